This is an optimization exercise on Yosys and OpenROAD, whose aim is small area and few clock cycles, not a production implementation.
Where RTL was checked, it was by simulation tests only, not by an equivalence proof against the original.
Runs are listed by start time; runs that overlapped did not see each other's results, and the first one shown may already differ from the original design.
Not every run is shown, and edits may drop behaviour that the tests do not exercise.
Function not checked in runs 5 and 6: the RTL went through the layout flow alone.
Power is estimated from default activity; no workload was simulated.

### design/flow/run.sh
#!/bin/bash
# synth_recipe.tcl (not shown) runs the flow's synth.tcl, then flattens the netlist and writes it again
# the make line also repeats each setting of config.mk as NAME=value (left out here)
make -C /OpenROAD-flow-scripts/flow DESIGN_CONFIG=/design/flow/config.mk WORK_HOME=/design/flow/orfs CLKGATE_MAP_FILE= SYNTH_SCRIPT=/design/flow/synth_recipe.tcl finish
### design/flow/config.mk
export PLATFORM = sky130hd
export DESIGN_NAME = md5_msg_sched
export DESIGN_NICKNAME = md5_msg_sched
export VERILOG_FILES = /design/flow/design.v
export SDC_FILE = /design/flow/constraint.sdc
export NUM_CORES = 4
export LEC_CHECK = 0
export CAP_MARGIN = 20
export CORE_MARGIN = 2
export CORE_UTILIZATION = 40
export SLEW_MARGIN = 20
### design/flow/constraint.sdc
create_clock -name core_clock -period 6.0 [get_ports {clk}]
set_input_delay 1.2000 -clock core_clock [delete_from_list [all_inputs] [get_ports {clk}]]
set_output_delay 1.2000 -clock core_clock [all_outputs]
set_load 0.01 [all_outputs]
### design/flow/design.v
module md5_msg_sched #(
    parameter logic [31:0] IV_A = 32'h67452301,
    parameter logic [31:0] IV_B = 32'hEFCDAB89,
    parameter logic [31:0] IV_C = 32'h98BADCFE,
    parameter logic [31:0] IV_D = 32'h10325476
) (
    input  logic            clk,
    input  logic            reset,
    input  logic            in_valid,
    input  logic [7:0]      in_data,
    input  logic            in_last,
    output logic            in_ready,
    output logic            core_start,
    output logic [511:0]    core_block,
    output logic [31:0]     core_a,
    output logic [31:0]     core_b,
    output logic [31:0]     core_c,
    output logic [31:0]     core_d,
    input  logic            core_done,
    input  logic [31:0]     core_ra,
    input  logic [31:0]     core_rb,
    input  logic [31:0]     core_rc,
    input  logic [31:0]     core_rd,
    output logic [127:0]    digest,
    output logic            digest_valid,
    output logic [7:0]      hex_data,
    output logic            hex_wren
);
    typedef enum logic [2:0] {
        ST_FILL   = 3'd0,
        ST_ISSUE  = 3'd1,
        ST_WAIT   = 3'd2,
        ST_PADBLK = 3'd3,
        ST_FINAL  = 3'd4
        , ST_HEX  = 3'd5
    } state_t;
    state_t        state, state_next;
    logic [5:0]    byte_cnt;
    logic [60:0]   msg_len;
    logic [31:0]   cha, chb, chc, chd;
    logic [511:0]  block;
    logic [127:0]  digest_r;
    logic          fin;
    logic          pad_pend;
    logic          pad80;
    logic          accept;
    logic          in_ready_c;
    logic          core_start_c;
    logic          digest_valid_c;
    logic [5:0]    slot_nxt;
    assign slot_nxt = byte_cnt + 6'd1;
    always_ff @(posedge clk or posedge reset) begin
        if (reset) state <= ST_FILL;
        else       state <= state_next;
    end
    logic [5:0] hex_cnt;
    logic [3:0] hex_nib;
    logic [7:0] hex_char;
    always_comb begin
        hex_nib  = digest_r[{hex_cnt[4:1], ~hex_cnt[0], 2'b00} +: 4];
        hex_char = (hex_nib < 4'd10) ? (8'h30 + {4'h0, hex_nib}) : (8'h57 + {4'h0, hex_nib});
    end
    assign hex_wren = (state == ST_HEX);
    assign hex_data = (state != ST_HEX) ? 8'h00 : ((hex_cnt == 6'd32) ? 8'h0D : hex_char);
    always_comb begin
        state_next   = state;
        in_ready_c     = 1'b0;
        accept       = 1'b0;
        core_start_c   = 1'b0;
        digest_valid_c = 1'b0;
        case (state)
            ST_FILL: begin
                in_ready_c = 1'b1;
                accept   = in_valid;
                if (accept && (in_last || byte_cnt == 6'd63)) state_next = ST_ISSUE;
            end
            ST_ISSUE: begin
                core_start_c = 1'b1;
                state_next = ST_WAIT;
            end
            ST_WAIT: begin
                if (core_done) begin
                    if (fin)           state_next = ST_FINAL;
                    else if (pad_pend) state_next = ST_PADBLK;
                    else               state_next = ST_FILL;
                end
            end
            ST_PADBLK: state_next = ST_ISSUE;
            ST_FINAL: begin
                digest_valid_c = 1'b1;
                state_next = ST_HEX;
            end
            ST_HEX: if (hex_cnt == 6'd32) state_next = ST_FILL;
            default: state_next = ST_FILL;
        endcase
    end
    always_ff @(posedge clk or posedge reset) begin
        if (reset) begin
            byte_cnt <= 6'd0;
            msg_len  <= 61'd0;
            cha      <= IV_A;
            chb      <= IV_B;
            chc      <= IV_C;
            chd      <= IV_D;
            block    <= 512'd0;
            digest_r <= 128'd0;
            fin      <= 1'b0;
            pad_pend <= 1'b0;
            pad80    <= 1'b0;
            hex_cnt  <= 6'd0;
        end else begin
            case (state)
                ST_FILL: begin
                    if (accept) begin
                        block[{byte_cnt, 3'b000} +: 8] <= in_data;
                        byte_cnt <= byte_cnt + 6'd1;
                        msg_len  <= msg_len + 61'd1;
                        if (in_last) begin
                            if (byte_cnt != 6'd63) block[{slot_nxt, 3'b000} +: 8] <= 8'h80;
                            if (byte_cnt <= 6'd54) begin
                                block[511:448] <= {msg_len + 61'd1, 3'b000};
                                fin <= 1'b1;
                            end else begin
                                pad_pend <= 1'b1;
                                pad80    <= (byte_cnt == 6'd63);
                            end
                        end
                    end
                end
                ST_WAIT: begin
                    if (core_done) begin
                        cha <= cha + core_ra;
                        chb <= chb + core_rb;
                        chc <= chc + core_rc;
                        chd <= chd + core_rd;
                        if (fin) begin
                            digest_r <= {chd + core_rd, chc + core_rc,
                                         chb + core_rb, cha + core_ra};
                        end else if (!pad_pend) begin
                            block    <= 512'd0;
                            byte_cnt <= 6'd0;
                        end
                    end
                end
                ST_PADBLK: begin
                    block    <= {{msg_len, 3'b000}, 440'd0, (pad80 ? 8'h80 : 8'h00)};
                    fin      <= 1'b1;
                    pad_pend <= 1'b0;
                end
                ST_FINAL: begin
                    cha      <= IV_A;
                    chb      <= IV_B;
                    chc      <= IV_C;
                    chd      <= IV_D;
                    msg_len  <= 61'd0;
                    byte_cnt <= 6'd0;
                    block    <= 512'd0;
                    fin      <= 1'b0;
                    pad80    <= 1'b0;
                    hex_cnt  <= 6'd0;
                end
                ST_HEX: hex_cnt <= hex_cnt + 6'd1;
                default: ;
            endcase
        end
    end
    assign in_ready     = in_ready_c;
    assign core_start   = core_start_c;
    assign core_block   = block;
    assign core_a       = cha;
    assign core_b       = chb;
    assign core_c       = chc;
    assign core_d       = chd;
    assign digest       = digest_r;
    assign digest_valid = digest_valid_c;
endmodule
==> results.toml, run 1 <==
[outcome]
status = "complete, no violations"

[power_and_ir_drop]
ir_drop_mv = 0.444
p_per_area_nw_per_um2 = 501
p_leak_nw = 24.6
power.total_mw = 28.4

[finish]
nets = 5383
syn2layout_area_growth_pct = 32.8
instances_no_fill = 6583
drive_gt1_share_pct = 7.91
final_util_pct = 53.7
fillers = 9459

[synth]
async_flop_share_pct = 100
synthTopCellsByCount = "783 x dfrtp_1, 612 x nand2_1, 433 x a22o_1"
ys.flop_type = "dfrtp_1"
syn_inst = 4265
synthesis.area_sq_um = 42800
syn_nets = 4544
ys_seq_area_share_pct = 49.7
synth_top_area_share_pct = 45.8
post-synth-top-area-cell = "dfrtp_1"
ys_seq_elements = 847
synth_edf_count = 0
yosysUniqueCellTypes = 91
synth_warnings = 1
synthTopCellsByArea = "dfrtp_1 46%, a22o_1 8.9%, nand2_1 5.4%"
yosysMostFrequentCell = "dfrtp_1"
syn_area_per_cell_sq_um = 10.0

[die]
coreArea_sq_um = 106000
start_util_pct = 40.5
fp.dieH_microns = 331
die-area_sq_um = 110000
die_w_microns = 331
pin_count = 921
rows = 119

[sta]
rsz0062_at_grt = "no"
fmax_mhz = 174
worst_pin_slew_ns = 1.24
period_share_pct = 95.5
finalClockSkew_ns = 0.0294
fin_crit_ns = 5.73
slew_violations = 0
hold_violations = 0
setup_viol = 0
max-slew-margin-rel_pct = 16.8
holdWs_ns = 0.486

[routing]
ant_nets = 0
viasPerCell = 6.06
first_pass_iters = 8
wl_per_cell_microns = 30.2
dr.first_iter.drc_count = 4017
vias = 39900
wirelength_microns = 199000
drc_errors = 0

[clock_tree]
numCtsBuffers = 94
clk_pin_slew_ns = 0.06
cts_hold_buffers = 0
clkLatencyLatePin_ns = 0.70
cts_tree = "done"
cts-root-buf = "clkbuf_16"
cts_sinks = 847
clockBufferDepth = 3
cts_setup_buffers = 0
htree_levels = 3
cts.repair.resized = 0

[placed_design]
dp_hpwl_microns = 146000
io_buffers = 919
routabilityCongestion = 0.979
dp.cells = 6398

[grt]
antenna_found_initial = 17
grt_first_pass_wirelength_microns = 281000
grt_max_degree = 164
grt_overflow = 0
track_usage_pct = 35.2
grt_pass1_vias = 38000

[worst_setup_path]
cp.required_ns = 4.80
critical_path_class = "flop to output pin"
start_kind = "flop"
arrival_ns = 4.53
critPathMaxFanout = 26
end_kind = "output pin"

[job]
drv_cap = 0

[hold_path]
hold_class = "flop to flop"
[worst paths after layout]
| path | cells past startpoint | start | slack [ns] | endpoint |
|---|---|---|---|---|
| worst max-delay path | 9 | hex_cnt[1] | 0.27 | hex_data[0] |
| min in group asynchronous | 2 | reset | 1.04 | chd[0] |
| worst min register to register | 2 | block[490] | 0.49 | block[490] |
| max in group asynchronous | 3 | reset | 3.63 | block[249] |
| worst max register to register | 12 | byte_cnt[0] | 1.26 | block[472] |
| worst min-delay path | 2 | block[490] | 0.49 | block[490] |
[critical path, stage by stage (launching register included)]
cell and delay [ns]:
dfrtp_2 0.84, buf_4 0.34, mux4_2 0.33, mux4_2 0.48
mux2i_1 0.31, and2_1 0.22, nor2_1 0.08, xor2_1 0.16
a21oi_1 0.43, clkdlybuf4s50_1 0.63
[where the power goes]
group	leakage, nW	internal [mW]	switching (mW)	total (mW)
clock	1.59	3.57	2.60	6.18
sequential	11.3	7.11	1.51	8.62
combinational	11.7	5.34	8.30	13.6
[layout make-up]
cell class / instances / area (sq um) / share of cell area [%]
flip-flops and latches: 847 / 21300 / 37.5
multi-input cells: 3103 / 20400 / 35.9
repair buffers: 997 / 9880 / 17.4
clock buffers: 141 / 2740 / 4.82
well taps: 1391 / 1740 / 3.06
clock inverters: 35 / 524 / 0.923
inverters: 61 / 233 / 0.410
diodes: 8 / 20.0 / 0.0352
[metal layers]
layer  track usage (%)  up-vias  share of wire [%]
met5                 0        -              0.037
met4              16.7       12                5.4
met3              9.78      430                9.9
met2              55.3     2199                 46
met1              44.9    19800                 39
li1                  -    17400                  -
[flip-flops by register name (all words and copies together) (netlist names)]
register	cells
block	512
byte_cnt	6
cha	32
chb	32
chc	32
chd	32
digest_r	128
fin	1
hex_cnt	6
msg_len	61
pad80	1
pad_pend	1
state	3
[cells by family after synthesis]
kind of cell / synth area share (%)
compound gates: 24.4
xor+xnor: 3.09
fa+ha+maj: 4.11
buf+inv: 2.85
flops: 49.7
mux: 3.29
other cells: 0.00876
simple gates: 12.6
[cell usage in the layout (no fill, tap or decap), types with 19 or more instances in the layout]
cell type and count:
nand3_1 91, o2bb2ai_1 38, clkbuf_1 26, clkbuf_16 94, o31ai_1 39, mux4_2 40, nand2_1 608, clkdlybuf4s50_1 912
a22o_1 433, o21ai_1 66, mux2_2 20, and2_1 23, inv_1 58, mux2i_1 28, a32o_1 28, nor2_1 268
o22a_1 43, dfrtp_1 781, xor2_1 46, a21oi_1 269, clkbuf_8 21, and3_1 55, nor3_1 57, xnor2_1 105
o21ai_0 325, dfstp_2 64, nand2b_1 20, a31oi_1 33, buf_4 66, ha_1 134, a21o_1 52, nor2b_1 19
nand4_1 23
[through the flow]
step	TNS (ns)	setup WS, ns	instance area (sq um)
2_1_floorplan	-5536.08	-6.79	42800
4_1_cts	0	0.209	56800
6_report	0	0.268	56800
5_1_grt	0	0.113	56800
3_3_place_gp	0	0.978	53500
3_5_place_dp	0	0.946	53500
Testbench counts, summed over its fixed seeds: cycles 26,314.
==> inputs of run 2 (changes only) <==
==> design/flow/design.v (replaced) <==
module md5_msg_sched #(
    parameter logic [31:0] IV_A = 32'h67452301,
    parameter logic [31:0] IV_B = 32'hEFCDAB89,
    parameter logic [31:0] IV_C = 32'h98BADCFE,
    parameter logic [31:0] IV_D = 32'h10325476
) (
    input  logic            clk,
    input  logic            reset,
    input  logic            in_valid,
    input  logic [7:0]      in_data,
    input  logic            in_last,
    output logic            in_ready,
    output logic            core_start,
    output logic [511:0]    core_block,
    output logic [31:0]     core_a,
    output logic [31:0]     core_b,
    output logic [31:0]     core_c,
    output logic [31:0]     core_d,
    input  logic            core_done,
    input  logic [31:0]     core_ra,
    input  logic [31:0]     core_rb,
    input  logic [31:0]     core_rc,
    input  logic [31:0]     core_rd,
    output logic [127:0]    digest,
    output logic            digest_valid,
    output logic [7:0]      hex_data,
    output logic            hex_wren
);
    typedef enum logic [1:0] {
        ST_INIT  = 2'd0,    
        ST_FILL  = 2'd1,    
        ST_PAD80 = 2'd2,    
        ST_READY = 2'd3     
    } state_t;
    typedef enum logic [1:0] {
        K_NORMAL = 2'd0,    
        K_FIN    = 2'd1,    
        K_PREPAD = 2'd2,    
        K_PAD    = 2'd3     
    } kind_t;
    state_t        state;
    kind_t         kind;
    logic          p63;         
    logic          busy;        
    logic          busy_fin;    
    logic [60:0]   msg_len;     
    logic [511:0]  block;
    logic [31:0]   cha, chb, chc, chd;
    logic          hex_act;
    logic [5:0]    hex_cnt;
    logic          ch_held;     
    logic          accept, issue, clr_all, pad_wr, len_blk;
    logic [5:0]    slot;
    logic          at63;
    assign slot     = msg_len[5:0];
    assign ch_held  = hex_act & (hex_cnt != 6'd32);
    assign issue    = (state == ST_READY) & ~busy & ~ch_held;
    assign in_ready = (state == ST_FILL) | (issue & (kind != K_PREPAD));
    assign accept   = in_valid & in_ready;
    assign at63     = ~issue & (slot == 6'd63);
    assign clr_all  = issue | (state == ST_INIT);
    assign pad_wr   = (state == ST_PAD80);
    assign len_blk  = (kind == K_FIN) | (kind == K_PAD);
    always_ff @(posedge clk or posedge reset) begin
        if (reset) begin
            state    <= ST_INIT;
            kind     <= K_NORMAL;
            p63      <= 1'b0;
            busy     <= 1'b0;
            busy_fin <= 1'b0;
            hex_act  <= 1'b0;
        end else begin
            case (state)
                ST_INIT:  state <= ST_FILL;
                ST_PAD80: state <= ST_READY;
                ST_READY: if (issue) begin
                    if (kind == K_PREPAD) kind  <= K_PAD;
                    else                  state <= ST_FILL;
                end
                default: ;
            endcase
            if (accept) begin
                if (in_last) begin
                    p63   <= at63;
                    kind  <= (issue | (slot <= 6'd54)) ? K_FIN : K_PREPAD;
                    state <= at63 ? ST_READY : ST_PAD80;
                end else if (at63) begin
                    kind  <= K_NORMAL;
                    state <= ST_READY;
                end
            end
            if (issue) begin
                busy     <= 1'b1;
                busy_fin <= len_blk;
            end else if (core_done) begin
                busy     <= 1'b0;
            end
            if (core_done & busy & busy_fin) hex_act <= 1'b1;
            else if (hex_act & (hex_cnt == 6'd32)) hex_act <= 1'b0;
        end
    end
    always_ff @(posedge clk) begin
        if (core_done & busy & busy_fin) hex_cnt <= 6'd0;
        else                             hex_cnt <= hex_cnt + 6'd1;
    end
    always_ff @(posedge clk) begin
        if ((state == ST_INIT) | (issue & len_blk)) msg_len <= {60'd0, accept};
        else if (accept)                             msg_len <= msg_len + 61'd1;
    end
    logic [7:0] bus, bus0;
    assign bus  = clr_all ? 8'h00 : (pad_wr ? 8'h80 : in_data);
    assign bus0 = clr_all ? (accept ? in_data : ((kind == K_PREPAD) & p63 ? 8'h80 : 8'h00))
                          : (pad_wr ? 8'h80 : in_data);
    genvar gi;
    generate
        for (gi = 0; gi < 64; gi++) begin : g_slot
            logic en;
            assign en = clr_all | ((slot == gi) & (accept | pad_wr));
            always_ff @(posedge clk) begin
                if (en) block[8*gi +: 8] <= (gi == 0) ? bus0 : bus;
            end
        end
    endgenerate
    assign core_block = {block[511:451] | (len_blk ? msg_len : 61'd0), block[450:0]};
    always_ff @(posedge clk) begin
        if ((state == ST_INIT) | (hex_act & (hex_cnt == 6'd31))) begin
            cha <= IV_A;
            chb <= IV_B;
            chc <= IV_C;
            chd <= IV_D;
        end else if (core_done & busy) begin
            cha <= cha + core_ra;
            chb <= chb + core_rb;
            chc <= chc + core_rc;
            chd <= chd + core_rd;
        end
    end
    assign core_start   = issue;
    assign core_a       = cha;
    assign core_b       = chb;
    assign core_c       = chc;
    assign core_d       = chd;
    assign digest       = {chd, chc, chb, cha};
    assign digest_valid = hex_act & (hex_cnt == 6'd0);
    logic [3:0] hex_nib;
    assign hex_nib  = digest[{hex_cnt[4:1], ~hex_cnt[0], 2'b00} +: 4];
    assign hex_wren = hex_act;
    assign hex_data = hex_cnt[5] ? 8'h0D
                    : ((hex_nib < 4'd10) ? {4'h3, hex_nib} : {4'h6, hex_nib - 4'd9});
endmodule
==> run 2 against run 1 <==
  * Still clean on timing, DRC and antenna
  * Maximum frequency rose by 3.1%
  * Final cell count fell by 28%
  * Critical path depth fell by 2
  * Critical endpoint is now hex_data[1]
  * Largest power group unchanged
==> results.toml, run 2 <==
[die]
fp.dieH_microns = 303
rows = 109
coreArea_sq_um = 88500
die_w_microns = 303
start_util_pct = 40.4
die-area_sq_um = 91900
pin_count = 921

[synth]
post-synth-top-area-cell = "edfxtp_1"
synth_top_area_share_pct = 43.0
yosysUniqueCellTypes = 77
syn_nets = 3392
synthesis.area_sq_um = 35800
syn_area_per_cell_sq_um = 11.5
syn_inst = 3116
synthTopCellsByCount = "582 x buf_4, 513 x edfxtp_1, 241 x nand2_1"
synth_warnings = 1
yosysMostFrequentCell = "buf_4"
synthTopCellsByArea = "edfxtp_1 43%, buf_4 12%, dfxtp_1 11%"
async_flop_share_pct = 1.12
ys_seq_area_share_pct = 54.4
ys_seq_elements = 715
synth_edf_count = 513
ys.flop_type = "edfxtp_1"

[finish]
largest_reg_flops = 512
regMostFlops = "block"
design_area_sq_um = 44900
nets = 3789
instances_no_fill = 4743
final_common_cell = "clkdlybuf4s50_1"
syn2layout_area_growth_pct = 25.5
final_cell_mix = "919 x clkdlybuf4s50_1, 513 x edfxtp_1, 240 x nand2_1"
drive_gt1_share_pct = 7.69
reg_top3 = "block x512, msg_len x61"

[power_and_ir_drop]
p_leak_nw = 17.0
ir_drop_mv = 0.290
p_per_area_nw_per_um2 = 605

[clock_tree]
clkLatencyLatePin_ns = 0.64
cts_setup_buffers = 0
cts_hold_buffers = 0
cts_sinks = 715
cts-root-buf = "clkbuf_16"
htree_levels = 3
clockBufferDepth = 3
cts.repair.resized = 0
clk_pin_slew_ns = 0.06
cts_tree = "done"
numCtsBuffers = 78

[placed_design]
routabilityCongestion = 0.956
dpl_cell_area_sq_um = 42300
dp.cells = 4597
dp_hpwl_microns = 94400
io_buffers = 919

[routing]
wl_per_cell_microns = 26.5
dr.first_iter.drc_count = 1911
ant_nets = 0
viasPerCell = 5.26
first_pass_iters = 7
vias = 25000
drc_errors = 0
wirelength_microns = 126000

[worst_setup_path]
critical_path_class = "flop to output pin"
cp.required_ns = 4.80
worst_path_largest_cell_delay_ns = 0.85
critPathMaxFanout = 24
start_kind = "flop"
worstPathCellList = "buf_4 -> mux4_2 -> mux4_2 -> mux2i_1 -> a21oi_1 -> a211oi_1 -> clkdlybuf4s50_1"
path_common_cell = "mux4_2"
end_kind = "output pin"
cpMaxStageDelayCell = "dfxtp_2"
arrival_ns = 4.36

[sta]
worst_pin_slew_ns = 1.11
setup_viol = 0
fin_crit_ns = 5.56
period_share_pct = 92.6
fmax_mhz = 180
slew_violations = 0
rsz0062_at_grt = "no"
finalClockSkew_ns = 0.0435
tns_ns = 0
max-slew-margin-rel_pct = 25.2
hold_violations = 0

[grt]
grt_pass1_vias = 24100
grt_max_degree = 86
grt_overflow = 0
grt_first_pass_wirelength_microns = 174000
track_usage_pct = 26.3
antenna_found_initial = 10

[outcome]
status = "complete, no violations"

[hold_path]
hold_class = "flop to flop"

[job]
drv_cap = 0
==> run 2: changes by cell type in the layout (fill, tap and decap cells not counted), moves of 43 or more <==
cell	previous run	this run
a21o_1	52	130
nand2_1	608	240
dfstp_2	64	0
o21ai_1	66	19
nor2_1	268	140
a22o_1	433	3
o22a_1	43	0
dfxtp_1	0	192
edfxtp_1	0	513
a21oi_1	269	181
o21ai_0	325	163
dfrtp_1	781	7
==> run 2: critical path: cells and delay by family (launching register included) <==
family,cells,cell delay (ns)
AO/OA/AOI/OAI,2,0.58
buffers and inverters,2,0.91
flip-flops,1,0.85
multiplexers,3,1.40
==> run 2: power breakdown <==
group | leakage (nW) | switching (mW) | total (mW) | internal, mW
registers | 6.53 | 1.55 | 9.33 | 7.78
clock network | 1.26 | 2.06 | 4.89 | 2.83
logic | 9.19 | 6.92 | 13.0 | 6.05
==> run 2: final timing paths <==
| path | end | start | slack (ns) | depth (start not counted) |
|---|---|---|---|---|
| min | hex_act | busy_fin | 0.47 | 2 |
| min in group asynchronous | hex_act | reset | 0.82 | 2 |
| min reg2reg | hex_act | busy_fin | 0.47 | 2 |
| max in group asynchronous | kind[1] | reset | 4.90 | 2 |
| max reg2reg | block[120] | hex_cnt[0] | 1.59 | 9 |
| max | hex_data[1] | hex_cnt[1] | 0.44 | 7 |
==> run 2: cell families after synthesis <==
logic type,count (synthesis),share of synthesized area (%)
flip-flops,715,54.4
XOR/XNOR,140,3.43
buffers and inverters,734,13.9
adder cells (fa/ha/maj),135,4.80
AO/OA/AOI/OAI,674,11.7
multiplexers,49,2.77
AND/OR/NAND/NOR,668,8.95
other,1,0.0105
==> run 2: cell type report <==
| cell class | instances | area [sq um] |
|---|---|---|
| diodes | 4 | 10.0 |
| flip-flops and latches | 715 | 19500 |
| clock inverters | 46 | 572 |
| clock buffers | 95 | 2030 |
| multi-input cells | 1667 | 11400 |
| inverters | 57 | 214 |
| repair buffers | 994 | 9750 |
| well taps | 1165 | 1460 |
| fillers | 7854 | 43600 |
==> run 2: through the flow <==
step	util [%]	power, mW	setup WS, ns	hold WS, ns
floorplan	-	16.7	1.76	0.450
global placement	47.8	22.4	1.02	0.474
detailed placement	47.8	22.4	0.981	0.489
CTS	50.7	27.4	0.346	0.469
global route	50.8	28.6	0.163	0.514
finish	50.8	27.2	0.443	0.474
==> run 2: layer usage <==
layer	up-vias	wire, microns	global-route usage (%)	share of wire [%]
li1	11500	-	-	-
met1	12200	48300	31.4	38
met2	1066	62900	45.9	50
met3	210	9410	6.13	7.5
met4	10	4970	10.2	4.0
met5	-	75	0	0.060
Testbench counts for the RTL of run 2, summed over its fixed seeds: cycles 18,337.
==> inputs of run 3 (changes only) <==
==> design/flow/flow/run.sh (new file) <==
#!/bin/bash
# Standard ORFS layout, but the port buffers that global placement inserts are the smallest
# buffer (buf_1) instead of the default pick; every input and output port still gets one.
set -euo pipefail
export BUFFER_PORTS_ARGS="-buffer_cell sky130_fd_sc_hd__buf_1"
bash standard.sh > standard_make.log 2>&1
==> design/flow/standard.sh (new file) <==
#!/bin/bash
# synth_recipe.tcl (not shown) runs the flow's synth.tcl, then flattens the netlist and writes it again
# the make line also repeats each setting of config.mk as NAME=value (left out here)
make -C /OpenROAD-flow-scripts/flow DESIGN_CONFIG=/design/flow/config.mk WORK_HOME=/design/flow/orfs CLKGATE_MAP_FILE= SYNTH_SCRIPT=/design/flow/synth_recipe.tcl "${@:-finish}"
removed: design/flow/run.sh
==> run 3 against run 2 <==
  * Still clean
  * Routed wire length decreased by 5.3%
  * Final cell count is 0.17% lower
  * Register-to-register slack is essentially flat
  * Clock skew shrank 0.016 ns
  * Sequential power about the same
  * Largest cell class unchanged
  * Highest routed layer unchanged
==> results.toml, run 3 <==
[clock_tree]
cts_setup_buffers = 0
cts-root-buf = "clkbuf_16"
cts_tree = "done"
clkLatencyLatePin_ns = 0.64
clockBufferDepth = 3
htree_levels = 3
cts_hold_buffers = 0
cts.repair.resized = 0
clk_pin_slew_ns = 0.06
cts_sinks = 715
numCtsBuffers = 77

[finish]
syn2layout_area_growth_pct = 9.10
reg_top3 = "block x512, msg_len x61"
regMostFlops = "block"
final_common_cell = "buf_1"
nets = 3779
largest_reg_flops = 512
drive_gt1_share_pct = 7.41
fillers = 8411
final_cell_mix = "919 x buf_1, 513 x edfxtp_1, 240 x nand2_1"

[routing]
vias = 25000
dr.first_iter.drc_count = 2046
first_pass_iters = 7
viasPerCell = 5.29
ant_nets = 0
drc_errors = 0
wl_per_cell_microns = 25.1
wirelength_microns = 119000

[power_and_ir_drop]
power_frac_clock_pct = 19.5
power_frac_seq_pct = 38.6
combinationalPowerShare_pct = 41.9
ir_drop_mv = 0.290
netSwitchingFraction_pct = 42.8
p_leak_nw = 14.4
p_sw_mw = 10.4
internal_power_mw = 13.9
p_per_area_nw_per_um2 = 621

[worst_setup_path]
r2r_cells = 10
end_kind = "output pin"
arrival_ns = 4.18
critPathMaxFanout = 28
start_kind = "flop"
critical_path_class = "flop to output pin"
cpMaxStageDelayCell = "dfxtp_2"
worstPathCellList = "buf_4 -> mux4_2 -> mux4_2 -> mux2i_1 -> a21oi_1 -> a211oi_1 -> buf_1"
path_common_cell = "mux4_2"
cp.required_ns = 4.80
worst_path_largest_cell_delay_ns = 0.90

[synth]
synthTopCellsByCount = "582 x buf_4, 513 x edfxtp_1, 241 x nand2_1"
yosysMostFrequentCell = "buf_4"
syn_nets = 3392
syn_inst = 3116
synth_warnings = 1
ys.flop_type = "edfxtp_1"
synth_top_area_share_pct = 43.0
async_flop_share_pct = 1.12
ys_seq_elements = 715
synth_edf_count = 513
syn_area_per_cell_sq_um = 11.5
ys_seq_area_share_pct = 54.4
synthesis.area_sq_um = 35800
synthTopCellsByArea = "edfxtp_1 43%, buf_4 12%, dfxtp_1 11%"
post-synth-top-area-cell = "edfxtp_1"
yosysUniqueCellTypes = 77

[sta]
rsz0062_at_grt = "no"
max-slew-margin-rel_pct = 28.4
hold_violations = 0
slew_violations = 0
period_share_pct = 89.7
holdWs_ns = 0.497
tns_ns = 0
fin_crit_ns = 5.38
finalClockSkew_ns = 0.0278
worst_pin_slew_ns = 1.07
setup_viol = 0
fmax_mhz = 186

[grt]
grt_max_degree = 82
track_usage_pct = 24.7
grt_pass1_vias = 23000
grt_first_pass_wirelength_microns = 165000
antenna_found_initial = 9
grt_overflow = 0

[hold_path]
hold_class = "flop to flop"
worst_hold_path.num_cells = 2

[placed_design]
io_buffers = 919
dp_hpwl_microns = 88500
routabilityCongestion = 0.948

[die]
coreArea_sq_um = 88500
die-area_sq_um = 91900
die_w_microns = 303
fp.dieH_microns = 303
rows = 109
start_util_pct = 40.4
pin_count = 921

[job]
drv_cap = 0

[outcome]
status = "complete, no violations"
[run 3: layer usage]
metal | wire length [microns] | track usage [%] | part of all wire (%) | vias up
met1 | 47200 | 31.0 | 40 | 12200
met3 | 8870 | 4.56 | 7.5 | 172
li1 | - | - | - | 11500
met4 | 4070 | 9.18 | 3.4 | 4
met5 | 25 | 0 | 0.021 | -
met2 | 58900 | 42.3 | 49 | 1166
[run 3: worst paths after layout]
path / startpoint / end / slack [ns]
min in group asynchronous: reset / p63 / 0.58
worst max register to register: hex_cnt[1] / block[184] / 1.60
worst min-delay path: p63 / p63 / 0.50
worst min register to register: p63 / p63 / 0.50
worst max-delay path: hex_cnt[1] / hex_data[1] / 0.62
max in group asynchronous: reset / kind[0] / 5.15
[run 3: area by class of cell]
class                      count  area [sq um]  area share (%)
sequential                   715         19500            49.9
multi-input combinational   1667         11400            29.2
timing repair buffer         985          3940            10.1
clock buffer                 105          2120            5.44
tap                         1165          1460            3.73
clock inverter                35           395            1.01
inverter                      57           214           0.548
antenna                        6          15.0          0.0384
[run 3: metrics by stage]
step / power [mW] / instance area [sq um] / cells / utilization (%) / worst slack, ns
6_report: 24.2 / 39100 / 4735 / 44.1 / 0.620
5_1_grt: 25.5 / 39100 / 4735 / 44.1 / 0.352
4_1_cts: 24.4 / 39000 / 4728 / 44.1 / 0.550
3_5_place_dp: 19.6 / 36500 / 4588 / 41.3 / 1.21
3_3_place_gp: 19.5 / 36500 / 4588 / 41.2 / 1.31
2_1_floorplan: 16.7 / 35800 / 3116 / - / 1.76
[run 3: cell families after synthesis]
group,Yosys count,synth area share (%)
AO/OA/AOI/OAI,674,11.7
XOR/XNOR,140,3.43
AND/OR/NAND/NOR,668,8.95
buffers and inverters,734,13.9
other,1,0.0105
multiplexers,49,2.77
flip-flops,715,54.4
adder cells (fa/ha/maj),135,4.80
[run 3: worst max-delay path, delay by kind of cell (launching register included)]
family,cells,cell delay [ns]
mux,3,1.47
buf+inv,2,0.52
compound gates,2,0.66
flops,1,0.90
[run 3: power by group through the flow]
stage	clock [mW]	sequential (mW)	combinational, mW
floorplan	0	8.76	7.92
global placement	0	9.44	10.1
CTS	4.82	9.37	10.2
detailed placement	0	9.46	10.1
finish	4.72	9.36	10.2
global route	5.01	9.52	11.0
==> inputs of run 4 (changes only) <==
--- a/design/flow/config.mk
+++ b/design/flow/config.mk
@@ -8,4 +8,5 @@
 export CAP_MARGIN = 20
 export CORE_MARGIN = 2
 export CORE_UTILIZATION = 40
+export CTS_BUF_LIST = sky130_fd_sc_hd__clkbuf_4
 export SLEW_MARGIN = 20
==> run 4 against run 3 <==
  * Still clean
  * Design area shrank 0.28%
  * Global-route usage is 0.28 points higher
  * Sequential power about the same
  * Highest routed layer unchanged
==> results.toml, run 4 <==
[outcome]
status = "complete, no violations"

[grt]
grt_max_degree = 82
track_usage_pct = 25.0
grt_overflow = 0
grt_pass1_vias = 23900
grt_first_pass_wirelength_microns = 166000
antenna_found_initial = 10

[placed_design]
routabilityCongestion = 0.948
dp_hpwl_microns = 88500
io_buffers = 919
preCtsSetupSlack_ns = 1.21
dpl_cell_area_sq_um = 36500

[clock_tree]
cts_sinks = 715
clkLatencyLatePin_ns = 1.08
cts_tree = "done"
clk_pin_slew_ns = 0.06
cts-root-buf = "clkbuf_4"
cts_setup_buffers = 0
numCtsBuffers = 188
htree_levels = 4
clockBufferDepth = 3

[synth]
ys_seq_area_share_pct = 54.4
synth_top_area_share_pct = 43.0
yosysUniqueCellTypes = 77
syn_nets = 3392
synth_edf_count = 513
syn_area_per_cell_sq_um = 11.5
post-synth-top-area-cell = "edfxtp_1"
async_flop_share_pct = 1.12
synth_warnings = 1
ys_seq_elements = 715
synthesis.area_sq_um = 35800
synthTopCellsByArea = "edfxtp_1 43%, buf_4 12%, dfxtp_1 11%"
ys.flop_type = "edfxtp_1"
synthTopCellsByCount = "582 x buf_4, 513 x edfxtp_1, 241 x nand2_1"
syn_inst = 3116
yosysMostFrequentCell = "buf_4"

[hold_path]
hold_class = "primary input to flop"

[finish]
design_area_sq_um = 38900
nets = 3890
syn2layout_area_growth_pct = 8.79
final_common_cell = "buf_1"
reg_top3 = "block x512, msg_len x61"
fillers = 8525
final_cell_mix = "919 x buf_1, 513 x edfxtp_1, 264 x clkbuf_4"
regMostFlops = "block"
largest_reg_flops = 512
drive_gt1_share_pct = 11.5

[power_and_ir_drop]
p_sw_mw = 10.4
power_frac_clock_pct = 17.9
p_per_area_nw_per_um2 = 611
netSwitchingFraction_pct = 43.6
ir_drop_mv = 0.290
power_frac_seq_pct = 39.3
internal_power_mw = 13.4
p_leak_nw = 14.6
power.total_mw = 23.8
combinationalPowerShare_pct = 42.7

[die]
die-area_sq_um = 91900
die_w_microns = 303
pin_count = 921
fp.dieH_microns = 303
coreArea_sq_um = 88500
rows = 109
start_util_pct = 40.4

[sta]
tns_ns = 0
fmax_mhz = 182
rsz0062_at_grt = "no"
finalClockSkew_ns = 0.0665
period_share_pct = 91.7
max-slew-margin-rel_pct = 27.3
finalWorstSetupSlack_ns = 0.499
holdWs_ns = 0.401
hold_violations = 0
worst_pin_slew_ns = 1.08
fin_crit_ns = 5.50
setup_viol = 0
slew_violations = 0

[worst_setup_path]
start_kind = "flop"
cp.required_ns = 4.80
critPathMaxFanout = 28
arrival_ns = 4.30
end_kind = "output pin"
critical_path_class = "flop to output pin"

[routing]
vias = 25800
viasPerCell = 5.23
ant_nets = 0
first_pass_iters = 5
drc_errors = 0
wl_per_cell_microns = 24.4
dr.first_iter.drc_count = 1962
wirelength_microns = 120000

[job]
drv_cap = 0
==> run 4: power by group through the flow <==
stage          Clock, mW  Sequential [mW]  Combinational (mW)
2_1_floorplan          0             8.76                7.92
3_3_place_gp           0             9.44                10.1
3_5_place_dp           0             9.46                10.1
4_1_cts             4.40             9.37                10.2
5_1_grt             4.64             9.51                11.0
6_report            4.27             9.36                10.2
==> run 4: metrics by stage <==
| step | std cells | utilization [%] |
|---|---|---|
| CTS | 4918 | 44.0 |
| global placement | 4588 | 41.2 |
| global route | 4929 | 44.0 |
| detailed placement | 4588 | 41.3 |
| floorplan | 3116 | - |
| finish | 4930 | 44.0 |
==> run 4: cells by family (layout without fill, tap and decap cells) <==
| logic type | after synthesis | after routing | share of synthesized area, % |
|---|---|---|---|
| other cells | 1 | 13 | 0.0105 |
| xor+xnor | 140 | 140 | 3.43 |
| mux | 49 | 49 | 2.77 |
| fa+ha+maj | 135 | 135 | 4.80 |
| simple gates | 668 | 668 | 8.95 |
| buf+inv | 734 | 1371 | 13.9 |
| flops | 715 | 715 | 54.4 |
| compound gates | 674 | 674 | 11.7 |
==> run 4: final timing paths <==
check | start | end | slack, ns | cells past startpoint
max | hex_cnt[1] | hex_data[1] | 0.50 | 7
min | in_last | state[0] | 0.40 | 2
max reg2reg | hex_cnt[1] | block[263] | 1.66 | 10
min reg2reg | p63 | p63 | 0.49 | 2
max in group asynchronous | reset | kind[0] | 4.99 | 3
min in group asynchronous | reset | busy | 0.74 | 3
==> run 4: layout make-up <==
class | instances | area, sq um | share of cell area, %
flip-flops and latches | 715 | 19500 | 50.1
multi-input cells | 1667 | 11400 | 29.3
repair buffers | 985 | 3950 | 10.1
clock buffers | 264 | 1980 | 5.09
well taps | 1165 | 1460 | 3.74
clock inverters | 65 | 405 | 1.04
inverters | 57 | 214 | 0.549
diodes | 12 | 30.0 | 0.0771
==> run 4: layer usage <==
layer,track usage [%],vias to the layer above,part of all wire (%)
met5,0,-,0.021
met4,9.69,4,3.3
met3,6.03,194,8.1
met2,42.7,1258,50
met1,30.3,12500,39
li1,-,11900,-
==> run 4: timing repair <==
action	4_1_cts	5_1_grt
setup endpoints to repair	1	0
gates resized for setup	1	0
hold endpoints to repair	8	0
hold buffers	1	0
==> run 4: worst max-delay path: stages (launching register included) <==
cell and delay (ns):
dfxtp_4 0.66, buf_4 0.30, mux4_2 0.53, mux4_2 0.46
mux2i_1 0.46, a21oi_1 0.30, a211oi_1 0.35, buf_1 0.18
==> inputs of run 5 (changes only) <==
--- a/design/flow/design.v
+++ b/design/flow/design.v
@@ -122,6 +122,20 @@
         end
     endgenerate
     assign core_block = {block[511:451] | (len_blk ? msg_len : 61'd0), block[450:0]};
+    logic [127:0] ch_all, r_all, sum_all;
+    assign ch_all = {chd, chc, chb, cha};
+    assign r_all  = {core_rd, core_rc, core_rb, core_ra};
+    genvar gw, gk;
+    generate
+        for (gw = 0; gw < 4; gw++) begin : g_word
+            logic [32/4:0] cy;
+            assign cy[0] = 1'b0;
+            for (gk = 0; gk < 32/4; gk++) begin : g_blk
+                assign {cy[gk+1], sum_all[32*gw + 4*gk +: 4]} =
+                    {1'b0, ch_all[32*gw + 4*gk +: 4]} + {1'b0, r_all[32*gw + 4*gk +: 4]} + {4'd0, cy[gk]};
+            end
+        end
+    endgenerate
     always_ff @(posedge clk) begin
         if ((state == ST_INIT) | (hex_act & (hex_cnt == 6'd31))) begin
             cha <= IV_A;
@@ -129,10 +143,10 @@
             chc <= IV_C;
             chd <= IV_D;
         end else if (core_done & busy) begin
-            cha <= cha + core_ra;
-            chb <= chb + core_rb;
-            chc <= chc + core_rc;
-            chd <= chd + core_rd;
+            cha <= sum_all[31:0];
+            chb <= sum_all[63:32];
+            chc <= sum_all[95:64];
+            chd <= sum_all[127:96];
         end
     end
     assign core_start   = issue;
--- a/design/flow/config.mk
+++ b/design/flow/config.mk
@@ -8,5 +8,4 @@
 export CAP_MARGIN = 20
 export CORE_MARGIN = 2
 export CORE_UTILIZATION = 40
-export CTS_BUF_LIST = sky130_fd_sc_hd__clkbuf_4
 export SLEW_MARGIN = 20
==> run 5 against run 4 <==
  * Synthesized cell count down 14%
  * Clock-buffer cell count is 166 lower
  * Largest cell class unchanged
  * Largest power group unchanged
  * Sequential share of layout area rose by 0.82 points
  * Global-route usage down 1.1 points
  * Now fails the layout checks on negative setup slack
  * First-iteration DRC count fell by 30%
  * Die area down 6.1%
  * Routed wire length is 11% lower
  * Design area is 1.6% lower
  * Synthesized area fell by 6.2%
==> results.toml, run 5 <==
[clock_tree]
cts_tree = "done"
clkLatencyLatePin_ns = 0.63
numCtsBuffers = 78
cts_sinks = 715
clk_pin_slew_ns = 0.06
cts_hold_buffers = 0
cts-root-buf = "clkbuf_16"
clockBufferDepth = 3
htree_levels = 3

[power_and_ir_drop]
internal_power_mw = 13.9
ir_drop_mv = 0.294
power_frac_clock_pct = 20.7
p_per_area_nw_per_um2 = 609
p_leak_nw = 14.5
combinationalPowerShare_pct = 42.0
netSwitchingFraction_pct = 40.2
p_sw_mw = 9.37
power_frac_seq_pct = 37.3

[routing]
dr.first_iter.drc_count = 1380
ant_nets = 0
first_pass_iters = 6
vias = 21600
viasPerCell = 4.98
drc_errors = 0
wl_per_cell_microns = 24.7
wirelength_microns = 107000

[die]
rows = 106
start_util_pct = 40.3
die-area_sq_um = 86300
pin_count = 921
die_w_microns = 294
coreArea_sq_um = 83400
fp.dieH_microns = 294

[worst_setup_path]
critical_path_class = "primary input to flop"
path_common_cell = "a21o_1"
arrival_ns = 9.82
start_kind = "primary input"
critPathMaxFanout = 2
worst_path_largest_cell_delay_ns = 0.37
r2r_cells = 34
cpMaxStageDelayCell = "fa_2"
cp.required_ns = 6.55
end_kind = "flop"

[grt]
grt_overflow = 0
track_usage_pct = 23.8
grt_pass1_vias = 20500
grt_max_degree = 78
grt_first_pass_wirelength_microns = 148000
antenna_found_initial = 6

[finish]
regMostFlops = "block"
syn2layout_area_growth_pct = 14.1
nets = 3506
drive_gt1_share_pct = 14.9
reg_top3 = "block x512, msg_len x61"
instances_no_fill = 4344
final_common_cell = "buf_1"
largest_reg_flops = 512
final_cell_mix = "915 x buf_1, 513 x edfxtp_1, 244 x nand2_1"

[synth]
post-synth-top-area-cell = "edfxtp_1"
yosysUniqueCellTypes = 52
syn_inst = 2674
synthTopCellsByArea = "edfxtp_1 46%, buf_4 13%, dfxtp_1 12%"
ys_seq_elements = 715
synthTopCellsByCount = "582 x buf_4, 513 x edfxtp_1, 248 x nand2_1"
ys.flop_type = "edfxtp_1"
synth_warnings = 1
yosysMostFrequentCell = "buf_4"
synth_top_area_share_pct = 45.9
syn_nets = 2978
synthesis.area_sq_um = 33600
synth_edf_count = 513
syn_area_per_cell_sq_um = 12.6
async_flop_share_pct = 1.12
ys_seq_area_share_pct = 58.0

[hold_path]
worst_hold_path.num_cells = 2
hold_class = "flop to flop"

[sta]
rsz0062_at_grt = "yes"
hold_violations = 0
finalWorstSetupSlack_ns = -3.28
fmax_mhz = 108
tns_ns = -86.17
worst_pin_slew_ns = 1.15
setup_viol = 51
finalClockSkew_ns = 0.0287
slew_violations = 0
period_share_pct = 155
max-slew-margin-rel_pct = 22.8
fin_crit_ns = 9.28

[job]
drv_cap = 0

[placed_design]
dp_hpwl_microns = 79500
io_buffers = 919
dp.cells = 4174
routabilityCongestion = 0.875

[outcome]
status = "complete, but fails checks"
failed_checks = "negative setup slack"
[run 5: changes by cell type in the layout (fill, tap and decap cells not counted), moves of 15 or more]
cell	delta
buf_4	+125
and3_1	-15
a21oi_2	+16
clkinv_1	-35
nor2_1	-48
fa_2	+60
clkbuf_16	+79
clkbuf_4	-264
inv_1	-26
clkbuf_1	+18
a21oi_1	-101
o21ai_0	-115
ha_1	-33
xor2_1	-29
[run 5: power groups by stage]
stage	clock network (mW)	logic (mW)	registers, mW
detailed placement	0	9.53	8.79
global route	5.10	10.6	8.86
floorplan	0	6.57	8.49
CTS	4.92	9.71	8.70
finish	4.83	9.79	8.70
global placement	0	9.45	8.78
[run 5: final cells by class]
cell class / instances / area [sq um]
Antenna cell: 6 / 15.0
Clock buffer: 98 / 2060
Clock inverter: 38 / 499
Fill cell: 7699 / 45100
Inverter: 37 / 139
Multi-Input combinational cell: 1250 / 9710
Sequential cell: 715 / 19500
Tap cell: 1080 / 1350
Timing Repair Buffer: 1120 / 5040
[run 5: final timing paths]
kind	from	to	slack (ns)
worst max-delay path	core_rd[0]	chd[31]	-3.28
worst max register to register	chd[0]	chd[31]	-2.95
worst min register to register	busy_fin	busy_fin	0.50
max in group asynchronous	reset	kind[0]	5.17
min in group asynchronous	reset	busy	0.52
worst min-delay path	busy_fin	busy_fin	0.50
[run 5: logic make-up (layout without fill, tap and decap cells)]
logic type	after synthesis	in the layout	synth area share [%]
buf+inv	709	1293	14.5
mux	39	39	2.25
other cells	1	7	0.0112
xor+xnor	113	113	2.95
fa+ha+maj	163	163	7.41
flops	715	715	58.0
compound gates	391	391	7.42
simple gates	543	543	7.39
[run 5: per-layer routing]
layer  part of all wire [%]  wire (microns)  global-route usage, %
met1                     39           41500                   29.0
met2                     51           54900                   42.1
met3                    7.5            8060                   5.60
met4                    2.5            2670                   6.62
met5                 0.0084               9                      0
[run 5: critical path, delay by kind of cell]
family | cells | cell delay, ns
adder cells (fa/ha/maj) | 15 | 5.08
AO/OA/AOI/OAI | 17 | 3.05
AND/OR/NAND/NOR | 1 | 0.30
buffers and inverters | 1 | 0.09
XOR/XNOR | 1 | 0.08
[run 5: stage by stage]
stage                     utilization, %  area [sq um]  setup WS (ns)  hold WS (ns)  total power [mW]
final                               45.9         38300          -3.28         0.501              23.3
after global routing                45.9         38300          -3.48         0.511              24.6
after CTS                           45.6         38100          -3.19         0.484              23.3
after detailed placement            42.3         35300          -3.84         0.483              18.3
after global placement              42.3         35300          -3.81         0.483              18.2
after floorplan                        -         33900          -3.48         0.438              15.1
[run 5: what timing repair did]
action                                  4_1_cts  5_1_grt
setup buffers                                14       17
endpoints found under the setup margin       49       54
gates resized for setup                      28       22
pin swaps                                    38       26
gates cloned                                  0        0
hold endpoints to repair                      0        0
==> inputs of run 6 (changes only) <==
--- a/design/flow/design.v
+++ b/design/flow/design.v
@@ -128,11 +128,11 @@
     genvar gw, gk;
     generate
         for (gw = 0; gw < 4; gw++) begin : g_word
-            logic [32/4:0] cy;
+            logic [32/8:0] cy;
             assign cy[0] = 1'b0;
-            for (gk = 0; gk < 32/4; gk++) begin : g_blk
-                assign {cy[gk+1], sum_all[32*gw + 4*gk +: 4]} =
-                    {1'b0, ch_all[32*gw + 4*gk +: 4]} + {1'b0, r_all[32*gw + 4*gk +: 4]} + {4'd0, cy[gk]};
+            for (gk = 0; gk < 32/8; gk++) begin : g_blk
+                assign {cy[gk+1], sum_all[32*gw + 8*gk +: 8]} =
+                    {1'b0, ch_all[32*gw + 8*gk +: 8]} + {1'b0, r_all[32*gw + 8*gk +: 8]} + {8'd0, cy[gk]};
             end
         end
     endgenerate
==> run 6 against run 5 <==
  * The layout still fails its checks (negative setup slack)
  * Hold slack lost 0.026 ns
  * Non-clock buffer count grew 51
  * Clock skew grew 0.030 ns
  * Sequential share of layout area shrank 1.5 points
  * Global-route usage shrank 0.14 points
  * Design area grew 3.0%
  * Synthesized cell count grew 5.5%
==> results.toml, run 6 <==
[clock_tree]
clk_pin_slew_ns = 0.06
htree_levels = 3
clockBufferDepth = 3
cts_sinks = 715
cts_tree = "done"
numCtsBuffers = 77
clkLatencyLatePin_ns = 0.64
cts-root-buf = "clkbuf_16"

[synth]
syn_nets = 3108
synth_top_area_share_pct = 45.1
ys_seq_elements = 715
async_flop_share_pct = 1.12
yosysMostFrequentCell = "buf_4"
syn_inst = 2820
synth_warnings = 1
synth_edf_count = 513
yosysUniqueCellTypes = 65
ys.flop_type = "edfxtp_1"
ys_seq_area_share_pct = 57.1
syn_area_per_cell_sq_um = 12.1
synthesis.area_sq_um = 34100
post-synth-top-area-cell = "edfxtp_1"
synthTopCellsByArea = "edfxtp_1 45%, buf_4 13%, dfxtp_1 11%"
synthTopCellsByCount = "580 x buf_4, 513 x edfxtp_1, 194 x dfxtp_1"

[finish]
instances_no_fill = 4611
nets = 3689
regMostFlops = "block"
design_area_sq_um = 39500
final_common_cell = "buf_1"
final_cell_mix = "913 x buf_1, 513 x edfxtp_1, 239 x buf_4"
largest_reg_flops = 512
syn2layout_area_growth_pct = 15.6
drive_gt1_share_pct = 15.2
reg_top3 = "block x512, msg_len x61"
final_util_pct = 46.5

[sta]
holdWs_ns = 0.475
worst_pin_slew_ns = 1.13
rsz0062_at_grt = "yes"
period_share_pct = 118
setup_viol = 29
slew_violations = 0
fmax_mhz = 142
finalClockSkew_ns = 0.0587
finalWorstSetupSlack_ns = -1.06
tns_ns = -16.31
hold_violations = 0
max-slew-margin-rel_pct = 23.8
fin_crit_ns = 7.06

[hold_path]
hold_class = "flop to flop"
worstHoldStart = "busy_fin"

[die]
pin_count = 921
start_util_pct = 40.2
rows = 107
die_w_microns = 296
fp.dieH_microns = 296
die-area_sq_um = 87700
coreArea_sq_um = 84900

[power_and_ir_drop]
power_frac_seq_pct = 36.4
power.total_mw = 24.1
p_sw_mw = 9.76
combinationalPowerShare_pct = 43.2
netSwitchingFraction_pct = 40.5
ir_drop_mv = 0.348
internal_power_mw = 14.4
power_frac_clock_pct = 20.3
p_per_area_nw_per_um2 = 611
p_leak_nw = 14.8

[worst_setup_path]
critical_path.startpoint = "core_ra[0]"
arrival_ns = 7.51
end_kind = "flop"
cpMaxStageDelayCell = "fa_2"
r2r_start = "cha[0]"
cp.required_ns = 6.45
worst_path_largest_cell_delay_ns = 0.38
critical_path_class = "primary input to flop"
start_kind = "primary input"
critPathMaxFanout = 2

[grt]
antenna_found_initial = 3
grt_overflow = 0
grt_pass1_vias = 21700
track_usage_pct = 23.7
grt_max_degree = 175
grt_first_pass_wirelength_microns = 152000

[placed_design]
dp.cells = 4373
preCtsSetupSlack_ns = -1.58
routabilityCongestion = 0.908
dp_hpwl_microns = 77900
io_buffers = 919
dpl_cell_area_sq_um = 35900

[routing]
wl_per_cell_microns = 23.5
wirelength_microns = 108000
ant_nets = 0
viasPerCell = 4.98
dr.first_iter.drc_count = 1458
first_pass_iters = 5
vias = 23000
drc_errors = 0

[outcome]
failed_checks = "negative setup slack"
status = "complete, but fails checks"

[job]
drv_cap = 0
## run 6: changes by cell type in the layout (fill, tap and decap cells not counted), sizes merged, moves of 32 or more
cell,previous run,this run
a21o,141,93
buf,1120,1170
fa,60,28
nand2,248,188
nor2,94,130
o21ai,86,125
## run 6: area by class of cell
class / count / area (sq um)
timing repair buffer: 1171 / 5450
tap: 1144 / 1430
clock inverter: 54 / 633
clock buffer: 87 / 1990
fill: 7777 / 45400
antenna: 4 / 10.0
multi-input combinational: 1381 / 10200
sequential: 715 / 19500
inverter: 55 / 206
## run 6: critical path: cells and delay by family
| family | cells | cell delay (ns) |
|---|---|---|
| AO/OA/AOI/OAI | 20 | 2.79 |
| XOR/XNOR | 1 | 0.16 |
| adder cells (fa/ha/maj) | 8 | 2.66 |
| buffers and inverters | 2 | 0.25 |
| AND/OR/NAND/NOR | 6 | 0.47 |
## run 6: per-layer routing
metal	wire [microns]	vias up	GRT usage [%]
met5	0	-	0
met4	3490	0	8.19
met3	7980	162	5.13
met2	56500	977	43.0
met1	40400	11200	27.4
li1	-	10600	-
## run 6: cell families (layout without fill, tap and decap cells)
family,Yosys count,in the layout,synth area share (%)
multiplexers,54,54,2.39
other,1,5,0.0110
XOR/XNOR,143,143,3.67
AND/OR/NAND/NOR,580,580,8.13
buffers and inverters,724,1367,14.4
adder cells (fa/ha/maj),147,147,6.00
AO/OA/AOI/OAI,456,456,8.34
flip-flops,715,715,57.1
## run 6: timing repair
item | 4_1_cts | 5_1_grt
resized for setup | 43 | 34
setup buffers | 114 | 16
pin swaps | 45 | 30
hold buffers | 0 | 0
setup endpoints to repair | 28 | 35
## run 6: power by group through the flow
stage          logic (mW)  registers [mW]  clock network [mW]
2_1_floorplan        6.99            8.53                   0
3_3_place_gp         9.69            8.86                   0
3_5_place_dp         9.73            8.88                   0
4_1_cts              10.4            8.79                4.99
5_1_grt              11.3            8.95                5.17
6_report             10.4            8.79                4.91
## run 6: worst paths after layout
path	slack, ns	cells after the start	end
min in group asynchronous	0.63	2	p63
hold / removal	0.48	2	busy_fin
max in group asynchronous	5.08	2	kind[0]
setup reg to reg	-0.70	36	cha[30]
hold reg to reg	0.48	2	busy_fin
setup / recovery	-1.06	37	cha[30]
==> inputs of run 7 (changes only) <==
--- a/design/flow/design.v
+++ b/design/flow/design.v
@@ -122,20 +122,6 @@
         end
     endgenerate
     assign core_block = {block[511:451] | (len_blk ? msg_len : 61'd0), block[450:0]};
-    logic [127:0] ch_all, r_all, sum_all;
-    assign ch_all = {chd, chc, chb, cha};
-    assign r_all  = {core_rd, core_rc, core_rb, core_ra};
-    genvar gw, gk;
-    generate
-        for (gw = 0; gw < 4; gw++) begin : g_word
-            logic [32/8:0] cy;
-            assign cy[0] = 1'b0;
-            for (gk = 0; gk < 32/8; gk++) begin : g_blk
-                assign {cy[gk+1], sum_all[32*gw + 8*gk +: 8]} =
-                    {1'b0, ch_all[32*gw + 8*gk +: 8]} + {1'b0, r_all[32*gw + 8*gk +: 8]} + {8'd0, cy[gk]};
-            end
-        end
-    endgenerate
     always_ff @(posedge clk) begin
         if ((state == ST_INIT) | (hex_act & (hex_cnt == 6'd31))) begin
             cha <= IV_A;
@@ -143,10 +129,10 @@
             chc <= IV_C;
             chd <= IV_D;
         end else if (core_done & busy) begin
-            cha <= sum_all[31:0];
-            chb <= sum_all[63:32];
-            chc <= sum_all[95:64];
-            chd <= sum_all[127:96];
+            cha <= cha + core_ra;
+            chb <= chb + core_rb;
+            chc <= chc + core_rc;
+            chd <= chd + core_rd;
         end
     end
     assign core_start   = issue;
==> design/flow/flow/run.sh (replaced) <==
#!/bin/bash
# Standard ORFS layout, with two changes to how it is made:
#  - the port buffers that global placement inserts are the smallest buffer (buf_1) instead of
#    the default pick; every input and output port still gets one;
#  - clock tree: clkbuf_8 buffers, larger sink clusters, no dummy loads.
set -euo pipefail
export BUFFER_PORTS_ARGS="-buffer_cell sky130_fd_sc_hd__buf_1"
export CTS_ARGS="-sink_clustering_enable -repair_clock_nets -buf_list sky130_fd_sc_hd__clkbuf_8 -sink_clustering_size 12 -sink_clustering_max_diameter 45 -dont_use_dummy_load"
bash standard.sh > standard_make.log 2>&1
==> run 7 against run 6 <==
  * Now clean on timing, DRC and antenna
  * Synthesized cell count rose by 10%
  * Register-to-register slack gained 2.3 ns
  * Sequential share of layout area rose by 2.1 points
  * Clock-buffer cell count rose by 10
  * Critical endpoint is now hex_data[1]
  * Largest cell class unchanged
  * Largest power group unchanged
==> results.toml, run 7 <==
[outcome]
status = "complete, no violations"

[power_and_ir_drop]
netSwitchingFraction_pct = 44.2
p_per_area_nw_per_um2 = 597
power_frac_seq_pct = 41.4
internal_power_mw = 12.6
power_frac_clock_pct = 13.7
p_sw_mw = 9.98
ir_drop_mv = 0.290
p_leak_nw = 13.9
combinationalPowerShare_pct = 44.9

[clock_tree]
clockBufferDepth = 3
cts_sinks = 715
cts.repair.resized = 0
numCtsBuffers = 97
cts_setup_buffers = 0
clkLatencyLatePin_ns = 0.75
cts-root-buf = "clkbuf_8"
cts_hold_buffers = 0
cts_tree = "done"
htree_levels = 3
clk_pin_slew_ns = 0.06

[routing]
wirelength_microns = 119000
vias = 24900
ant_nets = 0
dr.first_iter.drc_count = 1938
drc_errors = 0
first_pass_iters = 5
wl_per_cell_microns = 25.3
viasPerCell = 5.30

[die]
coreArea_sq_um = 88500
start_util_pct = 40.4
die_w_microns = 303
die-area_sq_um = 91900
fp.dieH_microns = 303
pin_count = 921
rows = 109

[job]
drv_cap = 0

[finish]
nets = 3798
syn2layout_area_growth_pct = 5.80
regMostFlops = "block"
final_cell_mix = "919 x buf_1, 513 x edfxtp_1, 240 x nand2_1"
largest_reg_flops = 512
fillers = 8531
drive_gt1_share_pct = 6.99
final_common_cell = "buf_1"
seq_area_sq_um = 19500
multi_input_comb_area_sq_um = 11400
reg_top3 = "block x512, msg_len x61"
final_util_pct = 42.8

[sta]
worst_pin_slew_ns = 1.07
rsz0062_at_grt = "no"
slew_violations = 0
period_share_pct = 90.8
hold_violations = 0
fmax_mhz = 184
finalClockSkew_ns = 0.0765
tns_ns = 0
fin_crit_ns = 5.45
finalWorstSetupSlack_ns = 0.554
setup_viol = 0
max-slew-margin-rel_pct = 27.6

[synth]
async_flop_share_pct = 1.12
syn_inst = 3116
syn_area_per_cell_sq_um = 11.5
synthMuxAreaShare_pct = 2.77
synthTopCellsByCount = "582 x buf_4, 513 x edfxtp_1, 241 x nand2_1"
syn_nets = 3392
synth-compound-area-share_pct = 11.7
ys_seq_elements = 715
synth_warnings = 1
yosysMostFrequentCell = "buf_4"
ys.flop_type = "edfxtp_1"
synth_edf_count = 513
synth-xor-area-share_pct = 3.43
synthesis.area_sq_um = 35800
synth_comb_area_leader = "buffers and inverters"
ys_seq_area_share_pct = 54.4
yosys.area_share.simple_pct = 8.95
synth_top_area_share_pct = 43.0
synthTopCellsByArea = "edfxtp_1 43%, buf_4 12%, dfxtp_1 11%"
yosysUniqueCellTypes = 77
synthAdderAreaFrac_pct = 4.80
post-synth-top-area-cell = "edfxtp_1"

[grt]
grt_first_pass_wirelength_microns = 164000
met2_usage_pct = 41.9
grt_max_degree = 82
track_usage_pct = 24.6
groute.layer.met3.usage_pct = 5.03
top_usage_layer = "met2"
antenna_found_initial = 12
grt_pass1_vias = 23000
grt_overflow = 0
met1_usage_pct = 30.4

[worst_setup_path]
critPathBufInv = 2
critPathTopFamily = "multiplexers"
end_kind = "output pin"
path_common_cell = "mux4_2"
cp.required_ns = 4.80
cpMaxStageDelayCell = "dfxtp_2"
critical_path_class = "flop to output pin"
arrival_ns = 4.25
critPathMaxFanout = 28
start_kind = "flop"
worst_path_largest_cell_delay_ns = 0.91
worstPathCellList = "buf_4 -> mux4_2 -> mux4_2 -> mux2i_1 -> a21oi_1 -> a211oi_1 -> buf_1"

[placed_design]
dp_hpwl_microns = 88500
preCtsSetupSlack_ns = 1.21
io_buffers = 919
routabilityCongestion = 0.948

[hold_path]
hold_class = "primary input to asynchronous set/reset pin"
-- run 7: cell count changes after synthesis, moves of 18 or more --
cell     before  now
o21ai_0      95  180
a21oi_1     122  181
nand2_1     188  241
a21o_1       93  130
o21ai_1      29    3
fa_1         28    4
nor3_1       46   23
mux2i_1      31    9
a31oi_1       1   21
and3_1       18   38
mux4_2       22   40
-- run 7: logic make-up after synthesis --
kind of cell,Yosys count
buf+inv,734
flops,715
compound gates,674
simple gates,668
xor+xnor,140
fa+ha+maj,135
mux,49
other cells,1
-- run 7: area by class of cell --
type | count | area share (%)
Antenna cell | 10 | 0.0661
Inverter | 57 | 0.565
Tap cell | 1165 | 3.85
Timing Repair Buffer | 984 | 10.4
Multi-Input combinational cell | 1667 | 30.1
Sequential cell | 715 | 51.5
Clock buffer | 97 | 3.53
-- run 7: path summary, 6_finish.rpt --
kind,start,endpoint,slack (ns),cells past startpoint
setup reg to reg,hex_cnt[1],block[121],1.58,9
min in group core_clock,p63,p63,0.49,2
hold reg to reg,p63,p63,0.49,2
max in group asynchronous,reset,kind[0],5.25,2
setup / recovery,hex_cnt[1],hex_data[1],0.55,7
hold / removal,reset,busy_fin,0.49,2
-- run 7: stage by stage --
step	instances	power (mW)	cell area [sq um]	hold slack, ns
after floorplan	3116	16.7	35800	0.450
after global placement	4588	19.5	36500	0.469
after detailed placement	4588	19.6	36500	0.478
after CTS	4685	22.7	37800	0.421
after global routing	4694	23.9	37900	0.456
final	4695	22.6	37900	0.492
-- run 7: power groups by stage --
stage	sequential, mW	combinational, mW	clock, mW
global placement	9.44	10.1	0
CTS	9.36	10.2	3.17
detailed placement	9.46	10.1	0
floorplan	8.76	7.92	0
global route	9.51	11.0	3.35
finish	9.36	10.1	3.09
-- run 7: layer usage --
metal  routed length [microns]  share of wire (%)
met4                      4160                3.5
met5                        29              0.024
met1                     47100                 40
met3                      8900                7.5
met2                     58600                 49
Testbench counts for the RTL of run 7, summed over its fixed seeds: cycles 18,337.
==> inputs of run 8 (changes only) <==
--- a/design/flow/design.v
+++ b/design/flow/design.v
@@ -122,6 +122,22 @@
         end
     endgenerate
     assign core_block = {block[511:451] | (len_blk ? msg_len : 61'd0), block[450:0]};
+    function automatic [31:0] add32(input [31:0] x, input [31:0] y);
+        reg [31:0] p, pp, gg;
+        integer i, j;
+        begin
+            p  = x ^ y;
+            pp = p;
+            gg = x & y;
+        for (i = 0; i < 5; i = i + 1)
+            for (j = 0; j < 32; j = j + 1)
+                if ((j >> i) & 1) begin
+                    gg[j] = gg[j] | pp[j] & gg[((j >> i) << i) - 1];
+                    pp[j] = pp[j] & pp[((j >> i) << i) - 1];
+                end
+            add32 = p ^ {gg[30:0], 1'b0};
+        end
+    endfunction
     always_ff @(posedge clk) begin
         if ((state == ST_INIT) | (hex_act & (hex_cnt == 6'd31))) begin
             cha <= IV_A;
@@ -129,10 +145,10 @@
             chc <= IV_C;
             chd <= IV_D;
         end else if (core_done & busy) begin
-            cha <= cha + core_ra;
-            chb <= chb + core_rb;
-            chc <= chc + core_rc;
-            chd <= chd + core_rd;
+            cha <= add32(cha, core_ra);
+            chb <= add32(chb, core_rb);
+            chc <= add32(chc, core_rc);
+            chd <= add32(chd, core_rd);
         end
     end
     assign core_start   = issue;
==> design/flow/flow/run.sh (replaced) <==
#!/bin/bash
# Standard ORFS layout, but the port buffers that global placement inserts are the smallest
# buffer (buf_1) instead of the default pick; every input and output port still gets one.
set -euo pipefail
export BUFFER_PORTS_ARGS="-buffer_cell sky130_fd_sc_hd__buf_1"
bash standard.sh > standard_make.log 2>&1
==> run 8 against run 7 <==
  * Critical path depth shrank 1
  * Clock power grew 51%
  * Design area shrank 0.45%
  * Critical path type unchanged
  * Total power shrank 1.6%
  * Critical endpoint unchanged
  * Still clean
==> results.toml, run 8 <==
[outcome]
status = "complete, no violations"

[finish]
final_cell_mix = "919 x buf_1, 513 x edfxtp_1, 219 x nand2_1"
largest_reg_flops = 512
regMostFlops = "block"
reg_top3 = "block x512, msg_len x61"
syn2layout_area_growth_pct = 9.67
nets = 3519
final_common_cell = "buf_1"
drive_gt1_share_pct = 7.95

[clock_tree]
cts.repair.resized = 0
cts-root-buf = "clkbuf_16"
clockBufferDepth = 3
cts_hold_buffers = 0
cts_tree = "done"
clkLatencyLatePin_ns = 0.64
htree_levels = 3
cts_sinks = 715
cts_setup_buffers = 0
numCtsBuffers = 77
clk_pin_slew_ns = 0.06

[routing]
ant_nets = 0
first_pass_iters = 5
wirelength_microns = 113000
dr.first_iter.drc_count = 1712
vias = 22700
drc_errors = 0
viasPerCell = 5.11
wl_per_cell_microns = 25.5

[synth]
synth_edf_count = 513
synthesis.area_sq_um = 34400
synthTopCellsByArea = "edfxtp_1 45%, buf_4 13%, dfxtp_1 11%"
synthMuxAreaShare_pct = 2.78
yosysMostFrequentCell = "buf_4"
synthAdderAreaFrac_pct = 5.79
syn_nets = 3121
synth_comb_area_leader = "buffers and inverters"
synthTopCellsByCount = "580 x buf_4, 513 x edfxtp_1, 220 x nand2_1"
yosys.area_share.simple_pct = 7.87
yosysUniqueCellTypes = 79
syn_inst = 2833
syn_area_per_cell_sq_um = 12.1
post-synth-top-area-cell = "edfxtp_1"
synth_top_area_share_pct = 44.8
ys_seq_area_share_pct = 56.7
async_flop_share_pct = 1.12
synth-compound-area-share_pct = 9.16
ys.flop_type = "edfxtp_1"
synth_warnings = 1
ys_seq_elements = 715
synth-xor-area-share_pct = 3.39

[placed_design]
dp_hpwl_microns = 84300
io_buffers = 919
routabilityCongestion = 0.951

[job]
drv_cap = 0

[sta]
rsz0062_at_grt = "no"
slew_violations = 0
fmax_mhz = 201
setup_viol = 0
tns_ns = 0
max-slew-margin-rel_pct = 27.0
period_share_pct = 82.8
finalClockSkew_ns = 0.0496
worst_pin_slew_ns = 1.08
fin_crit_ns = 4.97
hold_violations = 0

[grt]
grt_first_pass_wirelength_microns = 159000
antenna_found_initial = 13
grt_max_degree = 65
track_usage_pct = 24.8
grt_pass1_vias = 21400
grt_overflow = 0

[power_and_ir_drop]
p_leak_nw = 13.8
power.total_mw = 22.2
p_per_area_nw_per_um2 = 590
ir_drop_mv = 0.285

[worst_setup_path]
critPathTopFamily = "multiplexers"
worst_path_largest_cell_delay_ns = 0.76
path_common_cell = "mux4_2"
critPathMaxFanout = 36
critPathBufInv = 1
worstPathCellList = "mux4_2 -> mux4_2 -> mux2i_1 -> a21oi_1 -> a211oi_1 -> buf_1"
rrSetupSlack_ns = 1.42
cp.required_ns = 4.80
end_kind = "output pin"
cpMaxStageDelayCell = "dfxtp_4"
start_kind = "flop"
critical_path_class = "flop to output pin"
arrival_ns = 3.77

[hold_path]
hold_class = "primary input to asynchronous set/reset pin"

[die]
fp.dieH_microns = 297
rows = 107
die_w_microns = 297
die-area_sq_um = 88300
start_util_pct = 40.4
pin_count = 921
coreArea_sq_um = 85100
## run 8: kinds of logic (layout without fill, tap and decap cells)
| kind of cell | Yosys count | count (layout) |
|---|---|---|
| DFF | 715 | 715 |
| and+or+nand+nor | 567 | 567 |
| xor gates and xnor gates | 133 | 133 |
| other | 1 | 11 |
| adders and majority gates | 147 | 147 |
| muxes | 45 | 45 |
| AOI/OAI and AO/OA | 498 | 498 |
| buffers and inverters | 727 | 1188 |
## run 8: power by group
part	leakage, nW	switching (mW)	total [mW]	internal, mW
sequential	6.45	1.67	8.94	7.27
combinational	6.15	5.53	8.64	3.11
clock	1.22	2.06	4.67	2.61
total	13.8	9.26	22.2	13.0
## run 8: final cells by class
class | instances | area, sq um
well taps | 1144 | 1430
repair buffers | 987 | 3980
clock inverters | 47 | 498
inverters | 59 | 221
clock buffers | 95 | 2010
flip-flops and latches | 715 | 19500
fillers | 7943 | 47400
diodes | 10 | 25.0
multi-input cells | 1391 | 10000
## run 8: final timing paths
kind	depth (start not counted)	end	start
min in group core_clock	2	busy_fin	busy_fin
max reg2reg	10	block[364]	hex_cnt[0]
max	6	hex_data[1]	hex_cnt[1]
min	2	busy_fin	reset
min reg2reg	2	busy_fin	busy_fin
max in group asynchronous	2	hex_act	reset
## run 8: routing by layer
layer  wire length [microns]  GRT usage, %  vias to the layer above  part of all wire [%]
met2                   57100          43.6                     1051                    50
met4                    6980          13.8                        4                   6.2
met5                      26             0                        -                 0.023
met1                   41800          28.4                    11100                    37
met3                    7500          4.78                      239                   6.6
li1                        -             -                    10300                     -
## run 8: metrics by stage
| stage | cell area [sq um] | std cells | hold WS [ns] | util (%) | worst slack (ns) |
|---|---|---|---|---|---|
| after global placement | 35100 | 4294 | 0.480 | 41.3 | 1.23 |
| final | 37700 | 4448 | 0.489 | 44.3 | 1.03 |
| after global routing | 37700 | 4444 | 0.494 | 44.3 | 0.821 |
| after floorplan | 34400 | 2833 | 0.439 | - | 0.455 |
| after detailed placement | 35200 | 4295 | 0.480 | 41.3 | 1.26 |
| after CTS | 37700 | 4437 | 0.451 | 44.2 | 0.597 |
## run 8: worst reg2reg max path: stages, from the launching register on
cell and delay [ns]:
dfxtp_2 0.30, buf_4 0.28, inv_1 0.12, ha_1 0.15, nor4b_4 0.23, a21boi_1 0.21, o31ai_2 0.38, nand3_1 0.34
o21ai_1 0.26, nand3b_1 0.74, o21ai_0 1.21
Testbench counts for the RTL of run 8, summed over its fixed seeds: cycles 18,337.
==> inputs of run 9 (changes only) <==
==> design/flow/flow/run.sh (replaced) <==
#!/bin/bash
# Standard ORFS layout, with two changes to how it is made:
#  - the port buffers that global placement inserts are the smallest buffer (buf_1) instead of
#    the default pick; every input and output port still gets one;
#  - clock tree: clkbuf_8 buffers, larger sink clusters, no dummy loads.
set -euo pipefail
export BUFFER_PORTS_ARGS="-buffer_cell sky130_fd_sc_hd__buf_1"
export CTS_ARGS="-sink_clustering_enable -repair_clock_nets -buf_list sky130_fd_sc_hd__clkbuf_8 -sink_clustering_size 12 -sink_clustering_max_diameter 45 -dont_use_dummy_load"
bash standard.sh > standard_make.log 2>&1
==> run 9 against run 8 <==
  * Design area is 3.2% lower
  * Maximum frequency down 1.2%
  * Routed wire length shrank 0.69%
  * Setup slack lost 0.059 ns
==> results.toml, run 9 <==
[outcome]
status = "complete, no violations"

[routing]
wl_per_cell_microns = 25.6
first_pass_iters = 5
viasPerCell = 5.13
wirelength_microns = 113000
dr.first_iter.drc_count = 1426
ant_nets = 0
drc_errors = 0
vias = 22600

[placed_design]
io_buffers = 919
routabilityCongestion = 0.951
dp_hpwl_microns = 84300
dp.cells = 4295
dpl_cell_area_sq_um = 35200

[sta]
max-slew-margin-rel_pct = 26.1
slew_violations = 0
worst_pin_slew_ns = 1.10
fin_crit_ns = 5.03
hold_violations = 0
tns_ns = 0
fmax_mhz = 199
rsz0062_at_grt = "no"
finalClockSkew_ns = 0.0766
setup_viol = 0
period_share_pct = 83.8

[synth]
synth_edf_count = 513
syn_nets = 3121
yosysMostFrequentCell = "buf_4"
synthTopCellsByArea = "edfxtp_1 45%, buf_4 13%, dfxtp_1 11%"
post-synth-top-area-cell = "edfxtp_1"
syn_area_per_cell_sq_um = 12.1
async_flop_share_pct = 1.12
synth_comb_area_leader = "buffers and inverters"
synth_top_area_share_pct = 44.8
yosysUniqueCellTypes = 79
synth_warnings = 1
synthMuxAreaShare_pct = 2.78
yosys.area_share.simple_pct = 7.87
ys_seq_elements = 715
ys.flop_type = "edfxtp_1"
synth-compound-area-share_pct = 9.16
synthAdderAreaFrac_pct = 5.79
syn_inst = 2833
synthTopCellsByCount = "580 x buf_4, 513 x edfxtp_1, 220 x nand2_1"
synthesis.area_sq_um = 34400
ys_seq_area_share_pct = 56.7
synth-xor-area-share_pct = 3.39

[finish]
design_area_sq_um = 36500
nets = 3535
drive_gt1_share_pct = 7.49
regMostFlops = "block"
reg_top3 = "block x512, msg_len x61"
final_cell_mix = "919 x buf_1, 513 x edfxtp_1, 219 x nand2_1"
largest_reg_flops = 512
final_common_cell = "buf_1"
instances_no_fill = 4406
syn2layout_area_growth_pct = 6.13

[grt]
groute.layer.met3.usage_pct = 5.21
met1_usage_pct = 27.8
grt_overflow = 0
grt_max_degree = 65
met2_usage_pct = 42.7
top_usage_layer = "met2"
grt_pass1_vias = 21300
antenna_found_initial = 16
track_usage_pct = 24.6
grt_first_pass_wirelength_microns = 158000

[die]
coreArea_sq_um = 85100
rows = 107
die-area_sq_um = 88300
pin_count = 921
fp.dieH_microns = 297
start_util_pct = 40.4
die_w_microns = 297

[worst_setup_path]
r2r_cells = 10
start_kind = "flop"
worstPathCellList = "mux4_2 -> mux4_2 -> mux2i_1 -> a21oi_1 -> a211oi_1 -> buf_1"
worst-path-stages = 6
critPathBufInv = 1
critical_path_class = "flop to output pin"
cp.required_ns = 4.80
path_common_cell = "mux4_2"
arrival_ns = 3.83
timing.critical_path.to = "hex_data[1]"
cpMaxStageDelayCell = "dfxtp_4"
end_kind = "output pin"
reg2reg_to = "block[309]"
critical_path.startpoint = "hex_cnt[1]"
rrSetupSlack_ns = 1.40
critPathMaxFanout = 36
critPathTopFamily = "multiplexers"
worst_path_largest_cell_delay_ns = 0.76
r2r_start = "hex_cnt[0]"

[clock_tree]
clockBufferDepth = 3
cts_sinks = 715
htree_levels = 3
numCtsBuffers = 93
cts-root-buf = "clkbuf_8"
clk_pin_slew_ns = 0.05
clkLatencyLatePin_ns = 0.72
cts.repair.resized = 0
cts_hold_buffers = 0
cts_tree = "done"
cts_setup_buffers = 0

[power_and_ir_drop]
p_per_area_nw_per_um2 = 564
ir_drop_mv = 0.286
power.total_mw = 20.6
p_leak_nw = 13.3

[job]
drv_cap = 0

[hold_path]
hold_class = "primary input to asynchronous set/reset pin"
==> run 9: cell counts after synthesis <==
Identical to the previous run, type by type.
==> run 9: cell type report <==
type                       count  area (sq um)
tap                         1144          1430
timing repair buffer         987          3980
inverter                      59           221
multi-input combinational   1391         10000
clock buffer                  93          1280
antenna                       17          42.5
sequential                   715         19500
fill                        8102         48700
==> run 9: cells by family after synthesis <==
group,after synthesis
buffers and inverters,727
flip-flops,715
AND/OR/NAND/NOR,567
AO/OA/AOI/OAI,498
adder cells (fa/ha/maj),147
XOR/XNOR,133
multiplexers,45
other,1
==> run 9: how the worst min path moves through the flow <==
stage / from / to / depth (start not counted)
2_1_floorplan: busy_fin / busy_fin / 2
3_3_place_gp: busy_fin / busy_fin / 2
3_5_place_dp: busy_fin / busy_fin / 2
4_1_cts: reset / state[1] / 2
5_1_grt: reset / state[1] / 2
6_report: reset / p63 / 2
==> run 9: per-layer routing <==
metal	part of all wire (%)	vias up
met1	37	11000
met4	6.6	4
met2	50	1089
met3	7.1	249
li1	-	10300
met5	0.028	-
==> run 9: power breakdown <==
part / internal [mW] / total [mW] / switching (mW)
registers: 7.27 / 8.94 / 1.67
clock network: 1.36 / 3.00 / 1.63
logic: 3.11 / 8.63 / 5.52
==> run 9: per-stage QoR <==
step,hold slack [ns],utilization (%),worst slack [ns]
5_1_grt,0.434,42.8,0.745
3_3_place_gp,0.480,41.3,1.23
3_5_place_dp,0.480,41.3,1.26
6_report,0.451,42.9,0.972
4_1_cts,0.385,42.8,0.516
2_1_floorplan,0.439,-,0.455
==> inputs of run 10 (changes only) <==
==> design/flow/flow/run.sh (replaced) <==
#!/bin/bash
# Standard ORFS layout, with two changes to how it is made:
#  - the port buffers that global placement inserts are the smallest buffer (buf_1) instead of
#    the default pick; every input and output port still gets one;
#  - clock tree: clkbuf_8 buffers, larger sink clusters, no dummy loads.
set -euo pipefail
export BUFFER_PORTS_ARGS="-buffer_cell sky130_fd_sc_hd__buf_1"
export CTS_ARGS="-sink_clustering_enable -repair_clock_nets -buf_list sky130_fd_sc_hd__clkbuf_8 -sink_clustering_size 16 -sink_clustering_max_diameter 55 -dont_use_dummy_load"
bash standard.sh > standard_make.log 2>&1
==> run 10 against run 9 <==
  * Clock power fell by 12%
  * First-iteration DRC count rose by 6.8%
  * Routed wire length fell by 0.32%
  * Setup slack improved by 0.035 ns
  * Critical endpoint unchanged
  * Combinational power barely moved
  * Still clean
  * Design area fell by 0.80%
  * Clock skew rose by 0.043 ns
  * Critical path depth did not move
  * Clock-buffer cell count fell by 21
==> results.toml, run 10 <==
[synth]
syn_area_per_cell_sq_um = 12.1
post-synth-top-area-cell = "edfxtp_1"
synth_edf_count = 513
synthMuxAreaShare_pct = 2.78
ys_seq_area_share_pct = 56.7
yosysUniqueCellTypes = 79
synthTopCellsByArea = "edfxtp_1 45%, buf_4 13%, dfxtp_1 11%"
synth_comb_area_leader = "buffers and inverters"
yosys.area_share.simple_pct = 7.87
synthesis.area_sq_um = 34400
ys.flop_type = "edfxtp_1"
synth_top_area_share_pct = 44.8
syn_nets = 3121
synthAdderAreaFrac_pct = 5.79
async_flop_share_pct = 1.12
synth_warnings = 1
synth-compound-area-share_pct = 9.16
ys_seq_elements = 715
synth-xor-area-share_pct = 3.39
syn_inst = 2833
yosysMostFrequentCell = "buf_4"
synthTopCellsByCount = "580 x buf_4, 513 x edfxtp_1, 220 x nand2_1"

[die]
start_util_pct = 40.4
rows = 107
pin_count = 921
die-area_sq_um = 88300
coreArea_sq_um = 85100
die_w_microns = 297
fp.dieH_microns = 297

[power_and_ir_drop]
netSwitchingFraction_pct = 43.3
p_sw_mw = 8.74
power_frac_seq_pct = 44.2
p_per_area_nw_per_um2 = 557
power_frac_clock_pct = 13.0
internal_power_mw = 11.4
p_leak_nw = 13.1
combinationalPowerShare_pct = 42.8
power.total_mw = 20.2
ir_drop_mv = 0.302

[grt]
grt_first_pass_wirelength_microns = 157000
top_usage_layer = "met2"
met1_usage_pct = 28.0
grt_max_degree = 65
groute.layer.met3.usage_pct = 4.92
antenna_found_initial = 15
track_usage_pct = 24.6
grt_pass1_vias = 21200
met2_usage_pct = 42.6
grt_overflow = 0

[worst_setup_path]
end_kind = "output pin"
critical_path_class = "flop to output pin"
critPathMaxFanout = 36
start_kind = "flop"
cp.required_ns = 4.80
arrival_ns = 3.79

[sta]
slew_violations = 0
max-slew-margin-rel_pct = 26.7
setup_viol = 0
fin_crit_ns = 4.99
rsz0062_at_grt = "no"
worst_pin_slew_ns = 1.09
hold_violations = 0
fmax_mhz = 200
holdWs_ns = 0.420
finalClockSkew_ns = 0.119
tns_ns = 0
period_share_pct = 83.2
finalWorstSetupSlack_ns = 1.01

[hold_path]
hold_class = "primary input to asynchronous set/reset pin"

[finish]
final_util_pct = 42.5
design_area_sq_um = 36200
final_common_cell = "buf_1"
final_cell_mix = "919 x buf_1, 513 x edfxtp_1, 219 x nand2_1"
instances_no_fill = 4384
seq_area_sq_um = 19500
regMostFlops = "block"
nets = 3514
multi_input_comb_area_sq_um = 10000
largest_reg_flops = 512
reg_top3 = "block x512, msg_len x61"
drive_gt1_share_pct = 6.89
syn2layout_area_growth_pct = 5.28
fillers = 8110

[routing]
dr.first_iter.drc_count = 1523
wl_per_cell_microns = 25.6
viasPerCell = 5.13
first_pass_iters = 6
wirelength_microns = 112000
ant_nets = 0
vias = 22500
drc_errors = 0

[clock_tree]
clkLatencyLatePin_ns = 0.70
cts_hold_buffers = 0
cts_sinks = 715
cts.repair.resized = 0
clockBufferDepth = 3
htree_levels = 3
cts_setup_buffers = 0
numCtsBuffers = 72
clk_pin_slew_ns = 0.10
cts_tree = "done"
cts-root-buf = "clkbuf_8"

[placed_design]
routabilityCongestion = 0.951
dpl_cell_area_sq_um = 35200
io_buffers = 919
dp.cells = 4295
dp_hpwl_microns = 84300
preCtsSetupSlack_ns = 1.26

[outcome]
status = "complete, no violations"

[job]
drv_cap = 0
## run 10: cell types whose count changed in the layout (fill, tap and decap cells not counted)
| cell | change |
|---|---|
| o21ai_0 | +1 |
| diode_2 | -1 |
| o21ai_1 | -1 |
| clkbuf_8 | -21 |
## run 10: layout make-up
cell class / count / area share (%)
Antenna cell: 16 / 0.111
Clock buffer: 72 / 2.74
Sequential cell: 715 / 53.9
Tap cell: 1144 / 3.95
Inverter: 59 / 0.612
Timing Repair Buffer: 987 / 11.0
Multi-Input combinational cell: 1391 / 27.7
## run 10: kinds of logic (layout without fill, tap and decap cells)
group | Yosys count | in the layout
AO/OA/AOI/OAI | 498 | 498
XOR/XNOR | 133 | 133
adder cells (fa/ha/maj) | 147 | 147
buffers and inverters | 727 | 1118
flip-flops | 715 | 715
multiplexers | 45 | 45
other | 1 | 17
AND/OR/NAND/NOR | 567 | 567
## run 10: worst paths after layout
path                            start           to  slack [ns]  depth (start not counted)
min in group core_clock      busy_fin     busy_fin        0.50                          2
max                        hex_cnt[1]  hex_data[1]        1.01                          6
min reg2reg                  busy_fin     busy_fin        0.50                          2
max in group asynchronous       reset      kind[0]        5.17                          2
min                             reset     state[1]        0.42                          2
max reg2reg                hex_cnt[0]   block[322]        1.36                         10
## run 10: per-layer routing
metal  routed length, microns  vias to the layer above  share of wire (%)
met5                        0                        -                  0
met4                     7470                        0                6.7
met3                     7590                      242                6.8
met2                    55800                     1064                 50
met1                    41400                    10900                 37
li1                         -                    10200                  -
## run 10: power groups by stage
| stage | logic (mW) | clock network, mW | registers, mW |
|---|---|---|---|
| 6_report | 8.63 | 2.63 | 8.91 |
| 5_1_grt | 9.39 | 2.87 | 9.01 |
| 4_1_cts | 8.69 | 2.70 | 8.91 |
| 3_5_place_dp | 8.65 | 0 | 9.02 |
| 3_3_place_gp | 8.58 | 0 | 9.03 |
| 2_1_floorplan | 6.74 | 0 | 8.25 |
## run 10: worst max-delay path: stages (launching register included)
cell      delay, ns
dfxtp_4        0.77
mux4_2         0.60
mux4_2         0.50
mux2i_1        0.50
a21oi_1        0.29
a211oi_1       0.31
buf_1          0.18
==> inputs of run 11 (changes only) <==
--- a/design/flow/config.mk
+++ b/design/flow/config.mk
@@ -5,7 +5,7 @@
 export SDC_FILE = /design/flow/constraint.sdc
 export NUM_CORES = 4
 export LEC_CHECK = 0
-export CAP_MARGIN = 20
+export CAP_MARGIN = 0
 export CORE_MARGIN = 2
 export CORE_UTILIZATION = 40
-export SLEW_MARGIN = 20
+export SLEW_MARGIN = 0
==> run 11 against run 10 <==
  * First-iteration DRC count is 2.3% higher
  * Die area stayed put
  * Sequential power hardly changed
  * Sequential share of layout area is 0.10 points higher
  * Flip-flop and latch count stayed put
  * Critical endpoint unchanged
  * Clock skew is 0.013 ns higher
  * Still clean
==> results.toml, run 11 <==
[outcome]
status = "complete, no violations"

[grt]
grt_max_degree = 65
grt_pass1_vias = 21200
grt_overflow = 0
grt_first_pass_wirelength_microns = 158000
track_usage_pct = 24.7
antenna_found_initial = 16

[power_and_ir_drop]
ir_drop_mv = 0.285
p_per_area_nw_per_um2 = 557
p_leak_nw = 13.1

[sta]
tns_ns = 0
fin_crit_ns = 5.29
worst_pin_slew_ns = 1.13
max-slew-margin-rel_pct = 24.4
finalWorstSetupSlack_ns = 0.711
hold_violations = 0
slew_violations = 0
finalClockSkew_ns = 0.132
rsz0062_at_grt = "no"
fmax_mhz = 189
period_share_pct = 88.1
setup_viol = 0

[worst_setup_path]
reg2reg_to = "block[364]"
end_kind = "output pin"
cp.required_ns = 4.80
arrival_ns = 4.09
critical_path_class = "flop to output pin"
r2r_start = "hex_cnt[1]"
rrSetupSlack_ns = 1.26
critPathMaxFanout = 36
r2r_cells = 8
start_kind = "flop"

[finish]
seq_area_sq_um = 19500
final_util_pct = 42.4
regMostFlops = "block"
drive_gt1_share_pct = 6.77
multi_input_comb_area_sq_um = 10000
final_cell_mix = "919 x buf_1, 513 x edfxtp_1, 219 x nand2_1"
design_area_sq_um = 36100
syn2layout_area_growth_pct = 5.07
largest_reg_flops = 512
nets = 3510
final_common_cell = "buf_1"
reg_top3 = "block x512, msg_len x61"
fillers = 8077

[synth]
synthAdderAreaFrac_pct = 5.79
post-synth-top-area-cell = "edfxtp_1"
ys_seq_area_share_pct = 56.7
synthTopCellsByArea = "edfxtp_1 45%, buf_4 13%, dfxtp_1 11%"
syn_area_per_cell_sq_um = 12.1
yosys.area_share.simple_pct = 7.87
synthTopCellsByCount = "580 x buf_4, 513 x edfxtp_1, 220 x nand2_1"
synth-compound-area-share_pct = 9.16
syn_nets = 3121
yosysUniqueCellTypes = 79
ys.flop_type = "edfxtp_1"
synthesis.area_sq_um = 34400
synth_warnings = 1
async_flop_share_pct = 1.12
synth_edf_count = 513
synth_top_area_share_pct = 44.8
yosysMostFrequentCell = "buf_4"
synthMuxAreaShare_pct = 2.78
ys_seq_elements = 715
syn_inst = 2833
synth_comb_area_leader = "buffers and inverters"
synth-xor-area-share_pct = 3.39

[job]
drv_cap = 0

[routing]
vias = 22400
dr.first_iter.drc_count = 1558
wirelength_microns = 112000
first_pass_iters = 6
drc_errors = 0
viasPerCell = 5.11
ant_nets = 0
wl_per_cell_microns = 25.7

[placed_design]
routabilityCongestion = 0.951
preCtsSetupSlack_ns = 1.12
io_buffers = 919
dp_hpwl_microns = 84300
dpl_cell_area_sq_um = 35100

[clock_tree]
cts.repair.resized = 0
clockBufferDepth = 3
clk_pin_slew_ns = 0.10
cts-root-buf = "clkbuf_8"
clkLatencyLatePin_ns = 0.69
cts_tree = "done"
cts_setup_buffers = 0
cts_hold_buffers = 0
htree_levels = 3
numCtsBuffers = 70
cts_sinks = 715

[die]
pin_count = 921
coreArea_sq_um = 85100
die-area_sq_um = 88300
die_w_microns = 297
rows = 107
fp.dieH_microns = 297
start_util_pct = 40.4

[hold_path]
hold_class = "primary input to asynchronous set/reset pin"
run 11: cell types whose count changed in the layout (fill, tap and decap cells not counted), moves of 2 or more:
cell	before	now
clkbuf_8	72	70
o21ai_1	18	8
o21ai_0	108	118
diode_2	16	12
run 11: critical path: stages (launching register included):
cell and delay [ns]:
dfxtp_2 1.06, mux4_2 0.62, mux4_2 0.49, mux2i_1 0.51
a21oi_1 0.29, a211oi_1 0.30, buf_1 0.19
run 11: worst max-delay path by stage:
stage                          start           to  slack [ns]  depth (start not counted)
after global routing      hex_cnt[1]  hex_data[2]        0.41                          8
final                     hex_cnt[1]  hex_data[1]        0.71                          6
after detailed placement  hex_cnt[1]   block[130]        1.12                          8
after global placement    hex_cnt[1]   block[132]        1.23                          8
after CTS                 hex_cnt[1]  hex_data[1]        0.60                          6
after floorplan           hex_cnt[0]   block[103]        0.46                         10
run 11: routing by layer:
metal  vias up  wire, microns  GRT usage [%]
li1      10200              -              -
met1     10900          41200           28.0
met2      1031          56700           43.5
met3       221           7810           5.30
met4         6           6630           13.2
met5         -             36              0
run 11: per-stage QoR:
step | hold slack (ns) | instances | power [mW]
6_report | 0.436 | 4376 | 20.1
5_1_grt | 0.406 | 4372 | 21.2
4_1_cts | 0.355 | 4364 | 20.3
3_5_place_dp | 0.481 | 4294 | 17.7
3_3_place_gp | 0.480 | 4294 | 17.6
2_1_floorplan | 0.439 | 2833 | 15.0
run 11: where the power goes:
| part | total (mW) | internal (mW) | switching, mW |
|---|---|---|---|
| combinational | 8.59 | 3.09 | 5.50 |
| sequential | 8.93 | 7.26 | 1.67 |
| clock | 2.59 | 1.04 | 1.55 |
run 11: kinds of logic after synthesis:
logic type | count (synthesis)
AOI/OAI and AO/OA | 498
xor gates and xnor gates | 133
adders and majority gates | 147
buffers and inverters | 727
DFF | 715
muxes | 45
other | 1
and+or+nand+nor | 567
run 11: layout make-up:
cell class / instances / share of cell area (%)
inverter: 59 / 0.613
antenna: 12 / 0.0831
sequential: 715 / 54.0
multi-input combinational: 1391 / 27.8
timing repair buffer: 985 / 10.9
tap: 1144 / 3.96
clock buffer: 70 / 2.67
==> inputs of run 12 (changes only) <==
==> design/flow/config.mk (replaced) <==
export PLATFORM = sky130hd
export DESIGN_NAME = md5_msg_sched
export DESIGN_NICKNAME = md5_msg_sched
export VERILOG_FILES = /design/flow/design.v
export SDC_FILE = /design/flow/constraint.sdc
export NUM_CORES = 4
export LEC_CHECK = 0
export CAP_MARGIN = 20
export CORE_MARGIN = 2
export CORE_UTILIZATION = 60
export SLEW_MARGIN = 20
==> run 12 against run 11 <==
  * The flow now stops in I/O pin placement
  * Synthesized cell count stayed put
  * Synthesized area stayed put
==> results.toml, run 12 <==
[outcome]
status = "did not finish"
stop_stage = "I/O pin placement"
first-error = "[ERROR PPL-0024] Number of IO pins (921) exceeds maximum number of available positions (876). Increase the die perimeter from 973.46um to 1252.56um."

[synth]
synthTopCellsByCount = "580 x buf_4, 513 x edfxtp_1, 220 x nand2_1"
async_flop_share_pct = 1.12
synth_edf_count = 513
syn_nets = 3121
synth_top_area_share_pct = 44.8
synthesis.area_sq_um = 34400
yosysMostFrequentCell = "buf_4"
post-synth-top-area-cell = "edfxtp_1"
ys_seq_area_share_pct = 56.7
ys.flop_type = "edfxtp_1"
ys_seq_elements = 715
syn_area_per_cell_sq_um = 12.1
syn_inst = 2833
synth_warnings = 1
synthTopCellsByArea = "edfxtp_1 45%, buf_4 13%, dfxtp_1 11%"
yosysUniqueCellTypes = 79

[die]
die_w_microns = 243
rows = 87
start_util_pct = 60.9
fp.dieH_microns = 243
## run 12: cell counts after synthesis
Identical to the previous run, type by type.
## run 12: cells by family after synthesis
family                   Yosys count  share of synthesized area [%]
buffers and inverters            727                           14.3
flip-flops                       715                           56.7
AND/OR/NAND/NOR                  567                           7.87
AO/OA/AOI/OAI                    498                           9.16
adder cells (fa/ha/maj)          147                           5.79
XOR/XNOR                         133                           3.39
multiplexers                      45                           2.78
other                              1                         0.0109
==> inputs of run 13 (changes only) <==
==> design/flow/flow/run.sh (replaced) <==
#!/bin/bash
# Standard ORFS layout, with two changes to how it is made:
#  - the port buffers that global placement inserts are the smallest buffer (buf_1) instead of
#    the default pick; every input and output port still gets one;
#  - clock tree: clkbuf_8 buffers, larger sink clusters, no dummy loads.
set -euo pipefail
export BUFFER_PORTS_ARGS="-buffer_cell sky130_fd_sc_hd__buf_1"
export CTS_ARGS="-sink_clustering_enable -repair_clock_nets -buf_list sky130_fd_sc_hd__clkbuf_4 -sink_clustering_size 10 -sink_clustering_max_diameter 35 -dont_use_dummy_load"
bash standard.sh > standard_make.log 2>&1
==> design/flow/config.mk (replaced) <==
export PLATFORM = sky130hd
export DESIGN_NAME = md5_msg_sched
export DESIGN_NICKNAME = md5_msg_sched
export VERILOG_FILES = /design/flow/design.v
export SDC_FILE = /design/flow/constraint.sdc
export NUM_CORES = 4
export LEC_CHECK = 0
export CAP_MARGIN = 0
export CORE_MARGIN = 2
export CORE_UTILIZATION = 40
export SLEW_MARGIN = 0
==> run 13 against run 12 <==
  * Now clean on timing, DRC and antenna
  * Synthesized cell count is the same
  * Synthesized area is the same
==> results.toml, run 13 <==
[placed_design]
routabilityCongestion = 0.951
io_buffers = 919
preCtsSetupSlack_ns = 1.12
dp_hpwl_microns = 84300

[worst_setup_path]
cpMaxStageDelayCell = "dfxtp_2"
critPathBufInv = 1
r2r_cells = 8
arrival_ns = 4.38
r2r_start = "hex_cnt[1]"
worstPathCellList = "mux4_2 -> mux4_2 -> mux2i_1 -> a21oi_1 -> a211oi_1 -> buf_1"
critical_path_class = "flop to output pin"
critPathMaxFanout = 36
worst_path_largest_cell_delay_ns = 1.06
cp.required_ns = 4.80
start_kind = "flop"
critical_path.startpoint = "hex_cnt[1]"
worst-path-stages = 6
path_common_cell = "mux4_2"
critPathTopFamily = "multiplexers"
end_kind = "output pin"

[die]
die-area_sq_um = 88300
fp.dieH_microns = 297
die_w_microns = 297
start_util_pct = 40.4
coreArea_sq_um = 85100
pin_count = 921
rows = 107

[synth]
synthAdderAreaFrac_pct = 5.79
yosysMostFrequentCell = "buf_4"
synth-compound-area-share_pct = 9.16
ys.flop_type = "edfxtp_1"
syn_area_per_cell_sq_um = 12.1
yosys.area_share.simple_pct = 7.87
synthTopCellsByArea = "edfxtp_1 45%, buf_4 13%, dfxtp_1 11%"
synth_warnings = 1
synth-xor-area-share_pct = 3.39
synthMuxAreaShare_pct = 2.78
syn_inst = 2833
synth_edf_count = 513
ys_seq_area_share_pct = 56.7
yosysUniqueCellTypes = 79
synthTopCellsByCount = "580 x buf_4, 513 x edfxtp_1, 220 x nand2_1"
synth_comb_area_leader = "buffers and inverters"
ys_seq_elements = 715
syn_nets = 3121
synth_top_area_share_pct = 44.8
async_flop_share_pct = 1.12
post-synth-top-area-cell = "edfxtp_1"
synthesis.area_sq_um = 34400

[routing]
dr.first_iter.drc_count = 1470
drc_errors = 0
wl_per_cell_microns = 25.6
viasPerCell = 5.14
ant_nets = 0
first_pass_iters = 5
vias = 22700
wirelength_microns = 113000

[clock_tree]
cts_sinks = 715
cts_tree = "done"
clk_pin_slew_ns = 0.07
numCtsBuffers = 118
clockBufferDepth = 3
cts_setup_buffers = 0
cts_hold_buffers = 0
cts.repair.resized = 0
clkLatencyLatePin_ns = 0.96
cts-root-buf = "clkbuf_4"
htree_levels = 3

[power_and_ir_drop]
p_leak_nw = 13.1
p_per_area_nw_per_um2 = 555
ir_drop_mv = 0.300

[sta]
max-slew-margin-rel_pct = 22.7
finalClockSkew_ns = 0.136
setup_viol = 0
fmax_mhz = 179
tns_ns = 0
finalWorstSetupSlack_ns = 0.422
hold_violations = 0
rsz0062_at_grt = "no"
holdWs_ns = 0.222
fin_crit_ns = 5.58
period_share_pct = 93.0
worst_pin_slew_ns = 1.16
slew_violations = 0

[hold_path]
hold_class = "primary input to asynchronous set/reset pin"

[finish]
reg_top3 = "block x512, msg_len x61"
final_common_cell = "buf_1"
seq_area_sq_um = 19500
largest_reg_flops = 512
fillers = 8156
syn2layout_area_growth_pct = 4.86
regMostFlops = "block"
nets = 3558
drive_gt1_share_pct = 8.14
final_cell_mix = "919 x buf_1, 513 x edfxtp_1, 219 x nand2_1"
multi_input_comb_area_sq_um = 10000

[job]
drv_cap = 0

[grt]
track_usage_pct = 24.9
antenna_found_initial = 18
grt_max_degree = 65
grt_pass1_vias = 21600
grt_first_pass_wirelength_microns = 159000
grt_overflow = 0

[outcome]
status = "complete, no violations"
[run 13: cell counts after synthesis]
Identical to the previous run, type by type.
[run 13: routing by layer]
| metal | GRT usage [%] | vias to the layer above | share of wire [%] |
|---|---|---|---|
| li1 | - | 10400 | - |
| met1 | 28.0 | 11000 | 36 |
| met2 | 43.4 | 1113 | 50 |
| met3 | 5.32 | 264 | 7.5 |
| met4 | 14.7 | 12 | 6.2 |
| met5 | 0 | - | 0.066 |
[run 13: path summary, 6_finish.rpt]
kind | slack, ns | to
worst max-delay path | 0.42 | hex_data[1]
worst min-delay path | 0.22 | state[1]
worst max register to register | 1.25 | block[128]
worst min register to register | 0.50 | busy_fin
max in group asynchronous | 5.43 | hex_act
min in group core_clock | 0.50 | busy_fin
[run 13: kinds of logic after synthesis]
group / after synthesis
buf+inv: 727
flops: 715
simple gates: 567
compound gates: 498
fa+ha+maj: 147
xor+xnor: 133
mux: 45
other cells: 1
[run 13: metrics by stage]
stage                     std cells  util (%)  power, mW  instance area, sq um
after detailed placement       4294      41.3       17.7                 35100
after global placement         4294      41.3       17.6                 35100
after CTS                      4412      42.3       20.1                 36000
after floorplan                2833         -       15.0                 34400
final                          4425      42.3       20.0                 36000
after global routing           4421      42.3       21.1                 36000
[run 13: report_power, final]
group / internal [mW] / switching [mW] / total (mW)
Sequential: 7.26 / 1.67 / 8.93
Combinational: 3.09 / 5.51 / 8.61
Clock: 0.886 / 1.58 / 2.47
Total: 11.2 / 8.76 / 20.0
[run 13: worst reg2reg max path, cell delays in order, from the launching register on]
cell      delay, ns
dfxtp_2        1.06
inv_1          0.12
ha_1           0.22
nor4b_4        0.13
a21boi_1       0.44
or3_1          0.41
inv_1          0.25
nor2_4         0.91
o21ai_0        0.80
[run 13: final cells by class]
| type | count | area share [%] |
|---|---|---|
| sequential | 715 | 54.1 |
| multi-input combinational | 1391 | 27.8 |
| timing repair buffer | 985 | 10.9 |
| tap | 1144 | 3.97 |
| clock buffer | 118 | 2.46 |
| inverter | 59 | 0.614 |
| antenna | 13 | 0.0902 |
==> inputs of run 14 (changes only) <==
==> design/flow/flow/run.sh (replaced) <==
#!/bin/bash
# Standard ORFS layout, with two changes to how it is made:
#  - the port buffers that global placement inserts are the smallest buffer (buf_1) instead of
#    the default pick; every input and output port still gets one;
#  - clock tree: clkbuf_8 buffers, larger sink clusters, no dummy loads.
set -euo pipefail
export BUFFER_PORTS_ARGS="-buffer_cell sky130_fd_sc_hd__buf_1"
export CTS_ARGS="-sink_clustering_enable -repair_clock_nets -buf_list sky130_fd_sc_hd__clkbuf_8 -sink_clustering_size 20 -sink_clustering_max_diameter 65 -dont_use_dummy_load"
bash standard.sh > standard_make.log 2>&1
==> run 14 against run 13 <==
  * Still clean on timing, DRC and antenna
  * Sequential share of layout area is 0.29 points higher
  * Global-route usage is 0.30 points lower
  * Design area is 0.53% lower
  * Via count is 1.5% lower
  * Total power is 1.1% lower
  * Clock-buffer cell count is 67 lower
  * Critical path depth stayed put
  * Synthesized cell count stayed put
  * Sequential power hardly changed
  * Critical endpoint unchanged
==> results.toml, run 14 <==
[placed_design]
dp_hpwl_microns = 84300
io_buffers = 919
preCtsSetupSlack_ns = 1.12
routabilityCongestion = 0.951
dp.cells = 4294

[worst_setup_path]
cp.required_ns = 4.80
critPathBufInv = 1
worst_path_largest_cell_delay_ns = 1.06
worstPathCellList = "mux4_2 -> mux4_2 -> mux2i_1 -> a21oi_1 -> a211oi_1 -> buf_1"
critical_path_class = "flop to output pin"
r2r_start = "hex_cnt[1]"
r2r_cells = 8
start_kind = "flop"
critPathMaxFanout = 36
arrival_ns = 4.10
end_kind = "output pin"
cpMaxStageDelayCell = "dfxtp_2"
reg2reg_to = "block[260]"
path_common_cell = "mux4_2"
rrSetupSlack_ns = 1.25
critPathTopFamily = "multiplexers"

[routing]
vias = 22400
first_pass_iters = 5
wl_per_cell_microns = 25.8
wirelength_microns = 112000
drc_errors = 0
dr.first_iter.drc_count = 1522
viasPerCell = 5.14
ant_nets = 0

[sta]
rsz0062_at_grt = "no"
finalWorstSetupSlack_ns = 0.701
slew_violations = 0
hold_violations = 0
finalClockSkew_ns = 0.110
worst_pin_slew_ns = 1.19
period_share_pct = 88.3
tns_ns = 0
fmax_mhz = 189
setup_viol = 0
max-slew-margin-rel_pct = 20.1
fin_crit_ns = 5.30

[power_and_ir_drop]
p_per_area_nw_per_um2 = 552
power_frac_clock_pct = 11.4
p_sw_mw = 8.67
combinationalPowerShare_pct = 43.4
power.total_mw = 19.8
internal_power_mw = 11.1
netSwitchingFraction_pct = 43.8
p_leak_nw = 13.0
ir_drop_mv = 0.286
power_frac_seq_pct = 45.2

[clock_tree]
clockBufferDepth = 3
cts_setup_buffers = 0
clkLatencyLatePin_ns = 0.70
cts_tree = "done"
numCtsBuffers = 51
clk_pin_slew_ns = 0.11
cts.repair.resized = 0
cts_sinks = 715
cts-root-buf = "clkbuf_8"
cts_hold_buffers = 0
htree_levels = 2

[finish]
drive_gt1_share_pct = 6.22
multi_input_comb_area_sq_um = 10000
regMostFlops = "block"
final_common_cell = "buf_1"
fillers = 8103
seq_area_sq_um = 19500
syn2layout_area_growth_pct = 4.30
reg_top3 = "block x512, msg_len x61"
instances_no_fill = 4355
nets = 3491
final_cell_mix = "919 x buf_1, 513 x edfxtp_1, 219 x nand2_1"
largest_reg_flops = 512

[synth]
syn_area_per_cell_sq_um = 12.1
async_flop_share_pct = 1.12
post-synth-top-area-cell = "edfxtp_1"
synthesis.area_sq_um = 34400
syn_inst = 2833
synth_warnings = 1
syn_nets = 3121
yosysUniqueCellTypes = 79
synth_top_area_share_pct = 44.8
ys_seq_area_share_pct = 56.7
ys_seq_elements = 715
yosysMostFrequentCell = "buf_4"
synthTopCellsByCount = "580 x buf_4, 513 x edfxtp_1, 220 x nand2_1"
synth_edf_count = 513
ys.flop_type = "edfxtp_1"
synthTopCellsByArea = "edfxtp_1 45%, buf_4 13%, dfxtp_1 11%"

[die]
coreArea_sq_um = 85100
die_w_microns = 297
rows = 107
pin_count = 921
fp.dieH_microns = 297
start_util_pct = 40.4
die-area_sq_um = 88300

[grt]
grt_max_degree = 65
track_usage_pct = 24.6
grt_pass1_vias = 21200
grt_first_pass_wirelength_microns = 158000
antenna_found_initial = 16
grt_overflow = 0

[hold_path]
hold_class = "primary input to asynchronous set/reset pin"

[outcome]
status = "complete, no violations"

[job]
drv_cap = 0
run 14: cell counts after synthesis:
No cell type changed its count.
run 14: per-stage QoR:
stage	area [sq um]	hold slack (ns)	utilization, %
floorplan	34400	0.439	-
global placement	35100	0.480	41.3
detailed placement	35100	0.481	41.3
CTS	35800	0.370	42.1
global route	35800	0.422	42.1
finish	35900	0.430	42.1
run 14: worst reg2reg max path: cells and delay by family (launching register included):
family                   cells  cell delay [ns]
AND/OR/NAND/NOR              3             1.47
adder cells (fa/ha/maj)      1             0.23
AO/OA/AOI/OAI                2             1.23
flip-flops                   1             1.06
buffers and inverters        2             0.37
run 14: area by class of cell:
type	count	area share (%)
inverter	59	0.618
sequential	715	54.4
timing repair buffer	985	11.0
antenna	10	0.0698
tap	1144	3.99
clock buffer	51	1.96
multi-input combinational	1391	28.0
run 14: worst max path at each step:
stage,startpoint,to,slack [ns],cells after the start
global route,hex_cnt[1],hex_data[2],0.42,8
floorplan,hex_cnt[0],block[103],0.46,10
global placement,hex_cnt[1],block[132],1.23,8
finish,hex_cnt[1],hex_data[1],0.70,6
detailed placement,hex_cnt[1],block[130],1.12,8
CTS,hex_cnt[1],hex_data[1],0.61,6
run 14: cell families after synthesis:
logic type                 share of synthesized area (%)
AOI/OAI and AO/OA                                   9.16
xor gates and xnor gates                            3.39
adders and majority gates                           5.79
buffers and inverters                               14.3
DFF                                                 56.7
muxes                                               2.78
other                                             0.0109
and+or+nand+nor                                     7.87
run 14: power by group through the flow:
| stage | Sequential (mW) | Clock [mW] | Combinational [mW] |
|---|---|---|---|
| 2_1_floorplan | 8.25 | 0 | 6.74 |
| 6_report | 8.93 | 2.25 | 8.59 |
| 5_1_grt | 9.02 | 2.47 | 9.38 |
| 3_5_place_dp | 9.02 | 0 | 8.63 |
| 4_1_cts | 8.91 | 2.30 | 8.66 |
| 3_3_place_gp | 9.03 | 0 | 8.58 |
run 14: metal layers:
| layer | track usage [%] | share of wire (%) | vias to the layer above |
|---|---|---|---|
| met1 | 28.1 | 37 | 11000 |
| met5 | 0 | 0.069 | - |
| met4 | 13.5 | 6.4 | 12 |
| met3 | 4.94 | 6.9 | 229 |
| met2 | 43.1 | 50 | 1003 |
| li1 | - | - | 10200 |
==> inputs of run 15 (changes only) <==
--- a/design/flow/design.v
+++ b/design/flow/design.v
@@ -33,39 +33,40 @@
         ST_READY = 2'd3     
     } state_t;
     typedef enum logic [1:0] {
-        K_NORMAL = 2'd0,    
         K_FIN    = 2'd1,    
         K_PREPAD = 2'd2,    
         K_PAD    = 2'd3     
     } kind_t;
     state_t        state;
     kind_t         kind;
-    logic          p63;         
     logic          busy;        
     logic          busy_fin;    
     logic [60:0]   msg_len;     
-    logic [511:0]  block;
+    logic [503:0]  block;
     logic [31:0]   cha, chb, chc, chd;
     logic          hex_act;
     logic [5:0]    hex_cnt;
     logic          ch_held;     
-    logic          accept, issue, clr_all, pad_wr, len_blk;
+    logic          accept, can_issue, issue_rdy, issue_63, issue, clr_all, pad_wr, len_blk, len_out;
     logic [5:0]    slot;
     logic          at63;
-    assign slot     = msg_len[5:0];
-    assign ch_held  = hex_act & (hex_cnt != 6'd32);
-    assign issue    = (state == ST_READY) & ~busy & ~ch_held;
-    assign in_ready = (state == ST_FILL) | (issue & (kind != K_PREPAD));
-    assign accept   = in_valid & in_ready;
-    assign at63     = ~issue & (slot == 6'd63);
-    assign clr_all  = issue | (state == ST_INIT);
-    assign pad_wr   = (state == ST_PAD80);
-    assign len_blk  = (kind == K_FIN) | (kind == K_PAD);
+    assign slot      = msg_len[5:0];
+    assign at63      = (state == ST_FILL) & (slot == 6'd63);
+    assign ch_held   = hex_act & (hex_cnt != 6'd32);
+    assign can_issue = ~busy & ~ch_held;
+    assign issue_rdy = (state == ST_READY) & can_issue;
+    assign in_ready  = ((state == ST_FILL) & (~at63 | can_issue)) | (issue_rdy & (kind != K_PREPAD));
+    assign accept    = in_valid & in_ready;
+    assign issue_63  = at63 & accept;            
+    assign issue     = issue_rdy | issue_63;
+    assign clr_all   = issue | (state == ST_INIT);
+    assign pad_wr    = (state == ST_PAD80);
+    assign len_blk   = (kind == K_FIN) | (kind == K_PAD);
+    assign len_out   = (state == ST_READY) & len_blk;
     always_ff @(posedge clk or posedge reset) begin
         if (reset) begin
             state    <= ST_INIT;
-            kind     <= K_NORMAL;
-            p63      <= 1'b0;
+            kind     <= K_FIN;
             busy     <= 1'b0;
             busy_fin <= 1'b0;
             hex_act  <= 1'b0;
@@ -79,19 +80,18 @@
                 end
                 default: ;
             endcase
-            if (accept) begin
-                if (in_last) begin
-                    p63   <= at63;
-                    kind  <= (issue | (slot <= 6'd54)) ? K_FIN : K_PREPAD;
-                    state <= at63 ? ST_READY : ST_PAD80;
-                end else if (at63) begin
-                    kind  <= K_NORMAL;
+            if (accept & in_last) begin
+                if (at63) begin
+                    kind  <= K_PAD;
                     state <= ST_READY;
+                end else begin
+                    kind  <= (issue_rdy | (slot <= 6'd54)) ? K_FIN : K_PREPAD;
+                    state <= ST_PAD80;
                 end
             end
             if (issue) begin
                 busy     <= 1'b1;
-                busy_fin <= len_blk;
+                busy_fin <= len_out;
             end else if (core_done) begin
                 busy     <= 1'b0;
             end
@@ -104,16 +104,16 @@
         else                             hex_cnt <= hex_cnt + 6'd1;
     end
     always_ff @(posedge clk) begin
-        if ((state == ST_INIT) | (issue & len_blk)) msg_len <= {60'd0, accept};
+        if ((state == ST_INIT) | (issue & len_out)) msg_len <= {60'd0, accept};
         else if (accept)                             msg_len <= msg_len + 61'd1;
     end
     logic [7:0] bus, bus0;
     assign bus  = clr_all ? 8'h00 : (pad_wr ? 8'h80 : in_data);
-    assign bus0 = clr_all ? (accept ? in_data : ((kind == K_PREPAD) & p63 ? 8'h80 : 8'h00))
+    assign bus0 = clr_all ? (issue_rdy ? (accept ? in_data : 8'h00) : (issue_63 & in_last ? 8'h80 : 8'h00))
                           : (pad_wr ? 8'h80 : in_data);
     genvar gi;
     generate
-        for (gi = 0; gi < 64; gi++) begin : g_slot
+        for (gi = 0; gi < 63; gi++) begin : g_slot
             logic en;
             assign en = clr_all | ((slot == gi) & (accept | pad_wr));
             always_ff @(posedge clk) begin
@@ -121,7 +121,9 @@
             end
         end
     endgenerate
-    assign core_block = {block[511:451] | (len_blk ? msg_len : 61'd0), block[450:0]};
+    logic [7:0] top;
+    assign top = len_out ? msg_len[60:53] : ((state == ST_READY) ? {slot == 6'd63, 7'd0} : in_data);
+    assign core_block = {top, block[503:451] | (len_out ? msg_len[52:0] : 53'd0), block[450:0]};
     function automatic [31:0] add32(input [31:0] x, input [31:0] y);
         reg [31:0] p, pp, gg;
         integer i, j;
==> design/flow/flow/run.sh (replaced) <==
#!/bin/bash
# Standard ORFS layout, with two changes to how it is made:
#  - the port buffers that global placement inserts are the smallest buffer (buf_1) instead of
#    the default pick; every input and output port still gets one;
#  - clock tree: clkbuf_8 buffers, larger sink clusters, no dummy loads.
set -euo pipefail
export BUFFER_PORTS_ARGS="-buffer_cell sky130_fd_sc_hd__buf_1"
export CTS_ARGS="-sink_clustering_enable -repair_clock_nets -buf_list sky130_fd_sc_hd__clkbuf_8 -sink_clustering_size 16 -sink_clustering_max_diameter 55 -dont_use_dummy_load"
bash standard.sh > standard_make.log 2>&1
==> run 15 against run 14 <==
  * Non-clock buffer count is 34 lower
  * Hold slack improved by 0.063 ns
  * Synthesized area decreased by 0.98%
  * Critical path depth rose by 2
  * Clock skew rose by 0.012 ns
  * Setup slack better by 0.024 ns
  * Maximum frequency grew 0.45%
  * Highest routed layer unchanged
  * Design area down 0.76%
  * Core utilization increased by 0.27 points
  * Sequential share of layout area decreased by 0.33 points
  * Synthesized cell count shrank 0.81%
==> results.toml, run 15 <==
[outcome]
status = "complete, no violations"

[clock_tree]
cts_tree = "done"
clockBufferDepth = 3
cts-root-buf = "clkbuf_8"
cts_sinks = 706
numCtsBuffers = 70
cts.repair.resized = 0
htree_levels = 3
cts_hold_buffers = 0
clk_pin_slew_ns = 0.10
clkLatencyLatePin_ns = 0.68
cts_setup_buffers = 0

[sta]
period_share_pct = 87.9
finalWorstSetupSlack_ns = 0.725
setup_viol = 0
worst_pin_slew_ns = 1.29
holdWs_ns = 0.493
max-slew-margin-rel_pct = 12.9
hold_violations = 0
rsz0062_at_grt = "no"
finalClockSkew_ns = 0.122
fmax_mhz = 190
fin_crit_ns = 5.27
slew_violations = 0

[worst_setup_path]
end_kind = "output pin"
worstPathCellList = "mux4_2 -> mux4_2 -> mux2i_1 -> a21oi_1 -> nand2_1 -> xnor2_1 -> nand2_1 -> buf_1"
worst_path_largest_cell_delay_ns = 1.04
arrival_ns = 4.07
critPathMaxFanout = 35
start_kind = "flop"
critical_path_class = "flop to output pin"
r2r_start = "hex_cnt[0]"
critical_path.startpoint = "hex_cnt[1]"
cpMaxStageDelayCell = "dfxtp_2"
cp.required_ns = 4.80

[synth]
ys_seq_elements = 706
synth_warnings = 1
syn_nets = 3102
syn_area_per_cell_sq_um = 12.1
yosysUniqueCellTypes = 73
ys_seq_area_share_pct = 56.5
synthesis.area_sq_um = 34000
syn_inst = 2810
async_flop_share_pct = 0.992
ys.flop_type = "edfxtp_1"
post-synth-top-area-cell = "edfxtp_1"
synthTopCellsByCount = "581 x buf_4, 505 x edfxtp_1, 212 x nand2_1"
synth_top_area_share_pct = 44.5
synthTopCellsByArea = "edfxtp_1 45%, buf_4 13%, dfxtp_1 11%"
yosysMostFrequentCell = "buf_4"
synth_edf_count = 505

[die]
die_w_microns = 296
pin_count = 921
coreArea_sq_um = 84000
rows = 106
start_util_pct = 40.5
fp.dieH_microns = 296
die-area_sq_um = 87500

[routing]
viasPerCell = 5.11
drc_errors = 0
first_pass_iters = 5
dr.first_iter.drc_count = 1676
wirelength_microns = 106000
ant_nets = 0
wl_per_cell_microns = 24.6
vias = 22000

[hold_path]
hold_class = "flop to flop"
worstHoldStart = "msg_len[29]"

[placed_design]
io_buffers = 919
routabilityCongestion = 0.897
preCtsSetupSlack_ns = 1.27
dp_hpwl_microns = 79400

[finish]
final_cell_mix = "919 x buf_1, 505 x edfxtp_1, 211 x nand2_1"
largest_reg_flops = 504
reg_top3 = "block x504, msg_len x61"
nets = 3457
fillers = 7927
final_util_pct = 42.4
drive_gt1_share_pct = 5.69
regMostFlops = "block"
syn2layout_area_growth_pct = 4.53
final_common_cell = "buf_1"

[power_and_ir_drop]
power.total_mw = 22.5
ir_drop_mv = 0.318
p_per_area_nw_per_um2 = 633
p_leak_nw = 13.0

[grt]
track_usage_pct = 23.1
grt_overflow = 0
grt_first_pass_wirelength_microns = 146000
grt_max_degree = 69
antenna_found_initial = 5
grt_pass1_vias = 20400

[job]
drv_cap = 0
run 15: cell count changes after synthesis, moves of 5 or more:
cell,change
xor2_1,+7
a22o_1,+8
edfxtp_1,-8
and2_1,+12
nor2b_1,-11
a21o_1,-8
nand2_1,-8
or3_1,-6
nor4_1,+7
inv_1,+5
run 15: final timing paths:
kind / slack [ns] / endpoint / depth (start not counted)
worst min register to register: 0.49 / msg_len[29] / 2
worst max-delay path: 0.73 / hex_data[2] / 8
max in group asynchronous: 5.20 / kind[0] / 2
worst max register to register: 1.47 / block[157] / 9
worst min-delay path: 0.49 / msg_len[29] / 2
min in group asynchronous: 0.51 / kind[1] / 2
run 15: cells by family (layout without fill, tap and decap cells):
family | after synthesis | after routing | share of synthesized area, %
AOI/OAI and AO/OA | 484 | 484 | 8.82
and+or+nand+nor | 549 | 549 | 7.73
buffers and inverters | 732 | 1085 | 14.5
xor gates and xnor gates | 142 | 142 | 3.65
DFF | 706 | 706 | 56.5
muxes | 45 | 45 | 2.80
other | 1 | 7 | 0.0110
adders and majority gates | 151 | 151 | 5.99
run 15: layout make-up:
cell class              count  area, sq um  share of cell area (%)
diodes                      6         15.0                  0.0422
clock buffers              70          963                    2.71
inverters                  64          240                   0.675
multi-input cells        1372         9960                    28.0
flip-flops and latches    706        19200                    54.0
well taps                1134         1420                    3.99
repair buffers            951         3750                    10.5
run 15: power by group:
part	leakage [nW]	switching, mW	internal [mW]
clock	0.503	1.51	1.04
sequential	6.54	1.68	8.44
combinational	5.95	6.73	3.13
total	13.0	9.92	12.6
run 15: stage by stage:
step / area [sq um] / TNS (ns) / std cells
6_report: 35600 / 0 / 4303
5_1_grt: 35600 / 0 / 4301
4_1_cts: 35600 / 0 / 4297
3_5_place_dp: 34600 / 0 / 4227
3_3_place_gp: 34600 / 0 / 4227
2_1_floorplan: 34000 / -316.77 / 2810
run 15: routing by layer:
metal	global-route usage (%)	routed length (microns)
met4	9.14	4130
met3	4.65	8150
met1	27.0	39200
met2	41.5	54300
met5	0	12
run 15: worst max-delay path: cells and delay by family (launching register included):
family | cells | cell delay (ns)
muxes | 3 | 1.63
DFF | 1 | 1.04
AOI/OAI and AO/OA | 1 | 0.30
xor gates and xnor gates | 1 | 0.13
buffers and inverters | 1 | 0.14
and+or+nand+nor | 2 | 0.26
Testbench counts for the RTL of run 15, summed over its fixed seeds: cycles 18,326.
==> inputs of run 16 (changes only) <==
--- a/design/flow/config.mk
+++ b/design/flow/config.mk
@@ -8,4 +8,6 @@
 export CAP_MARGIN = 0
 export CORE_MARGIN = 2
 export CORE_UTILIZATION = 40
+export GPL_ROUTABILITY_DRIVEN = 0
+export GPL_TIMING_DRIVEN = 0
 export SLEW_MARGIN = 0
==> run 16 against run 15 <==
  * Clock skew up 0.013 ns
  * Register-to-register slack worse by 1.1 ns
  * Clock-buffer cell count down 2
  * Clock power about the same
  * Sequential power down 4%
  * Routed wire length up 13%
  * Hold slack better by 0.00085 ns
  * Highest routed layer unchanged
==> results.toml, run 16 <==
[finish]
regMostFlops = "block"
nets = 4166
reg_top3 = "block x504, msg_len x61"
final_util_pct = 48.3
final_common_cell = "buf_1"
multi_input_comb_area_sq_um = 9930
fillers = 7842
syn2layout_area_growth_pct = 19.1
largest_reg_flops = 504
drive_gt1_share_pct = 20.8
final_cell_mix = "929 x buf_1, 648 x buf_4, 505 x edfxtp_1"
seq_area_sq_um = 19200
design_area_sq_um = 40500

[synth]
syn_area_per_cell_sq_um = 12.1
synthTopCellsByCount = "581 x buf_4, 505 x edfxtp_1, 212 x nand2_1"
yosysMostFrequentCell = "buf_4"
synth_edf_count = 505
ys_seq_elements = 706
async_flop_share_pct = 0.992
synthesis.area_sq_um = 34000
ys_seq_area_share_pct = 56.5
synth_warnings = 1
syn_inst = 2810
synth_top_area_share_pct = 44.5
ys.flop_type = "edfxtp_1"
yosysUniqueCellTypes = 73
synthTopCellsByArea = "edfxtp_1 45%, buf_4 13%, dfxtp_1 11%"
syn_nets = 3102
post-synth-top-area-cell = "edfxtp_1"

[clock_tree]
clockBufferDepth = 3
cts.repair.resized = 7
cts_setup_buffers = 0
cts_tree = "done"
cts_sinks = 706
cts_hold_buffers = 0
clk_pin_slew_ns = 0.10
clkLatencyLatePin_ns = 0.69
cts-root-buf = "clkbuf_8"
numCtsBuffers = 68
htree_levels = 3

[outcome]
status = "complete, no violations"

[power_and_ir_drop]
p_sw_mw = 11.0
p_leak_nw = 16.1
netSwitchingFraction_pct = 42.4
power_frac_clock_pct = 10.0
power_frac_seq_pct = 37.6
ir_drop_mv = 0.255
combinationalPowerShare_pct = 52.4
internal_power_mw = 14.9
p_per_area_nw_per_um2 = 639

[sta]
worst_pin_slew_ns = 1.36
fmax_mhz = 172
hold_violations = 0
finalWorstSetupSlack_ns = 0.191
setup_viol = 0
max-slew-margin-rel_pct = 8.67
fin_crit_ns = 5.81
rsz0062_at_grt = "no"
holdWs_ns = 0.494
period_share_pct = 96.8
tns_ns = 0
slew_violations = 0
finalClockSkew_ns = 0.135

[die]
die-area_sq_um = 87500
pin_count = 921
start_util_pct = 40.5
coreArea_sq_um = 84000
rows = 106
fp.dieH_microns = 296
die_w_microns = 296

[worst_setup_path]
start_kind = "flop"
critPathMaxFanout = 10
critical_path_class = "flop to output pin"
cp.required_ns = 4.80
arrival_ns = 4.61
end_kind = "output pin"

[routing]
viasPerCell = 4.96
dr.first_iter.drc_count = 1749
ant_nets = 0
wirelength_microns = 120000
wl_per_cell_microns = 23.8
first_pass_iters = 7
vias = 24900
drc_errors = 0

[grt]
antenna_found_initial = 9
grt_pass1_vias = 23100
track_usage_pct = 26.2
grt_overflow = 0
grt_max_degree = 59
grt_first_pass_wirelength_microns = 164000

[hold_path]
hold_class = "flop to flop"

[placed_design]
dp_hpwl_microns = 95300
dpl_cell_area_sq_um = 39600
preCtsSetupSlack_ns = -0.844
io_buffers = 919

[job]
drv_cap = 0
[run 16: cell counts after synthesis]
Identical to the previous run, type by type.
[run 16: metrics by stage]
step | power, mW | instances
2_1_floorplan | 17.7 | 2810
3_3_place_gp | 23.1 | 4863
3_5_place_dp | 23.5 | 4937
4_1_cts | 26.1 | 5005
5_1_grt | 27.3 | 5012
6_report | 25.9 | 5014
[run 16: layer usage]
metal  wire length (microns)  track usage (%)  share of wire (%)  vias up
met5                      11                0             0.0092        -
met4                    4780             10.7                4.0        2
met3                    8410             4.35                7.0      206
met2                   60700             46.6                 51     1088
met1                   45600             31.4                 38    12100
li1                        -                -                  -    11500
[run 16: area by class of cell]
type,instances,share of cell area [%]
sequential,706,47.4
multi-input combinational,1372,24.5
buffer,668,11.6
timing repair buffer,994,9.99
tap,1134,3.50
clock buffer,68,2.31
inverter,64,0.593
antenna,8,0.0494
[run 16: cell families after synthesis]
kind of cell | after synthesis | synth area share [%]
AOI/OAI and AO/OA | 484 | 8.82
xor gates and xnor gates | 142 | 3.65
adders and majority gates | 151 | 5.99
buffers and inverters | 732 | 14.5
DFF | 706 | 56.5
muxes | 45 | 2.80
other | 1 | 0.0110
and+or+nand+nor | 549 | 7.73
[run 16: power by group through the flow]
stage	Combinational [mW]	Sequential, mW	Clock (mW)
2_1_floorplan	8.20	9.48	0
3_3_place_gp	13.1	9.99	0
3_5_place_dp	13.6	9.86	0
4_1_cts	13.7	9.75	2.64
5_1_grt	14.5	9.94	2.80
6_report	13.6	9.74	2.58
[run 16: critical path, cell delays in order (launching register included)]
cell and delay [ns]:
dfxtp_1 0.32, buf_2 0.29, buf_2 0.52, buf_2 0.56, mux4_2 0.69, mux4_2 0.49, mux2i_1 0.39, ha_1 0.32
a211oi_1 0.20, buf_1 0.25
[run 16: path summary, 6_finish.rpt]
kind / end / from / depth (start not counted) / slack [ns]
min reg2reg: msg_len[60] / msg_len[60] / 2 / 0.49
max reg2reg: block[128] / hex_cnt[0] / 20 / 0.34
min in group asynchronous: state[1] / reset / 2 / 0.50
max: hex_data[1] / hex_cnt[1] / 9 / 0.19
min: msg_len[60] / msg_len[60] / 2 / 0.49
max in group asynchronous: kind[0] / reset / 2 / 5.17
==> inputs of run 17 (changes only) <==
--- a/design/flow/config.mk
+++ b/design/flow/config.mk
@@ -7,7 +7,5 @@
 export LEC_CHECK = 0
 export CAP_MARGIN = 0
 export CORE_MARGIN = 2
-export CORE_UTILIZATION = 40
-export GPL_ROUTABILITY_DRIVEN = 0
-export GPL_TIMING_DRIVEN = 0
+export CORE_UTILIZATION = 45
 export SLEW_MARGIN = 0
==> run 17 against run 16 <==
  * Still clean
  * Routed wire length is 13% lower
  * Core utilization down 0.83 points
  * Final cell count fell by 17%
  * Via count down 9.8%
  * Synthesized cell count unchanged
  * Clock power is 2% lower
  * Critical path type unchanged
  * Critical endpoint is now hex_data[2]
  * Highest routed layer unchanged
==> results.toml, run 17 <==
[grt]
grt_first_pass_wirelength_microns = 148000
grt_pass1_vias = 21500
top_usage_layer = "met2"
met2_usage_pct = 44.9
antenna_found_initial = 6
grt_max_degree = 71
track_usage_pct = 25.9
groute.layer.met3.usage_pct = 6.17
grt_overflow = 0
met1_usage_pct = 31.2

[sta]
finalWorstSetupSlack_ns = 0.814
slew_violations = 0
fin_crit_ns = 5.19
hold_violations = 0
max-slew-margin-rel_pct = 15.4
fmax_mhz = 193
period_share_pct = 86.4
rsz0062_at_grt = "no"
worst_pin_slew_ns = 1.26
setup_viol = 0
finalClockSkew_ns = 0.131

[routing]
viasPerCell = 5.39
ant_nets = 0
drc_errors = 0
wl_per_cell_microns = 25.1
first_pass_iters = 5
wirelength_microns = 104000
dr.first_iter.drc_count = 2018
vias = 22400

[outcome]
status = "complete, no violations"

[clock_tree]
clkLatencyLatePin_ns = 0.69
htree_levels = 3
cts_sinks = 706
cts.repair.resized = 0
cts_tree = "done"
numCtsBuffers = 69
cts-root-buf = "clkbuf_8"
clk_pin_slew_ns = 0.09
cts_setup_buffers = 0
cts_hold_buffers = 0
clockBufferDepth = 3

[synth]
ys_seq_elements = 706
synthesis.area_sq_um = 34000
syn_nets = 3102
syn_inst = 2810
synthTopCellsByArea = "edfxtp_1 45%, buf_4 13%, dfxtp_1 11%"
post-synth-top-area-cell = "edfxtp_1"
yosysMostFrequentCell = "buf_4"
ys.flop_type = "edfxtp_1"
async_flop_share_pct = 0.992
yosysUniqueCellTypes = 73
syn_area_per_cell_sq_um = 12.1
ys_seq_area_share_pct = 56.5
synth_edf_count = 505
synthTopCellsByCount = "581 x buf_4, 505 x edfxtp_1, 212 x nand2_1"
synth_warnings = 1
synth_top_area_share_pct = 44.5

[placed_design]
preCtsSetupSlack_ns = 1.39
routabilityCongestion = 0.945
dpl_cell_area_sq_um = 34500
io_buffers = 919
dp_hpwl_microns = 78400

[die]
rows = 100
fp.dieH_microns = 279
die-area_sq_um = 77900
pin_count = 921
coreArea_sq_um = 74700
die_w_microns = 279
start_util_pct = 45.6

[worst_setup_path]
arrival_ns = 3.99
cpMaxStageDelayCell = "dfxtp_2"
critPathTopFamily = "multiplexers"
worst-path-stages = 8
end_kind = "output pin"
worst_path_largest_cell_delay_ns = 1.05
critical_path_class = "flop to output pin"
critPathBufInv = 1
cp.required_ns = 4.80
r2r_cells = 9
start_kind = "flop"
critPathMaxFanout = 35
worstPathCellList = "mux4_2 -> mux4_2 -> mux2i_1 -> a21oi_1 -> nand2_1 -> xnor2_1 -> nand2_1 -> buf_1"

[finish]
drive_gt1_share_pct = 6.19
regMostFlops = "block"
nets = 3476
multi_input_comb_area_sq_um = 9950
largest_reg_flops = 504
seq_area_sq_um = 19200
final_util_pct = 47.5
final_common_cell = "buf_1"
final_cell_mix = "919 x buf_1, 505 x edfxtp_1, 211 x nand2_1"
fillers = 6723
reg_top3 = "block x504, msg_len x61"
design_area_sq_um = 35400
syn2layout_area_growth_pct = 4.14

[power_and_ir_drop]
power.total_mw = 22.6
p_per_area_nw_per_um2 = 639
ir_drop_mv = 0.400
p_leak_nw = 13.1

[hold_path]
hold_class = "primary input to asynchronous set/reset pin"

[job]
drv_cap = 0
run 17: cell families after synthesis:
logic type / synth area share (%)
AO/OA/AOI/OAI: 8.82
multiplexers: 2.80
AND/OR/NAND/NOR: 7.73
adder cells (fa/ha/maj): 5.99
XOR/XNOR: 3.65
buffers and inverters: 14.5
flip-flops: 56.5
other: 0.0110
run 17: cell type report:
type	instances	area share, %
repair buffers	971	10.9
flip-flops and latches	706	54.2
inverters	64	0.678
well taps	969	3.42
clock buffers	69	2.68
multi-input cells	1372	28.1
diodes	6	0.0424
run 17: where the power goes:
part	total (mW)	internal, mW	leakage (nW)	switching [mW]
clock network	2.54	1.03	0.496	1.52
logic	10.0	3.21	6.04	6.79
registers	10.1	8.43	6.54	1.68
total	22.6	12.7	13.1	9.98
run 17: layer usage:
layer  up-vias  routed length (microns)
met1     11000                    39900
li1      10100                        -
met3       209                     8550
met5         -                       30
met4         4                     4080
met2      1154                    52000
run 17: worst paths after layout:
check,slack (ns),start,to
setup / recovery,0.81,hex_cnt[1],hex_data[2]
hold reg to reg,0.50,msg_len[60],msg_len[60]
max in group asynchronous,5.24,reset,kind[0]
setup reg to reg,1.58,hex_cnt[1],block[141]
hold / removal,0.46,reset,busy_fin
min in group core_clock,0.50,msg_len[60],msg_len[60]
run 17: stage by stage:
| step | hold slack, ns | setup TNS [ns] | instances |
|---|---|---|---|
| final | 0.458 | 0 | 4157 |
| after global routing | 0.430 | 0 | 4154 |
| after CTS | 0.390 | 0 | 4151 |
| after detailed placement | 0.485 | 0 | 4082 |
| after global placement | 0.476 | 0 | 4082 |
| after floorplan | 0.454 | -316.77 | 2810 |
==> inputs of run 18 (changes only) <==
--- a/design/flow/design.v
+++ b/design/flow/design.v
@@ -47,13 +47,16 @@
     logic          hex_act;
     logic [5:0]    hex_cnt;
     logic          ch_held;     
+    logic [11:0]   cy;          
+    logic          cy_any;
     logic          accept, can_issue, issue_rdy, issue_63, issue, clr_all, pad_wr, len_blk, len_out;
     logic [5:0]    slot;
     logic          at63;
     assign slot      = msg_len[5:0];
     assign at63      = (state == ST_FILL) & (slot == 6'd63);
     assign ch_held   = hex_act & (hex_cnt != 6'd32);
-    assign can_issue = ~busy & ~ch_held;
+    assign cy_any    = |cy;
+    assign can_issue = ~busy & ~ch_held & ~cy_any;
     assign issue_rdy = (state == ST_READY) & can_issue;
     assign in_ready  = ((state == ST_FILL) & (~at63 | can_issue)) | (issue_rdy & (kind != K_PREPAD));
     assign accept    = in_valid & in_ready;
@@ -70,6 +73,7 @@
             busy     <= 1'b0;
             busy_fin <= 1'b0;
             hex_act  <= 1'b0;
+            cy       <= 12'd0;
         end else begin
             case (state)
                 ST_INIT:  state <= ST_FILL;
@@ -97,11 +101,12 @@
             end
             if (core_done & busy & busy_fin) hex_act <= 1'b1;
             else if (hex_act & (hex_cnt == 6'd32)) hex_act <= 1'b0;
+            cy <= cy_nxt;
         end
     end
     always_ff @(posedge clk) begin
         if (core_done & busy & busy_fin) hex_cnt <= 6'd0;
-        else                             hex_cnt <= hex_cnt + 6'd1;
+        else if (~cy_any)                hex_cnt <= hex_cnt + 6'd1;
     end
     always_ff @(posedge clk) begin
         if ((state == ST_INIT) | (issue & len_out)) msg_len <= {60'd0, accept};
@@ -124,33 +129,44 @@
     logic [7:0] top;
     assign top = len_out ? msg_len[60:53] : ((state == ST_READY) ? {slot == 6'd63, 7'd0} : in_data);
     assign core_block = {top, block[503:451] | (len_out ? msg_len[52:0] : 53'd0), block[450:0]};
-    function automatic [31:0] add32(input [31:0] x, input [31:0] y);
-        reg [31:0] p, pp, gg;
-        integer i, j;
-        begin
-            p  = x ^ y;
-            pp = p;
-            gg = x & y;
-        for (i = 0; i < 5; i = i + 1)
-            for (j = 0; j < 32; j = j + 1)
-                if ((j >> i) & 1) begin
-                    gg[j] = gg[j] | pp[j] & gg[((j >> i) << i) - 1];
-                    pp[j] = pp[j] & pp[((j >> i) << i) - 1];
+    logic [127:0] ch_all, r_all, sum_all;
+    logic [11:0]  cy_nxt;
+    assign ch_all = {chd, chc, chb, cha};
+    assign r_all  = {core_rd, core_rc, core_rb, core_ra} & {128{core_done & busy}};
+    genvar gw, gb;
+    generate
+        for (gw = 0; gw < 4; gw++) begin : g_word
+            logic [32:0] c;
+            for (gb = 0; gb < 32; gb++) begin : g_bit
+                logic x, y;
+                assign x = ch_all[32*gw + gb];
+                assign y = r_all[32*gw + gb];
+                if (gb % 8 == 0) begin : g_cin
+                    if (gb == 0) begin : g_lsb
+                        assign c[gb] = 1'b0;
+                    end else begin : g_kept
+                        assign c[gb] = cy[3*gw + gb/8 - 1];
+                    end
                 end
-            add32 = p ^ {gg[30:0], 1'b0};
+                assign sum_all[32*gw + gb] = x ^ y ^ c[gb];
+                if (gb % 8 == 7) begin : g_cout
+                    if (gb != 31) begin : g_keep
+                        assign cy_nxt[3*gw + gb/8] = (x & y) | (c[gb] & (x | y));
+                    end
+                end else begin : g_carry
+                    assign c[gb+1] = (x & y) | (c[gb] & (x | y));
+                end
+            end
         end
-    endfunction
+    endgenerate
     always_ff @(posedge clk) begin
         if ((state == ST_INIT) | (hex_act & (hex_cnt == 6'd31))) begin
             cha <= IV_A;
             chb <= IV_B;
             chc <= IV_C;
             chd <= IV_D;
-        end else if (core_done & busy) begin
-            cha <= add32(cha, core_ra);
-            chb <= add32(chb, core_rb);
-            chc <= add32(chc, core_rc);
-            chd <= add32(chd, core_rd);
+        end else begin
+            {chd, chc, chb, cha} <= sum_all;
         end
     end
     assign core_start   = issue;
@@ -159,10 +175,10 @@
     assign core_c       = chc;
     assign core_d       = chd;
     assign digest       = {chd, chc, chb, cha};
-    assign digest_valid = hex_act & (hex_cnt == 6'd0);
+    assign digest_valid = hex_act & ~cy_any & (hex_cnt == 6'd0);
     logic [3:0] hex_nib;
     assign hex_nib  = digest[{hex_cnt[4:1], ~hex_cnt[0], 2'b00} +: 4];
-    assign hex_wren = hex_act;
+    assign hex_wren = hex_act & ~cy_any;
     assign hex_data = hex_cnt[5] ? 8'h0D
                     : ((hex_nib < 4'd10) ? {4'h3, hex_nib} : {4'h6, hex_nib - 4'd9});
 endmodule
--- a/design/flow/config.mk
+++ b/design/flow/config.mk
@@ -7,5 +7,5 @@
 export LEC_CHECK = 0
 export CAP_MARGIN = 0
 export CORE_MARGIN = 2
-export CORE_UTILIZATION = 45
+export CORE_UTILIZATION = 40
 export SLEW_MARGIN = 0
==> run 18 against run 17 <==
  * Hold slack improved by 0.037 ns
  * Clock-buffer cell count increased by 3
  * Synthesized cell count shrank 6.7%
  * Setup slack gained 0.068 ns
  * Synthesized area down 0.33%
  * Global-route usage fell by 3.0 points
  * Largest cell class unchanged
  * Largest power group unchanged
  * Highest routed layer unchanged
==> results.toml, run 18 <==
[synth]
syn_inst = 2623
yosysUniqueCellTypes = 71
synthesis.area_sq_um = 33900
synthTopCellsByCount = "715 x buf_4, 505 x edfxtp_1, 194 x dfxtp_1"
ys_seq_area_share_pct = 57.5
yosysMostFrequentCell = "buf_4"
synth_warnings = 1
async_flop_share_pct = 2.65
synth_top_area_share_pct = 44.7
synth_edf_count = 505
syn_area_per_cell_sq_um = 12.9
ys_seq_elements = 718
ys.flop_type = "edfxtp_1"
syn_nets = 2899
post-synth-top-area-cell = "edfxtp_1"
synthTopCellsByArea = "edfxtp_1 45%, buf_4 16%, dfxtp_1 11%"

[routing]
first_pass_iters = 5
dr.first_iter.drc_count = 1398
vias = 19700
wirelength_microns = 103000
wl_per_cell_microns = 25.7
viasPerCell = 4.92
drc_errors = 0
ant_nets = 0

[grt]
grt_pass1_vias = 18900
grt_first_pass_wirelength_microns = 142000
grt_overflow = 0
antenna_found_initial = 17
track_usage_pct = 22.9
grt_max_degree = 100

[power_and_ir_drop]
ir_drop_mv = 0.353
power_frac_clock_pct = 13.6
netSwitchingFraction_pct = 42.5
internal_power_mw = 11.1
combinationalPowerShare_pct = 39.6
p_per_area_nw_per_um2 = 558
power.total_mw = 19.3
power_frac_seq_pct = 46.8
p_sw_mw = 8.23
p_leak_nw = 12.6

[worst_setup_path]
end_kind = "output pin"
worst_path_largest_cell_delay_ns = 0.88
critPathTopFamily = "multiplexers"
cp.required_ns = 4.80
worst-path-stages = 7
critical_path_class = "flop to output pin"
critPathMaxFanout = 26
worstPathCellList = "buf_4 -> mux4_2 -> mux4_2 -> mux2i_1 -> ha_1 -> a221oi_1 -> buf_1"
critPathBufInv = 2
arrival_ns = 3.92
r2r_cells = 10
path_common_cell = "mux4_2"
start_kind = "flop"
cpMaxStageDelayCell = "dfxtp_2"

[sta]
rsz0062_at_grt = "no"
fmax_mhz = 195
hold_violations = 0
setup_viol = 0
slew_violations = 0
tns_ns = 0
fin_crit_ns = 5.12
worst_pin_slew_ns = 1.21
period_share_pct = 85.3
max-slew-margin-rel_pct = 18.6
finalClockSkew_ns = 0.133

[clock_tree]
cts.repair.resized = 0
clockBufferDepth = 3
cts_sinks = 718
cts_tree = "done"
numCtsBuffers = 72
htree_levels = 3
cts_hold_buffers = 0
cts-root-buf = "clkbuf_8"
clk_pin_slew_ns = 0.08
clkLatencyLatePin_ns = 0.69
cts_setup_buffers = 0

[placed_design]
dp_hpwl_microns = 77700
io_buffers = 919
routabilityCongestion = 1.04

[finish]
drive_gt1_share_pct = 6.73
seq_area_sq_um = 19500
multi_input_comb_area_sq_um = 8380
final_common_cell = "buf_1"
regMostFlops = "block"
nets = 3146
reg_top3 = "block x504, msg_len x61"
largest_reg_flops = 504
syn2layout_area_growth_pct = 2.13
final_cell_mix = "918 x buf_1, 505 x edfxtp_1, 192 x dfxtp_1"
fillers = 8005

[die]
pin_count = 921
die-area_sq_um = 87200
rows = 106
die_w_microns = 295
coreArea_sq_um = 83800
fp.dieH_microns = 295
start_util_pct = 40.5

[hold_path]
hold_class = "flop to flop"
worst_hold_path.num_cells = 2

[outcome]
status = "complete, no violations"

[job]
drv_cap = 0
-- run 18: cell count changes after synthesis, sizes merged, moves of 37 or more --
| cell | previous run | this run |
|---|---|---|
| a21oi | 139 | 17 |
| nand2 | 214 | 95 |
| o211ai | 41 | 4 |
| o21ai | 135 | 82 |
| and2 | 23 | 63 |
| fa | 20 | 120 |
| a21o | 96 | 56 |
| and3 | 24 | 111 |
| ha | 131 | 15 |
| nand2b | 11 | 52 |
| xor2 | 71 | 28 |
| buf | 601 | 728 |
-- run 18: path summary, 6_finish.rpt --
| kind | start | end | slack, ns |
|---|---|---|---|
| min reg2reg | msg_len[60] | msg_len[60] | 0.49 |
| min in group asynchronous | reset | cy[1] | 0.59 |
| min | msg_len[60] | msg_len[60] | 0.49 |
| max reg2reg | hex_cnt[1] | block[62] | 1.75 |
| max in group asynchronous | reset | busy | 5.02 |
| max | hex_cnt[1] | hex_data[1] | 0.88 |
-- run 18: metrics by stage --
stage / std cells / hold slack [ns] / cell area (sq um) / util (%) / setup slack (ns)
2_1_floorplan: 2623 / 0.452 / 33900 / - / -0.0447
3_3_place_gp: 3930 / 0.472 / 33600 / 40.1 / 0.918
3_5_place_dp: 3930 / 0.486 / 33600 / 40.1 / 0.850
4_1_cts: 4002 / 0.498 / 34600 / 41.3 / 0.802
5_1_grt: 4011 / 0.538 / 34700 / 41.3 / 0.639
6_report: 4011 / 0.495 / 34700 / 41.3 / 0.882
-- run 18: area by class of cell --
type / count / share of cell area [%]
Sequential cell: 718 / 56.4
Multi-Input combinational cell: 1002 / 24.2
Timing Repair Buffer: 977 / 11.4
Tap cell: 1134 / 4.09
Clock buffer: 72 / 2.86
Inverter: 99 / 1.09
Antenna cell: 9 / 0.0650
-- run 18: logic make-up (layout without fill, tap and decap cells) --
family	count (synthesis)	count (layout)	synth area share (%)
mux	43	43	2.30
buf+inv	903	1148	18.0
fa+ha+maj	135	135	7.63
simple gates	569	569	9.30
xor+xnor	63	63	1.63
other cells	1	10	0.0111
compound gates	191	191	3.58
flops	718	718	57.5
-- run 18: worst register-to-register path: cells and delay by family, from the launching register on --
| kind | cells | cell delay [ns] |
|---|---|---|
| fa+ha+maj | 1 | 0.22 |
| simple gates | 2 | 0.72 |
| compound gates | 4 | 1.42 |
| buf+inv | 3 | 0.60 |
| flops | 1 | 0.88 |
-- run 18: power by group through the flow --
stage / Clock, mW / Combinational, mW / Sequential, mW
5_1_grt: 2.85 / 8.31 / 9.24
4_1_cts: 2.70 / 7.75 / 9.06
3_5_place_dp: 0 / 7.72 / 9.17
2_1_floorplan: 0 / 6.45 / 8.59
6_report: 2.63 / 7.66 / 9.05
3_3_place_gp: 0 / 7.69 / 9.16
-- run 18: layer usage --
| metal | global-route usage, % | vias to the layer above | wire length, microns |
|---|---|---|---|
| li1 | - | 8699 | - |
| met1 | 28.1 | 9967 | 40200 |
| met2 | 38.5 | 909 | 50700 |
| met3 | 6.04 | 159 | 8360 |
| met4 | 8.69 | 6 | 3600 |
| met5 | 1.33 | - | 195 |
Testbench counts for the RTL of run 18, summed over its fixed seeds: cycles 18,372.
==> inputs of run 19 (changes only) <==
--- a/design/flow/design.v
+++ b/design/flow/design.v
@@ -49,6 +49,8 @@
     logic          ch_held;     
     logic [11:0]   cy;          
     logic          cy_any;
+    logic [6:0]    mcy;         
+    logic          mcy_any;
     logic          accept, can_issue, issue_rdy, issue_63, issue, clr_all, pad_wr, len_blk, len_out;
     logic [5:0]    slot;
     logic          at63;
@@ -57,7 +59,8 @@
     assign ch_held   = hex_act & (hex_cnt != 6'd32);
     assign cy_any    = |cy;
     assign can_issue = ~busy & ~ch_held & ~cy_any;
-    assign issue_rdy = (state == ST_READY) & can_issue;
+    assign mcy_any   = |mcy;
+    assign issue_rdy = (state == ST_READY) & can_issue & ~mcy_any;
     assign in_ready  = ((state == ST_FILL) & (~at63 | can_issue)) | (issue_rdy & (kind != K_PREPAD));
     assign accept    = in_valid & in_ready;
     assign issue_63  = at63 & accept;            
@@ -74,6 +77,7 @@
             busy_fin <= 1'b0;
             hex_act  <= 1'b0;
             cy       <= 12'd0;
+            mcy      <= 7'd0;
         end else begin
             case (state)
                 ST_INIT:  state <= ST_FILL;
@@ -101,16 +105,37 @@
             end
             if (core_done & busy & busy_fin) hex_act <= 1'b1;
             else if (hex_act & (hex_cnt == 6'd32)) hex_act <= 1'b0;
-            cy <= cy_nxt;
+            cy  <= cy_nxt;
+            mcy <= len_clr ? 7'd0 : mcy_nxt;
         end
     end
     always_ff @(posedge clk) begin
         if (core_done & busy & busy_fin) hex_cnt <= 6'd0;
         else if (~cy_any)                hex_cnt <= hex_cnt + 6'd1;
     end
+    logic        len_clr;
+    logic [60:0] len_sum;
+    logic [6:0]  mcy_nxt;
+    assign len_clr = (state == ST_INIT) | (issue & len_out);
+    genvar gp, gq;
+    generate
+        for (gp = 0; gp < 8; gp++) begin : g_lenp
+            localparam int LO = 8*gp;
+            localparam int W  = (LO + 8 > 61) ? 61 - LO : 8;
+            logic [W:0] c;
+            assign c[0] = (gp == 0) ? accept : mcy[gp-1];
+            for (gq = 0; gq < W; gq++) begin : g_b
+                assign len_sum[LO+gq] = msg_len[LO+gq] ^ c[gq];
+                assign c[gq+1]        = msg_len[LO+gq] & c[gq];
+            end
+            if (gp < 7) begin : g_keep
+                assign mcy_nxt[gp] = c[W];
+            end
+        end
+    endgenerate
     always_ff @(posedge clk) begin
-        if ((state == ST_INIT) | (issue & len_out)) msg_len <= {60'd0, accept};
-        else if (accept)                             msg_len <= msg_len + 61'd1;
+        if (len_clr) msg_len <= {60'd0, accept};
+        else         msg_len <= len_sum;
     end
     logic [7:0] bus, bus0;
     assign bus  = clr_all ? 8'h00 : (pad_wr ? 8'h80 : in_data);
==> run 19 against run 18 <==
  * Clock-buffer cell count fell by 1
  * Largest cell class unchanged
  * Highest routed layer unchanged
  * Critical path depth did not move
  * Via count fell by 5.5%
  * Setup slack got worse by 0.35 ns
==> results.toml, run 19 <==
[worst_setup_path]
path_common_cell = "mux4_2"
end_kind = "output pin"
rrSetupSlack_ns = 1.58
worstPathCellList = "buf_4 -> mux4_2 -> mux4_2 -> mux2i_1 -> ha_1 -> a221oi_1 -> buf_1"
arrival_ns = 4.27
critical_path_class = "flop to output pin"
critPathMaxFanout = 18
start_kind = "flop"
r2r_start = "hex_cnt[1]"
critPathTopFamily = "multiplexers"
reg2reg_to = "block[355]"
critical_path.startpoint = "hex_cnt[1]"
cp.required_ns = 4.80
cpMaxStageDelayCell = "dfxtp_1"
critPathBufInv = 2
worst_path_largest_cell_delay_ns = 0.65
r2r_cells = 10

[sta]
period_share_pct = 91.2
max-slew-margin-rel_pct = 25.4
finalWorstSetupSlack_ns = 0.529
fin_crit_ns = 5.47
worst_pin_slew_ns = 1.12
hold_violations = 0
rsz0062_at_grt = "no"
finalClockSkew_ns = 0.132
fmax_mhz = 183
setup_viol = 0
holdWs_ns = 0.519
slew_violations = 0
tns_ns = 0

[finish]
drive_gt1_share_pct = 6.45
instances_no_fill = 3843
largest_reg_flops = 504
syn2layout_area_growth_pct = 1.71
final_cell_mix = "918 x buf_1, 504 x edfxtp_1, 194 x dfxtp_1"
regMostFlops = "block"
final_common_cell = "buf_1"
reg_top3 = "block x504, msg_len x61"
design_area_sq_um = 34200
nets = 3093
final_util_pct = 41.0

[placed_design]
routabilityCongestion = 0.932
io_buffers = 919
dp.cells = 3768
preCtsSetupSlack_ns = 0.487
dpl_cell_area_sq_um = 33200
dp_hpwl_microns = 71300

[outcome]
status = "complete, no violations"

[grt]
grt_first_pass_wirelength_microns = 132000
grt_overflow = 0
antenna_found_initial = 7
grt_pass1_vias = 17800
track_usage_pct = 21.3
grt_max_degree = 100

[synth]
synth_warnings = 1
post-synth-top-area-cell = "edfxtp_1"
synthTopCellsByArea = "edfxtp_1 45%, buf_4 16%, dfxtp_1 12%"
synth_top_area_share_pct = 45.0
syn_inst = 2507
yosysMostFrequentCell = "buf_4"
async_flop_share_pct = 3.59
synth_edf_count = 504
ys.flop_type = "edfxtp_1"
ys_seq_elements = 725
synthTopCellsByCount = "718 x buf_4, 504 x edfxtp_1, 195 x dfxtp_1"
synthesis.area_sq_um = 33600
syn_area_per_cell_sq_um = 13.4
syn_nets = 2839
yosysUniqueCellTypes = 63
ys_seq_area_share_pct = 58.5

[power_and_ir_drop]
power.total_mw = 17.4
p_leak_nw = 13.1
ir_drop_mv = 0.356
p_per_area_nw_per_um2 = 509

[routing]
wirelength_microns = 95800
dr.first_iter.drc_count = 1459
drc_errors = 0
viasPerCell = 4.85
first_pass_iters = 5
wl_per_cell_microns = 24.9
vias = 18600
ant_nets = 0

[hold_path]
worst_hold_path.num_cells = 1
hold_path_end = "busy_fin"
worstHoldStart = "busy_fin"
hold_class = "flop to flop"

[clock_tree]
cts.repair.resized = 0
clk_pin_slew_ns = 0.08
cts_tree = "done"
cts_sinks = 725
cts_hold_buffers = 0
clockBufferDepth = 3
htree_levels = 3
cts_setup_buffers = 0
clkLatencyLatePin_ns = 0.71
cts-root-buf = "clkbuf_8"
numCtsBuffers = 71

[die]
coreArea_sq_um = 83400
fp.dieH_microns = 294
pin_count = 921
die-area_sq_um = 86400
die_w_microns = 294
start_util_pct = 40.3
rows = 106

[job]
drv_cap = 0
## run 19: final cells by class
class | instances | area, sq um
diodes | 4 | 10.0
clock buffers | 71 | 977
fillers | 7880 | 49200
inverters | 90 | 338
multi-input cells | 902 | 7980
flip-flops and latches | 725 | 19700
well taps | 1080 | 1350
repair buffers | 971 | 3870
## run 19: worst max-delay path by stage
stage / endpoint / slack, ns / depth (start not counted)
2_1_floorplan: block[100] / 0.80 / 11
3_3_place_gp: chb[15] / 0.55 / 15
3_5_place_dp: chb[15] / 0.49 / 15
4_1_cts: hex_data[1] / 0.57 / 7
5_1_grt: hex_data[1] / 0.45 / 7
6_report: hex_data[1] / 0.53 / 7
## run 19: per-layer routing
layer  wire [microns]  vias up  GRT usage (%)
met5               30        -              0
met4             2210        4           5.96
met2            44600      849           33.1
met3             8430      137           6.23
li1                 -     8200              -
met1            40500     9459           29.0
## run 19: kinds of logic after synthesis
| logic type | Yosys count | synth area share (%) |
|---|---|---|
| buf+inv | 880 | 18.0 |
| mux | 57 | 2.27 |
| simple gates | 504 | 8.12 |
| flops | 725 | 58.5 |
| other cells | 1 | 0.0111 |
| xor+xnor | 15 | 0.391 |
| compound gates | 134 | 2.91 |
| fa+ha+maj | 191 | 9.78 |
## run 19: worst reg2reg max path: cells and delay by family (launching register included)
family                     cells  cell delay (ns)
and+or+nand+nor                3             1.18
DFF                            1             0.65
AOI/OAI and AO/OA              2             0.42
adders and majority gates      1             0.19
buffers and inverters          4             1.48
## run 19: where the power goes
part	leakage, nW	switching [mW]	total [mW]	internal (mW)
Clock	0.511	1.59	2.65	1.05
Sequential	6.57	1.06	8.14	7.09
Combinational	5.99	4.70	6.63	1.93
Total	13.1	7.35	17.4	10.1
Testbench counts for the RTL of run 19, summed over its fixed seeds: cycles 18,372.
==> inputs of run 20 (changes only) <==
==> design/flow/flow/run.sh (replaced) <==
#!/bin/bash
# Standard ORFS layout, with two changes to how it is made:
#  - the port buffers that global placement inserts are the smallest buffer (buf_1) instead of
#    the default pick; every input and output port still gets one;
#  - clock tree: clkbuf_8 buffers, larger sink clusters, no dummy loads.
set -euo pipefail
export BUFFER_PORTS_ARGS="-buffer_cell sky130_fd_sc_hd__buf_1"
export CTS_ARGS="-sink_clustering_enable -repair_clock_nets -buf_list sky130_fd_sc_hd__clkbuf_8 -sink_clustering_size 18 -sink_clustering_max_diameter 60 -dont_use_dummy_load"
bash standard.sh > standard_make.log 2>&1
==> run 20 against run 19 <==
  * Still clean
  * Register-to-register slack improved by 0.07 ns
  * Routed wire length decreased by 0.77%
  * Total power fell by 1.6%
  * Critical path depth stayed put
  * Non-clock buffer count unchanged
  * Critical endpoint unchanged
  * Largest power group unchanged
==> results.toml, run 20 <==
[finish]
final_cell_mix = "918 x buf_1, 504 x edfxtp_1, 194 x dfxtp_1"
largest_reg_flops = 504
drive_gt1_share_pct = 6.01
final_common_cell = "buf_1"
nets = 3080
syn2layout_area_growth_pct = 1.16
regMostFlops = "block"
design_area_sq_um = 34000
reg_top3 = "block x504, msg_len x61"

[worst_setup_path]
critical_path_class = "flop to output pin"
cp.required_ns = 4.80
worstPathCellList = "buf_4 -> mux4_2 -> mux4_2 -> mux2i_1 -> ha_1 -> a221oi_1 -> buf_1"
critPathMaxFanout = 18
path_common_cell = "mux4_2"
end_kind = "output pin"
cpMaxStageDelayCell = "dfxtp_1"
start_kind = "flop"
arrival_ns = 4.29
rrSetupSlack_ns = 1.65
worst_path_largest_cell_delay_ns = 0.66

[die]
start_util_pct = 40.3
rows = 106
coreArea_sq_um = 83400
pin_count = 921
fp.dieH_microns = 294
die_w_microns = 294
die-area_sq_um = 86400

[synth]
yosysUniqueCellTypes = 63
async_flop_share_pct = 3.59
syn_nets = 2839
post-synth-top-area-cell = "edfxtp_1"
ys_seq_area_share_pct = 58.5
synth_top_area_share_pct = 45.0
synthTopCellsByArea = "edfxtp_1 45%, buf_4 16%, dfxtp_1 12%"
ys_seq_elements = 725
synth_edf_count = 504
synthesis.area_sq_um = 33600
synth_warnings = 1
yosysMostFrequentCell = "buf_4"
syn_area_per_cell_sq_um = 13.4
syn_inst = 2507
synthTopCellsByCount = "718 x buf_4, 504 x edfxtp_1, 195 x dfxtp_1"
ys.flop_type = "edfxtp_1"

[hold_path]
hold_class = "flop to flop"

[sta]
fin_crit_ns = 5.49
rsz0062_at_grt = "no"
setup_viol = 0
tns_ns = 0
period_share_pct = 91.4
slew_violations = 0
worst_pin_slew_ns = 1.12
fmax_mhz = 182
hold_violations = 0
max-slew-margin-rel_pct = 25.0
finalClockSkew_ns = 0.101

[routing]
drc_errors = 0
vias = 18600
first_pass_iters = 5
ant_nets = 0
dr.first_iter.drc_count = 1495
wirelength_microns = 95100
viasPerCell = 4.87
wl_per_cell_microns = 24.8

[clock_tree]
cts_setup_buffers = 0
cts_hold_buffers = 0
clockBufferDepth = 3
cts.repair.resized = 0
clk_pin_slew_ns = 0.08
cts_sinks = 725
clkLatencyLatePin_ns = 0.71
cts-root-buf = "clkbuf_8"
numCtsBuffers = 58
cts_tree = "done"
htree_levels = 2

[power_and_ir_drop]
ir_drop_mv = 0.353
p_leak_nw = 13.0
p_per_area_nw_per_um2 = 504

[grt]
antenna_found_initial = 5
grt_overflow = 0
track_usage_pct = 21.1
grt_first_pass_wirelength_microns = 132000
grt_pass1_vias = 17600
grt_max_degree = 100

[placed_design]
dpl_cell_area_sq_um = 33200
routabilityCongestion = 0.932
dp_hpwl_microns = 71300
io_buffers = 919

[job]
drv_cap = 0

[outcome]
status = "complete, no violations"
-- run 20: cell types whose count changed in the layout (fill, tap and decap cells not counted), sizes merged --
cell	delta
clkbuf	-13
diode	-3
-- run 20: critical path: cells and delay by family, from the launching register on --
family / cells / cell delay, ns
AO/OA/AOI/OAI: 1 / 0.52
adder cells (fa/ha/maj): 1 / 0.32
buffers and inverters: 2 / 0.67
flip-flops: 1 / 0.66
multiplexers: 3 / 1.48
-- run 20: cell type report --
class | instances | area [sq um]
sequential | 725 | 19700
clock buffer | 58 | 798
tap | 1080 | 1350
multi-input combinational | 902 | 7980
timing repair buffer | 971 | 3870
antenna | 1 | 2.50
fill | 7889 | 49400
inverter | 90 | 338
-- run 20: power by group --
group | total [mW] | switching (mW) | internal, mW | leakage [nW]
combinational | 6.63 | 4.69 | 1.93 | 5.99
clock | 2.37 | 1.51 | 0.857 | 0.417
sequential | 8.14 | 1.06 | 7.08 | 6.57
-- run 20: cells by family after synthesis --
logic type,share of synthesized area [%]
adder cells (fa/ha/maj),9.78
XOR/XNOR,0.391
AO/OA/AOI/OAI,2.91
buffers and inverters,18.0
other,0.0111
multiplexers,2.27
AND/OR/NAND/NOR,8.12
flip-flops,58.5
-- run 20: per-layer routing --
layer | track usage, % | part of all wire, % | wire length [microns] | up-vias
li1 | - | - | - | 8166
met1 | 30.1 | 43 | 40400 | 9424
met2 | 33.5 | 47 | 44900 | 921
met3 | 4.18 | 8.4 | 7990 | 107
met4 | 4.39 | 1.8 | 1760 | 4
met5 | 0 | 0.032 | 30 | -
-- run 20: per-stage QoR --
stage	setup WS [ns]	hold WS [ns]	power, mW	util (%)	std cells
after floorplan	0.802	0.473	13.1	-	2507
after CTS	0.603	0.527	17.2	40.8	3826
final	0.513	0.519	17.1	40.8	3827
after global placement	0.550	0.507	14.9	39.8	3768
after global routing	0.482	0.565	18.0	40.8	3827
after detailed placement	0.487	0.510	14.9	39.8	3768
-- run 20: worst paths after layout --
path | start | endpoint | cells past startpoint
min in group asynchronous | reset | cy[5] | 3
setup reg to reg | hex_cnt[1] | block[355] | 10
hold / removal | busy_fin | busy_fin | 1
max in group asynchronous | reset | cy[0] | 3
hold reg to reg | busy_fin | busy_fin | 1
setup / recovery | hex_cnt[1] | hex_data[1] | 7
==> inputs of run 21 (changes only) <==
==> design/flow/flow/run.sh (replaced) <==
#!/bin/bash
# Standard ORFS layout, with two changes to how it is made:
#  - the port buffers that global placement inserts are the smallest buffer (buf_1) instead of
#    the default pick; every input and output port still gets one;
#  - clock tree: clkbuf_8 buffers, larger sink clusters, no dummy loads.
set -euo pipefail
export BUFFER_PORTS_ARGS="-buffer_cell sky130_fd_sc_hd__buf_1"
export CTS_ARGS="-sink_clustering_enable -repair_clock_nets -buf_list sky130_fd_sc_hd__clkbuf_8 -sink_clustering_buffer sky130_fd_sc_hd__clkbuf_4 -sink_clustering_size 10 -sink_clustering_max_diameter 35 -dont_use_dummy_load"
bash standard.sh > standard_make.log 2>&1
==> run 21 against run 20 <==
  * Still clean
  * Register-to-register slack lost 0.02 ns
  * Critical path depth stayed put
  * Synthesized area unchanged
  * Core utilization increased by 0.10 points
  * Sequential power hardly changed
  * Routed wire length rose by 0.74%
  * Largest power group unchanged
==> results.toml, run 21 <==
[clock_tree]
cts-root-buf = "clkbuf_8"
cts_hold_buffers = 0
cts.repair.resized = 0
numCtsBuffers = 109
clkLatencyLatePin_ns = 0.75
cts_tree = "done"
clk_pin_slew_ns = 0.08
htree_levels = 3
cts_setup_buffers = 0
clockBufferDepth = 3
cts_sinks = 725

[finish]
design_area_sq_um = 34100
final_util_pct = 40.9
final_cell_mix = "918 x buf_1, 504 x edfxtp_1, 194 x dfxtp_1"
syn2layout_area_growth_pct = 1.41
multi_input_comb_area_sq_um = 7980
nets = 3131
reg_top3 = "block x504, msg_len x61"
fillers = 7922
drive_gt1_share_pct = 7.72
largest_reg_flops = 504
final_common_cell = "buf_1"
regMostFlops = "block"
seq_area_sq_um = 19700

[die]
coreArea_sq_um = 83400
die_w_microns = 294
die-area_sq_um = 86400
rows = 106
pin_count = 921
fp.dieH_microns = 294
start_util_pct = 40.3

[synth]
syn_nets = 2839
ys_seq_area_share_pct = 58.5
async_flop_share_pct = 3.59
synthTopCellsByCount = "718 x buf_4, 504 x edfxtp_1, 195 x dfxtp_1"
post-synth-top-area-cell = "edfxtp_1"
yosysUniqueCellTypes = 63
ys_seq_elements = 725
synth_top_area_share_pct = 45.0
synthesis.area_sq_um = 33600
syn_inst = 2507
yosysMostFrequentCell = "buf_4"
synth_warnings = 1
synthTopCellsByArea = "edfxtp_1 45%, buf_4 16%, dfxtp_1 12%"
synth_edf_count = 504
syn_area_per_cell_sq_um = 13.4
ys.flop_type = "edfxtp_1"

[sta]
setup_viol = 0
hold_violations = 0
rsz0062_at_grt = "no"
fmax_mhz = 181
tns_ns = 0
slew_violations = 0
fin_crit_ns = 5.53
max-slew-margin-rel_pct = 27.8
period_share_pct = 92.2
worst_pin_slew_ns = 1.08
finalClockSkew_ns = 0.136

[routing]
drc_errors = 0
wirelength_microns = 95800
wl_per_cell_microns = 24.7
vias = 18900
first_pass_iters = 5
viasPerCell = 4.86
ant_nets = 0
dr.first_iter.drc_count = 1441

[grt]
grt_first_pass_wirelength_microns = 133000
grt_overflow = 0
grt_max_degree = 100
antenna_found_initial = 8
grt_pass1_vias = 18100
track_usage_pct = 21.4

[worst_setup_path]
end_kind = "output pin"
arrival_ns = 4.33
critical_path_class = "flop to output pin"
start_kind = "flop"
critPathMaxFanout = 18
cp.required_ns = 4.80

[power_and_ir_drop]
ir_drop_mv = 0.351
power.total_mw = 17.3
p_per_area_nw_per_um2 = 506
p_leak_nw = 13.1

[placed_design]
io_buffers = 919
routabilityCongestion = 0.932
dpl_cell_area_sq_um = 33200
dp_hpwl_microns = 71300

[hold_path]
hold_class = "flop to flop"

[job]
drv_cap = 0

[outcome]
status = "complete, no violations"
-- run 21: cell counts after synthesis --
No cell type changed its count.
-- run 21: worst paths after layout --
path	cells after the start	slack [ns]	to	startpoint
worst max register to register	14	1.63	cha[15]	busy
min in group asynchronous	3	0.59	mcy[2]	reset
worst min register to register	1	0.53	busy_fin	busy_fin
worst max-delay path	7	0.47	hex_data[1]	hex_cnt[1]
max in group asynchronous	3	4.95	cy[11]	reset
worst min-delay path	1	0.53	busy_fin	busy_fin
-- run 21: layer usage --
metal	part of all wire, %	GRT usage [%]
met5	0.046	0
met4	2.1	6.15
met3	9.5	6.30
met2	47	33.3
met1	42	29.0
-- run 21: layout make-up --
| type | count | area share [%] |
|---|---|---|
| Sequential cell | 725 | 57.7 |
| Tap cell | 1080 | 3.96 |
| Multi-Input combinational cell | 902 | 23.4 |
| Clock buffer | 109 | 2.56 |
| Timing Repair Buffer | 971 | 11.3 |
| Inverter | 90 | 0.990 |
| Antenna cell | 5 | 0.0367 |
-- run 21: metrics by stage --
| stage | hold slack, ns | cells | setup WS [ns] |
|---|---|---|---|
| after floorplan | 0.473 | 2507 | 0.802 |
| after global placement | 0.507 | 3768 | 0.550 |
| after detailed placement | 0.510 | 3768 | 0.487 |
| after CTS | 0.516 | 3877 | 0.532 |
| after global routing | 0.547 | 3881 | 0.428 |
| final | 0.531 | 3882 | 0.467 |
-- run 21: power breakdown --
part / internal, mW / leakage, nW / switching, mW
clock network: 0.902 / 0.525 / 1.58
registers: 7.08 / 6.57 / 1.06
logic: 1.93 / 5.99 / 4.71
-- run 21: kinds of logic after synthesis --
group	synth area share, %
buffers and inverters	18.0
DFF	58.5
muxes	2.27
and+or+nand+nor	8.12
xor gates and xnor gates	0.391
AOI/OAI and AO/OA	2.91
adders and majority gates	9.78
other	0.0111
-- run 21: critical path: stages (launching register included) --
cell and delay (ns):
dfxtp_1 0.63, buf_4 0.39, mux4_2 0.62, mux4_2 0.47, mux2i_1 0.43, ha_1 0.33, a221oi_1 0.49, buf_1 0.28
==> inputs of run 22 (changes only) <==
==> design/flow/flow/run.sh (replaced) <==
#!/bin/bash
# Standard ORFS layout, with two changes to how it is made:
#  - the port buffers that global placement inserts are the smallest buffer (buf_1) instead of
#    the default pick; every input and output port still gets one;
#  - clock tree: clkbuf_8 buffers, larger sink clusters, no dummy loads.
set -euo pipefail
export BUFFER_PORTS_ARGS="-buffer_cell sky130_fd_sc_hd__buf_1"
export CTS_ARGS="-sink_clustering_enable -repair_clock_nets -buf_list sky130_fd_sc_hd__clkbuf_8 -sink_clustering_buffer sky130_fd_sc_hd__clkbuf_4 -sink_clustering_size 12 -sink_clustering_max_diameter 30 -dont_use_dummy_load"
bash standard.sh > standard_make.log 2>&1
==> run 22 against run 21 <==
  * Total power increased by 2.2%
  * Core utilization grew 0.36 points
  * First-iteration DRC count fell by 2.0%
  * Synthesized area did not move
  * Combinational power about the same
  * Sequential power about the same
  * Non-clock buffer count stayed put
  * Design area grew 0.89%
  * Synthesized cell count unchanged
  * Die area is the same
  * Via count up 0.87%
  * Setup slack worse by 0.054 ns
  * Critical endpoint unchanged
  * Largest power group unchanged
==> results.toml, run 22 <==
[worst_setup_path]
rrSetupSlack_ns = 1.62
start_kind = "flop"
critPathMaxFanout = 18
end_kind = "output pin"
arrival_ns = 4.39
r2r_cells = 10
cp.required_ns = 4.80
r2r_start = "hex_cnt[1]"
reg2reg_to = "block[355]"
critical_path.startpoint = "hex_cnt[1]"
critical_path_class = "flop to output pin"
timing.critical_path.to = "hex_data[1]"

[clock_tree]
cts_tree = "done"
cts_setup_buffers = 0
numCtsBuffers = 142
clk_pin_slew_ns = 0.08
cts.repair.resized = 0
htree_levels = 4
clkLatencyLatePin_ns = 0.83
cts-root-buf = "clkbuf_8"
cts_hold_buffers = 0
clockBufferDepth = 3
cts_sinks = 725

[synth]
synthTopCellsByArea = "edfxtp_1 45%, buf_4 16%, dfxtp_1 12%"
ys_seq_elements = 725
ys_seq_area_share_pct = 58.5
yosysUniqueCellTypes = 63
synthTopCellsByCount = "718 x buf_4, 504 x edfxtp_1, 195 x dfxtp_1"
synth_top_area_share_pct = 45.0
yosysMostFrequentCell = "buf_4"
syn_nets = 2839
ys.flop_type = "edfxtp_1"
synthesis.area_sq_um = 33600
async_flop_share_pct = 3.59
post-synth-top-area-cell = "edfxtp_1"
syn_area_per_cell_sq_um = 13.4
synth_warnings = 1
synth_edf_count = 504
syn_inst = 2507

[finish]
fillers = 7899
multi_input_comb_area_sq_um = 7980
regMostFlops = "block"
largest_reg_flops = 504
reg_top3 = "block x504, msg_len x61"
final_cell_mix = "918 x buf_1, 504 x edfxtp_1, 194 x dfxtp_1"
nets = 3164
seq_area_sq_um = 19700
final_util_pct = 41.3
final_common_cell = "buf_1"
design_area_sq_um = 34400
syn2layout_area_growth_pct = 2.31
drive_gt1_share_pct = 8.80

[grt]
track_usage_pct = 21.7
grt_first_pass_wirelength_microns = 133000
grt_overflow = 0
grt_max_degree = 100
grt_pass1_vias = 18300
antenna_found_initial = 8

[routing]
first_pass_iters = 8
viasPerCell = 4.86
drc_errors = 0
dr.first_iter.drc_count = 1412
vias = 19000
wl_per_cell_microns = 24.6
wirelength_microns = 96300
ant_nets = 0

[sta]
fin_crit_ns = 5.59
hold_violations = 0
rsz0062_at_grt = "no"
slew_violations = 0
period_share_pct = 93.1
max-slew-margin-rel_pct = 24.6
worst_pin_slew_ns = 1.13
finalClockSkew_ns = 0.108
fmax_mhz = 179
tns_ns = 0
setup_viol = 0

[power_and_ir_drop]
power_frac_clock_pct = 16.3
ir_drop_mv = 0.356
p_sw_mw = 7.42
p_leak_nw = 13.3
internal_power_mw = 10.2
netSwitchingFraction_pct = 42.1
power.total_mw = 17.7
p_per_area_nw_per_um2 = 513
combinationalPowerShare_pct = 37.5
power_frac_seq_pct = 46.2

[outcome]
status = "complete, no violations"

[placed_design]
dpl_cell_area_sq_um = 33200
io_buffers = 919
dp_hpwl_microns = 71300
routabilityCongestion = 0.932

[hold_path]
hold_class = "primary input to asynchronous set/reset pin"

[die]
rows = 106
coreArea_sq_um = 83400
fp.dieH_microns = 294
die_w_microns = 294
start_util_pct = 40.3
pin_count = 921
die-area_sq_um = 86400

[job]
drv_cap = 0
## run 22: how the worst min path moves through the flow
stage,cells after the start,startpoint,end
6_report,3,reset,mcy[4]
2_1_floorplan,1,busy_fin,busy_fin
3_3_place_gp,1,busy_fin,busy_fin
4_1_cts,3,reset,mcy[4]
5_1_grt,3,reset,mcy[4]
3_5_place_dp,1,busy_fin,busy_fin
## run 22: per-stage QoR
step | cells | setup slack, ns | hold slack (ns)
final | 3917 | 0.412 | 0.471
after floorplan | 2507 | 0.802 | 0.473
after CTS | 3910 | 0.440 | 0.391
after global routing | 3916 | 0.313 | 0.418
after global placement | 3768 | 0.550 | 0.507
after detailed placement | 3768 | 0.487 | 0.510
## run 22: logic make-up after synthesis
group / share of synthesized area [%]
buf+inv: 18.0
other cells: 0.0111
fa+ha+maj: 9.78
mux: 2.27
compound gates: 2.91
simple gates: 8.12
xor+xnor: 0.391
flops: 58.5
## run 22: layout make-up
cell class | instances | share of cell area (%)
flip-flops and latches | 725 | 57.2
multi-input cells | 902 | 23.2
repair buffers | 971 | 11.2
well taps | 1080 | 3.93
clock buffers | 142 | 3.41
inverters | 90 | 0.982
diodes | 7 | 0.0509
## run 22: worst max-delay path, stage by stage (launching register included)
cell and delay (ns):
dfxtp_1 0.64, buf_4 0.39, mux4_2 0.62, mux4_2 0.47
mux2i_1 0.37, ha_1 0.31, a221oi_1 0.52, buf_1 0.27
## run 22: per-layer routing
layer | share of wire, % | up-vias | GRT usage (%)
li1 | - | 8402 | -
met1 | 41 | 9499 | 29.0
met2 | 46 | 979 | 33.0
met3 | 9.4 | 143 | 7.42
met4 | 2.5 | 6 | 6.72
met5 | 0.17 | - | 1.13
## run 22: power groups by stage
stage / Combinational [mW] / Clock, mW / Sequential [mW]
2_1_floorplan: 5.38 / 0 / 7.70
3_3_place_gp: 6.63 / 0 / 8.23
3_5_place_dp: 6.65 / 0 / 8.25
4_1_cts: 6.67 / 3.00 / 8.14
5_1_grt: 7.19 / 3.21 / 8.26
6_report: 6.62 / 2.88 / 8.15

## separate check: timing with driven ports
In the flow no input, the clock included, has a driving cell. The finished layouts below were timed again as built, in two steps. Step 1, drivers: a clkbuf_16 drives clk and a buf_2 each remaining input, both assumed. Step 2, shift: input delay + t, output delay - t, t = (earliest + latest rising clock arrival at the registers) / 2. This alone moves slack from input paths to output paths. a / b / c = no drivers / after step 1 / after step 2; a / b = the first two.
| run | shift t [ns] | setup WS [ns] | hold WS [ns] |
|---|---|---|---|
| run 1 | 0.763 | 0.268 / 0.194 / 0.880 | 0.486 / 0.486 / 0.486 |
| run 2 | 0.688 | 0.443 / 0.371 / 1.059 | 0.474 / 0.474 / 0.474 |
| run 3 | 0.693 | 0.620 / 0.549 / 1.242 | 0.497 / 0.497 / 0.497 |
| run 4 | 1.118 | 0.499 / 0.429 / 1.547 | 0.401 / 0.397 / 0.495 |
| run 5 | 0.673 | -3.276 / -3.244 / -3.917 | 0.501 / 0.501 / 0.501 |
| run 6 | 0.681 | -1.060 / -1.020 / -1.701 | 0.475 / 0.475 / 0.475 |
| run 7 | 0.771 | 0.554 / 0.482 / 1.253 | 0.492 / 0.441 / 0.492 |
| run 8 | 0.681 | 1.030 / 0.965 / 1.330 | 0.489 / 0.491 / 0.502 |
| run 9 | 0.734 | 0.972 / 0.905 / 1.353 | 0.451 / 0.452 / 0.503 |
| run 10 | 0.700 | 1.006 / 0.943 / 1.319 | 0.420 / 0.425 / 0.505 |
| run 11 | 0.689 | 0.711 / 0.647 / 1.256 | 0.436 / 0.433 / 0.504 |
| run 13 | 0.943 | 0.422 / 0.360 / 1.245 | 0.222 / 0.219 / 0.500 |
| run 14 | 0.711 | 0.701 / 0.638 / 1.252 | 0.430 / 0.428 / 0.511 |
| run 15 | 0.687 | 0.725 / 0.656 / 1.343 | 0.493 / 0.493 / 0.493 |
| run 16 | 0.693 | 0.191 / 0.119 / 0.337 | 0.494 / 0.494 / 0.494 |
| run 17 | 0.685 | 0.814 / 0.752 / 1.437 | 0.458 / 0.442 / 0.496 |
| run 18 | 0.689 | 0.882 / 0.818 / 0.760 | 0.495 / 0.495 / 0.495 |
| run 19 | 0.679 | 0.529 / 0.482 / 0.492 | 0.519 / 0.519 / 0.519 |
| run 20 | 0.706 | 0.513 / 0.462 / 0.470 | 0.519 / 0.519 / 0.519 |
| run 21 | 0.723 | 0.467 / 0.419 / 0.486 | 0.531 / 0.531 / 0.531 |
| run 22 | 0.825 | 0.412 / 0.360 / 0.474 | 0.471 / 0.439 / 0.511 |
